Source: an optimization exercise on an open RTL-to-GDS flow (aim: small area, a short achievable clock period and few clock cycles per item). Production flows keep margins and buffers that such runs may drop.
Where RTL was checked, it was by simulation tests only, not by an equivalence proof against the original.
Runs are listed by start time; runs that overlapped did not see each other's results, and the first one shown may already differ from the original design.
Not every run is shown, and edits may drop behaviour that the tests do not exercise.
Function not checked in runs 2, 3, 7, 8, 12, 16, 17 and 22: the RTL went through the layout flow alone.

==> flow/design.v <==
module muldiv_unit #(
  parameter int XLEN = 32
) (
  input  logic            clk_i,
  input  logic            rst_i,
  input  logic            flush_i,
  input  logic            valid_i,
  output logic            ready_o,
  input  logic [2:0]      op_i,
  input  logic [XLEN-1:0] rs1_i,
  input  logic [XLEN-1:0] rs2_i,
  input  logic [4:0]      rd_addr_i,
  output logic            valid_o,
  input  logic            ready_i,
  output logic [XLEN-1:0] result_o,
  output logic [4:0]      rd_addr_o
);
  localparam logic [1:0] S_IDLE = 2'd0;
  localparam logic [1:0] S_PREP = 2'd1;
  localparam logic [1:0] S_ITER = 2'd2;
  localparam logic [1:0] S_FIX  = 2'd3;
  function automatic logic [4:0] msb_pos(input logic [31:0] x);
    logic [15:0] y16;
    logic [7:0]  y8;
    logic [3:0]  y4;
    logic [1:0]  y2;
    logic [4:0]  p;
    p[4] = |x[31:16];
    y16  = p[4] ? x[31:16] : x[15:0];
    p[3] = |y16[15:8];
    y8   = p[3] ? y16[15:8] : y16[7:0];
    p[2] = |y8[7:4];
    y4   = p[2] ? y8[7:4] : y8[3:0];
    p[1] = |y4[3:2];
    y2   = p[1] ? y4[3:2] : y4[1:0];
    p[0] = y2[1];
    msb_pos = p;
  endfunction
  logic [1:0]  state_q;
  logic [2:0]  op_q;
  logic [4:0]  rd_q;
  logic [31:0] r_q;      
  logic [31:0] m_q;      
  logic [31:0] x_q;      
  logic [4:0]  cnt_q;    
  logic [2:0]  j_q;      
  logic        neg_q;    
  logic        ready_q;
  logic        vo_q;
  logic [31:0] res_q;
  logic [4:0]  rdo_q;
  assign ready_o   = ready_q;
  assign valid_o   = vo_q;
  assign result_o  = res_q;
  assign rd_addr_o = rdo_q;
  logic accept;
  assign accept = valid_i & ready_q & ~flush_i;
  logic        is_mul;
  logic        sa_en, sb_en, na, nb;
  logic [31:0] abs_a, abs_b;
  logic        za, zb;
  logic [4:0]  pa, pb;
  logic        a_le_b;
  logic [4:0]  pm;
  logic [4:0]  dshift;
  logic [31:0] sh_in, sh_out;
  always_comb begin
    is_mul = ~op_q[2];
    sa_en  = (op_q == 3'd0) | (op_q == 3'd1) | (op_q == 3'd2) | (op_q == 3'd4) | (op_q == 3'd6);
    sb_en  = (op_q == 3'd0) | (op_q == 3'd1) | (op_q == 3'd4) | (op_q == 3'd6);
    na     = sa_en & r_q[31];
    nb     = sb_en & m_q[31];
    abs_a  = na ? (~r_q + 32'd1) : r_q;
    abs_b  = nb ? (~m_q + 32'd1) : m_q;
    za     = (r_q == 32'd0);
    zb     = (m_q == 32'd0);
    pa     = msb_pos(abs_a);
    pb     = msb_pos(abs_b);
    a_le_b = (pa <= pb);
    pm     = a_le_b ? pa : pb;
    dshift = pa - pb;
    sh_in  = (is_mul & a_le_b) ? abs_b : (is_mul ? abs_a : abs_b);
    sh_out = sh_in << (is_mul ? 5'd0 : dshift);
  end
  logic [35:0] msum;
  logic [32:0] ddiff;
  logic        qb;
  always_comb begin
    msum  = {4'd0, r_q}
          + ({36{x_q[0]}} & {4'd0, m_q})
          + ({36{x_q[1]}} & {3'd0, m_q, 1'b0})
          + ({36{x_q[2]}} & {2'd0, m_q, 2'b0})
          + ({36{x_q[3]}} & {1'd0, m_q, 3'b0});
    ddiff = {1'b0, r_q} - {1'b0, m_q};
    qb    = ~ddiff[32];
  end
  logic [63:0] fsrc;
  logic [63:0] fsh;
  logic [31:0] fval;
  logic [31:0] lomask;
  logic        lo_zero;
  logic        fcin;
  logic [31:0] fres;
  always_comb begin
    fsrc    = (op_q == 3'd0) ? {r_q, x_q} : {32'd0, r_q};
    fsh     = fsrc >> {j_q, 2'b00};
    lomask  = ~(32'hFFFF_FFFF << {j_q, 2'b00});
    lo_zero = (x_q == 32'd0) & ((r_q & lomask) == 32'd0);
    if (is_mul) begin
      fval = fsh[31:0];
      fcin = (op_q == 3'd0) | lo_zero;
    end else begin
      fval = op_q[1] ? r_q : x_q;
      fcin = 1'b1;
    end
    fres = (fval ^ {32{neg_q}}) + {31'd0, neg_q & fcin};
  end
  logic [1:0]  state_d;
  logic        vo_d;
  logic        fix_done;
  always_comb begin
    fix_done = (state_q == S_FIX) & (~vo_q | ready_i);
    state_d  = state_q;
    case (state_q)
      S_PREP: begin
        if (is_mul) state_d = (za | zb) ? S_FIX : S_ITER;
        else        state_d = (zb | za | (pa < pb)) ? S_FIX : S_ITER;
      end
      S_ITER:  if (cnt_q == 5'd0) state_d = S_FIX;
      S_FIX:   if (fix_done) state_d = S_IDLE;
      default: state_d = state_q;
    endcase
    if (accept) state_d = S_PREP;
    if (flush_i) state_d = S_IDLE;
    vo_d = vo_q;
    if (ready_i) vo_d = 1'b0;
    if (fix_done) vo_d = 1'b1;
    if (flush_i) vo_d = 1'b0;
  end
  always_ff @(posedge clk_i) begin
    if (rst_i) begin
      state_q <= S_IDLE;
      vo_q    <= 1'b0;
      ready_q <= 1'b1;
    end else begin
      state_q <= state_d;
      vo_q    <= vo_d;
      ready_q <= (state_d == S_IDLE) | ((state_d == S_FIX) & ~vo_d);
    end
  end
  always_ff @(posedge clk_i) begin
    if (fix_done) begin
      res_q <= fres;
      rdo_q <= rd_q;
    end
  end
  always_ff @(posedge clk_i) begin
    if (accept) begin
      op_q <= op_i;
      rd_q <= rd_addr_i;
      r_q  <= rs1_i;
      m_q  <= rs2_i;
    end else begin
      case (state_q)
        S_PREP: begin
          if (is_mul) begin
            neg_q <= na ^ nb;
            r_q   <= 32'd0;
            m_q   <= sh_out;
            x_q   <= (za | zb) ? 32'd0 : (a_le_b ? abs_a : abs_b);
            cnt_q <= {2'd0, pm[4:2]};
            j_q   <= ~pm[4:2];
          end else begin
            neg_q <= op_q[1] ? na : ((na ^ nb) & ~zb);
            r_q   <= abs_a;
            m_q   <= sh_out;
            x_q   <= zb ? 32'hFFFF_FFFF : 32'd0;
            cnt_q <= dshift;
          end
        end
        S_ITER: begin
          cnt_q <= cnt_q - 5'd1;
          if (is_mul) begin
            r_q <= msum[35:4];
            x_q <= {msum[3:0], x_q[31:4]};
          end else begin
            if (qb) r_q <= ddiff[31:0];
            x_q <= {x_q[30:0], qb};
            m_q <= {1'b0, m_q[31:1]};
          end
        end
        default: ;
      endcase
    end
  end
endmodule
==> flow/run.sh <==
#!/bin/bash
# synth_recipe.tcl (not shown) runs the flow's synth.tcl, then flattens the netlist and writes it again
# the make line also repeats each setting of config.mk as NAME=value (left out here)
make -C /OpenROAD-flow-scripts/flow DESIGN_CONFIG=/design/flow/config.mk WORK_HOME=/design/flow/orfs CLKGATE_MAP_FILE= SYNTH_SCRIPT=/design/flow/synth_recipe.tcl finish
==> flow/config.mk <==
export PLATFORM = sky130hd
export DESIGN_NAME = muldiv_unit
export DESIGN_NICKNAME = muldiv_unit
export VERILOG_FILES = /design/flow/design.v
export SDC_FILE = /design/flow/constraint.sdc
export NUM_CORES = 4
export LEC_CHECK = 0
export CAP_MARGIN = 20
export CORE_MARGIN = 2
export CORE_UTILIZATION = 40
export SLEW_MARGIN = 20
==> flow/constraint.sdc <==
create_clock -name core_clock -period 12.0 [get_ports {clk_i}]
set_input_delay 2.4000 -clock core_clock [delete_from_list [all_inputs] [get_ports {clk_i}]]
set_output_delay 2.4000 -clock core_clock [all_outputs]
set_load 0.01 [all_outputs]
==> qor.txt, run 1 <==
CTS Root Cell = clkbuf_16
H-tree depth = 4
CTS Hold Bufs = 0
Final Hold Fails = 0
max_cap viols = 0
vias per inst = 6.52
synthesized-area fraction occupied by adder cells = 13.2%
period utilization = 82.0%
R2R Setup Slk = 2.16 ns
worst-margin pin slew = 1.24 ns
PostCTS Resize Cnt = 0
slowest CP cell = nor3_4
Post-synth EDFFs = 150
GPL Wtd Cong = 1.02
Max Clock Freq = 102 MHz
largest net degree at the start of global routing = 64
die area = 57800 um2
status = no timing/DRC/antenna violations
CTS max path bufs = 2
first-pass GRT wire length = 157000 um
startpoint class of the critical path = register
Async S/R FF share, synth = 0%
Layout area overhead = 12.9%
Die W = 241 um
Row Count = 86
final worst path period need = 9.84 ns
CTS tree = built
Hold Crit Class = reg2reg
Synth area leader = edfxtp_1
commonest non-fill, non-tap cell in the layout = nand2_1
ys flop type = edfxtp_1
vias post-DR = 23266
CP Class = reg2reg
Pre-Repair DR Iteration Count = 5
DRC = 0
XOR/XNOR share of the synthesized area = 7.12%
clk slew on worst S/H paths = 0.07 ns
critical path endpoint category = register
clock sink total = 154
vias in the first global route = 22401
Die Y = 241 um
core box area = 55200 um2
Compound-Gate Fraction of Synth Area = 21.4%
routed len/inst = 30.5 um
worst skew pair latency = 0.52 ns
all-layer global routing usage = 37.8%
post-CTS setup repair buffer count = 0
IO Port Bufs = 115
Mean Syn Cell Area = 8.07 um2
post-route antenna net violation count = 0
area share of the largest cell type after synthesis = 20.1%
dpl hpwl = 83200 um
grt ovf = 0
nets@finish = 3061
crit-path max cell delay = 0.91 ns
total CTS buffers = 17
share of layout cells above drive strength 1 = 8.70%
Ys Warns = 1
top cells by area, synth = edfxtp_1 (20%), mux2i_1 (8.5%), fa_1 (8.4%)
most frequent cell on the critical path = nor2_1
Mapped Nets = 3031
Arrival @ worst endpoint = 10.13 ns
clock skew = 0.0261 ns
final setup violation count = 0
mapped cell area = 22400 um2
Pins Over Slew Limit = 0
final setup TNS = 0 ns
post-synthesis mux area share = 11.1%
most frequent cells in the layout = nand2_1 (250), nor2_1 (243), a21oi_1 (220), mux2i_1 (189), o21ai_0 (181)
critical path fanouts, max = 24
Cells after Synth = 2774
simple-gate share of the synthesized area = 21.3%
Crit path required time = 12.29 ns
RSZ-0062 raised after global routing = no
Netlist cell types = 91
Yosys reg bits = 154
DRT Wirelength = 109000 um
DR iter-0 viols = 2401
Seq/Total Area, Yosys = 20.5%
antenna violations before repair = 8
top-level port count = 116
combinational family with the most area after synthesis = compound AO/OA/AOI/OAI gates
starting density of the core = 40.5%
Max-slew headroom = 17.0%
state kept, by name, summed over array words and instances (netlist names):
| register | flops |
|---|---|
| m_q | 32 |
| vo_q | 1 |
| ready_q | 1 |
| rdo_q | 5 |
| r_q | 32 |
| x_q | 32 |
| neg_q | 1 |
| j_q | 3 |
| cnt_q | 5 |
| res_q | 32 |
| rd_q | 5 |
| op_q | 3 |
| state_q | 2 |
worst max-delay path, delay by kind of cell (launching register included):
kind                     cells  cell delay, ns
adder cells (fa/ha/maj)      2            0.56
AND/OR/NAND/NOR             14            5.51
AO/OA/AOI/OAI                8            1.88
buffers and inverters        3            0.71
flip-flops                   1            0.66
multiplexers                 1            0.25
metrics by stage:
stage	setup WS, ns	instance area [um2]	util (%)	hold slack (ns)	cells
after floorplan	4.97	22400	-	0.400	2774
after global placement	2.45	24600	44.5	0.403	3531
after detailed placement	2.44	24600	44.6	0.412	3532
after CTS	2.40	25200	45.7	0.427	3564
after global routing	1.87	25300	45.7	0.439	3565
final	2.16	25300	45.8	0.429	3567
cell type report:
class                      count  area [um2]
antenna                        2        5.00
clock buffer                  18         429
clock inverter                14         209
fill                        5572       29900
inverter                      86         323
multi-input combinational   2311       16700
sequential                   154        4580
tap                          748         936
timing repair buffer         234        2060
path summary, 6_finish.rpt:
path         depth (start not counted)  endpoint     from
max                                 28   m_q[17]   m_q[0]
min                                  0  rdo_q[0]  rd_q[0]
max reg2reg                         28   m_q[17]   m_q[0]
min reg2reg                          0  rdo_q[0]  rd_q[0]
per-layer routing:
layer,GRT usage [%],wire length [um],vias to the layer above
met5,0,41,-
li1,-,-,10188
met2,59.2,48400,1226
met4,21.5,6910,6
met1,49.5,44800,11555
met3,6.12,8470,291
cell usage after synthesis (9+ instances only):
cell,number
nand2_1,250
nor2_1,245
a21oi_1,220
mux2i_1,189
clkbuf_1,186
o21ai_0,183
edfxtp_1,150
and2_1,143
xnor2_1,122
fa_1,94
ha_1,86
inv_1,79
nor3_1,71
nand3_1,69
xor2_1,58
a211oi_1,46
nor4_1,41
a31oi_1,35
o211ai_1,33
a221oi_1,32
and3_1,26
mux2_2,26
or3_1,25
nand2b_1,24
o21a_1,23
o31ai_1,22
buf_1,21
nand4_1,20
a21o_1,19
mux4_2,13
or2_2,12
buf_2,11
o2111ai_1,11
a311oi_1,9
a32oi_1,9
nor2b_1,9
or4_1,9
logic make-up after synthesis:
logic type	count (synthesis)
buffers and inverters	309
AND/OR/NAND/NOR	973
adder cells (fa/ha/maj)	180
XOR/XNOR	181
flip-flops	154
AO/OA/AOI/OAI	749
multiplexers	228
Testbench counts, summed over its fixed seeds: cycles 21,891, ops 3,200.
Power of run 1 is not shown: the default activity estimate is doubtful for this run.
==> inputs of run 2 (changes only) <==
==> flow/design.v (replaced) <==
module muldiv_unit #(
  parameter int XLEN = 32
) (
  input  logic            clk_i,
  input  logic            rst_i,
  input  logic            flush_i,
  input  logic            valid_i,
  output logic            ready_o,
  input  logic [2:0]      op_i,
  input  logic [XLEN-1:0] rs1_i,
  input  logic [XLEN-1:0] rs2_i,
  input  logic [4:0]      rd_addr_i,
  output logic            valid_o,
  input  logic            ready_i,
  output logic [XLEN-1:0] result_o,
  output logic [4:0]      rd_addr_o
);
  localparam logic [2:0] S_IDLE = 3'd0;
  localparam logic [2:0] S_P1   = 3'd1;
  localparam logic [2:0] S_P2   = 3'd2;
  localparam logic [2:0] S_P3   = 3'd3;
  localparam logic [2:0] S_ITER = 3'd4;
  localparam logic [2:0] S_F1   = 3'd5;
  localparam logic [2:0] S_F2   = 3'd6;
  function automatic logic [4:0] msb_pos(input logic [31:0] x);
    logic [15:0] y16;
    logic [7:0]  y8;
    logic [3:0]  y4;
    logic [1:0]  y2;
    logic [4:0]  p;
    p[4] = |x[31:16];
    y16  = p[4] ? x[31:16] : x[15:0];
    p[3] = |y16[15:8];
    y8   = p[3] ? y16[15:8] : y16[7:0];
    p[2] = |y8[7:4];
    y4   = p[2] ? y8[7:4] : y8[3:0];
    p[1] = |y4[3:2];
    y2   = p[1] ? y4[3:2] : y4[1:0];
    p[0] = y2[1];
    msb_pos = p;
  endfunction
  logic [2:0]  state_q;
  logic [2:0]  op_q;
  logic [4:0]  rd_q;
  logic [33:0] r_q;      
  logic [33:0] c_q;      
  logic        ci_q;     
  logic [31:0] m_q;      
  logic [31:0] x_q;      
  logic [4:0]  cnt_q;    
  logic [2:0]  j_q;      
  logic        neg_q;    
  logic        ready_q;
  logic        vo_q;
  logic [31:0] res_q;
  logic [4:0]  rdo_q;
  assign ready_o   = ready_q;
  assign valid_o   = vo_q;
  assign result_o  = res_q;
  assign rd_addr_o = rdo_q;
  logic accept;
  assign accept = valid_i & ready_q & ~flush_i;
  logic is_mul;
  assign is_mul = ~op_q[2];
  logic        sa_en, sb_en, na, nb;
  logic [31:0] abs_a, abs_b;
  always_comb begin
    sa_en = (op_q == 3'd0) | (op_q == 3'd1) | (op_q == 3'd2) | (op_q == 3'd4) | (op_q == 3'd6);
    sb_en = (op_q == 3'd0) | (op_q == 3'd1) | (op_q == 3'd4) | (op_q == 3'd6);
    na    = sa_en & r_q[31];
    nb    = sb_en & m_q[31];
    abs_a = na ? (~r_q[31:0] + 32'd1) : r_q[31:0];
    abs_b = nb ? (~m_q + 32'd1) : m_q;
  end
  logic        za, zb;
  logic [4:0]  pa, pb;
  logic        a_le_b;
  logic [4:0]  pm;
  always_comb begin
    za     = (r_q[31:0] == 32'd0);
    zb     = (m_q == 32'd0);
    pa     = msb_pos(r_q[31:0]);
    pb     = msb_pos(m_q);
    a_le_b = (pa <= pb);
    pm     = a_le_b ? pa : pb;
  end
  logic [37:0] pp0, pp1, pp2, pp3, acs, acc;
  logic [37:0] s1, c1, s2, c2, s3, c3, s4, c4;
  logic [4:0]  low5;
  always_comb begin
    acs = {4'd0, r_q};
    acc = {4'd0, c_q};
    pp0 = {38{x_q[0]}} & {6'd0, m_q};
    pp1 = {38{x_q[1]}} & {5'd0, m_q, 1'b0};
    pp2 = {38{x_q[2]}} & {4'd0, m_q, 2'b0};
    pp3 = {38{x_q[3]}} & {3'd0, m_q, 3'b0};
    s1 = acs ^ acc ^ pp0;
    c1 = ((acs & acc) | (acs & pp0) | (acc & pp0)) << 1;
    s2 = pp1 ^ pp2 ^ pp3;
    c2 = ((pp1 & pp2) | (pp1 & pp3) | (pp2 & pp3)) << 1;
    s3 = s1 ^ c1 ^ s2;
    c3 = ((s1 & c1) | (s1 & s2) | (c1 & s2)) << 1;
    s4 = s3 ^ c3 ^ c2;
    c4 = ((s3 & c3) | (s3 & c2) | (c3 & c2)) << 1;
    low5 = {1'b0, s4[3:0]} + {1'b0, c4[3:0]} + {4'd0, ci_q};
  end
  logic [33:0] add_b;
  logic        add_ci;
  logic [33:0] add_s;
  logic        qb;
  always_comb begin
    add_b  = is_mul ? c_q : ~{2'b00, m_q};
    add_ci = is_mul ? ci_q : 1'b1;
    add_s  = r_q + add_b + {33'd0, add_ci};
    qb     = ~add_s[33];
  end
  logic [63:0] fsrc;
  logic [63:0] fsh;
  logic [31:0] fval;
  logic [31:0] lomask;
  logic        lo_zero;
  logic        fcin;
  logic [31:0] fres;
  always_comb begin
    fsrc    = (op_q == 3'd0) ? {r_q[31:0], x_q} : {32'd0, r_q[31:0]};
    fsh     = fsrc >> {j_q, 2'b00};
    lomask  = ~(32'hFFFF_FFFF << {j_q, 2'b00});
    lo_zero = (x_q == 32'd0) & ((r_q[31:0] & lomask) == 32'd0);
    if (is_mul) begin
      fval = fsh[31:0];
      fcin = (op_q == 3'd0) | lo_zero;
    end else begin
      fval = op_q[1] ? r_q[31:0] : x_q;
      fcin = 1'b1;
    end
    fres = (fval ^ {32{neg_q}}) + {31'd0, neg_q & fcin};
  end
  logic [2:0]  state_d;
  logic        vo_d;
  logic        fix_done;
  always_comb begin
    fix_done = (state_q == S_F2) & (~vo_q | ready_i);
    state_d  = state_q;
    case (state_q)
      S_P1: state_d = S_P2;
      S_P2: begin
        if (is_mul) state_d = (za | zb) ? S_F2 : S_ITER;
        else        state_d = (zb | za | (pa < pb)) ? S_F2 : S_P3;
      end
      S_P3: state_d = S_ITER;
      S_ITER: if (cnt_q == 5'd0) state_d = is_mul ? S_F1 : S_F2;
      S_F1: state_d = S_F2;
      S_F2: if (fix_done) state_d = S_IDLE;
      default: state_d = state_q;
    endcase
    if (accept) state_d = S_P1;
    if (flush_i) state_d = S_IDLE;
    vo_d = vo_q;
    if (ready_i) vo_d = 1'b0;
    if (fix_done) vo_d = 1'b1;
    if (flush_i) vo_d = 1'b0;
  end
  always_ff @(posedge clk_i) begin
    if (rst_i) begin
      state_q <= S_IDLE;
      vo_q    <= 1'b0;
      ready_q <= 1'b1;
    end else begin
      state_q <= state_d;
      vo_q    <= vo_d;
      ready_q <= (state_d == S_IDLE) | ((state_d == S_F2) & ~vo_d);
    end
  end
  always_ff @(posedge clk_i) begin
    if (fix_done) begin
      res_q <= fres;
      rdo_q <= rd_q;
    end
  end
  always_ff @(posedge clk_i) begin
    if (accept) begin
      op_q <= op_i;
      rd_q <= rd_addr_i;
      r_q  <= {2'b00, rs1_i};
      m_q  <= rs2_i;
    end else begin
      case (state_q)
        S_P1: begin
          r_q   <= {2'b00, abs_a};
          m_q   <= abs_b;
          neg_q <= (is_mul | ~op_q[1]) ? (na ^ nb) : na;
        end
        S_P2: begin
          if (is_mul) begin
            r_q   <= '0;
            c_q   <= '0;
            ci_q  <= 1'b0;
            if (~a_le_b) m_q <= r_q[31:0];
            x_q   <= (za | zb) ? 32'd0 : (a_le_b ? r_q[31:0] : m_q);
            cnt_q <= {2'd0, pm[4:2]};
            j_q   <= ~pm[4:2];
          end else begin
            if (zb & ~op_q[1]) neg_q <= 1'b0;
            x_q   <= zb ? 32'hFFFF_FFFF : 32'd0;
            cnt_q <= pa - pb;
          end
        end
        S_P3: begin
          m_q <= m_q << cnt_q;
        end
        S_ITER: begin
          cnt_q <= cnt_q - 5'd1;
          if (is_mul) begin
            r_q  <= s4[37:4];
            c_q  <= c4[37:4];
            ci_q <= low5[4];
            x_q  <= {low5[3:0], x_q[31:4]};
          end else begin
            if (qb) r_q <= {2'b00, add_s[31:0]};
            x_q <= {x_q[30:0], qb};
            m_q <= {1'b0, m_q[31:1]};
          end
        end
        S_F1: begin
          r_q <= add_s;
        end
        default: ;
      endcase
    end
  end
endmodule
--- a/flow/config.mk
+++ b/flow/config.mk
@@ -8,4 +8,5 @@
 export CAP_MARGIN = 20
 export CORE_MARGIN = 2
 export CORE_UTILIZATION = 40
+export SETUP_SLACK_MARGIN = 5
 export SLEW_MARGIN = 20
==> run 2 against run 1 <==
Flip-flop and latch count is 36 higher; area after synthesis is 1.1% higher; cell count is 8.2% lower; first-iteration DRC count is 24% higher; core utilization is 1.0 points lower; wire length is 14% lower; maximum frequency is 50% higher.
==> qor.txt, run 2 <==
status = no timing/DRC/antenna violations
slowest CP cell = nor3b_1
most frequent cells in the layout = a21oi_1 (239), nor2_1 (211), nand2_1 (185), edfxtp_1 (183), and2_1 (177)
top cells by area, synth = edfxtp_1 (24%), fa_1 (11%), a21oi_1 (5.3%)
all-layer global routing usage = 31.8% (-6.0 points)
top-level port count = 116 (unchanged)
starting density of the core = 40.3% (-0.27 points)
FF-to-FF End = ready_q
Row Count = 87 (+1.2%)
clk slew on worst S/H paths = 0.08 ns (about the same)
post-CTS setup repair buffer count = 0 (unchanged)
area occupied by registers = 5640 um2 (+23%)
clock sink total = 190 (+23%)
Multi-input gate area = 15900 um2 (-4.8%)
Post-synth EDFFs = 183 (+22%)
Mapped Nets = 2767 (-8.7%)
DRT Wirelength = 93700 um (-14%)
Seq/Total Area, Yosys = 24.9% (+4.4 points)
critical path endpoint category = register
commonest non-fill, non-tap cell in the layout = a21oi_1
DR iter-0 viols = 2981 (+24%)
worst setup path endpoint = ready_q
share of layout cells above drive strength 1 = 11.3% (+2.6 points)
Ys Warns = 1 (unchanged)
CTS max path bufs = 2 (unchanged)
startpoint class of the critical path = register
fin util = 44.8% (-1.0 points)
final setup violation count = 0 (unchanged)
mapped cell area = 22600 um2 (+1.1%)
Worst path top cell family by delay = simple AND/OR/NAND/NOR gates
count leader, synth = a21oi_1
Max-slew headroom = 22.8% (+5.7 points)
Pre-Repair DR Iteration Count = 6 (+1)
final worst path period need = 6.56 ns (-3.28 ns)
CP Class = reg2reg
worst-case reg-to-reg path depth = 22 (-21%)
CTS Root Cell = clkbuf_16
max FFs per register = 34
Mean Syn Cell Area = 9.00 um2 (+12%)
H-tree depth = 4 (unchanged)
Crit path required time = 12.41 ns (+0.12 ns)
vias per inst = 6.53 (about the same)
post-route antenna net violation count = 0 (unchanged)
worst-margin pin slew = 1.15 ns (-0.0940 ns)
RSZ-0062 raised after global routing = no
WP buf/inv = 2 (-1)
CP Cell Sequence = or4_1, nor4_1, and4b_2, mux2i_1, nor2_1, nand2_1, inv_1, a221oi_1, o221ai_1, inv_1, and2_1, ha_1, nor2b_1, o21ai_0, a21boi_0, o21ai_0, a21oi_1, nor3b_1, nand2_1, a21o_1, a311oi_1, nor2_1
core box area = 56200 um2 (+1.8%)
dpl hpwl = 64800 um (-22%)
Biggest register = r_q
Synth area leader = edfxtp_1
Netlist cell types = 97 (+6.6%)
Pins Over Slew Limit = 0 (unchanged)
total CTS buffers = 17 (unchanged)
final setup TNS = 0 ns (unchanged)
vias in the first global route = 20925 (-6.6%)
crit-path max cell delay = 0.74 ns (-0.17 ns)
clock skew = 0.0150 ns (-0.0111 ns)
nets@finish = 2758 (-9.9%)
vias post-DR = 21369 (-8.2%)
R2R Setup Slk = 5.44 ns (+3.28 ns)
IO Port Bufs = 115 (unchanged)
RR Startpoint = m_q[27]
antenna violations before repair = 3 (-5)
period utilization = 54.7% (-27 points)
Hold Crit Class = reg2reg
Layout area overhead = 11.2%
max_cap viols = 0 (unchanged)
CTS tree = built
Levels on crit path = 22 (-21%)
grt ovf = 0 (unchanged)
Final Hold Fails = 0 (unchanged)
Cells after Synth = 2512 (-9.4%)
Async S/R FF share, synth = 0% (unchanged)
GPL Wtd Cong = 0.962 (-5.6%)
routed len/inst = 28.6 um (-6.0%)
largest net degree at the start of global routing = 143 (+120%)
Max Clock Freq = 152 MHz (+50%)
Arrival @ worst endpoint = 6.97 ns (-3.16 ns)
die area = 58500 um2 (+1.1%)
DRC = 0 (unchanged)
critical path fanouts, max = 15 (-38%)
first-pass GRT wire length = 139000 um (-12%)
Die Y = 242 um (+0.52%)
Die W = 242 um (+0.52%)
worst skew pair latency = 0.53 ns (about the same)
Yosys reg bits = 190 (+23%)
fillcell total = 5586 (+0.25%)
ys flop type = edfxtp_1
Synth top cells by count = a21oi_1 (240), nor2_1 (214), clkbuf_1 (188), nand2_1 (186), edfxtp_1 (183)
Worst setup startpoint = m_q[27]
area share of the largest cell type after synthesis = 24.3% (+4.2 points)
## run 2: cell types whose count changed after synthesis, moves of 35 or more
| cell | previous run | this run |
|---|---|---|
| fa_1 | 94 | 129 |
| ha_1 | 86 | 49 |
| inv_1 | 79 | 36 |
| mux2i_1 | 189 | 116 |
| nand2_1 | 250 | 186 |
| nand3_1 | 69 | 27 |
| o21ai_0 | 183 | 113 |
## run 2: timing repair
action / in CTS / in global routing
setup endpoints to repair: 0 / 32
gates resized for setup: 0 / 5
hold buffers: 0 / 0
## run 2: cell families after synthesis
family	count (synthesis)	share of synthesized area [%]
muxes	217	12.3
adders and majority gates	178	14.1
DFF	190	24.9
and+or+nand+nor	821	18.6
xor gates and xnor gates	142	5.57
AOI/OAI and AO/OA	682	19.4
buffers and inverters	282	5.16
## run 2: metal layers
metal | wire (um) | track usage [%]
met4 | 5610 | 17.1
met5 | 13 | 0
met2 | 40000 | 47.0
met1 | 37600 | 42.5
met3 | 10500 | 8.30
## run 2: worst min-delay path by stage
stage	start	endpoint	slack, ns	depth (start not counted)
final	rd_q[3]	rdo_q[3]	0.42	0
after global routing	rd_q[3]	rdo_q[3]	0.43	0
after CTS	rd_q[3]	rdo_q[3]	0.43	0
after detailed placement	rd_q[3]	rdo_q[3]	0.41	0
after global placement	rd_q[3]	rdo_q[3]	0.41	0
after floorplan	rd_q[0]	rdo_q[0]	0.40	0
## run 2: stage by stage
step	setup slack, ns	std cells	cell area, um2	hold slack, ns
floorplan	5.55	2512	22600	0.400
global placement	5.38	3238	24500	0.408
detailed placement	5.19	3238	24500	0.407
CTS	5.13	3270	25100	0.428
global route	5.02	3272	25100	0.434
finish	5.44	3273	25100	0.423
## run 2: cell type report
| cell class | instances | share of cell area [%] |
|---|---|---|
| flip-flops and latches | 190 | 22.4 |
| well taps | 756 | 3.76 |
| repair buffers | 210 | 7.50 |
| multi-input cells | 2041 | 63.3 |
| clock buffers | 17 | 1.69 |
| clock inverters | 15 | 0.697 |
| inverters | 43 | 0.642 |
| diodes | 1 | 0.00995 |
Power of run 2 is not shown: the default activity estimate is doubtful for this run.
==> inputs of run 3 (changes only) <==
==> flow/flow/run.sh (new file) <==
#!/bin/bash
set -euo pipefail
export SETUP_SLACK_MARGIN=8
bash standard.sh > standard_flow.log 2>&1
==> flow/standard.sh (new file) <==
#!/bin/bash
# synth_recipe.tcl (not shown) runs the flow's synth.tcl, then flattens the netlist and writes it again
# the make line also repeats each setting of config.mk as NAME=value (left out here)
make -C /OpenROAD-flow-scripts/flow DESIGN_CONFIG=/design/flow/config.mk WORK_HOME=/design/flow/orfs CLKGATE_MAP_FILE= SYNTH_SCRIPT=/design/flow/synth_recipe.tcl "${@:-finish}"
--- a/flow/config.mk
+++ b/flow/config.mk
@@ -8,5 +8,4 @@
 export CAP_MARGIN = 20
 export CORE_MARGIN = 2
 export CORE_UTILIZATION = 40
-export SETUP_SLACK_MARGIN = 5
 export SLEW_MARGIN = 20
removed: flow/run.sh
==> run 3 against run 2 <==
Flip-flop and latch count stayed put; highest routed layer unchanged; largest cell class unchanged; critical path type unchanged; global-route usage rose by 1.7 points; sequential share of layout area decreased by 2.5 points; still clean; maximum frequency up 41%; die area unchanged; register-to-register slack improved by 1.9 ns; first-iteration DRC count increased by 7.0%.
==> qor.txt, run 3 <==
clock skew = 0.0179 ns (+0.00284 ns)
mapped cell area = 22600 um2 (unchanged)
CP Class = reg2reg
CP Cell Sequence = or4_4, nor4_4, and4b_4, mux2i_2, buf_4, o311ai_4, o221a_4, and2_4, ha_4, nor2b_4, o21ai_2, a21boi_2, o21ai_2, a2bb2oi_4, buf_12, buf_12, mux2_4, a221oi_2, a21oi_1
dpl cells = 3231 (-0.22%)
critical path fanouts, max = 8 (-7)
CTS tree = built
Mean Syn Cell Area = 9.00 um2 (unchanged)
antenna violations before repair = 3 (unchanged)
fillcell total = 5211 (-6.7%)
all-layer global routing usage = 33.5% (+1.7 points)
CTS Hold Bufs = 0 (unchanged)
top cells by area, synth = edfxtp_1 (24%), fa_1 (11%), a21oi_1 (5.3%)
vias in the first global route = 22254 (+6.4%)
final setup violation count = 0 (unchanged)
Row Count = 87 (unchanged)
slowest CP cell = or4_4
Ys Warns = 1 (unchanged)
startpoint class of the critical path = register
final worst path period need = 4.66 ns (-1.90 ns)
Synth area leader = edfxtp_1
max FFs per register = 34 (unchanged)
Arrival @ worst endpoint = 4.91 ns (-2.06 ns)
count leader, synth = a21oi_1
clock sink total = 190 (unchanged)
fin util = 50.3% (+5.5 points)
Hold Crit Class = reg2reg
Multi-input gate area = 17200 um2 (+8.2%)
first-pass GRT wire length = 147000 um (+5.5%)
Die W = 242 um (unchanged)
grt ovf = 0 (unchanged)
area occupied by registers = 5640 um2 (unchanged)
core box area = 56200 um2 (unchanged)
post-route antenna net violation count = 0 (unchanged)
H-tree depth = 4 (unchanged)
Pre-Repair DR Iteration Count = 6 (unchanged)
period utilization = 38.9% (-16 points)
CTS Root Cell = clkbuf_16
Max Clock Freq = 214 MHz (+41%)
non-filler instance count after layout = 3414 (+4.3%)
Max-slew headroom = 19.9% (-2.9 points)
Post-synth EDFFs = 183 (unchanged)
starting density of the core = 40.3% (unchanged)
Biggest register = r_q
CTS max path bufs = 2 (unchanged)
max_cap viols = 0 (unchanged)
Pins Over Slew Limit = 0 (unchanged)
routed len/inst = 29.3 um (+2.2%)
GPL Wtd Cong = 0.972 (+0.99%)
ys flop type = edfxtp_1
most frequent cells in the layout = a21oi_1 (197), nor2_1 (194), edfxtp_1 (183), and2_1 (173), nand2_1 (172)
area share of the largest cell type after synthesis = 24.3% (unchanged)
share of layout cells above drive strength 1 = 22.2% (+11 points)
status = no timing/DRC/antenna violations
Die Y = 242 um (unchanged)
Cells after Synth = 2512 (unchanged)
Layout area overhead = 24.9%
clk slew on worst S/H paths = 0.08 ns (about the same)
vias per inst = 6.64 (+1.7%)
die area = 58500 um2 (unchanged)
top-level port count = 116 (unchanged)
IO Port Bufs = 115 (unchanged)
largest net degree at the start of global routing = 64 (-55%)
commonest non-fill, non-tap cell in the layout = a21oi_1
crit-path max cell delay = 0.59 ns (-0.15 ns)
Mapped Nets = 2767 (unchanged)
DRC = 0 (unchanged)
Netlist cell types = 97 (unchanged)
nets@finish = 2896 (+5.0%)
worst skew pair latency = 0.52 ns (about the same)
Final Hold Fails = 0 (unchanged)
vias post-DR = 22676 (+6.1%)
Seq/Total Area, Yosys = 24.9% (unchanged)
worst-margin pin slew = 1.19 ns (+0.0426 ns)
Synth top cells by count = a21oi_1 (240), nor2_1 (214), clkbuf_1 (188), nand2_1 (186), edfxtp_1 (183)
Async S/R FF share, synth = 0% (unchanged)
DR iter-0 viols = 3191 (+7.0%)
RSZ-0062 raised after global routing = yes
final setup TNS = 0 ns (unchanged)
DRT Wirelength = 99900 um (+6.6%)
total CTS buffers = 17 (unchanged)
Crit path required time = 12.24 ns (-0.17 ns)
Yosys reg bits = 190 (unchanged)
critical path endpoint category = register
dpl hpwl = 62800 um (-3.1%)
-- run 3: cell types whose count changed in the layout (fill, tap and decap cells not counted), moves of 14 or more --
cell     change
mux2_2      -26
o21ai_0     -22
a21oi_2     +37
nor2_1      -17
a21oi_1     -42
mux2_4      +26
buf_12      +18
buf_16      +14
nor2_4      +16
buf_6       +21
buf_4       +72
-- run 3: what timing repair did --
| action | CTS | global route |
|---|---|---|
| cloned | 24 | 0 |
| setup buffers | 91 | 32 |
| resized for setup | 190 | 97 |
| setup endpoints to repair | 278 | 185 |
| pin swaps | 73 | 68 |
-- run 3: area by class of cell --
class | instances | share of cell area, %
Timing Repair Buffer | 344 | 13.0
Antenna cell | 4 | 0.0354
Tap cell | 756 | 3.35
Inverter | 43 | 0.620
Clock buffer | 22 | 1.57
Multi-Input combinational cell | 2045 | 60.9
Clock inverter | 10 | 0.580
Sequential cell | 190 | 19.9
-- run 3: final timing paths --
check | startpoint | end | slack [ns] | depth (start not counted)
min | rd_q[3] | rdo_q[3] | 0.42 | 0
min reg2reg | rd_q[3] | rdo_q[3] | 0.42 | 0
max reg2reg | m_q[26] | x_q[30] | 7.34 | 19
max | m_q[26] | x_q[30] | 7.34 | 19
-- run 3: cells by family after synthesis --
family / Yosys count / synth area share (%)
mux: 217 / 12.3
buf+inv: 282 / 5.16
simple gates: 821 / 18.6
fa+ha+maj: 178 / 14.1
compound gates: 682 / 19.4
flops: 190 / 24.9
xor+xnor: 142 / 5.57
-- run 3: stage by stage --
stage               setup WS [ns]  hold WS (ns)  area, um2
floorplan                    7.13         0.400      23200
global placement             6.30         0.403      24800
detailed placement           6.20         0.407      24800
CTS                          7.32         0.413      27600
global route                 7.23         0.422      28200
finish                       7.34         0.418      28300
-- run 3: layer usage --
metal  GRT usage [%]  up-vias  part of all wire [%]
met5               0        -                 0.022
met4            21.2        4                   6.8
met3            9.79      410                    13
met2            49.6     1687                    44
met1            42.7    11071                    37
li1                -     9504                     -
-- run 3: worst max-delay path: cells and delay by family (launching register included) --
kind | cells | cell delay [ns]
and+or+nand+nor | 5 | 1.38
DFF | 1 | 0.46
buffers and inverters | 3 | 0.50
AOI/OAI and AO/OA | 8 | 1.23
muxes | 2 | 0.56
adders and majority gates | 1 | 0.26
Power of run 3 is not shown: the default activity estimate is doubtful for this run.
==> inputs of run 4 (changes only) <==
==> flow/design.v: back to that of run 1 <==
==> flow/run.sh (new file) <==
#!/bin/bash
# synth_recipe.tcl (not shown) runs the flow's synth.tcl, then flattens the netlist and writes it again
# the make line also repeats each setting of config.mk as NAME=value (left out here)
make -C /OpenROAD-flow-scripts/flow DESIGN_CONFIG=/design/flow/config.mk WORK_HOME=/design/flow/orfs CLKGATE_MAP_FILE= SYNTH_SCRIPT=/design/flow/synth_recipe.tcl finish
--- a/flow/config.mk
+++ b/flow/config.mk
@@ -8,4 +8,5 @@
 export CAP_MARGIN = 20
 export CORE_MARGIN = 2
 export CORE_UTILIZATION = 40
+export SETUP_SLACK_MARGIN = 5
 export SLEW_MARGIN = 20
removed: flow/flow/run.sh
removed: flow/standard.sh
==> run 4 against run 3 <==
Clock-buffer cell count is 4 lower; critical path depth up 10; non-clock buffer count decreased by 7.
==> qor.txt, run 4 <==
Mapped Nets = 3031 (+9.5%)
most frequent cell on the critical path = buf_4
CTS max path bufs = 2 (unchanged)
Arrival @ worst endpoint = 7.47 ns (+2.56 ns)
Pre-Repair DR Iteration Count = 6 (unchanged)
top-level port count = 116 (unchanged)
total CTS buffers = 17 (unchanged)
Mean Syn Cell Area = 8.07 um2 (-10%)
antenna violations before repair = 4 (+1)
Worst Hold End = rdo_q[3]
synthesized-area fraction occupied by adder cells = 13.2% (-0.91 points)
hold path cells = 0 (unchanged)
mapped cell area = 22400 um2 (-1.1%)
clock sink total = 154 (-19%)
worst skew pair latency = 0.52 ns (about the same)
vias per inst = 6.51 (-2.1%)
Pins Over Slew Limit = 0 (unchanged)
largest net degree at the start of global routing = 72 (+13%)
most frequent cells in the layout = nand2_1 (243), nor2_1 (233), a21oi_1 (212), buf_4 (190), mux2i_1 (176)
max_cap viols = 0 (unchanged)
Ys Warns = 1 (unchanged)
die area = 57800 um2 (-1.0%)
FF-to-FF End = m_q[30]
DRT Wirelength = 109000 um (+9.2%)
nets@finish = 3164 (+9.3%)
H-tree depth = 4 (unchanged)
XOR/XNOR share of the synthesized area = 7.12% (+1.6 points)
Hold Crit Class = reg2reg
worst-case reg-to-reg path depth = 29 (+10)
ys flop type = edfxtp_1
area share of the largest cell type after synthesis = 20.1% (-4.2 points)
Crit path required time = 12.26 ns (+0.02 ns)
clock skew = 0.0243 ns (+0.00648 ns)
DRC = 0 (unchanged)
Compound-Gate Fraction of Synth Area = 21.4% (+2.0 points)
Post-synth EDFFs = 150 (-18%)
dpl hpwl = 80100 um (+28%)
Seq/Total Area, Yosys = 20.5% (-4.4 points)
starting density of the core = 40.5% (+0.27 points)
CP Class = reg2reg
Netlist cell types = 91 (-6.2%)
status = no timing/DRC/antenna violations
core box area = 55200 um2 (-1.7%)
Max Clock Freq = 139 MHz (-35%)
post-route antenna net violation count = 0 (unchanged)
final setup TNS = 0 ns (unchanged)
DR iter-0 viols = 2614 (-18%)
Yosys reg bits = 154 (-19%)
vias in the first global route = 22843 (+2.6%)
all-layer global routing usage = 37.3% (+3.8 points)
Die Y = 241 um (-0.52%)
CTS tree = built
combinational family with the most area after synthesis = compound AO/OA/AOI/OAI gates
Layout area overhead = 21.3%
CTS Root Cell = clkbuf_16
startpoint class of the critical path = register
critical path endpoint category = register
R2R Setup Slk = 4.79 ns (-2.55 ns)
commonest non-fill, non-tap cell in the layout = nand2_1
critical path fanouts, max = 23 (+15)
grt ovf = 0 (unchanged)
top cells by area, synth = edfxtp_1 (20%), mux2i_1 (8.5%), fa_1 (8.4%)
post-synthesis mux area share = 11.1% (-1.2 points)
RR Startpoint = op_q[2]
crit-path max cell delay = 0.61 ns (+0.02 ns)
Synth area leader = edfxtp_1
share of layout cells above drive strength 1 = 16.5% (-5.7 points)
Final Hold Fails = 0 (unchanged)
count leader, synth = nand2_1
Die W = 241 um (-0.52%)
period utilization = 60.1% (+21 points)
Synth top cells by count = nand2_1 (250), nor2_1 (245), a21oi_1 (220), mux2i_1 (189), clkbuf_1 (186)
first-pass GRT wire length = 155000 um (+6.1%)
routed len/inst = 29.7 um (+1.5%)
Cells after Synth = 2774 (+10%)
Row Count = 86 (-1.1%)
Max-slew headroom = 17.4% (-2.5 points)
IO Port Bufs = 115 (unchanged)
Worst Hold Launch = rd_q[3]
worst-margin pin slew = 1.23 ns (+0.0414 ns)
clk slew on worst S/H paths = 0.09 ns (about the same)
final worst path period need = 7.21 ns (+2.55 ns)
Async S/R FF share, synth = 0% (unchanged)
GPL Wtd Cong = 1.04 (+7.0%)
final setup violation count = 0 (unchanged)
RSZ-0062 raised after global routing = yes
simple-gate share of the synthesized area = 21.3% (+2.7 points)
slowest CP cell = edfxtp_1
vias post-DR = 23882 (+5.3%)
==> run 4: cell families (layout without fill, tap and decap cells) <==
| kind of cell | after synthesis | count (layout) |
|---|---|---|
| AOI/OAI and AO/OA | 749 | 749 |
| other | 0 | 3 |
| buffers and inverters | 309 | 455 |
| adders and majority gates | 180 | 180 |
| and+or+nand+nor | 973 | 973 |
| xor gates and xnor gates | 181 | 181 |
| muxes | 228 | 228 |
| DFF | 154 | 154 |
==> run 4: repair_timing <==
| item | CTS | global route |
|---|---|---|
| setup endpoints to repair | 76 | 62 |
| pin swaps | 22 | 69 |
| hold buffers | 0 | 0 |
| setup buffers | 53 | 43 |
| gates resized for setup | 106 | 144 |
| hold endpoints to repair | 0 | 0 |
| cloned | 2 | 2 |
==> run 4: worst max-delay path by stage <==
stage,startpoint,end,cells past startpoint
after detailed placement,op_q[2],m_q[27],27
final,op_q[2],m_q[30],29
after CTS,op_q[2],m_q[27],24
after global routing,op_q[2],m_q[27],26
after global placement,r_q[1],m_q[27],31
after floorplan,r_q[1],m_q[27],31
==> run 4: layout make-up <==
type	instances	area [um2]
sequential	154	4580
clock buffer	18	429
multi-input combinational	2311	17600
fill	5336	28000
timing repair buffer	337	3080
inverter	86	330
tap	748	936
clock inverter	14	138
antenna	3	7.51
==> run 4: routing by layer <==
metal	track usage, %	up-vias	part of all wire [%]
li1	-	10390	-
met1	47.4	11628	39
met2	58.4	1502	44
met3	7.81	360	9.6
met4	22.0	2	6.7
met5	0	-	0.012
==> run 4: stage by stage <==
stage                     cells  setup slack [ns]  utilization, %  instance area (um2)  hold slack, ns
final                      3671              4.79            49.2                27200           0.423
after floorplan            2774              5.10               -                22400           0.400
after detailed placement   3535              2.77            44.6                24600           0.406
after global placement     3534              2.46            44.5                24600           0.401
after CTS                  3622              4.92            47.3                26100           0.424
after global routing       3668              4.70            49.2                27100           0.431
==> run 4: worst max-delay path: cells and delay by family (launching register included) <==
family                     cells  cell delay [ns]
AOI/OAI and AO/OA             11             2.49
xor gates and xnor gates       1             0.39
adders and majority gates      1             0.37
buffers and inverters          7             0.98
DFF                            1             0.61
muxes                          3             0.99
and+or+nand+nor                6             1.10
Testbench counts for the RTL of run 4, summed over its fixed seeds: cycles 21,891, ops 3,200.
Power of run 4 is not shown: the default activity estimate is doubtful for this run.
==> inputs of run 5 (changes only) <==
==> flow/design.v (replaced) <==
module muldiv_unit #(
  parameter int XLEN = 32
) (
  input  logic            clk_i,
  input  logic            rst_i,
  input  logic            flush_i,
  input  logic            valid_i,
  output logic            ready_o,
  input  logic [2:0]      op_i,
  input  logic [XLEN-1:0] rs1_i,
  input  logic [XLEN-1:0] rs2_i,
  input  logic [4:0]      rd_addr_i,
  output logic            valid_o,
  input  logic            ready_i,
  output logic [XLEN-1:0] result_o,
  output logic [4:0]      rd_addr_o
);
  localparam logic [1:0] F_EMPTY = 2'd0;
  localparam logic [1:0] F_RAW   = 2'd1;
  localparam logic [1:0] F_ABS   = 2'd2;
  localparam logic [1:0] E_IDLE = 2'd0;
  localparam logic [1:0] E_ITER = 2'd1;
  localparam logic [1:0] E_F1   = 2'd2;
  localparam logic [1:0] E_F2   = 2'd3;
  function automatic logic [4:0] msb_pos(input logic [31:0] x);
    logic [15:0] y16;
    logic [7:0]  y8;
    logic [3:0]  y4;
    logic [1:0]  y2;
    logic [4:0]  p;
    p[4] = |x[31:16];
    y16  = p[4] ? x[31:16] : x[15:0];
    p[3] = |y16[15:8];
    y8   = p[3] ? y16[15:8] : y16[7:0];
    p[2] = |y8[7:4];
    y4   = p[2] ? y8[7:4] : y8[3:0];
    p[1] = |y4[3:2];
    y2   = p[1] ? y4[3:2] : y4[1:0];
    p[0] = y2[1];
    msb_pos = p;
  endfunction
  logic [1:0]  fst_q;
  logic [2:0]  fop_q;
  logic [4:0]  frd_q;
  logic [31:0] fa_q;     
  logic [31:0] fb_q;     
  logic [4:0]  fpa_q, fpb_q;
  logic        fza_q, fzb_q;
  logic        fneg_q;
  logic [1:0]  est_q;
  logic [2:0]  op_q;
  logic [4:0]  rd_q;
  logic [33:0] r_q;      
  logic [33:0] c_q;      
  logic        ci_q;     
  logic [31:0] m_q;      
  logic [31:0] x_q;      
  logic [4:0]  cnt_q;    
  logic [2:0]  j_q;      
  logic        neg_q;    
  logic        ready_q;
  logic        vo_q;
  logic [31:0] res_q;
  logic [4:0]  rdo_q;
  assign ready_o   = ready_q;
  assign valid_o   = vo_q;
  assign result_o  = res_q;
  assign rd_addr_o = rdo_q;
  logic accept;
  assign accept = valid_i & ready_q & ~flush_i;
  logic is_mul;
  assign is_mul = ~op_q[2];
  logic        sa_en, sb_en, na, nb;
  logic [31:0] abs_a, abs_b;
  always_comb begin
    sa_en = (fop_q == 3'd0) | (fop_q == 3'd1) | (fop_q == 3'd2) | (fop_q == 3'd4) | (fop_q == 3'd6);
    sb_en = (fop_q == 3'd0) | (fop_q == 3'd1) | (fop_q == 3'd4) | (fop_q == 3'd6);
    na    = sa_en & fa_q[31];
    nb    = sb_en & fb_q[31];
    abs_a = na ? (~fa_q + 32'd1) : fa_q;
    abs_b = nb ? (~fb_q + 32'd1) : fb_q;
  end
  logic        f_mul;
  logic        a_le_b;
  logic [4:0]  pm;
  logic [4:0]  dsh;
  always_comb begin
    f_mul  = ~fop_q[2];
    a_le_b = (fpa_q <= fpb_q);
    pm     = a_le_b ? fpa_q : fpb_q;
    dsh    = fpa_q - fpb_q;
  end
  logic [37:0] pp0, pp1, pp2, pp3, acs, acc;
  logic [37:0] s1, c1, s2, c2, s3, c3, s4, c4;
  logic [4:0]  low5;
  always_comb begin
    acs = {4'd0, r_q};
    acc = {4'd0, c_q};
    pp0 = {38{x_q[0]}} & {6'd0, m_q};
    pp1 = {38{x_q[1]}} & {5'd0, m_q, 1'b0};
    pp2 = {38{x_q[2]}} & {4'd0, m_q, 2'b0};
    pp3 = {38{x_q[3]}} & {3'd0, m_q, 3'b0};
    s1 = acs ^ acc ^ pp0;
    c1 = ((acs & acc) | (acs & pp0) | (acc & pp0)) << 1;
    s2 = pp1 ^ pp2 ^ pp3;
    c2 = ((pp1 & pp2) | (pp1 & pp3) | (pp2 & pp3)) << 1;
    s3 = s1 ^ c1 ^ s2;
    c3 = ((s1 & c1) | (s1 & s2) | (c1 & s2)) << 1;
    s4 = s3 ^ c3 ^ c2;
    c4 = ((s3 & c3) | (s3 & c2) | (c3 & c2)) << 1;
    low5 = {1'b0, s4[3:0]} + {1'b0, c4[3:0]} + {4'd0, ci_q};
  end
  logic [33:0] add_b;
  logic        add_ci;
  logic [33:0] add_s;
  logic        qb;
  always_comb begin
    add_b  = is_mul ? c_q : ~{2'b00, m_q};
    add_ci = is_mul ? ci_q : 1'b1;
    add_s  = r_q + add_b + {33'd0, add_ci};
    qb     = ~add_s[33];
  end
  logic [63:0] fsrc;
  logic [63:0] fsh;
  logic [31:0] fval;
  logic [31:0] lomask;
  logic        lo_zero;
  logic        fcin;
  logic [31:0] fres;
  always_comb begin
    fsrc    = (op_q == 3'd0) ? {r_q[31:0], x_q} : {32'd0, r_q[31:0]};
    fsh     = fsrc >> {j_q, 2'b00};
    lomask  = ~(32'hFFFF_FFFF << {j_q, 2'b00});
    lo_zero = (x_q == 32'd0) & ((r_q[31:0] & lomask) == 32'd0);
    if (is_mul) begin
      fval = fsh[31:0];
      fcin = (op_q == 3'd0) | lo_zero;
    end else begin
      fval = op_q[1] ? r_q[31:0] : x_q;
      fcin = 1'b1;
    end
    fres = (fval ^ {32{neg_q}}) + {31'd0, neg_q & fcin};
  end
  logic [1:0]  fst_d, est_d;
  logic        vo_d;
  logic        fix_done;
  logic        eng_load;
  always_comb begin
    fix_done = (est_q == E_F2) & (~vo_q | ready_i);
    eng_load = (fst_q == F_ABS) & ((est_q == E_IDLE) | fix_done);
    fst_d = fst_q;
    if (fst_q == F_RAW) fst_d = F_ABS;
    if (eng_load) fst_d = F_EMPTY;
    if (accept) fst_d = F_RAW;
    if (flush_i) fst_d = F_EMPTY;
    est_d = est_q;
    case (est_q)
      E_ITER: if (cnt_q == 5'd0) est_d = is_mul ? E_F1 : E_F2;
      E_F1:   est_d = E_F2;
      E_F2:   if (fix_done) est_d = E_IDLE;
      default: est_d = est_q;
    endcase
    if (eng_load) begin
      if (f_mul) est_d = (fza_q | fzb_q) ? E_F2 : E_ITER;
      else       est_d = (fzb_q | fza_q | (fpa_q < fpb_q)) ? E_F2 : E_ITER;
    end
    if (flush_i) est_d = E_IDLE;
    vo_d = vo_q;
    if (ready_i) vo_d = 1'b0;
    if (fix_done) vo_d = 1'b1;
    if (flush_i) vo_d = 1'b0;
  end
  always_ff @(posedge clk_i) begin
    if (rst_i) begin
      fst_q   <= F_EMPTY;
      est_q   <= E_IDLE;
      vo_q    <= 1'b0;
      ready_q <= 1'b1;
    end else begin
      fst_q   <= fst_d;
      est_q   <= est_d;
      vo_q    <= vo_d;
      ready_q <= (fst_d == F_EMPTY) |
                 ((fst_d == F_ABS) & ((est_d == E_IDLE) | ((est_d == E_F2) & ~vo_d)));
    end
  end
  always_ff @(posedge clk_i) begin
    if (fix_done) begin
      res_q <= fres;
      rdo_q <= rd_q;
    end
  end
  always_ff @(posedge clk_i) begin
    if (accept) begin
      fop_q <= op_i;
      frd_q <= rd_addr_i;
      fa_q  <= rs1_i;
      fb_q  <= rs2_i;
    end else if (fst_q == F_RAW) begin
      fa_q   <= abs_a;
      fb_q   <= abs_b;
      fpa_q  <= msb_pos(abs_a);
      fpb_q  <= msb_pos(abs_b);
      fza_q  <= (fa_q == 32'd0);
      fzb_q  <= (fb_q == 32'd0);
      if (~fop_q[2]) fneg_q <= na ^ nb;
      else if (fop_q[1]) fneg_q <= na;
      else fneg_q <= (na ^ nb) & (fb_q != 32'd0);
    end
  end
  always_ff @(posedge clk_i) begin
    if (eng_load) begin
      op_q  <= fop_q;
      rd_q  <= frd_q;
      neg_q <= fneg_q;
      ci_q  <= 1'b0;
      if (f_mul) begin
        r_q   <= '0;
        c_q   <= '0;
        m_q   <= a_le_b ? fb_q : fa_q;
        x_q   <= (fza_q | fzb_q) ? 32'd0 : (a_le_b ? fa_q : fb_q);
        cnt_q <= {2'd0, pm[4:2]};
        j_q   <= ~pm[4:2];
      end else begin
        r_q   <= {2'b00, fa_q};
        m_q   <= fb_q << dsh;
        x_q   <= fzb_q ? 32'hFFFF_FFFF : 32'd0;
        cnt_q <= dsh;
      end
    end else begin
      case (est_q)
        E_ITER: begin
          cnt_q <= cnt_q - 5'd1;
          if (is_mul) begin
            r_q  <= s4[37:4];
            c_q  <= c4[37:4];
            ci_q <= low5[4];
            x_q  <= {low5[3:0], x_q[31:4]};
          end else begin
            if (qb) r_q <= {2'b00, add_s[31:0]};
            x_q <= {x_q[30:0], qb};
            m_q <= {1'b0, m_q[31:1]};
          end
        end
        E_F1: begin
          r_q <= add_s;
        end
        default: ;
      endcase
    end
  end
endmodule
==> flow/flow/run.sh (new file) <==
#!/bin/bash
set -euo pipefail
export SETUP_SLACK_MARGIN=10
bash standard.sh > standard_flow.log 2>&1
==> flow/standard.sh (new file) <==
#!/bin/bash
# synth_recipe.tcl (not shown) runs the flow's synth.tcl, then flattens the netlist and writes it again
# the make line also repeats each setting of config.mk as NAME=value (left out here)
make -C /OpenROAD-flow-scripts/flow DESIGN_CONFIG=/design/flow/config.mk WORK_HOME=/design/flow/orfs CLKGATE_MAP_FILE= SYNTH_SCRIPT=/design/flow/synth_recipe.tcl "${@:-finish}"
--- a/flow/config.mk
+++ b/flow/config.mk
@@ -8,5 +8,4 @@
 export CAP_MARGIN = 20
 export CORE_MARGIN = 2
 export CORE_UTILIZATION = 40
-export SETUP_SLACK_MARGIN = 5
 export SLEW_MARGIN = 20
removed: flow/run.sh
==> run 5 against run 4 <==
Still clean on timing, DRC and antenna; area after synthesis increased by 20%; non-clock buffer count increased by 268; maximum frequency rose by 68%; first-iteration DRC count increased by 39%; core utilization grew 11 points; critical path type unchanged; critical endpoint is now r_q[32]; highest routed layer is now met4.
==> qor.txt, run 5 <==
status = no timing/DRC/antenna violations
Pins Over Slew Limit = 0 (unchanged)
first-pass GRT wire length = 178000 um (+14%)
CP Class = reg2reg
ys flop type = edfxtp_1
final setup TNS = 0 ns (unchanged)
clock skew = 0.0186 ns (-0.00579 ns)
share of layout cells above drive strength 1 = 38.6% (+22 points)
Synth area leader = edfxtp_1
Netlist cell types = 97 (+6.6%)
Final Hold Fails = 0 (unchanged)
Arrival @ worst endpoint = 4.61 ns (-2.86 ns)
Pre-Repair DR Iteration Count = 8 (+2)
total CTS buffers = 37 (+20)
Synth top cells by count = edfxtp_1 (269), nand2_1 (228), a21oi_1 (220), nor2_1 (213), o21ai_0 (212)
DR iter-0 viols = 3646 (+39%)
IO Port Bufs = 115 (unchanged)
GPL Wtd Cong = 0.961 (-7.5%)
Max-slew headroom = 29.2% (+12 points)
post-route antenna net violation count = 0 (unchanged)
largest net degree at the start of global routing = 68 (-5.6%)
CTS Root Cell = clkbuf_16
worst-margin pin slew = 1.06 ns (-0.171 ns)
top cells by area, synth = edfxtp_1 (30%), fa_1 (9.7%), mux2i_1 (7.6%)
R2R Setup Slk = 7.70 ns (+2.91 ns)
Async S/R FF share, synth = 0% (unchanged)
Layout area overhead = 47.8%
Cells after Synth = 2878 (+3.7%)
grt ovf = 0 (unchanged)
Multi-input gate area = 20900 um2 (+18%)
dpl hpwl = 69700 um (-13%)
Ys Warns = 1 (unchanged)
nets@finish = 3598 (+14%)
area of placed instances = 29100 um2 (+18%)
die area = 69000 um2 (+19%)
count leader, synth = edfxtp_1
startpoint class of the critical path = register
Seq/Total Area, Yosys = 30.7% (+10 points)
Crit path required time = 12.30 ns (+0.04 ns)
cell area after layout = 39500 um2 (+46%)
max_cap viols = 0 (unchanged)
CTS max path bufs = 3 (+1)
period utilization = 35.9% (-24 points)
starting density of the core = 40.5% (about the same)
CTS tree = built
DRC = 0 (unchanged)
most frequent cells in the layout = edfxtp_1 (269), buf_4 (260), mux2i_1 (185), inv_1 (183), nand2_1 (170)
core box area = 66000 um2 (+20%)
mapped cell area = 26800 um2 (+20%)
area occupied by registers = 8220 um2 (+79%)
Post-synth EDFFs = 269 (+79%)
top-level port count = 116 (unchanged)
commonest non-fill, non-tap cell in the layout = edfxtp_1
vias in the first global route = 27257 (+19%)
Max Clock Freq = 232 MHz (+68%)
clk slew on worst S/H paths = 0.06 ns (-0.03 ns)
Die W = 263 um (+9.2%)
Biggest register = r_q
critical path fanouts, max = 6 (-74%)
all-layer global routing usage = 34.3% (-3.0 points)
vias per inst = 6.53 (+0.30%)
H-tree depth = 2 (-2)
Hold Crit Class = reg2reg
clock sink total = 276 (+79%)
Yosys reg bits = 276 (+79%)
antenna violations before repair = 2 (-2)
final setup violation count = 0 (unchanged)
CTS Hold Bufs = 0 (unchanged)
fillcell total = 5096 (-4.5%)
area share of the largest cell type after synthesis = 30.2% (+10 points)
Die Y = 263 um (+9.2%)
final worst path period need = 4.30 ns (-2.91 ns)
critical path endpoint category = register
Mean Syn Cell Area = 9.30 um2 (+15%)
Row Count = 94 (+9.3%)
routed len/inst = 29.5 um (-0.62%)
max FFs per register = 34
DRT Wirelength = 125000 um (+15%)
vias post-DR = 27640 (+16%)
worst skew pair latency = 0.60 ns (+0.08 ns)
Mapped Nets = 3133 (+3.4%)
RSZ-0062 raised after global routing = yes
[run 5: cell count changes after synthesis, moves of 29 or more]
cell	change
edfxtp_1	+119
inv_1	+115
mux4_2	+45
ha_1	-37
fa_1	+35
xnor2_1	-34
nor2_1	-32
o21ai_0	+29
[run 5: cells by family after synthesis]
group | Yosys count | share of synthesized area [%]
simple gates | 892 | 17.1
xor+xnor | 143 | 4.76
flops | 276 | 30.7
compound gates | 701 | 16.2
mux | 277 | 13.3
fa+ha+maj | 178 | 11.9
buf+inv | 411 | 5.95
[run 5: metal layers]
layer | global-route usage (%) | wire length [um]
met5 | 0 | 0
met4 | 25.0 | 11800
met3 | 8.82 | 14700
met2 | 53.8 | 55400
met1 | 40.9 | 43300
[run 5: path summary, 6_finish.rpt]
path,to,startpoint,cells after the start
setup / recovery,r_q[32],op_q[2],17
hold / removal,rdo_q[4],rd_q[4],0
setup reg to reg,r_q[32],op_q[2],17
hold reg to reg,rdo_q[4],rd_q[4],0
[run 5: stage by stage]
step	setup WS (ns)	hold WS (ns)	std cells	util, %
after floorplan	6.80	0.400	2878	-
after global routing	7.64	0.427	4235	59.9
final	7.70	0.419	4236	59.9
after CTS	7.84	0.416	4130	56.1
after detailed placement	5.05	0.406	3676	44.1
after global placement	5.21	0.406	3675	44.1
[run 5: repair_timing]
action,CTS,global route
resized for setup,853,366
setup buffers,293,100
setup endpoints to repair,570,570
pin swaps,171,138
cloned,94,4
[run 5: layout make-up]
cell class                      count  area share [%]
Clock buffer                       49            2.53
Timing Repair inverter              5           0.206
Clock inverter                     18           0.557
Antenna cell                        1         0.00633
Inverter                          197            2.03
Timing Repair Buffer              605            18.3
Multi-Input combinational cell   2221            52.8
Tap cell                          864            2.73
Sequential cell                   276            20.8
[run 5: critical path, cell delays in order (launching register included)]
cell	delay, ns
edfxtp_1	0.44
buf_6	0.17
buf_16	0.14
buf_12	0.14
buf_16	0.14
nor2_2	0.15
a21oi_4	0.05
ha_4	0.30
nand4_1	0.26
a2111o_1	0.55
a211oi_2	0.26
o2111ai_2	0.19
a31o_2	0.29
a21oi_4	0.20
xnor2_2	0.11
a31oi_4	0.28
buf_6	0.19
buf_16	0.13
Testbench counts for the RTL of run 5, summed over its fixed seeds: cycles 21,198, ops 3,200.
Power of run 5 is not shown: the default activity estimate is doubtful for this run.
==> inputs of run 6 (changes only) <==
==> flow/flow/run.sh (replaced) <==
#!/bin/bash
set -euo pipefail
export SETUP_SLACK_MARGIN=8
bash standard.sh > standard_flow.log 2>&1
==> run 6 against run 5 <==
Core utilization shrank 9.5 points; flip-flop and latch count did not move; worst hold slack got worse by 0.0012 ns; sequential share of layout area is 3.9 points higher; first-iteration DRC count decreased by 21%; synthesized cell count did not move; register-to-register slack lost 0.05 ns; clock skew up 0.017 ns; wire length decreased by 15%; via count down 10%; area after synthesis stayed put; critical path type unchanged.
==> qor.txt, run 6 <==
Max Clock Freq = 230 MHz (-1.1%)
commonest non-fill, non-tap cell in the layout = edfxtp_1
Mean Syn Cell Area = 9.30 um2 (unchanged)
period utilization = 36.3% (+0.39 points)
GPL Wtd Cong = 0.951 (-1.1%)
Arrival @ worst endpoint = 4.66 ns (+0.05 ns)
clk slew on worst S/H paths = 0.06 ns (about the same)
antenna violations before repair = 9 (+7)
hold path cells = 0 (unchanged)
Synth area leader = edfxtp_1
Synth top cells by count = edfxtp_1 (269), nand2_1 (228), a21oi_1 (220), nor2_1 (213), o21ai_0 (212)
worst setup path endpoint = res_q[13]
startpoint class of the critical path = register
most frequent cells in the layout = edfxtp_1 (269), nand2_1 (219), a21oi_1 (211), o21ai_0 (205), mux2i_1 (201)
vias post-DR = 24810 (-10%)
Post-synth EDFFs = 269 (unchanged)
mapped cell area = 26800 um2 (unchanged)
count leader, synth = edfxtp_1
Pre-Repair DR Iteration Count = 6 (-2)
Yosys reg bits = 276 (unchanged)
Layout area overhead = 24.2%
Biggest register = r_q
Max-slew headroom = 31.1% (+1.9 points)
Netlist cell types = 97 (unchanged)
total CTS buffers = 36 (-2.7%)
clock sink total = 276 (unchanged)
slowest CP cell = mux4_2
die area = 69000 um2 (unchanged)
Hold Crit Class = reg2reg
Row Count = 94 (unchanged)
nets@finish = 3341 (-7.1%)
FF-to-FF End = res_q[13]
Cells after Synth = 2878 (unchanged)
final setup violation count = 0 (unchanged)
Worst path top cell family by delay = simple AND/OR/NAND/NOR gates
RR Startpoint = op_q[2]
Crit path required time = 12.31 ns (about the same)
max_cap viols = 0 (unchanged)
top cells by area, synth = edfxtp_1 (30%), fa_1 (9.7%), mux2i_1 (7.6%)
Ys Warns = 1 (unchanged)
share of layout cells above drive strength 1 = 18.5% (-20 points)
IO Port Bufs = 115 (unchanged)
all-layer global routing usage = 30.0% (-4.3 points)
DRC = 0 (unchanged)
largest net degree at the start of global routing = 70 (+2.9%)
Mapped Nets = 3133 (unchanged)
Worst setup startpoint = op_q[2]
top-level port count = 116 (unchanged)
most frequent cell on the critical path = buf_6
worst-case reg-to-reg path depth = 15 (-2)
ys flop type = edfxtp_1
Die Y = 263 um (unchanged)
CTS tree = built
WP buf/inv = 6 (unchanged)
post-route antenna net violation count = 0 (unchanged)
final worst path period need = 4.35 ns (+0.0472 ns)
Levels on crit path = 15 (-2)
routed len/inst = 26.8 um (-9.2%)
worst-margin pin slew = 1.03 ns (-0.0333 ns)
worst skew pair latency = 0.59 ns (about the same)
CP Cell Sequence = buf_12, buf_16, buf_12, buf_6, or4b_4, and2_4, mux4_2, a32oi_2, o21ai_2, or4_4, a2111o_1, buf_6, nand3b_4, buf_6, xnor2_1
grt ovf = 0 (unchanged)
DR iter-0 viols = 2866 (-21%)
crit-path max cell delay = 0.52 ns (-0.03 ns)
H-tree depth = 2 (unchanged)
vias per inst = 6.23 (-4.5%)
area share of the largest cell type after synthesis = 30.2% (unchanged)
CTS max path bufs = 3 (unchanged)
CTS Root Cell = clkbuf_16
Async S/R FF share, synth = 0% (unchanged)
starting density of the core = 40.5% (unchanged)
first-pass GRT wire length = 157000 um (-12%)
Final Hold Fails = 0 (unchanged)
Seq/Total Area, Yosys = 30.7% (unchanged)
critical path fanouts, max = 5 (-1)
clock skew = 0.0353 ns (+0.0168 ns)
core box area = 66000 um2 (unchanged)
critical path endpoint category = register
final setup TNS = 0 ns (unchanged)
Pins Over Slew Limit = 0 (unchanged)
CP Class = reg2reg
RSZ-0062 raised after global routing = yes
status = no timing/DRC/antenna violations
max FFs per register = 34 (unchanged)
vias in the first global route = 24211 (-11%)
R2R Setup Slk = 7.65 ns (-0.05 ns)
Die W = 263 um (unchanged)
dpl hpwl = 70200 um (+0.80%)
Hold Slack = 0.418 ns (-0.00117 ns)
DRT Wirelength = 107000 um (-15%)
-- run 6: area by class of cell --
type | instances | area (um2)
tap | 864 | 1080
timing repair buffer | 374 | 3920
multi-input combinational | 2200 | 18100
timing repair inverter | 1 | 8.76
inverter | 197 | 767
sequential | 276 | 8220
clock inverter | 25 | 243
clock buffer | 41 | 920
antenna | 2 | 5.00
fill | 6010 | 32700
-- run 6: how the worst min path moves through the flow --
stage | startpoint | endpoint | slack (ns)
global route | rd_q[3] | rdo_q[3] | 0.43
CTS | frd_q[3] | rd_q[3] | 0.42
finish | frd_q[2] | rd_q[2] | 0.42
global placement | frd_q[1] | rd_q[1] | 0.40
detailed placement | frd_q[3] | rd_q[3] | 0.41
floorplan | fneg_q | neg_q | 0.40
-- run 6: through the flow --
stage | setup WS (ns) | cells | instance area, um2 | util (%)
global placement | 5.20 | 3676 | 28600 | 43.4
floorplan | 6.78 | 2878 | 27100 | -
global route | 7.55 | 3978 | 33200 | 50.4
detailed placement | 5.07 | 3677 | 28700 | 43.4
CTS | 7.66 | 3889 | 32100 | 48.7
finish | 7.65 | 3980 | 33200 | 50.4
-- run 6: cells by family (layout without fill, tap and decap cells) --
| group | count (synthesis) | count (layout) | synth area share, % |
|---|---|---|---|
| AO/OA/AOI/OAI | 701 | 701 | 16.2 |
| other | 0 | 2 | 0 |
| XOR/XNOR | 143 | 143 | 4.76 |
| flip-flops | 276 | 276 | 30.7 |
| AND/OR/NAND/NOR | 892 | 901 | 17.1 |
| adder cells (fa/ha/maj) | 178 | 178 | 11.9 |
| buffers and inverters | 411 | 638 | 5.95 |
| multiplexers | 277 | 277 | 13.3 |
-- run 6: worst register-to-register path: cells and delay by family, from the launching register on --
family | cells | cell delay, ns
AOI/OAI and AO/OA | 3 | 0.78
buffers and inverters | 6 | 0.91
xor gates and xnor gates | 1 | 0.12
DFF | 1 | 0.43
muxes | 1 | 0.52
and+or+nand+nor | 4 | 1.36
-- run 6: repair_timing --
action / in CTS / in global routing
cloned: 27 / 3
setup buffers: 119 / 86
setup endpoints to repair: 425 / 151
gates resized for setup: 158 / 81
pin swaps: 54 / 38
hold buffers: 0 / 0
-- run 6: metal layers --
layer | vias up | part of all wire [%] | global-route usage [%]
met4 | 12 | 5.8 | 15.5
met2 | 1457 | 44 | 46.5
li1 | 10852 | - | -
met1 | 12174 | 40 | 39.6
met5 | - | 0.075 | 0
met3 | 315 | 10 | 6.23
Power of run 6 is not shown: the default activity estimate is doubtful for this run.
==> inputs of run 7 (changes only) <==
--- a/flow/design.v
+++ b/flow/design.v
@@ -56,7 +56,7 @@
   logic [31:0] m_q;      
   logic [31:0] x_q;      
   logic [4:0]  cnt_q;    
-  logic [2:0]  j_q;      
+  logic [1:0]  j_q;      
   logic        neg_q;    
   logic        ready_q;
   logic        vo_q;
@@ -90,35 +90,55 @@
     pm     = a_le_b ? fpa_q : fpb_q;
     dsh    = fpa_q - fpb_q;
   end
-  logic [37:0] pp0, pp1, pp2, pp3, acs, acc;
-  logic [37:0] s1, c1, s2, c2, s3, c3, s4, c4;
-  logic [4:0]  low5;
-  always_comb begin
-    acs = {4'd0, r_q};
-    acc = {4'd0, c_q};
-    pp0 = {38{x_q[0]}} & {6'd0, m_q};
-    pp1 = {38{x_q[1]}} & {5'd0, m_q, 1'b0};
-    pp2 = {38{x_q[2]}} & {4'd0, m_q, 2'b0};
-    pp3 = {38{x_q[3]}} & {3'd0, m_q, 3'b0};
-    s1 = acs ^ acc ^ pp0;
-    c1 = ((acs & acc) | (acs & pp0) | (acc & pp0)) << 1;
-    s2 = pp1 ^ pp2 ^ pp3;
-    c2 = ((pp1 & pp2) | (pp1 & pp3) | (pp2 & pp3)) << 1;
-    s3 = s1 ^ c1 ^ s2;
-    c3 = ((s1 & c1) | (s1 & s2) | (c1 & s2)) << 1;
-    s4 = s3 ^ c3 ^ c2;
-    c4 = ((s3 & c3) | (s3 & c2) | (c3 & c2)) << 1;
-    low5 = {1'b0, s4[3:0]} + {1'b0, c4[3:0]} + {4'd0, ci_q};
-  end
-  logic [33:0] add_b;
-  logic        add_ci;
+  localparam int W = 42;
+  logic [W-1:0] pp [8];
+  logic [W-1:0] acs, acc;
+  logic [W-1:0] s1, c1, s2, c2, s3, c3, s4, c4, s5, c5, s6, c6, s7, c7, s8, c8;
+  logic [8:0]   low9;
+  always_comb begin
+    acs = {{(W-34){1'b0}}, r_q};
+    acc = {{(W-34){1'b0}}, c_q};
+    for (int i = 0; i < 8; i++) begin
+      pp[i] = {W{x_q[i]}} & ({{(W-32){1'b0}}, m_q} << i);
+    end
+    s1 = acs ^ acc ^ pp[0];
+    c1 = ((acs & acc) | (acs & pp[0]) | (acc & pp[0])) << 1;
+    s2 = pp[1] ^ pp[2] ^ pp[3];
+    c2 = ((pp[1] & pp[2]) | (pp[1] & pp[3]) | (pp[2] & pp[3])) << 1;
+    s3 = pp[4] ^ pp[5] ^ pp[6];
+    c3 = ((pp[4] & pp[5]) | (pp[4] & pp[6]) | (pp[5] & pp[6])) << 1;
+    s4 = s1 ^ c1 ^ s2;
+    c4 = ((s1 & c1) | (s1 & s2) | (c1 & s2)) << 1;
+    s5 = c2 ^ s3 ^ c3;
+    c5 = ((c2 & s3) | (c2 & c3) | (s3 & c3)) << 1;
+    s6 = s4 ^ c4 ^ s5;
+    c6 = ((s4 & c4) | (s4 & s5) | (c4 & s5)) << 1;
+    s7 = s6 ^ c6 ^ c5;
+    c7 = ((s6 & c6) | (s6 & c5) | (c6 & c5)) << 1;
+    s8 = s7 ^ c7 ^ pp[7];
+    c8 = ((s7 & c7) | (s7 & pp[7]) | (c7 & pp[7])) << 1;
+    low9 = {1'b0, s8[7:0]} + {1'b0, c8[7:0]} + {8'd0, ci_q};
+  end
   logic [33:0] add_s;
-  logic        qb;
-  always_comb begin
-    add_b  = is_mul ? c_q : ~{2'b00, m_q};
-    add_ci = is_mul ? ci_q : 1'b1;
-    add_s  = r_q + add_b + {33'd0, add_ci};
-    qb     = ~add_s[33];
+  always_comb begin
+    add_s  = r_q + c_q + {33'd0, ci_q};
+  end
+  logic [34:0] t1;       
+  logic [35:0] d3a, d3b, d3s, d3c;
+  logic [35:0] t3;       
+  logic        q1, q0;
+  logic [33:0] dnext;
+  always_comb begin
+    t1  = {1'b0, r_q} + {c_q, 1'b1} + 35'd1;
+    d3a = {1'b1, c_q, 1'b1};
+    d3b = {2'b11, c_q};
+    d3s = {2'b00, r_q} ^ d3a ^ d3b;
+    d3c = ((({2'b00, r_q} & d3a) | ({2'b00, r_q} & d3b) | (d3a & d3b)) << 1) | 36'd1;
+    t3  = d3s + d3c + 36'd1;
+    q1  = ~t1[34];
+    q0  = q1 ? ~t3[35] : ~add_s[33];
+    if (q1) dnext = q0 ? t3[33:0] : t1[33:0];
+    else    dnext = q0 ? add_s : r_q;
   end
   logic [63:0] fsrc;
   logic [63:0] fsh;
@@ -129,8 +149,8 @@
   logic [31:0] fres;
   always_comb begin
     fsrc    = (op_q == 3'd0) ? {r_q[31:0], x_q} : {32'd0, r_q[31:0]};
-    fsh     = fsrc >> {j_q, 2'b00};
-    lomask  = ~(32'hFFFF_FFFF << {j_q, 2'b00});
+    fsh     = fsrc >> {j_q, 3'b000};
+    lomask  = ~(32'hFFFF_FFFF << {j_q, 3'b000});
     lo_zero = (x_q == 32'd0) & ((r_q[31:0] & lomask) == 32'd0);
     if (is_mul) begin
       fval = fsh[31:0];
@@ -213,33 +233,34 @@
       op_q  <= fop_q;
       rd_q  <= frd_q;
       neg_q <= fneg_q;
-      ci_q  <= 1'b0;
       if (f_mul) begin
+        ci_q  <= 1'b0;
         r_q   <= '0;
         c_q   <= '0;
         m_q   <= a_le_b ? fb_q : fa_q;
         x_q   <= (fza_q | fzb_q) ? 32'd0 : (a_le_b ? fa_q : fb_q);
-        cnt_q <= {2'd0, pm[4:2]};
-        j_q   <= ~pm[4:2];
+        cnt_q <= {3'd0, pm[4:3]};
+        j_q   <= ~pm[4:3];
       end else begin
         r_q   <= {2'b00, fa_q};
-        m_q   <= fb_q << dsh;
+        c_q   <= ~{2'b00, fb_q << {dsh[4:1], 1'b0}};
+        ci_q  <= 1'b1;
         x_q   <= fzb_q ? 32'hFFFF_FFFF : 32'd0;
-        cnt_q <= dsh;
+        cnt_q <= {1'b0, dsh[4:1]};
       end
     end else begin
       case (est_q)
         E_ITER: begin
           cnt_q <= cnt_q - 5'd1;
           if (is_mul) begin
-            r_q  <= s4[37:4];
-            c_q  <= c4[37:4];
-            ci_q <= low5[4];
-            x_q  <= {low5[3:0], x_q[31:4]};
+            r_q  <= s8[41:8];
+            c_q  <= c8[41:8];
+            ci_q <= low9[8];
+            x_q  <= {low9[7:0], x_q[31:8]};
           end else begin
-            if (qb) r_q <= {2'b00, add_s[31:0]};
-            x_q <= {x_q[30:0], qb};
-            m_q <= {1'b0, m_q[31:1]};
+            r_q <= dnext;
+            x_q <= {x_q[29:0], q1, q0};
+            c_q <= {2'b11, c_q[33:2]};
           end
         end
         E_F1: begin
==> run 7 against run 6 <==
Maximum frequency is 3.1% lower; register-to-register slack worse by 0.14 ns; die area is 25% higher; setup slack worse by 0.14 ns; non-clock buffer count is 138 higher; clock-buffer cell count is 6 higher; sequential share of layout area is 5.2 points lower; largest cell class unchanged; highest routed layer unchanged.
==> qor.txt, run 7 <==
status = no timing/DRC/antenna violations
final worst setup slack = 7.51 ns (-0.140 ns)
CTS Root Cell = clkbuf_16
Async S/R FF share, synth = 0% (unchanged)
nets@finish = 4423 (+32%)
CTS max path bufs = 3 (unchanged)
Netlist cell types = 104 (+7.2%)
Max-slew headroom = 16.0% (-15 points)
DRC = 0 (unchanged)
Post-synth EDFFs = 270 (+0.37%)
grt ovf = 0 (unchanged)
area share of the largest cell type after synthesis = 24.2% (-6.0 points)
first-pass GRT wire length = 197000 um (+26%)
final setup TNS = 0 ns (unchanged)
Arrival @ worst endpoint = 4.79 ns (+0.13 ns)
CTS Hold Bufs = 0 (unchanged)
top cells by area, synth = edfxtp_1 (24%), fa_1 (17%), ha_1 (4.9%)
CTS tree = built
RSZ-0062 raised after global routing = yes
Synth top cells by count = a21oi_1 (321), nand2_1 (317), fa_1 (288), inv_1 (281), edfxtp_1 (270)
Cells after Synth = 3592 (+25%)
Synth area leader = edfxtp_1
Pre-Repair DR Iteration Count = 6 (unchanged)
Row Count = 106 (+13%)
commonest non-fill, non-tap cell in the layout = buf_4
routed len/inst = 26.9 um (+0.32%)
worst skew pair latency = 0.58 ns (about the same)
H-tree depth = 2 (unchanged)
largest net degree at the start of global routing = 90 (+29%)
core box area = 83300 um2 (+26%)
top flop regs = r_q x34, c_q x33
clock sink total = 276 (unchanged)
Placement Setup Slack = 6.59 ns (+1.51 ns)
Ys Warns = 2 (+1)
DRT Wirelength = 135000 um (+27%)
fillcell total = 7677 (+28%)
Mapped Nets = 4089 (+31%)
all-layer global routing usage = 30.7% (+0.73 points)
Die Y = 293 um (+12%)
max_cap viols = 0 (unchanged)
clock skew = 0.0217 ns (-0.0136 ns)
area occupied by registers = 8230 um2 (+0.11%)
clk slew on worst S/H paths = 0.06 ns (about the same)
startpoint class of the critical path = register
met1 usage = 42.1% (+2.5 points)
critical path fanouts, max = 5 (unchanged)
post-route antenna net violation count = 0 (unchanged)
vias post-DR = 31031 (+25%)
Biggest register = r_q
CP Class = reg2reg
Seq/Total Area, Yosys = 24.6% (-6.1 points)
period utilization = 37.4% (+1.2 points)
crit-path max cell delay = 0.54 ns (+0.02 ns)
Max Clock Freq = 223 MHz (-3.1%)
Crit path required time = 12.30 ns (about the same)
Final Hold Fails = 0 (unchanged)
Yosys reg bits = 276 (unchanged)
met3 GRT Util = 5.79% (-0.44 points)
busiest grt layer = met2
worst-margin pin slew = 1.25 ns (+0.220 ns)
DR iter-0 viols = 3371 (+18%)
vias per inst = 6.16 (-1.1%)
vias in the first global route = 29600 (+22%)
top-level port count = 116 (unchanged)
IO Port Bufs = 115 (unchanged)
Layout area overhead = 25.9%
share of layout cells above drive strength 1 = 25.1% (+6.6 points)
Pins Over Slew Limit = 0 (unchanged)
ys flop type = edfxtp_1
critical path endpoint category = register
Hold Crit Class = reg2reg
most frequent cells in the layout = buf_4 (311), nand2_1 (302), a21oi_1 (283), edfxtp_1 (270), inv_1 (239)
Die W = 293 um (+12%)
met2 Resource Use GR = 46.0% (-0.52 points)
most frequent cell on the critical path = fa_2
GPL Wtd Cong = 0.994 (+4.5%)
final setup violation count = 0 (unchanged)
die area = 86000 um2 (+25%)
antenna violations before repair = 6 (-3)
slowest CP cell = fa_1
count leader, synth = a21oi_1
max FFs per register = 34 (unchanged)
starting density of the core = 40.2% (-0.38 points)
final worst path period need = 4.49 ns (+0.140 ns)
Mean Syn Cell Area = 9.31 um2 (+0.20%)
Multi-input gate area = 25300 um2 (+40%)
CP Cell Sequence = buf_6, buf_6, buf_12, buf_12, buf_8, and2_4, fa_2, fa_1, inv_2, fa_1, inv_2, fa_2, fa_2, a221oi_1, a21oi_1
dpl hpwl = 94800 um (+35%)
mapped cell area = 33500 um2 (+25%)
total CTS buffers = 37 (+2.8%)
-- run 7: cell count changes in the layout (fill, tap and decap cells not counted), sizes merged, moves of 83 or more --
cell,delta
a21oi,+103
buf,+145
fa,+159
ha,+83
inv,+90
nand2,+86
-- run 7: per-stage QoR --
step	area, um2	hold WS, ns	instances	utilization, %
4_1_cts	40400	0.419	4898	48.5
6_report	42100	0.418	5035	50.6
3_5_place_dp	35700	0.405	4611	42.9
5_1_grt	42100	0.429	5033	50.6
3_3_place_gp	35700	0.401	4611	42.9
2_1_floorplan	33900	0.400	3592	-
-- run 7: layer usage --
metal  share of wire, %  vias up  wire length, um
met4                6.2        4             8360
met2                 43     1784            58400
met5              0.020        -               27
li1                   -    13490                -
met1                 40    15384            54400
met3                 11      369            14200
-- run 7: worst max-delay path: cells and delay by family (launching register included) --
| kind | cells | cell delay, ns |
|---|---|---|
| flip-flops | 1 | 0.42 |
| AND/OR/NAND/NOR | 1 | 0.14 |
| AO/OA/AOI/OAI | 2 | 0.45 |
| buffers and inverters | 7 | 0.74 |
| adder cells (fa/ha/maj) | 5 | 2.46 |
-- run 7: cell families after synthesis --
kind of cell | synth area share (%)
buffers and inverters | 5.92
muxes | 8.96
DFF | 24.6
and+or+nand+nor | 15.9
adders and majority gates | 22.2
AOI/OAI and AO/OA | 16.8
xor gates and xnor gates | 5.65
-- run 7: layout make-up --
type                       count  area share (%)
clock buffer                  47            2.46
sequential                   276            19.5
multi-input combinational   2815            60.0
inverter                     284            2.54
timing repair buffer         512            11.6
clock inverter                19           0.645
antenna                        2          0.0119
tap                         1080            3.21
-- run 7: path summary, 6_finish.rpt --
check	slack (ns)	endpoint	startpoint	depth (start not counted)
max	7.51	r_q[16]	x_q[6]	15
min	0.42	rdo_q[3]	rd_q[3]	0
max reg2reg	7.51	r_q[16]	x_q[6]	15
min reg2reg	0.42	rdo_q[3]	rd_q[3]	0
-- run 7: repair_timing --
| item | 4_1_cts | 5_1_grt |
|---|---|---|
| resized for setup | 334 | 182 |
| setup buffers | 207 | 134 |
| pin swaps | 167 | 191 |
| setup endpoints to repair | 249 | 179 |
| gates cloned | 14 | 1 |
Power of run 7 is not shown: the default activity estimate is doubtful for this run.
==> inputs of run 8 (changes only) <==
--- a/flow/design.v
+++ b/flow/design.v
@@ -39,6 +39,11 @@
     p[0] = y2[1];
     msb_pos = p;
   endfunction
+  function automatic logic [4:0] tz_cnt(input logic [31:0] x);
+    logic [31:0] rev;
+    for (int i = 0; i < 32; i++) rev[i] = x[31-i];
+    tz_cnt = ~msb_pos(rev);
+  endfunction
   logic [1:0]  fst_q;
   logic [2:0]  fop_q;
   logic [4:0]  frd_q;
@@ -47,6 +52,7 @@
   logic [4:0]  fpa_q, fpb_q;
   logic        fza_q, fzb_q;
   logic        fneg_q;
+  logic        fcin_q;   
   logic [1:0]  est_q;
   logic [2:0]  op_q;
   logic [4:0]  rd_q;
@@ -58,6 +64,8 @@
   logic [4:0]  cnt_q;    
   logic [1:0]  j_q;      
   logic        neg_q;    
+  logic        lo_q;     
+  logic        cin_q;    
   logic        ready_q;
   logic        vo_q;
   logic [31:0] res_q;
@@ -142,24 +150,11 @@
   end
   logic [63:0] fsrc;
   logic [63:0] fsh;
-  logic [31:0] fval;
-  logic [31:0] lomask;
-  logic        lo_zero;
-  logic        fcin;
   logic [31:0] fres;
   always_comb begin
-    fsrc    = (op_q == 3'd0) ? {r_q[31:0], x_q} : {32'd0, r_q[31:0]};
-    fsh     = fsrc >> {j_q, 3'b000};
-    lomask  = ~(32'hFFFF_FFFF << {j_q, 3'b000});
-    lo_zero = (x_q == 32'd0) & ((r_q[31:0] & lomask) == 32'd0);
-    if (is_mul) begin
-      fval = fsh[31:0];
-      fcin = (op_q == 3'd0) | lo_zero;
-    end else begin
-      fval = op_q[1] ? r_q[31:0] : x_q;
-      fcin = 1'b1;
-    end
-    fres = (fval ^ {32{neg_q}}) + {31'd0, neg_q & fcin};
+    fsrc = lo_q ? {r_q[31:0], x_q} : {32'd0, r_q[31:0]};
+    fsh  = fsrc >> {j_q, 3'b000};
+    fres = (fsh[31:0] ^ {32{neg_q}}) + {31'd0, neg_q & cin_q};
   end
   logic [1:0]  fst_d, est_d;
   logic        vo_d;
@@ -223,6 +218,11 @@
       fpb_q  <= msb_pos(abs_b);
       fza_q  <= (fa_q == 32'd0);
       fzb_q  <= (fb_q == 32'd0);
+      if (~fop_q[2] & (fop_q != 3'd0)) begin
+        fcin_q <= (fa_q == 32'd0) | (fb_q == 32'd0) | ((6'(tz_cnt(fa_q)) + 6'(tz_cnt(fb_q))) >= 6'd32);
+      end else begin
+        fcin_q <= 1'b1;
+      end
       if (~fop_q[2]) fneg_q <= na ^ nb;
       else if (fop_q[1]) fneg_q <= na;
       else fneg_q <= (na ^ nb) & (fb_q != 32'd0);
@@ -233,6 +233,7 @@
       op_q  <= fop_q;
       rd_q  <= frd_q;
       neg_q <= fneg_q;
+      cin_q <= fcin_q;
       if (f_mul) begin
         ci_q  <= 1'b0;
         r_q   <= '0;
@@ -241,10 +242,13 @@
         x_q   <= (fza_q | fzb_q) ? 32'd0 : (a_le_b ? fa_q : fb_q);
         cnt_q <= {3'd0, pm[4:3]};
         j_q   <= ~pm[4:3];
+        lo_q  <= (fop_q[1:0] == 2'd0);
       end else begin
         r_q   <= {2'b00, fa_q};
         c_q   <= ~{2'b00, fb_q << {dsh[4:1], 1'b0}};
         ci_q  <= 1'b1;
+        j_q   <= 2'd0;
+        lo_q  <= ~fop_q[1];
         x_q   <= fzb_q ? 32'hFFFF_FFFF : 32'd0;
         cnt_q <= {1'b0, dsh[4:1]};
       end
==> run 8 against run 7 <==
Global-route usage rose by 0.10 points; clock skew fell by 0.0025 ns; die area fell by 2.7%; first-iteration DRC count rose by 2.8%; cell count fell by 0.99%; area after synthesis fell by 2.7%; via count fell by 2.4%; setup slack got worse by 0.048 ns; worst hold slack barely moved; critical path depth rose by 1; largest cell class unchanged; wire length fell by 3.0%.
==> qor.txt, run 8 <==
status = no timing/DRC/antenna violations
fin util = 51.4% (+0.85 points)
Worst setup startpoint = x_q[1]
Max Clock Freq = 220 MHz (-1.0%)
Mapped Nets = 4026 (-1.5%)
Ys Warns = 2 (unchanged)
CTS tree = built
top flop regs = r_q x34, c_q x33
clock skew = 0.0192 ns (-0.00254 ns)
DR iter-0 viols = 3467 (+2.8%)
H-tree depth = 2 (unchanged)
DRT Wirelength = 131000 um (-3.0%)
Cells after Synth = 3524 (-1.9%)
area share of the largest cell type after synthesis = 25.0% (+0.78 points)
mapped cell area = 32500 um2 (-2.7%)
count leader, synth = nand2_1
CTS max path bufs = 3 (unchanged)
Die Y = 289 um (-1.4%)
fillcell total = 7239 (-5.7%)
Pins Over Slew Limit = 0 (unchanged)
die area = 83600 um2 (-2.7%)
R2R Setup Slk = 7.46 ns (-0.05 ns)
Pre-Repair DR Iteration Count = 10 (+4)
starting density of the core = 40.4% (+0.23 points)
final setup TNS = 0 ns (unchanged)
max_cap viols = 0 (unchanged)
clock sink total = 277 (+0.36%)
Placement Setup Slack = 5.57 ns (-1.01 ns)
DRC = 0 (unchanged)
nets@finish = 4400 (-0.52%)
final worst path period need = 4.54 ns (+0.0475 ns)
dpl hpwl = 89000 um (-6.1%)
Yosys reg bits = 277 (+0.36%)
Arrival @ worst endpoint = 4.84 ns (+0.05 ns)
cell area after layout = 41400 um2 (-1.7%)
Mean Syn Cell Area = 9.23 um2 (-0.87%)
CTS Hold Bufs = 0 (unchanged)
routed len/inst = 26.3 um (-2.0%)
final worst setup slack = 7.46 ns (-0.0475 ns)
Post-synth EDFFs = 271 (+0.37%)
final setup violation count = 0 (unchanged)
worst setup path endpoint = x_q[31]
Seq/Total Area, Yosys = 25.4% (+0.79 points)
startpoint class of the critical path = register
antenna violations before repair = 2 (-4)
Final Hold Fails = 0 (unchanged)
RSZ-0062 raised after global routing = yes
max FFs per register = 34 (unchanged)
period utilization = 37.8% (+0.40 points)
post-route antenna net violation count = 0 (unchanged)
total CTS buffers = 36 (-2.7%)
vias per inst = 6.07 (-1.5%)
Hold Crit Class = reg2reg
Async S/R FF share, synth = 0% (unchanged)
largest net degree at the start of global routing = 85 (-5.6%)
worst-case reg-to-reg path depth = 16 (+1)
Die W = 289 um (-1.4%)
area of placed instances = 34700 um2 (-2.9%)
clk slew on worst S/H paths = 0.06 ns (about the same)
top-level port count = 116 (unchanged)
FF-to-FF End = x_q[31]
RR Startpoint = x_q[1]
top cells by area, synth = edfxtp_1 (25%), fa_1 (18%), ha_1 (5.3%)
Row Count = 104 (-1.9%)
grt ovf = 0 (unchanged)
GPL Wtd Cong = 1.01 (+1.9%)
vias in the first global route = 29354 (-0.83%)
share of layout cells above drive strength 1 = 24.2% (-0.92 points)
IO Port Bufs = 115 (unchanged)
Crit path required time = 12.30 ns (about the same)
Max-slew headroom = 28.2% (+12 points)
critical path endpoint category = register
Layout area overhead = 27.3%
commonest non-fill, non-tap cell in the layout = nand2_1
Netlist cell types = 99 (-4.8%)
worst skew pair latency = 0.58 ns (about the same)
core box area = 80500 um2 (-3.3%)
Synth top cells by count = nand2_1 (368), a21oi_1 (315), fa_1 (288), edfxtp_1 (271), inv_1 (257)
most frequent cells in the layout = nand2_1 (348), buf_4 (334), a21oi_1 (289), edfxtp_1 (271)
CP Class = reg2reg
critical path fanouts, max = 7 (+2)
all-layer global routing usage = 30.8% (+0.10 points)
ys flop type = edfxtp_1
Synth area leader = edfxtp_1
Biggest register = r_q
vias post-DR = 30277 (-2.4%)
CTS Root Cell = clkbuf_16
first-pass GRT wire length = 191000 um (-3.1%)
worst-margin pin slew = 1.07 ns (-0.180 ns)
## run 8: changes by cell type after synthesis, sizes merged, moves of 18 or more
cell	previous run	this run
inv	282	258
nor2	192	231
mux4	29	10
a211oi	48	30
a31oi	49	30
nand2	318	369
nor4	39	21
and2	178	160
o21ai	169	198
nor3	69	47
## run 8: kinds of logic (layout without fill, tap and decap cells)
family                   count (synthesis)  count (layout)  share of synthesized area (%)
AO/OA/AOI/OAI                          848             849                           16.3
XOR/XNOR                               217             217                           5.86
adder cells (fa/ha/maj)                425             425                           23.0
buffers and inverters                  469             861                           5.63
flip-flops                             277             277                           25.4
multiplexers                           241             241                           8.05
other                                    0               3                              0
AND/OR/NAND/NOR                       1047            1052                           15.7
## run 8: repair_timing
action	4_1_cts	5_1_grt
endpoints found under the hold margin	0	0
setup buffers	268	100
pin swaps	175	176
resized for setup	299	237
setup endpoints to repair	288	198
gates cloned	21	4
## run 8: worst max-delay path, stage by stage (launching register included)
cell	delay (ns)
edfxtp_1	0.43
buf_12	0.18
and2_4	0.16
fa_1	0.52
inv_1	0.05
fa_1	0.52
fa_1	0.46
fa_1	0.51
inv_2	0.05
ha_4	0.26
ha_4	0.19
a41o_1	0.20
a21oi_4	0.20
xor2_4	0.21
nor2_1	0.08
a211oi_2	0.19
a31oi_1	0.06
## run 8: final cells by class
type / count / area [um2] / share of cell area (%)
flip-flops and latches: 277 / 8260 / 19.9
multi-input cells: 2784 / 24500 / 59.1
diodes: 3 / 7.51 / 0.0181
clock inverters: 17 / 150 / 0.363
clock buffers: 45 / 997 / 2.41
well taps: 1060 / 1330 / 3.20
repair buffers: 537 / 5180 / 12.5
inverters: 262 / 997 / 2.41
## run 8: worst min-delay path by stage
stage,startpoint,endpoint,slack (ns),cells past startpoint
2_1_floorplan,fcin_q,cin_q,0.40,0
3_3_place_gp,fneg_q,neg_q,0.40,0
3_5_place_dp,fneg_q,neg_q,0.40,0
4_1_cts,fneg_q,neg_q,0.42,0
5_1_grt,fcin_q,cin_q,0.42,0
6_report,fneg_q,neg_q,0.42,0
## run 8: stage by stage
step	instances	hold slack, ns
floorplan	3524	0.400
global placement	4527	0.402
detailed placement	4527	0.405
CTS	4878	0.419
global route	4982	0.420
finish	4985	0.418
## run 8: per-layer routing
layer	wire length (um)	vias up	part of all wire [%]	global-route usage, %
met5	111	-	0.085	0
met4	9210	4	7.0	16.7
met3	14300	448	11	6.32
met2	58200	1877	44	48.2
met1	49500	14760	38	40.1
li1	-	13188	-	-
Power of run 8 is not shown: the default activity estimate is doubtful for this run.
==> inputs of run 9 (changes only) <==
--- a/flow/design.v
+++ b/flow/design.v
@@ -65,6 +65,7 @@
   logic [1:0]  j_q;      
   logic        neg_q;    
   logic        lo_q;     
+  logic        usecpa_q;  
   logic        cin_q;    
   logic        ready_q;
   logic        vo_q;
@@ -92,11 +93,13 @@
   logic        a_le_b;
   logic [4:0]  pm;
   logic [4:0]  dsh;
+  logic        mneg;
   always_comb begin
     f_mul  = ~fop_q[2];
     a_le_b = (fpa_q <= fpb_q);
     pm     = a_le_b ? fpa_q : fpb_q;
     dsh    = fpa_q - fpb_q;
+    mneg   = fneg_q & (fop_q == 3'd0) & ~fza_q & ~fzb_q;
   end
   localparam int W = 42;
   logic [W-1:0] pp [8];
@@ -148,13 +151,16 @@
     if (q1) dnext = q0 ? t3[33:0] : t1[33:0];
     else    dnext = q0 ? add_s : r_q;
   end
-  logic [63:0] fsrc;
-  logic [63:0] fsh;
+  logic [63:0] fsrc_a;
+  logic [63:0] fsh_a;
+  logic [31:0] fval_b;
   logic [31:0] fres;
   always_comb begin
-    fsrc = lo_q ? {r_q[31:0], x_q} : {32'd0, r_q[31:0]};
-    fsh  = fsrc >> {j_q, 3'b000};
-    fres = (fsh[31:0] ^ {32{neg_q}}) + {31'd0, neg_q & cin_q};
+    fsrc_a = lo_q ? {add_s[31:0], x_q} : {32'd0, add_s[31:0]};
+    fsh_a  = fsrc_a >> {j_q, 3'b000};
+    fval_b = lo_q ? x_q : (r_q[31:0] >> {j_q, 3'b000});
+    if (usecpa_q) fres = fsh_a[31:0];
+    else          fres = (fval_b ^ {32{neg_q}}) + {31'd0, neg_q & cin_q};
   end
   logic [1:0]  fst_d, est_d;
   logic        vo_d;
@@ -170,7 +176,7 @@
     if (flush_i) fst_d = F_EMPTY;
     est_d = est_q;
     case (est_q)
-      E_ITER: if (cnt_q == 5'd0) est_d = is_mul ? E_F1 : E_F2;
+      E_ITER: if (cnt_q == 5'd0) est_d = (is_mul & ~usecpa_q) ? E_F1 : E_F2;
       E_F1:   est_d = E_F2;
       E_F2:   if (fix_done) est_d = E_IDLE;
       default: est_d = est_q;
@@ -234,11 +240,12 @@
       rd_q  <= frd_q;
       neg_q <= fneg_q;
       cin_q <= fcin_q;
+      usecpa_q <= f_mul & (~fneg_q | (fop_q == 3'd0));
       if (f_mul) begin
         ci_q  <= 1'b0;
-        r_q   <= '0;
+        r_q   <= mneg ? {2'b00, (a_le_b ? fa_q : fb_q)} : 34'd0;
         c_q   <= '0;
-        m_q   <= a_le_b ? fb_q : fa_q;
+        m_q   <= (a_le_b ? fb_q : fa_q) ^ {32{mneg}};
         x_q   <= (fza_q | fzb_q) ? 32'd0 : (a_le_b ? fa_q : fb_q);
         cnt_q <= {3'd0, pm[4:3]};
         j_q   <= ~pm[4:3];
==> run 9 against run 8 <==
Via count up 11%; largest cell class unchanged; still clean on timing, DRC and antenna; sequential share of layout area down 0.67 points; synthesized cell count up 8.1%; non-clock buffer count down 6; cell area up 3.9%; maximum frequency down 2.4%; setup slack worse by 0.11 ns; flip-flop and latch count up 1; first-iteration DRC count up 29%; critical path type unchanged; worst hold slack about the same; wire length up 16%; cell count up 6.4%.
==> qor.txt, run 9 <==
status = no timing/DRC/antenna violations
ys flop type = edfxtp_1
top flop regs = r_q x34, c_q x33
vias post-DR = 33737 (+11%)
post-synthesis mux area share = 6.76% (-1.3 points)
total CTS buffers = 31 (-14%)
fin util = 50.7% (-0.74 points)
max FFs per register = 34 (unchanged)
worst-margin pin slew = 1.18 ns (+0.118 ns)
Post-synth EDFFs = 272 (+0.37%)
Row Count = 107 (+2.9%)
final worst path period need = 4.65 ns (+0.110 ns)
RSZ-0062 raised after global routing = yes
die area = 87800 um2 (+4.9%)
crit-path max cell delay = 0.52 ns (about the same)
DRT Wirelength = 153000 um (+16%)
Max-slew headroom = 20.5% (-7.7 points)
most frequent cells in the layout = nand2_1 (370), buf_4 (323), a21oi_1 (304), edfxtp_1 (272), nor2_1 (241)
count leader, synth = nand2_1
Die W = 296 um (+2.4%)
period utilization = 38.7% (+0.92 points)
RR Startpoint = x_q[2]
vias per inst = 6.36 (+4.7%)
routed len/inst = 28.8 um (+9.1%)
Mean Syn Cell Area = 8.97 um2 (-2.9%)
Synth area leader = edfxtp_1
nets@finish = 4633 (+5.3%)
top cells by area, synth = edfxtp_1 (24%), fa_1 (17%), ha_1 (5.0%)
Multi-input gate area = 25800 um2 (+5.3%)
Mapped Nets = 4312 (+7.1%)
Pre-Repair DR Iteration Count = 10 (unchanged)
slowest CP cell = fa_1
R2R Setup Slk = 7.35 ns (-0.11 ns)
Netlist cell types = 103 (+4.0%)
all-layer global routing usage = 34.0% (+3.1 points)
Seq/Total Area, Yosys = 24.3% (-1.1 points)
fillcell total = 7881 (+8.9%)
commonest non-fill, non-tap cell in the layout = nand2_1
largest net degree at the start of global routing = 93 (+9.4%)
area occupied by registers = 8290 um2 (+0.36%)
Die Y = 296 um (+2.4%)
synthesized-area fraction occupied by adder cells = 21.9% (-1.1 points)
Biggest register = r_q
dpl hpwl = 104000 um (+16%)
Ys Warns = 2 (unchanged)
worst setup path endpoint = x_q[31]
GPL Wtd Cong = 1.04 (+2.2%)
mapped cell area = 34200 um2 (+5.0%)
final setup violation count = 0 (unchanged)
DRC = 0 (unchanged)
IO Port Bufs = 115 (unchanged)
CP Cell Sequence = buf_12, buf_8, buf_12, and2_1, fa_1, fa_2, fa_1, ha_1, ha_2, and3_1, a21o_1, a21oi_4, xor2_4, nor2_4, a211oi_2, a31oi_1
first-pass GRT wire length = 217000 um (+14%)
Layout area overhead = 25.9%
post-route antenna net violation count = 0 (unchanged)
Cells after Synth = 3810 (+8.1%)
CP Class = reg2reg
Synth top cells by count = nand2_1 (392), a21oi_1 (332), fa_1 (288), edfxtp_1 (272), inv_1 (264)
CTS tree = built
combinational family with the most area after synthesis = adder cells
critical path endpoint category = register
starting density of the core = 40.3% (-0.14 points)
core box area = 84900 um2 (+5.4%)
simple-gate share of the synthesized area = 16.1% (+0.31 points)
top-level port count = 116 (unchanged)
Max Clock Freq = 215 MHz (-2.4%)
Arrival @ worst endpoint = 5.05 ns (+0.21 ns)
CTS Hold Bufs = 0 (unchanged)
clock sink total = 278 (+0.36%)
Yosys reg bits = 278 (+0.36%)
CTS max path bufs = 3 (unchanged)
worst-case reg-to-reg path depth = 16 (unchanged)
max_cap viols = 0 (unchanged)
XOR/XNOR share of the synthesized area = 6.28% (+0.42 points)
clk slew on worst S/H paths = 0.07 ns (about the same)
startpoint class of the critical path = register
final setup TNS = 0 ns (unchanged)
clock skew = 0.0523 ns (+0.0331 ns)
antenna violations before repair = 12 (+10)
share of layout cells above drive strength 1 = 22.6% (-1.6 points)
critical path fanouts, max = 6 (-1)
Compound-Gate Fraction of Synth Area = 18.9% (+2.6 points)
CTS Root Cell = clkbuf_16
Crit path required time = 12.40 ns (+0.10 ns)
FF-to-FF End = x_q[31]
grt ovf = 0 (unchanged)
H-tree depth = 1 (-1)
Async S/R FF share, synth = 0% (unchanged)
Hold Crit Class = reg2reg
Final Hold Fails = 0 (unchanged)
DR iter-0 viols = 4480 (+29%)
area share of the largest cell type after synthesis = 23.9% (-1.1 points)
vias in the first global route = 31754 (+8.2%)
worst skew pair latency = 0.66 ns (+0.08 ns)
Pins Over Slew Limit = 0 (unchanged)
Worst setup startpoint = x_q[2]
run 9: cell count changes after synthesis, moves of 17 or more:
cell	previous run	this run
xor2_1	95	113
nor2_1	229	257
clkbuf_1	170	205
a21oi_1	315	332
mux2_2	66	45
o21ai_0	197	214
nand2_1	368	392
run 9: cell families (layout without fill, tap and decap cells):
family,after synthesis,in the layout
AOI/OAI and AO/OA,1009,1009
xor gates and xnor gates,245,245
adders and majority gates,425,425
buffers and inverters,517,858
DFF,278,278
muxes,215,215
other,0,5
and+or+nand+nor,1121,1126
run 9: per-layer routing:
metal  GRT usage [%]  wire length [um]  up-vias
li1                -                 -    14198
met1            42.7             54500    16363
met5           0.443               137        -
met4            21.5             12300       12
met3            11.7             21900      658
met2            49.8             63700     2506
run 9: worst min path at each step:
stage | start | end | slack, ns | cells past startpoint
after global placement | frd_q[3] | rd_q[3] | 0.40 | 0
after detailed placement | frd_q[0] | rd_q[0] | 0.40 | 0
after floorplan | fcin_q | cin_q | 0.40 | 0
final | rd_q[4] | rdo_q[4] | 0.42 | 0
after CTS | frd_q[0] | rd_q[0] | 0.42 | 0
after global routing | frd_q[1] | rd_q[1] | 0.44 | 0
run 9: area by class of cell:
class	instances	share of cell area [%]
Antenna cell	5	0.0291
Clock buffer	35	1.89
Clock inverter	23	0.733
Inverter	269	2.37
Multi-Input combinational cell	3020	60.0
Sequential cell	278	19.3
Tap cell	1144	3.33
Timing Repair Buffer	531	12.4
run 9: critical path, delay by kind of cell, from the launching register on:
kind | cells | cell delay (ns)
compound gates | 4 | 0.75
xor+xnor | 1 | 0.20
fa+ha+maj | 5 | 2.00
buf+inv | 3 | 0.49
flops | 1 | 0.48
simple gates | 3 | 0.50
run 9: through the flow:
step	cells	hold slack (ns)	cell area, um2	setup slack, ns
finish	5305	0.418	43000	7.35
global route	5300	0.439	43000	7.28
CTS	5206	0.419	41600	7.41
detailed placement	4878	0.405	36400	5.60
global placement	4877	0.402	36400	5.64
floorplan	3810	0.400	34400	7.24
run 9: what timing repair did:
action / CTS / global route
pin swaps: 249 / 176
resized for setup: 377 / 161
setup buffers: 245 / 94
hold endpoints to repair: 0 / 0
cloned: 25 / 0
setup endpoints to repair: 297 / 184
Testbench counts for the RTL of run 9, summed over its fixed seeds: cycles 12,459, ops 3,200.
Power of run 9 is not shown: the default activity estimate is doubtful for this run.
==> inputs of run 10 (changes only) <==
--- a/flow/config.mk
+++ b/flow/config.mk
@@ -9,3 +9,4 @@
 export CORE_MARGIN = 2
 export CORE_UTILIZATION = 40
 export SLEW_MARGIN = 20
+export TNS_END_PERCENT = 10
==> run 10 against run 9 <==
Clock-buffer cell count is 4 higher; non-clock buffer count shrank 67; register-to-register slack worse by 0.11 ns; cell count fell by 1.3%; flip-flop and latch count unchanged; sequential share of layout area rose by 0.67 points; synthesized cell count is the same; critical path type unchanged; critical endpoint is now r_q[8].
==> qor.txt, run 10 <==
nets@finish = 4566 (-1.4%)
final setup TNS = 0 ns (unchanged)
XOR/XNOR share of the synthesized area = 6.28% (unchanged)
Final Hold Fails = 0 (unchanged)
Synth top cells by count = nand2_1 (392), a21oi_1 (332), fa_1 (288), edfxtp_1 (272), inv_1 (264)
IO Port Bufs = 115 (unchanged)
Compound-Gate Fraction of Synth Area = 18.9% (unchanged)
core box area = 84900 um2 (unchanged)
vias per inst = 6.29 (-1.1%)
Cells after Synth = 3810 (unchanged)
combinational family with the most area after synthesis = adder cells
clock sink total = 278 (unchanged)
DRT Wirelength = 150000 um (-1.4%)
RSZ-0062 raised after global routing = yes
top-level port count = 116 (unchanged)
Pins Over Slew Limit = 0 (unchanged)
R2R Setup Slk = 7.25 ns (-0.11 ns)
max_cap viols = 0 (unchanged)
post-route antenna net violation count = 0 (unchanged)
Max Clock Freq = 210 MHz (-2.2%)
vias in the first global route = 30933 (-2.6%)
final worst path period need = 4.75 ns (+0.105 ns)
Arrival @ worst endpoint = 5.03 ns (-0.02 ns)
area share of the largest cell type after synthesis = 23.9% (unchanged)
Biggest register = r_q
top flop regs = r_q x34, c_q x33
commonest non-fill, non-tap cell in the layout = nand2_1
post-synthesis mux area share = 6.76% (unchanged)
DR iter-0 viols = 4818 (+7.5%)
fillcell total = 8082 (+2.6%)
total CTS buffers = 35 (+13%)
vias post-DR = 32937 (-2.4%)
CP Class = reg2reg
count leader, synth = nand2_1
FF-to-FF End = r_q[8]
Row Count = 107 (unchanged)
Yosys reg bits = 278 (unchanged)
Post-synth EDFFs = 272 (unchanged)
most frequent cells in the layout = nand2_1 (382), a21oi_1 (323), buf_4 (281), edfxtp_1 (272), fa_1 (268)
Worst Hold Launch = rd_q[3]
DRC = 0 (unchanged)
Async S/R FF share, synth = 0% (unchanged)
critical path fanouts, max = 4 (-2)
Crit path required time = 12.28 ns (-0.12 ns)
first-pass GRT wire length = 212000 um (-2.5%)
Die W = 296 um (unchanged)
Worst Hold End = rdo_q[3]
Synth area leader = edfxtp_1
startpoint class of the critical path = register
Hold Crit Class = reg2reg
ys flop type = edfxtp_1
CTS max path bufs = 3 (unchanged)
Seq/Total Area, Yosys = 24.3% (unchanged)
worst-case reg-to-reg path depth = 13 (-3)
max FFs per register = 34 (unchanged)
starting density of the core = 40.3% (unchanged)
Max-slew headroom = 11.5% (-9.0 points)
grt ovf = 0 (unchanged)
CTS tree = built
synthesized-area fraction occupied by adder cells = 21.9% (unchanged)
hold path cells = 0 (unchanged)
RR Startpoint = x_q[3]
Netlist cell types = 103 (unchanged)
Layout area overhead = 21.6%
simple-gate share of the synthesized area = 16.1% (unchanged)
die area = 87800 um2 (unchanged)
largest net degree at the start of global routing = 81 (-13%)
clk slew on worst S/H paths = 0.06 ns (about the same)
antenna violations before repair = 10 (-2)
final setup violation count = 0 (unchanged)
dpl hpwl = 107000 um (+3.2%)
top cells by area, synth = edfxtp_1 (24%), fa_1 (17%), ha_1 (5.0%)
clock skew = 0.0288 ns (-0.0235 ns)
share of layout cells above drive strength 1 = 17.2% (-5.4 points)
routed len/inst = 28.7 um (-0.16%)
status = no timing/DRC/antenna violations
worst-margin pin slew = 1.32 ns (+0.134 ns)
Mapped Nets = 4312 (unchanged)
mapped cell area = 34200 um2 (unchanged)
CTS Root Cell = clkbuf_16
period utilization = 39.6% (+0.88 points)
Pre-Repair DR Iteration Count = 13 (+3)
critical path endpoint category = register
worst skew pair latency = 0.58 ns (-0.08 ns)
GPL Wtd Cong = 1.06 (+2.7%)
Mean Syn Cell Area = 8.97 um2 (unchanged)
Ys Warns = 2 (unchanged)
all-layer global routing usage = 33.2% (-0.73 points)
H-tree depth = 2 (+1)
Die Y = 296 um (unchanged)
==> run 10: cell type report <==
| cell class | count | area (um2) | area share, % |
|---|---|---|---|
| Antenna cell | 7 | 17.5 | 0.0421 |
| Clock buffer | 39 | 912 | 2.19 |
| Clock inverter | 21 | 176 | 0.424 |
| Inverter | 269 | 1030 | 2.47 |
| Multi-Input combinational cell | 3016 | 25100 | 60.3 |
| Sequential cell | 278 | 8290 | 19.9 |
| Tap cell | 1144 | 1430 | 3.44 |
| Timing Repair Buffer | 464 | 4640 | 11.2 |
==> run 10: worst max-delay path, cell delays in order, from the launching register on <==
cell and delay [ns]:
edfxtp_1 0.49, buf_6 0.17, buf_6 0.13, buf_16 0.12
nand2_1 0.07, fa_1 0.54, fa_2 0.43, fa_1 0.57
inv_2 0.04, fa_1 0.47, fa_1 0.53, a22o_1 0.20
a222oi_1 0.57, o21ai_1 0.13
==> run 10: metrics by stage <==
| step | utilization, % | cells | cell area, um2 | setup WS [ns] | hold slack (ns) |
|---|---|---|---|---|---|
| after floorplan | - | 3810 | 34300 | 7.23 | 0.400 |
| after global placement | 42.8 | 4879 | 36300 | 5.67 | 0.403 |
| after detailed placement | 42.8 | 4880 | 36400 | 5.49 | 0.405 |
| after CTS | 46.6 | 5082 | 39600 | 7.33 | 0.423 |
| after global routing | 49.0 | 5231 | 41500 | 7.18 | 0.429 |
| final | 49.0 | 5238 | 41600 | 7.25 | 0.420 |
==> run 10: cells by family after synthesis <==
family          count (synthesis)
compound gates               1009
xor+xnor                      245
fa+ha+maj                     425
buf+inv                       517
flops                         278
mux                           215
simple gates                 1121
==> run 10: worst max path at each step <==
| stage | from | end | slack (ns) | cells past startpoint |
|---|---|---|---|---|
| after CTS | x_q[4] | r_q[15] | 7.33 | 14 |
| after detailed placement | ready_i | r_q[21] | 5.49 | 12 |
| after global placement | ready_i | r_q[27] | 5.67 | 12 |
| final | x_q[3] | r_q[8] | 7.25 | 13 |
| after global routing | x_q[3] | x_q[31] | 7.18 | 16 |
| after floorplan | ready_i | m_q[0] | 7.23 | 7 |
==> run 10: per-layer routing <==
| metal | track usage, % | vias to the layer above | part of all wire (%) |
|---|---|---|---|
| met5 | 0.942 | - | 0.12 |
| met3 | 9.60 | 589 | 13 |
| met2 | 49.4 | 2312 | 42 |
| met1 | 42.2 | 15968 | 37 |
| li1 | - | 14054 | - |
| met4 | 21.2 | 14 | 8.1 |
==> run 10: timing repair <==
| item | in CTS | in global routing |
|---|---|---|
| gates resized for setup | 154 | 161 |
| hold buffers | 0 | 0 |
| setup buffers | 127 | 144 |
| setup endpoints to repair | 298 | 261 |
| cloned | 15 | 4 |
| pin swaps | 60 | 115 |
Power of run 10 is not shown: the default activity estimate is doubtful for this run.
==> inputs of run 11 (changes only) <==
==> flow/flow/run.sh (replaced) <==
#!/bin/bash
set -euo pipefail
export SETUP_SLACK_MARGIN=6
bash standard.sh > standard_flow.log 2>&1
--- a/flow/config.mk
+++ b/flow/config.mk
@@ -9,4 +9,3 @@
 export CORE_MARGIN = 2
 export CORE_UTILIZATION = 40
 export SLEW_MARGIN = 20
-export TNS_END_PERCENT = 10
==> run 11 against run 10 <==
Clock-buffer cell count grew 5; sequential share of layout area rose by 2.1 points; cell count shrank 5.5%; cell area down 9.6%; non-clock buffer count shrank 293; first-iteration DRC count is 16% lower; global-route usage decreased by 1.9 points; setup slack got worse by 0.97 ns; via count down 5.3%; die area unchanged; critical path type unchanged; largest cell class unchanged; highest routed layer unchanged.
==> qor.txt, run 11 <==
largest net degree at the start of global routing = 82 (+1.2%)
R2R Setup Slk = 6.27 ns (-0.97 ns)
vias post-DR = 31180 (-5.3%)
RR Startpoint = x_q[3]
top-level port count = 116 (unchanged)
Cells after Synth = 3810 (unchanged)
startpoint class of the critical path = register
Row Count = 107 (unchanged)
routed len/inst = 28.1 um (-2.3%)
die area = 87800 um2 (unchanged)
CP Class = reg2reg
grt ovf = 0 (unchanged)
count leader, synth = nand2_1
Biggest register = r_q
vias in the first global route = 30308 (-2.0%)
final worst path period need = 5.73 ns (+0.974 ns)
all-layer global routing usage = 31.4% (-1.9 points)
status = no timing/DRC/antenna violations
final setup violation count = 0 (unchanged)
Worst path top cell family by delay = adder cells
Die Y = 296 um (unchanged)
Seq/Total Area, Yosys = 24.3% (unchanged)
post-route antenna net violation count = 0 (unchanged)
nets@finish = 4273 (-6.4%)
top cells by area, synth = edfxtp_1 (24%), fa_1 (17%), ha_1 (5.0%)
Worst Hold Launch = rd_q[0]
clock skew = 0.0342 ns (+0.00535 ns)
Arrival @ worst endpoint = 6.04 ns (+1.01 ns)
Crit path required time = 12.31 ns (+0.03 ns)
core box area = 84900 um2 (unchanged)
Pre-Repair DR Iteration Count = 9 (-4)
clock sink total = 278 (unchanged)
area share of the largest cell type after synthesis = 23.9% (unchanged)
critical path fanouts, max = 33 (+29)
Mean Syn Cell Area = 8.97 um2 (unchanged)
Die W = 296 um (unchanged)
Hold Crit Class = reg2reg
Async S/R FF share, synth = 0% (unchanged)
slowest CP cell = buf_4
Ys Warns = 2 (unchanged)
Layout area overhead = 9.96%
antenna violations before repair = 8 (-2)
Worst Hold End = rdo_q[0]
ys flop type = edfxtp_1
Synth area leader = edfxtp_1
clk slew on worst S/H paths = 0.06 ns (about the same)
mapped cell area = 34200 um2 (unchanged)
period utilization = 47.7% (+8.1 points)
Final Hold Fails = 0 (unchanged)
hold path cells = 0 (unchanged)
CP Cell Sequence = buf_4, and2_1, fa_1, inv_1, fa_1, fa_1, fa_1, inv_1, ha_1, ha_1, a21o_1, a21oi_1, xor2_1, nor2_1, a211oi_1, a31oi_1
commonest non-fill, non-tap cell in the layout = nand2_1
crit-path max cell delay = 0.61 ns (+0.04 ns)
H-tree depth = 2 (unchanged)
most frequent cells in the layout = nand2_1 (389), a21oi_1 (331), fa_1 (288), edfxtp_1 (272), inv_1 (263)
Post-synth EDFFs = 272 (unchanged)
IO Port Bufs = 115 (unchanged)
CTS tree = built
top flop regs = r_q x34, c_q x33
final setup TNS = 0 ns (unchanged)
GPL Wtd Cong = 1.04 (-2.3%)
final worst setup slack = 6.27 ns (-0.974 ns)
worst-margin pin slew = 1.27 ns (-0.0447 ns)
DR iter-0 viols = 4030 (-16%)
worst-case reg-to-reg path depth = 16 (+3)
CTS max path bufs = 3 (unchanged)
DRT Wirelength = 139000 um (-7.7%)
fillcell total = 8386 (+3.8%)
Synth top cells by count = nand2_1 (392), a21oi_1 (332), fa_1 (288), edfxtp_1 (272), inv_1 (264)
Max-slew headroom = 14.8% (+3.3 points)
max FFs per register = 34 (unchanged)
CTS Root Cell = clkbuf_16
Max Clock Freq = 175 MHz (-17%)
Netlist cell types = 103 (unchanged)
dpl hpwl = 107000 um (-0.35%)
total CTS buffers = 36 (+2.9%)
starting density of the core = 40.3% (unchanged)
first-pass GRT wire length = 202000 um (-4.5%)
most frequent cell on the critical path = fa_1
vias per inst = 6.30 (+0.19%)
Pins Over Slew Limit = 0 (unchanged)
Levels on crit path = 16 (+3)
share of layout cells above drive strength 1 = 6.45% (-11 points)
critical path endpoint category = register
max_cap viols = 0 (unchanged)
post-CTS setup repair buffer count = 0 (-100%)
Yosys reg bits = 278 (unchanged)
WP buf/inv = 3 (-1)
Placement Setup Slack = 5.08 ns (-0.406 ns)
RSZ-0062 raised after global routing = no
worst skew pair latency = 0.59 ns (about the same)
DRC = 0 (unchanged)
FF-to-FF End = x_q[31]
Mapped Nets = 4312 (unchanged)
-- run 11: changes by cell type in the layout (fill, tap and decap cells not counted), sizes merged --
cell           before  now
buf               337   56
bufbuf              8    0
bufinv              1    4
clkinv             16   13
clkbuf             43   44
clkdlybuf4s50     114  115
clkinvlp            2    3
diode               7    6
dlygate4sd2         1    0
or3                16   15
-- run 11: final cells by class --
| type | instances | area [um2] | area share, % |
|---|---|---|---|
| Inverter | 269 | 1010 | 2.69 |
| Clock buffer | 44 | 962 | 2.56 |
| Antenna cell | 6 | 15.0 | 0.0400 |
| Multi-Input combinational cell | 3015 | 24000 | 63.9 |
| Clock inverter | 22 | 264 | 0.703 |
| Sequential cell | 278 | 8290 | 22.1 |
| Tap cell | 1144 | 1430 | 3.81 |
| Timing Repair Buffer | 171 | 1600 | 4.26 |
-- run 11: worst max-delay path by stage --
stage            start  endpoint  slack, ns
2_1_floorplan  ready_i    c_q[0]       6.37
3_3_place_gp   ready_i    x_q[8]       5.11
3_5_place_dp   ready_i   x_q[12]       5.08
4_1_cts         c_q[1]    r_q[0]       6.13
5_1_grt         r_q[2]   r_q[32]       6.03
6_report        x_q[3]   x_q[31]       6.27
-- run 11: kinds of logic after synthesis --
family / Yosys count / synth area share (%)
adders and majority gates: 425 / 21.9
muxes: 215 / 6.76
buffers and inverters: 517 / 5.83
xor gates and xnor gates: 245 / 6.28
AOI/OAI and AO/OA: 1009 / 18.9
and+or+nand+nor: 1121 / 16.1
DFF: 278 / 24.3
-- run 11: what timing repair did --
item,4_1_cts,5_1_grt
setup endpoints to repair,32,54
resized for setup,2,4
hold buffers,0,0
-- run 11: layer usage --
layer / global-route usage, % / share of wire (%) / up-vias
li1: - / - / 13465
met2: 49.0 / 45 / 1902
met4: 17.0 / 6.1 / 4
met5: 0 / 0.023 / -
met3: 6.30 / 11 / 414
met1: 40.8 / 39 / 15395
-- run 11: through the flow --
| step | utilization, % | hold WS [ns] | instance area, um2 | instances |
|---|---|---|---|---|
| after floorplan | - | 0.400 | 34200 | 3810 |
| after global placement | 42.7 | 0.405 | 36300 | 4874 |
| after detailed placement | 42.8 | 0.407 | 36300 | 4877 |
| after CTS | 44.2 | 0.418 | 37500 | 4943 |
| after global routing | 44.3 | 0.428 | 37600 | 4943 |
| final | 44.3 | 0.416 | 37600 | 4949 |
Power of run 11 is not shown: the default activity estimate is doubtful for this run.
==> inputs of run 12 (changes only) <==
--- a/flow/design.v
+++ b/flow/design.v
@@ -39,10 +39,13 @@
     p[0] = y2[1];
     msb_pos = p;
   endfunction
-  function automatic logic [4:0] tz_cnt(input logic [31:0] x);
-    logic [31:0] rev;
-    for (int i = 0; i < 32; i++) rev[i] = x[31-i];
-    tz_cnt = ~msb_pos(rev);
+  function automatic logic low_word_zero(input logic [31:0] a, input logic [31:0] b);
+    logic [31:0] tzm;
+    logic [31:0] brev;
+    tzm[0] = ~a[0];
+    for (int i = 1; i < 32; i++) tzm[i] = tzm[i-1] & ~a[i];
+    for (int i = 0; i < 32; i++) brev[i] = b[31-i];
+    low_word_zero = ((brev & ~tzm) == 32'd0);
   endfunction
   logic [1:0]  fst_q;
   logic [2:0]  fop_q;
@@ -58,7 +61,8 @@
   logic [4:0]  rd_q;
   logic [33:0] r_q;      
   logic [33:0] c_q;      
-  logic        ci_q;     
+  logic [7:0]  slo_q;    
+  logic [7:0]  clo_q;    
   logic [31:0] m_q;      
   logic [31:0] x_q;      
   logic [4:0]  cnt_q;    
@@ -105,15 +109,16 @@
   logic [W-1:0] pp [8];
   logic [W-1:0] acs, acc;
   logic [W-1:0] s1, c1, s2, c2, s3, c3, s4, c4, s5, c5, s6, c6, s7, c7, s8, c8;
-  logic [8:0]   low9;
+  logic [8:0]   pend;
   always_comb begin
     acs = {{(W-34){1'b0}}, r_q};
     acc = {{(W-34){1'b0}}, c_q};
     for (int i = 0; i < 8; i++) begin
       pp[i] = {W{x_q[i]}} & ({{(W-32){1'b0}}, m_q} << i);
     end
+    pend = {1'b0, slo_q} + {1'b0, clo_q};
     s1 = acs ^ acc ^ pp[0];
-    c1 = ((acs & acc) | (acs & pp[0]) | (acc & pp[0])) << 1;
+    c1 = (((acs & acc) | (acs & pp[0]) | (acc & pp[0])) << 1) | {{(W-1){1'b0}}, pend[8]};
     s2 = pp[1] ^ pp[2] ^ pp[3];
     c2 = ((pp[1] & pp[2]) | (pp[1] & pp[3]) | (pp[2] & pp[3])) << 1;
     s3 = pp[4] ^ pp[5] ^ pp[6];
@@ -128,11 +133,10 @@
     c7 = ((s6 & c6) | (s6 & c5) | (c6 & c5)) << 1;
     s8 = s7 ^ c7 ^ pp[7];
     c8 = ((s7 & c7) | (s7 & pp[7]) | (c7 & pp[7])) << 1;
-    low9 = {1'b0, s8[7:0]} + {1'b0, c8[7:0]} + {8'd0, ci_q};
   end
   logic [33:0] add_s;
   always_comb begin
-    add_s  = r_q + c_q + {33'd0, ci_q};
+    add_s  = r_q + c_q + {33'd0, ~is_mul | pend[8]};
   end
   logic [34:0] t1;       
   logic [35:0] d3a, d3b, d3s, d3c;
@@ -156,7 +160,7 @@
   logic [31:0] fval_b;
   logic [31:0] fres;
   always_comb begin
-    fsrc_a = lo_q ? {add_s[31:0], x_q} : {32'd0, add_s[31:0]};
+    fsrc_a = lo_q ? {add_s[31:0], pend[7:0], x_q[31:8]} : {32'd0, add_s[31:0]};
     fsh_a  = fsrc_a >> {j_q, 3'b000};
     fval_b = lo_q ? x_q : (r_q[31:0] >> {j_q, 3'b000});
     if (usecpa_q) fres = fsh_a[31:0];
@@ -167,7 +171,7 @@
   logic        fix_done;
   logic        eng_load;
   always_comb begin
-    fix_done = (est_q == E_F2) & (~vo_q | ready_i);
+    fix_done = (est_q == E_F2) & ~vo_q;
     eng_load = (fst_q == F_ABS) & ((est_q == E_IDLE) | fix_done);
     fst_d = fst_q;
     if (fst_q == F_RAW) fst_d = F_ABS;
@@ -212,7 +216,7 @@
     end
   end
   always_ff @(posedge clk_i) begin
-    if (accept) begin
+    if (ready_q) begin
       fop_q <= op_i;
       frd_q <= rd_addr_i;
       fa_q  <= rs1_i;
@@ -225,7 +229,7 @@
       fza_q  <= (fa_q == 32'd0);
       fzb_q  <= (fb_q == 32'd0);
       if (~fop_q[2] & (fop_q != 3'd0)) begin
-        fcin_q <= (fa_q == 32'd0) | (fb_q == 32'd0) | ((6'(tz_cnt(fa_q)) + 6'(tz_cnt(fb_q))) >= 6'd32);
+        fcin_q <= low_word_zero(fa_q, fb_q);
       end else begin
         fcin_q <= 1'b1;
       end
@@ -242,7 +246,8 @@
       cin_q <= fcin_q;
       usecpa_q <= f_mul & (~fneg_q | (fop_q == 3'd0));
       if (f_mul) begin
-        ci_q  <= 1'b0;
+        slo_q <= 8'd0;
+        clo_q <= 8'd0;
         r_q   <= mneg ? {2'b00, (a_le_b ? fa_q : fb_q)} : 34'd0;
         c_q   <= '0;
         m_q   <= (a_le_b ? fb_q : fa_q) ^ {32{mneg}};
@@ -253,7 +258,6 @@
       end else begin
         r_q   <= {2'b00, fa_q};
         c_q   <= ~{2'b00, fb_q << {dsh[4:1], 1'b0}};
-        ci_q  <= 1'b1;
         j_q   <= 2'd0;
         lo_q  <= ~fop_q[1];
         x_q   <= fzb_q ? 32'hFFFF_FFFF : 32'd0;
@@ -266,8 +270,9 @@
           if (is_mul) begin
             r_q  <= s8[41:8];
             c_q  <= c8[41:8];
-            ci_q <= low9[8];
-            x_q  <= {low9[7:0], x_q[31:8]};
+            slo_q <= s8[7:0];
+            clo_q <= c8[7:0];
+            x_q   <= {pend[7:0], x_q[31:8]};
           end else begin
             r_q <= dnext;
             x_q <= {x_q[29:0], q1, q0};
==> flow/flow/run.sh (replaced) <==
#!/bin/bash
set -euo pipefail
export SETUP_SLACK_MARGIN=7
bash standard.sh > standard_flow.log 2>&1
==> run 12 against run 11 <==
Flip-flop and latch count is 11 higher; clock-buffer cell count is 2 lower; core utilization is 1.1 points higher; register-to-register slack improved by 0.89 ns; sequential share of layout area shrank 0.17 points; global-route usage increased by 0.78 points; die area grew 2.7%; wire length is 5.8% higher; still clean; non-clock buffer count is 42 higher; cell count up 1.4%.
==> qor.txt, run 12 <==
top-level port count = 116 (unchanged)
H-tree depth = 2 (unchanged)
vias in the first global route = 30928 (+2.0%)
vias post-DR = 31882 (+2.3%)
first-pass GRT wire length = 213000 um (+5.2%)
Pre-Repair DR Iteration Count = 8 (-1)
crit-path max cell delay = 0.58 ns (-0.03 ns)
Yosys reg bits = 289 (+4.0%)
total CTS buffers = 38 (+5.6%)
Max Clock Freq = 207 MHz (+18%)
clock sink total = 289 (+4.0%)
CP Class = reg2reg
CTS Root Cell = clkbuf_16
DRC = 0 (unchanged)
Async S/R FF share, synth = 0% (unchanged)
final setup violation count = 0 (unchanged)
CTS max path bufs = 3 (unchanged)
largest net degree at the start of global routing = 78 (-4.9%)
DR iter-0 viols = 4467 (+11%)
max FFs per register = 34 (unchanged)
Mean Syn Cell Area = 9.21 um2 (+2.7%)
critical path endpoint category = register
max_cap viols = 0 (unchanged)
GPL Wtd Cong = 1.05 (+1.2%)
Ys Warns = 2 (unchanged)
Cells after Synth = 3812 (+0.052%)
Die Y = 300 um (+1.3%)
Synth area leader = edfxtp_1
CTS Hold Bufs = 0 (unchanged)
starting density of the core = 40.4% (+0.15 points)
Synth top cells by count = nand2_1 (349), fa_1 (289), inv_1 (289), edfxtp_1 (283), a21oi_1 (268)
grt ovf = 0 (unchanged)
Arrival @ worst endpoint = 5.17 ns (-0.87 ns)
antenna violations before repair = 13 (+5)
ys flop type = edfxtp_1
final worst path period need = 4.84 ns (-0.893 ns)
period utilization = 40.3% (-7.4 points)
most frequent cell on the critical path = fa_2
IO Port Bufs = 115 (unchanged)
Biggest register = r_q
critical path fanouts, max = 5 (-85%)
post-route antenna net violation count = 0 (unchanged)
commonest non-fill, non-tap cell in the layout = nand2_1
Final Hold Fails = 0 (unchanged)
Netlist cell types = 102 (-0.97%)
RSZ-0062 raised after global routing = no
clock skew = 0.0296 ns (-0.00462 ns)
fillcell total = 8464 (+0.93%)
mapped cell area = 35100 um2 (+2.7%)
routed len/inst = 29.3 um (+4.4%)
Crit path required time = 12.33 ns (+0.02 ns)
share of layout cells above drive strength 1 = 9.10% (+2.6 points)
Mapped Nets = 4314 (+0.046%)
top cells by area, synth = edfxtp_1 (24%), fa_1 (16%), mux2i_1 (5.3%)
slowest CP cell = mux4_2
Pins Over Slew Limit = 0 (unchanged)
core box area = 86900 um2 (+2.4%)
Max-slew headroom = 18.0% (+3.2 points)
status = no timing/DRC/antenna violations
area share of the largest cell type after synthesis = 24.2% (+0.30 points)
count leader, synth = nand2_1
Layout area overhead = 12.2%
top flop regs = r_q x34, c_q x33
CTS tree = built
nets@finish = 4331 (+1.4%)
CP Cell Sequence = ha_1, inv_1, fa_2, nor2b_1, o21ai_0, nand2b_1, nor2_1, fa_2, fa_2, nor2b_1, o21ai_1, a21oi_2, o211ai_1, nand4_1, a31o_2, o31ai_1, xnor2_2, mux4_2, a221o_1
worst skew pair latency = 0.59 ns (about the same)
Die W = 300 um (+1.3%)
Post-synth EDFFs = 283 (+4.0%)
Row Count = 108 (+0.93%)
dpl hpwl = 109000 um (+2.8%)
all-layer global routing usage = 32.1% (+0.78 points)
clk slew on worst S/H paths = 0.06 ns (about the same)
final setup TNS = 0 ns (unchanged)
startpoint class of the critical path = register
most frequent cells in the layout = nand2_1 (345), inv_1 (288), fa_1 (286), edfxtp_1 (283), a21oi_1 (264)
worst-margin pin slew = 1.22 ns (-0.0521 ns)
Seq/Total Area, Yosys = 24.5% (+0.29 points)
DRT Wirelength = 147000 um (+5.8%)
vias per inst = 6.35 (+0.87%)
die area = 90200 um2 (+2.7%)
Hold Crit Class = reg2reg
-- run 12: cell types whose count changed after synthesis, moves of 15 or more --
cell	delta
and2_1	+21
a21oi_1	-64
o21ai_0	+15
xor2_1	-23
mux2i_1	+25
nand2_1	-43
nor2_1	-81
mux2_2	+29
inv_1	+25
or3_1	+17
o221ai_1	-16
-- run 12: logic make-up (layout without fill, tap and decap cells) --
logic type,after synthesis,after routing,synth area share (%)
XOR/XNOR,231,231,5.76
multiplexers,274,274,8.54
flip-flops,289,289,24.5
adder cells (fa/ha/maj),425,425,21.3
buffers and inverters,528,574,5.73
other,0,3,0
AO/OA/AOI/OAI,978,978,18.4
AND/OR/NAND/NOR,1087,1088,15.7
-- run 12: cell type report --
class                           instances  area (um2)  share of cell area [%]
Inverter                              291        1090                    2.77
Clock buffer                           42         997                    2.53
Timing Repair Buffer                  213        1980                    5.04
Clock inverter                         28         414                    1.05
Antenna cell                            3        7.51                  0.0191
Sequential cell                       289        8620                    21.9
Multi-Input combinational cell       2996       24800                    63.0
Tap cell                             1155        1450                    3.67
-- run 12: timing repair --
action | CTS | global route
gates resized for setup | 26 | 25
pin swaps | 6 | 10
cloned | 1 | 0
setup endpoints to repair | 89 | 97
setup buffers | 15 | 19
-- run 12: path summary, 6_finish.rpt --
path | start | to | slack (ns) | cells past startpoint
setup reg to reg | slo_q[4] | res_q[4] | 7.16 | 19
hold / removal | frd_q[0] | rd_q[0] | 0.42 | 0
setup / recovery | slo_q[4] | res_q[4] | 7.16 | 19
hold reg to reg | frd_q[0] | rd_q[0] | 0.42 | 0
-- run 12: stage by stage --
step	cell area, um2	hold WS, ns	std cells	worst slack (ns)	utilization, %
floorplan	35100	0.400	3812	7.07	-
global placement	37400	0.401	4909	6.08	43.0
detailed placement	37400	0.405	4909	5.91	43.0
CTS	39100	0.408	4995	7.00	45.0
global route	39400	0.420	5014	6.97	45.3
finish	39400	0.420	5017	7.16	45.3
-- run 12: worst max-delay path, delay by kind of cell (launching register included) --
kind | cells | cell delay (ns)
buffers and inverters | 1 | 0.07
xor gates and xnor gates | 1 | 0.32
muxes | 1 | 0.58
AOI/OAI and AO/OA | 7 | 1.77
and+or+nand+nor | 5 | 0.57
adders and majority gates | 4 | 0.89
DFF | 1 | 0.36
-- run 12: metal layers --
layer | track usage [%] | up-vias | wire, um | part of all wire, %
met4 | 15.5 | 4 | 8390 | 5.7
met1 | 42.9 | 15717 | 57300 | 39
met2 | 48.2 | 2017 | 63200 | 43
met5 | 0 | - | 27 | 0.018
li1 | - | 13724 | - | -
met3 | 8.57 | 420 | 18000 | 12
Power of run 12 is not shown: the default activity estimate is doubtful for this run.
==> inputs of run 13 (changes only) <==
==> flow/design.v: back to that of run 9 <==
==> run 13 against run 12 <==
Flip-flop and latch count shrank 11; clock skew grew 0.013 ns; via count shrank 1.6%; maximum frequency shrank 1.6%; wire length shrank 4.5%; worst hold slack lost 0.0027 ns; critical path type unchanged; largest cell class unchanged.
==> qor.txt, run 13 <==
all-layer global routing usage = 31.6% (-0.58 points)
busiest grt layer = met2
Biggest register = r_q
die area = 87800 um2 (-2.6%)
count leader, synth = nand2_1
critical path endpoint category = register
DRC = 0 (unchanged)
CTS max path bufs = 3 (unchanged)
most frequent cells in the layout = nand2_1 (390), a21oi_1 (329), fa_1 (288), edfxtp_1 (272), inv_1 (263)
Mapped Nets = 4312 (-0.046%)
CP Cell Sequence = buf_6, nand2_1, fa_1, fa_1, fa_1, inv_1, fa_1, fa_1, a22o_1, a222oi_1, o21ai_1
Levels on crit path = 11 (-8)
CTS tree = built
vias in the first global route = 30090 (-2.7%)
top-level port count = 116 (unchanged)
Final Hold Fails = 0 (unchanged)
period utilization = 41.0% (+0.67 points)
grt ovf = 0 (unchanged)
Arrival @ worst endpoint = 5.19 ns (+0.02 ns)
Seq/Total Area, Yosys = 24.3% (-0.29 points)
Synth area leader = edfxtp_1
dpl cells = 4879 (-0.61%)
Die W = 296 um (-1.3%)
Layout area overhead = 11.7%
post-route antenna net violation count = 0 (unchanged)
first-pass GRT wire length = 203000 um (-4.6%)
H-tree depth = 2 (unchanged)
top flop regs = r_q x34, c_q x33
mapped cell area = 34200 um2 (-2.7%)
share of layout cells above drive strength 1 = 8.24% (-0.86 points)
Worst path top cell family by delay = adder cells
vias post-DR = 31379 (-1.6%)
area share of the largest cell type after synthesis = 23.9% (-0.30 points)
Row Count = 107 (-0.93%)
met2 Resource Use GR = 48.8% (+0.51 points)
Max Clock Freq = 203 MHz (-1.6%)
slowest CP cell = edfxtp_1
cell area after layout = 38200 um2 (-3.1%)
CTS Root Cell = clkbuf_16
antenna violations before repair = 4 (-9)
hold path cells = 0 (unchanged)
nets@finish = 4325 (-0.14%)
most frequent cell on the critical path = fa_1
Synth top cells by count = nand2_1 (392), a21oi_1 (332), fa_1 (288), edfxtp_1 (272), inv_1 (264)
Post-synth EDFFs = 272 (-3.9%)
core box area = 84900 um2 (-2.3%)
Die Y = 296 um (-1.3%)
Pre-Repair DR Iteration Count = 9 (+1)
Pins Over Slew Limit = 0 (unchanged)
ys flop type = edfxtp_1
Ys Warns = 2 (unchanged)
worst skew pair latency = 0.59 ns (about the same)
max_cap viols = 0 (unchanged)
met1 usage = 40.8% (-2.1 points)
startpoint class of the critical path = register
area of placed instances = 36400 um2 (-2.8%)
GPL Wtd Cong = 1.08 (+2.5%)
top cells by area, synth = edfxtp_1 (24%), fa_1 (17%), ha_1 (5.0%)
Max-slew headroom = 14.1% (-4.0 points)
WP buf/inv = 2 (+1)
routed len/inst = 28.1 um (-4.1%)
largest net degree at the start of global routing = 90 (+15%)
final setup TNS = 0 ns (unchanged)
worst-margin pin slew = 1.28 ns (+0.0586 ns)
CTS Hold Bufs = 0 (unchanged)
Mean Syn Cell Area = 8.97 um2 (-2.6%)
RSZ-0062 raised after global routing = yes
starting density of the core = 40.3% (-0.15 points)
Yosys reg bits = 278 (-3.8%)
crit-path max cell delay = 0.69 ns (+0.11 ns)
CP Class = reg2reg
DRT Wirelength = 140000 um (-4.5%)
clock sink total = 278 (-3.8%)
met3 GRT Util = 7.58% (-0.99 points)
max FFs per register = 34 (unchanged)
Netlist cell types = 103 (+0.98%)
Crit path required time = 12.27 ns (-0.06 ns)
dpl hpwl = 107000 um (-2.1%)
Cells after Synth = 3810 (-0.052%)
clock skew = 0.0421 ns (+0.0126 ns)
Hold Crit Class = reg2reg
commonest non-fill, non-tap cell in the layout = nand2_1
Async S/R FF share, synth = 0% (unchanged)
worst-case reg-to-reg path depth = 11 (-8)
final setup violation count = 0 (unchanged)
IO Port Bufs = 115 (unchanged)
status = no timing/DRC/antenna violations
DR iter-0 viols = 4329 (-3.1%)
final worst path period need = 4.91 ns (+0.0798 ns)
clk slew on worst S/H paths = 0.06 ns (about the same)
total CTS buffers = 35 (-7.9%)
vias per inst = 6.28 (-1.2%)
critical path fanouts, max = 26 (+21)
non-filler instance count after layout = 4997 (-0.40%)
-- run 13: path summary, 6_finish.rpt --
| path | startpoint | to | slack, ns |
|---|---|---|---|
| setup / recovery | x_q[2] | r_q[20] | 7.09 |
| hold / removal | rd_q[2] | rdo_q[2] | 0.42 |
| setup reg to reg | x_q[2] | r_q[20] | 7.09 |
| hold reg to reg | rd_q[2] | rdo_q[2] | 0.42 |
-- run 13: repair_timing --
action,in CTS,in global routing
gates resized for setup,19,35
setup buffers,11,39
gates cloned,1,0
endpoints found under the setup margin,78,64
pin swaps,1,6
-- run 13: cell type report --
type / instances / area [um2]
Antenna cell: 5 / 12.5
Clock buffer: 41 / 898
Clock inverter: 21 / 253
Fill cell: 8425 / 46700
Inverter: 269 / 1010
Multi-Input combinational cell: 3016 / 24200
Sequential cell: 278 / 8290
Tap cell: 1144 / 1430
Timing Repair Buffer: 223 / 2060
-- run 13: cells by family after synthesis --
group	after synthesis	share of synthesized area, %
flip-flops	278	24.3
buffers and inverters	517	5.83
adder cells (fa/ha/maj)	425	21.9
multiplexers	215	6.76
AND/OR/NAND/NOR	1121	16.1
XOR/XNOR	245	6.28
AO/OA/AOI/OAI	1009	18.9
-- run 13: routing by layer --
layer / share of wire, % / wire length, um / vias to the layer above
met5: 0.022 / 31 / -
met1: 38 / 53700 / 15359
met4: 6.3 / 8900 / 4
met2: 44 / 61600 / 1969
li1: - / - / 13585
met3: 11 / 16100 / 462
-- run 13: per-stage QoR --
stage / utilization (%) / setup slack [ns] / hold slack [ns]
after floorplan: - / 7.00 / 0.400
after global placement: 42.8 / 6.35 / 0.401
after detailed placement: 42.8 / 6.27 / 0.405
after CTS: 44.4 / 6.88 / 0.419
after global routing: 44.9 / 6.85 / 0.431
final: 45.0 / 7.09 / 0.417
Testbench counts for the RTL of run 13, summed over its fixed seeds: cycles 12,459, ops 3,200.
Power of run 13 is not shown: the default activity estimate is doubtful for this run.
==> inputs of run 14 (changes only) <==
--- a/flow/config.mk
+++ b/flow/config.mk
@@ -9,3 +9,4 @@
 export CORE_MARGIN = 2
 export CORE_UTILIZATION = 40
 export SLEW_MARGIN = 20
+export TNS_END_PERCENT = 20
==> run 14 against run 13 <==
Clock-buffer cell count shrank 3; die area is the same; register-to-register slack lost 0.06 ns; global-route usage shrank 0.52 points; setup slack lost 0.065 ns.
==> qor.txt, run 14 <==
status = no timing/DRC/antenna violations
Seq/Total Area, Yosys = 24.3% (unchanged)
DRC = 0 (unchanged)
nets@finish = 4339 (+0.32%)
Async S/R FF share, synth = 0% (unchanged)
core box area = 84900 um2 (unchanged)
slowest CP cell = edfxtp_1
met1 usage = 40.7% (-0.15 points)
Max-slew headroom = 10.1% (-3.9 points)
total CTS buffers = 34 (-2.9%)
GPL Wtd Cong = 1.02 (-4.9%)
clk slew on worst S/H paths = 0.07 ns (about the same)
top flop regs = r_q x34, c_q x33
busiest grt layer = met2
Worst path top cell family by delay = compound AO/OA/AOI/OAI gates
critical path fanouts, max = 20 (-23%)
critical path endpoint category = register
CTS Hold Bufs = 0 (unchanged)
top-level port count = 116 (unchanged)
Crit path required time = 12.42 ns (+0.15 ns)
Pre-Repair DR Iteration Count = 9 (unchanged)
worst skew pair latency = 0.59 ns (about the same)
met3 GRT Util = 7.79% (+0.20 points)
XOR/XNOR share of the synthesized area = 6.28% (unchanged)
antenna violations before repair = 8 (+4)
Die W = 296 um (unchanged)
H-tree depth = 2 (unchanged)
final setup TNS = 0 ns (unchanged)
final setup violation count = 0 (unchanged)
RSZ-0062 raised after global routing = yes
dpl hpwl = 105000 um (-2.5%)
area occupied by registers = 8290 um2 (unchanged)
most frequent cells in the layout = nand2_1 (389), a21oi_1 (326), fa_1 (288), edfxtp_1 (272), inv_1 (262)
WP buf/inv = 1 (-1)
Ys Warns = 2 (unchanged)
CTS tree = built
DRT Wirelength = 139000 um (-0.61%)
Multi-input gate area = 24300 um2 (+0.22%)
routed len/inst = 27.8 um (-0.83%)
starting density of the core = 40.3% (unchanged)
Post-synth EDFFs = 272 (unchanged)
CTS max path bufs = 3 (unchanged)
mapped cell area = 34200 um2 (unchanged)
top cells by area, synth = edfxtp_1 (24%), fa_1 (17%), ha_1 (5.0%)
Final Hold Fails = 0 (unchanged)
Row Count = 107 (unchanged)
Layout area overhead = 12.3%
max_cap viols = 0 (unchanged)
CP Class = reg2reg
worst-margin pin slew = 1.34 ns (+0.0588 ns)
Synth area leader = edfxtp_1
die area = 87800 um2 (unchanged)
DR iter-0 viols = 4024 (-7.0%)
crit-path max cell delay = 0.77 ns (+0.08 ns)
fillcell total = 8283 (-1.7%)
vias per inst = 6.23 (-0.83%)
max FFs per register = 34 (unchanged)
Max Clock Freq = 201 MHz (-1.3%)
ys flop type = edfxtp_1
post-route antenna net violation count = 0 (unchanged)
grt ovf = 0 (unchanged)
largest net degree at the start of global routing = 80 (-11%)
Hold Slack = 0.418 ns (+0.000455 ns)
Cells after Synth = 3810 (unchanged)
Mapped Nets = 4312 (unchanged)
share of layout cells above drive strength 1 = 8.80% (+0.57 points)
CP Cell Sequence = fa_1, ha_1, a211oi_1, o211ai_1, nand3_1, nand2_1, a221o_1, a21o_2, mux2i_4, a21oi_4, buf_12, mux2i_1, o211ai_1, nand2_1
final worst setup slack = 7.02 ns (-0.0647 ns)
period utilization = 41.5% (+0.54 points)
Compound-Gate Fraction of Synth Area = 18.9% (unchanged)
final worst path period need = 4.98 ns (+0.0647 ns)
Yosys reg bits = 278 (unchanged)
Mean Syn Cell Area = 8.97 um2 (unchanged)
all-layer global routing usage = 31.0% (-0.52 points)
first-pass GRT wire length = 200000 um (-1.4%)
startpoint class of the critical path = register
area share of the largest cell type after synthesis = 23.9% (unchanged)
simple-gate share of the synthesized area = 16.1% (unchanged)
post-synthesis mux area share = 6.76% (unchanged)
Arrival @ worst endpoint = 5.40 ns (+0.21 ns)
Biggest register = r_q
commonest non-fill, non-tap cell in the layout = nand2_1
Placement Setup Slack = 5.28 ns (-0.988 ns)
Netlist cell types = 103 (unchanged)
clock skew = 0.0548 ns (+0.0127 ns)
Synth top cells by count = nand2_1 (392), a21oi_1 (332), fa_1 (288), edfxtp_1 (272), inv_1 (264)
synthesized-area fraction occupied by adder cells = 21.9% (unchanged)
vias in the first global route = 29934 (-0.52%)
IO Port Bufs = 115 (unchanged)
Pins Over Slew Limit = 0 (unchanged)
combinational family with the most area after synthesis = adder cells
Die Y = 296 um (unchanged)
CTS Root Cell = clkbuf_16
clock sink total = 278 (unchanged)
met2 Resource Use GR = 47.1% (-1.6 points)
vias post-DR = 31188 (-0.61%)
count leader, synth = nand2_1
Hold Crit Class = reg2reg
[run 14: cell counts after synthesis]
No cell type changed its count.
[run 14: final timing paths]
kind / cells past startpoint / slack, ns / to / from
max: 14 / 7.02 / r_q[10] / r_q[20]
max reg2reg: 14 / 7.02 / r_q[10] / r_q[20]
min reg2reg: 0 / 0.42 / rd_q[0] / frd_q[0]
min: 0 / 0.42 / rd_q[0] / frd_q[0]
[run 14: layout make-up]
| cell class | instances | area share [%] |
|---|---|---|
| antenna | 2 | 0.0130 |
| clock buffer | 38 | 2.33 |
| clock inverter | 23 | 0.476 |
| inverter | 269 | 2.64 |
| multi-input combinational | 3016 | 63.2 |
| sequential | 278 | 21.6 |
| tap | 1144 | 3.73 |
| timing repair buffer | 238 | 6.01 |
[run 14: kinds of logic after synthesis]
kind of cell               Yosys count
adders and majority gates          425
muxes                              215
buffers and inverters              517
AOI/OAI and AO/OA                 1009
and+or+nand+nor                   1121
DFF                                278
xor gates and xnor gates           245
[run 14: per-layer routing]
metal	wire [um]	vias up	part of all wire, %
met3	16300	410	12
met5	55	-	0.039
met4	8540	8	6.1
li1	-	13611	-
met1	53900	15218	39
met2	60600	1941	43
[run 14: timing repair]
action                                  CTS  global route
gates resized for setup                  24            50
endpoints found under the setup margin  182            88
gates cloned                              1             6
pin swaps                                 1            14
setup buffers                            10            47
[run 14: through the flow]
step                      instance area, um2  util (%)  cells
after floorplan                        34200         -   3810
after global placement                 36300      42.8   4881
after detailed placement               36300      42.8   4881
after CTS                              37600      44.3   4953
after global routing                   38400      45.2   5006
final                                  38400      45.2   5008
Power of run 14 is not shown: the default activity estimate is doubtful for this run.
==> inputs of run 15 (changes only) <==
==> flow/flow/run.sh (replaced) <==
#!/bin/bash
set -euo pipefail
export SETUP_SLACK_MARGIN=7.5
bash standard.sh > standard_flow.log 2>&1
--- a/flow/config.mk
+++ b/flow/config.mk
@@ -9,4 +9,3 @@
 export CORE_MARGIN = 2
 export CORE_UTILIZATION = 40
 export SLEW_MARGIN = 20
-export TNS_END_PERCENT = 20
==> run 15 against run 14 <==
Core utilization grew 3.4 points; cell count grew 4.4%; highest routed layer unchanged; worst hold slack gained 0.0023 ns; area after synthesis is the same; sequential share of layout area shrank 1.5 points; first-iteration DRC count grew 7.7%.
==> qor.txt, run 15 <==
antenna violations before repair = 11 (+3)
vias post-DR = 32719 (+4.9%)
mapped cell area = 34200 um2 (unchanged)
DRC = 0 (unchanged)
Async S/R FF share, synth = 0% (unchanged)
top-level port count = 116 (unchanged)
clk slew on worst S/H paths = 0.06 ns (about the same)
Synth top cells by count = nand2_1 (392), a21oi_1 (332), fa_1 (288), edfxtp_1 (272), inv_1 (264)
vias in the first global route = 30944 (+3.4%)
Biggest register = r_q
CTS Hold Bufs = 0 (unchanged)
critical path fanouts, max = 5 (-75%)
Mean Syn Cell Area = 8.97 um2 (unchanged)
top cells by area, synth = edfxtp_1 (24%), fa_1 (17%), ha_1 (5.0%)
Arrival @ worst endpoint = 4.98 ns (-0.42 ns)
DRT Wirelength = 148000 um (+6.3%)
Mapped Nets = 4312 (unchanged)
share of layout cells above drive strength 1 = 17.7% (+8.9 points)
die area = 87800 um2 (unchanged)
Max-slew headroom = 10.7% (+0.54 points)
total CTS buffers = 34 (unchanged)
first-pass GRT wire length = 210000 um (+4.8%)
Hold Crit Class = reg2reg
Seq/Total Area, Yosys = 24.3% (unchanged)
worst-margin pin slew = 1.33 ns (-0.00803 ns)
area share of the largest cell type after synthesis = 23.9% (unchanged)
post-route antenna net violation count = 0 (unchanged)
Layout area overhead = 20.7%
CTS tree = built
count leader, synth = nand2_1
commonest non-fill, non-tap cell in the layout = nand2_1
nets@finish = 4557 (+5.0%)
routed len/inst = 28.4 um (+1.9%)
RSZ-0062 raised after global routing = yes
Row Count = 107 (unchanged)
period utilization = 39.5% (-2.0 points)
Crit path required time = 12.25 ns (-0.17 ns)
final setup TNS = 0 ns (unchanged)
status = no timing/DRC/antenna violations
final setup violation count = 0 (unchanged)
fin util = 48.6% (+3.4 points)
DR iter-0 viols = 4332 (+7.7%)
clock sink total = 278 (unchanged)
H-tree depth = 2 (unchanged)
core box area = 84900 um2 (unchanged)
Die Y = 296 um (unchanged)
largest net degree at the start of global routing = 80 (unchanged)
top flop regs = r_q x34, c_q x33
clock skew = 0.0565 ns (+0.00177 ns)
dpl hpwl = 105000 um (+0.58%)
grt ovf = 0 (unchanged)
startpoint class of the critical path = register
CTS max path bufs = 3 (unchanged)
vias per inst = 6.26 (+0.51%)
Die W = 296 um (unchanged)
max_cap viols = 0 (unchanged)
starting density of the core = 40.3% (unchanged)
IO Port Bufs = 115 (unchanged)
Synth area leader = edfxtp_1
CTS Root Cell = clkbuf_16
GPL Wtd Cong = 1.03 (+0.68%)
Ys Warns = 2 (unchanged)
Final Hold Fails = 0 (unchanged)
worst skew pair latency = 0.59 ns (about the same)
max FFs per register = 34 (unchanged)
Netlist cell types = 103 (unchanged)
Yosys reg bits = 278 (unchanged)
final worst path period need = 4.73 ns (-0.245 ns)
Pins Over Slew Limit = 0 (unchanged)
R2R Setup Slk = 7.27 ns (+0.25 ns)
Pre-Repair DR Iteration Count = 14 (+5)
most frequent cells in the layout = nand2_1 (382), a21oi_1 (318), buf_4 (273), edfxtp_1 (272), nor2_1 (245)
Post-synth EDFFs = 272 (unchanged)
Max Clock Freq = 211 MHz (+5.2%)
CP Class = reg2reg
ys flop type = edfxtp_1
all-layer global routing usage = 32.9% (+1.8 points)
critical path endpoint category = register
Cells after Synth = 3810 (unchanged)
==> run 15: cell counts after synthesis <==
Identical to the previous run, type by type.
==> run 15: critical path, stage by stage, from the launching register on <==
cell,delay [ns]
edfxtp_1,0.46
buf_12,0.18
buf_8,0.13
buf_12,0.14
nand2_4,0.05
fa_1,0.44
fa_1,0.52
fa_1,0.52
inv_1,0.05
fa_1,0.50
fa_1,0.48
a22o_1,0.23
a222oi_1,0.55
o211ai_1,0.16
==> run 15: metal layers <==
metal,share of wire [%],track usage (%)
met5,0.063,0
met4,7.8,20.9
met3,13,9.74
met2,42,48.9
met1,37,41.7
==> run 15: through the flow <==
step                      area [um2]  hold slack [ns]  cells  worst slack [ns]
after detailed placement       36300            0.405   4877              5.58
after floorplan                34300            0.400   3810              7.25
final                          41200            0.420   5227              7.27
after global placement         36300            0.405   4877              5.70
after global routing           41200            0.428   5224              7.22
after CTS                      39500            0.420   5060              7.34
==> run 15: cells by family after synthesis <==
logic type	count (synthesis)	share of synthesized area [%]
xor gates and xnor gates	245	6.28
AOI/OAI and AO/OA	1009	18.9
and+or+nand+nor	1121	16.1
DFF	278	24.3
adders and majority gates	425	21.9
muxes	215	6.76
buffers and inverters	517	5.83
==> run 15: area by class of cell <==
type	instances	area, um2
antenna	3	7.51
clock buffer	38	876
clock inverter	23	236
fill	8132	43600
inverter	269	1020
multi-input combinational	3017	24800
sequential	278	8290
tap	1144	1430
timing repair buffer	455	4570
==> run 15: path summary, 6_finish.rpt <==
path | depth (start not counted) | to | start
hold reg to reg | 0 | rd_q[4] | frd_q[4]
setup / recovery | 13 | r_q[15] | x_q[2]
hold / removal | 0 | rd_q[4] | frd_q[4]
setup reg to reg | 13 | r_q[15] | x_q[2]
==> run 15: timing repair <==
item / CTS / global route
pin swaps: 66 / 182
setup buffers: 101 / 163
cloned: 21 / 1
resized for setup: 148 / 156
setup endpoints to repair: 275 / 112
Power of run 15 is not shown: the default activity estimate is doubtful for this run.
==> inputs of run 16 (changes only) <==
--- a/flow/design.v
+++ b/flow/design.v
@@ -39,10 +39,13 @@
     p[0] = y2[1];
     msb_pos = p;
   endfunction
-  function automatic logic [4:0] tz_cnt(input logic [31:0] x);
-    logic [31:0] rev;
-    for (int i = 0; i < 32; i++) rev[i] = x[31-i];
-    tz_cnt = ~msb_pos(rev);
+  function automatic logic low_word_zero(input logic [31:0] a, input logic [31:0] b);
+    logic [31:0] tzm;
+    logic [31:0] brev;
+    tzm[0] = ~a[0];
+    for (int i = 1; i < 32; i++) tzm[i] = tzm[i-1] & ~a[i];
+    for (int i = 0; i < 32; i++) brev[i] = b[31-i];
+    low_word_zero = ((brev & ~tzm) == 32'd0);
   endfunction
   logic [1:0]  fst_q;
   logic [2:0]  fop_q;
@@ -167,7 +170,7 @@
   logic        fix_done;
   logic        eng_load;
   always_comb begin
-    fix_done = (est_q == E_F2) & (~vo_q | ready_i);
+    fix_done = (est_q == E_F2) & ~vo_q;
     eng_load = (fst_q == F_ABS) & ((est_q == E_IDLE) | fix_done);
     fst_d = fst_q;
     if (fst_q == F_RAW) fst_d = F_ABS;
@@ -212,7 +215,7 @@
     end
   end
   always_ff @(posedge clk_i) begin
-    if (accept) begin
+    if (ready_q) begin
       fop_q <= op_i;
       frd_q <= rd_addr_i;
       fa_q  <= rs1_i;
@@ -225,7 +228,7 @@
       fza_q  <= (fa_q == 32'd0);
       fzb_q  <= (fb_q == 32'd0);
       if (~fop_q[2] & (fop_q != 3'd0)) begin
-        fcin_q <= (fa_q == 32'd0) | (fb_q == 32'd0) | ((6'(tz_cnt(fa_q)) + 6'(tz_cnt(fb_q))) >= 6'd32);
+        fcin_q <= low_word_zero(fa_q, fb_q);
       end else begin
         fcin_q <= 1'b1;
       end
==> flow/flow/run.sh (replaced) <==
#!/bin/bash
set -euo pipefail
export SETUP_SLACK_MARGIN=7
bash standard.sh > standard_flow.log 2>&1
==> run 16 against run 15 <==
Clock skew down 0.021 ns; still clean on timing, DRC and antenna; critical path depth down 1; non-clock buffer count down 203; sequential share of layout area up 1.2 points; area after synthesis up 1.1%; clock-buffer cell count up 5; highest routed layer unchanged.
==> qor.txt, run 16 <==
final worst path period need = 5.04 ns (+0.307 ns)
top-level port count = 116 (unchanged)
largest net degree at the start of global routing = 71 (-11%)
Max-slew headroom = 15.6% (+5.0 points)
Die Y = 298 um (+0.55%)
top cells by area, synth = edfxtp_1 (24%), fa_1 (17%), mux2i_1 (5.0%)
CTS tree = built
Post-synth EDFFs = 272 (unchanged)
GPL Wtd Cong = 1.03 (about the same)
max FFs per register = 34 (unchanged)
Async S/R FF share, synth = 0% (unchanged)
CTS max path bufs = 3 (unchanged)
combinational family with the most area after synthesis = adder cells
critical path fanouts, max = 12 (+7)
vias per inst = 6.33 (+1.1%)
nets@finish = 4395 (-3.6%)
Worst Hold End = rdo_q[1]
max_cap viols = 0 (unchanged)
Hold Crit Class = reg2reg
Pre-Repair DR Iteration Count = 7 (-7)
clock sink total = 278 (unchanged)
vias in the first global route = 30739 (-0.66%)
mapped cell area = 34600 um2 (+1.1%)
area share of the largest cell type after synthesis = 23.6% (-0.26 points)
worst-margin pin slew = 1.26 ns (-0.0739 ns)
routed len/inst = 28.9 um (+1.7%)
RR Startpoint = r_q[28]
Worst Hold Launch = rd_q[1]
first-pass GRT wire length = 210000 um (+0.13%)
Yosys reg bits = 278 (unchanged)
final setup violation count = 0 (unchanged)
CTS Root Cell = clkbuf_16
most frequent cells in the layout = nand2_1 (384), a21oi_1 (327), inv_1 (290), fa_1 (287), edfxtp_1 (272)
Netlist cell types = 96 (-6.8%)
Biggest register = r_q
Crit path required time = 12.28 ns (+0.03 ns)
Multi-input gate area = 24600 um2 (-0.90%)
ys flop type = edfxtp_1
worst skew pair latency = 0.60 ns (about the same)
startpoint class of the critical path = register
count leader, synth = nand2_1
fillcell total = 8439 (+3.8%)
Seq/Total Area, Yosys = 24.0% (-0.27 points)
CP Class = reg2reg
all-layer global routing usage = 31.8% (-1.1 points)
post-route antenna net violation count = 0 (unchanged)
Cells after Synth = 3853 (+1.1%)
FF-to-FF End = r_q[20]
critical path endpoint category = register
Final Hold Fails = 0 (unchanged)
Max Clock Freq = 198 MHz (-6.1%)
Mapped Nets = 4351 (+0.90%)
Mean Syn Cell Area = 8.97 um2 (about the same)
R2R Setup Slk = 6.96 ns (-0.31 ns)
worst-case reg-to-reg path depth = 12 (-1)
dpl hpwl = 109000 um (+3.5%)
Synth top cells by count = nand2_1 (387), a21oi_1 (330), inv_1 (290), fa_1 (288), edfxtp_1 (272)
vias post-DR = 32057 (-2.0%)
commonest non-fill, non-tap cell in the layout = nand2_1
final setup TNS = 0 ns (unchanged)
clk slew on worst S/H paths = 0.06 ns (about the same)
H-tree depth = 2 (unchanged)
IO Port Bufs = 115 (unchanged)
total CTS buffers = 36 (+5.9%)
DRT Wirelength = 146000 um (-1.4%)
RSZ-0062 raised after global routing = no
Compound-Gate Fraction of Synth Area = 18.9% (-0.079 points)
Synth area leader = edfxtp_1
period utilization = 42.0% (+2.6 points)
starting density of the core = 40.5% (+0.19 points)
top flop regs = r_q x34, c_q x33
status = no timing/DRC/antenna violations
Pins Over Slew Limit = 0 (unchanged)
synthesized-area fraction occupied by adder cells = 21.5% (-0.39 points)
share of layout cells above drive strength 1 = 9.74% (-8.0 points)
XOR/XNOR share of the synthesized area = 6.01% (-0.27 points)
die area = 88800 um2 (+1.1%)
CTS Hold Bufs = 0 (unchanged)
simple-gate share of the synthesized area = 15.7% (-0.37 points)
Layout area overhead = 12.7%
clock skew = 0.0353 ns (-0.0213 ns)
Row Count = 107 (unchanged)
core box area = 85400 um2 (+0.63%)
hold path cells = 0 (unchanged)
grt ovf = 0 (unchanged)
DR iter-0 viols = 4359 (+0.62%)
Die W = 298 um (+0.55%)
DRC = 0 (unchanged)
post-synthesis mux area share = 7.94% (+1.2 points)
antenna violations before repair = 9 (-2)
Arrival @ worst endpoint = 5.33 ns (+0.35 ns)
Ys Warns = 2 (unchanged)
area occupied by registers = 8290 um2 (about the same)
## run 16: cell count changes in the layout (fill, tap and decap cells not counted), sizes merged, moves of 10 or more
cell | before | now
a32o | 1 | 12
o221ai | 21 | 6
xnor2 | 132 | 148
mux2i | 162 | 174
buf | 332 | 133
a221oi | 14 | 32
inv | 271 | 298
mux2 | 45 | 71
a21o | 55 | 65
a22o | 14 | 4
nor2 | 259 | 216
a222oi | 29 | 10
xor2 | 113 | 89
o21ai | 223 | 211
## run 16: metal layers
layer	wire length [um]	track usage (%)
met2	62200	47.9
met1	58600	43.8
met3	16800	6.71
met5	45	0
met4	8630	14.5
## run 16: cell families (layout without fill, tap and decap cells)
logic type	count (synthesis)	after routing
compound gates	1016	1016
xor+xnor	237	237
fa+ha+maj	421	421
buf+inv	543	613
flops	278	278
mux	254	254
other cells	0	1
simple gates	1104	1104
## run 16: how the worst max path moves through the flow
stage | from | end | slack, ns | cells past startpoint
2_1_floorplan | c_q[1] | r_q[10] | 7.00 | 18
3_3_place_gp | c_q[1] | r_q[11] | 5.77 | 18
3_5_place_dp | c_q[1] | r_q[11] | 5.81 | 18
4_1_cts | r_q[1] | r_q[12] | 7.00 | 19
5_1_grt | c_q[0] | r_q[22] | 6.97 | 20
6_report | r_q[28] | r_q[20] | 6.96 | 12
## run 16: stage by stage
stage	hold WS [ns]	std cells	setup WS [ns]	cell area, um2	util, %
after floorplan	0.400	3853	7.00	34600	-
after global placement	0.404	4944	5.77	36900	43.2
after detailed placement	0.405	4944	5.81	36900	43.2
after CTS	0.418	5025	7.00	38400	44.9
after global routing	0.423	5067	6.97	39000	45.6
final	0.417	5068	6.96	39000	45.6
## run 16: what timing repair did
item                                   CTS  global route
setup buffers                           17            37
setup endpoints to repair               82            95
pin swaps                                5            11
resized for setup                       30            48
cloned                                   0             4
endpoints found under the hold margin    0             0
## run 16: final cells by class
class | count | area share (%)
multi-input combinational | 3032 | 63.1
clock inverter | 21 | 0.623
sequential | 278 | 21.3
timing repair buffer | 252 | 6.04
tap | 1144 | 3.67
antenna | 1 | 0.00642
clock buffer | 43 | 2.38
inverter | 297 | 2.86
## run 16: worst max-delay path, cell delays in order (launching register included)
cell,delay [ns]
edfxtp_1,0.88
ha_1,0.44
o21a_1,0.23
a2111oi_0,0.78
a211oi_1,0.19
nor2b_1,0.25
a211oi_1,0.13
nor3_2,0.40
o31ai_4,0.15
buf_4,0.25
a22o_1,0.24
a222oi_1,0.60
o21ai_0,0.19
Power of run 16 is not shown: the default activity estimate is doubtful for this run.
==> inputs of run 17 (changes only) <==
--- a/flow/design.v
+++ b/flow/design.v
@@ -47,6 +47,21 @@
     for (int i = 0; i < 32; i++) brev[i] = b[31-i];
     low_word_zero = ((brev & ~tzm) == 32'd0);
   endfunction
+  function automatic logic [4:0] msb_mag(input logic [31:0] x, input logic neg);
+    logic [31:0] y;
+    logic        lowmask;
+    y       = neg ? ~x : x;
+    lowmask = (({1'b0, y[31:1]} & ~y) == 32'd0);
+    msb_mag = msb_pos((neg & lowmask) ? {y[30:0], 1'b1} : y);
+  endfunction
+  function automatic logic [1:0] top_byte(input logic [31:0] x, input logic neg);
+    logic [31:0] y;
+    y = neg ? ~x : x;
+    if (|y[31:24])      top_byte = 2'd3;
+    else if (|y[23:16]) top_byte = 2'd2;
+    else if (|y[15:8])  top_byte = 2'd1;
+    else                top_byte = 2'd0;
+  endfunction
   logic [1:0]  fst_q;
   logic [2:0]  fop_q;
   logic [4:0]  frd_q;
@@ -56,6 +71,7 @@
   logic        fza_q, fzb_q;
   logic        fneg_q;
   logic        fcin_q;   
+  logic        fmneg_q;  
   logic [1:0]  est_q;
   logic [2:0]  op_q;
   logic [4:0]  rd_q;
@@ -82,8 +98,14 @@
   assign accept = valid_i & ready_q & ~flush_i;
   logic is_mul;
   assign is_mul = ~op_q[2];
+  logic fix_done;
+  logic eng_load;
+  logic ld_q;            
   logic        sa_en, sb_en, na, nb;
   logic [31:0] abs_a, abs_b;
+  logic [4:0]  pa_r, pb_r;
+  logic        swap, mneg1;
+  logic [31:0] new_a, new_b;
   always_comb begin
     sa_en = (fop_q == 3'd0) | (fop_q == 3'd1) | (fop_q == 3'd2) | (fop_q == 3'd4) | (fop_q == 3'd6);
     sb_en = (fop_q == 3'd0) | (fop_q == 3'd1) | (fop_q == 3'd4) | (fop_q == 3'd6);
@@ -91,29 +113,41 @@
     nb    = sb_en & fb_q[31];
     abs_a = na ? (~fa_q + 32'd1) : fa_q;
     abs_b = nb ? (~fb_q + 32'd1) : fb_q;
+    pa_r  = msb_mag(fa_q, na);
+    pb_r  = msb_mag(fb_q, nb);
+    swap  = ~fop_q[2] & (top_byte(fa_q, na) > top_byte(fb_q, nb));
+    mneg1 = (fop_q == 3'd0) & (na ^ nb) & (fa_q != 32'd0) & (fb_q != 32'd0);
+    new_a = swap ? abs_b : abs_a;
+    new_b = (swap ? abs_a : abs_b) ^ {32{mneg1}};
   end
   logic        f_mul;
-  logic        a_le_b;
   logic [4:0]  pm;
   logic [4:0]  dsh;
-  logic        mneg;
   always_comb begin
     f_mul  = ~fop_q[2];
-    a_le_b = (fpa_q <= fpb_q);
-    pm     = a_le_b ? fpa_q : fpb_q;
+    pm     = fpa_q;
     dsh    = fpa_q - fpb_q;
-    mneg   = fneg_q & (fop_q == 3'd0) & ~fza_q & ~fzb_q;
   end
   localparam int W = 42;
   logic [W-1:0] pp [8];
   logic [W-1:0] acs, acc;
   logic [W-1:0] s1, c1, s2, c2, s3, c3, s4, c4, s5, c5, s6, c6, s7, c7, s8, c8;
   logic [8:0]   low9;
-  always_comb begin
-    acs = {{(W-34){1'b0}}, r_q};
-    acc = {{(W-34){1'b0}}, c_q};
+  logic         ld_mul;
+  logic [31:0]  x_in, m_in;
+  logic [33:0]  r_in, c_in;
+  logic         ci_in;
+  always_comb begin
+    ld_mul = eng_load & f_mul;
+    x_in   = ld_mul ? fa_q : x_q;
+    m_in   = ld_mul ? fb_q : m_q;
+    r_in   = ld_mul ? (fmneg_q ? {2'b00, fa_q} : 34'd0) : r_q;
+    c_in   = ld_mul ? 34'd0 : c_q;
+    ci_in  = ld_mul ? 1'b0 : ci_q;
+    acs = {{(W-34){1'b0}}, r_in};
+    acc = {{(W-34){1'b0}}, c_in};
     for (int i = 0; i < 8; i++) begin
-      pp[i] = {W{x_q[i]}} & ({{(W-32){1'b0}}, m_q} << i);
+      pp[i] = {W{x_in[i]}} & ({{(W-32){1'b0}}, m_in} << i);
     end
     s1 = acs ^ acc ^ pp[0];
     c1 = ((acs & acc) | (acs & pp[0]) | (acc & pp[0])) << 1;
@@ -131,7 +165,7 @@
     c7 = ((s6 & c6) | (s6 & c5) | (c6 & c5)) << 1;
     s8 = s7 ^ c7 ^ pp[7];
     c8 = ((s7 & c7) | (s7 & pp[7]) | (c7 & pp[7])) << 1;
-    low9 = {1'b0, s8[7:0]} + {1'b0, c8[7:0]} + {8'd0, ci_q};
+    low9 = {1'b0, s8[7:0]} + {1'b0, c8[7:0]} + {8'd0, ci_in};
   end
   logic [33:0] add_s;
   always_comb begin
@@ -167,11 +201,9 @@
   end
   logic [1:0]  fst_d, est_d;
   logic        vo_d;
-  logic        fix_done;
-  logic        eng_load;
   always_comb begin
     fix_done = (est_q == E_F2) & ~vo_q;
-    eng_load = (fst_q == F_ABS) & ((est_q == E_IDLE) | fix_done);
+    eng_load = ld_q;
     fst_d = fst_q;
     if (fst_q == F_RAW) fst_d = F_ABS;
     if (eng_load) fst_d = F_EMPTY;
@@ -185,7 +217,8 @@
       default: est_d = est_q;
     endcase
     if (eng_load) begin
-      if (f_mul) est_d = (fza_q | fzb_q) ? E_F2 : E_ITER;
+      if (f_mul) est_d = (pm[4:3] != 2'd0) ? E_ITER :
+                         ((~fneg_q | (fop_q == 3'd0)) ? E_F2 : E_F1);
       else       est_d = (fzb_q | fza_q | (fpa_q < fpb_q)) ? E_F2 : E_ITER;
     end
     if (flush_i) est_d = E_IDLE;
@@ -200,10 +233,12 @@
       est_q   <= E_IDLE;
       vo_q    <= 1'b0;
       ready_q <= 1'b1;
+      ld_q    <= 1'b0;
     end else begin
       fst_q   <= fst_d;
       est_q   <= est_d;
       vo_q    <= vo_d;
+      ld_q    <= (fst_d == F_ABS) & ((est_d == E_IDLE) | ((est_d == E_F2) & ~vo_d));
       ready_q <= (fst_d == F_EMPTY) |
                  ((fst_d == F_ABS) & ((est_d == E_IDLE) | ((est_d == E_F2) & ~vo_d)));
     end
@@ -221,10 +256,11 @@
       fa_q  <= rs1_i;
       fb_q  <= rs2_i;
     end else if (fst_q == F_RAW) begin
-      fa_q   <= abs_a;
-      fb_q   <= abs_b;
-      fpa_q  <= msb_pos(abs_a);
-      fpb_q  <= msb_pos(abs_b);
+      fa_q   <= new_a;
+      fb_q   <= new_b;
+      fpa_q  <= swap ? pb_r : pa_r;
+      fpb_q  <= swap ? pa_r : pb_r;
+      fmneg_q <= mneg1;
       fza_q  <= (fa_q == 32'd0);
       fzb_q  <= (fb_q == 32'd0);
       if (~fop_q[2] & (fop_q != 3'd0)) begin
@@ -245,12 +281,12 @@
       cin_q <= fcin_q;
       usecpa_q <= f_mul & (~fneg_q | (fop_q == 3'd0));
       if (f_mul) begin
-        ci_q  <= 1'b0;
-        r_q   <= mneg ? {2'b00, (a_le_b ? fa_q : fb_q)} : 34'd0;
-        c_q   <= '0;
-        m_q   <= (a_le_b ? fb_q : fa_q) ^ {32{mneg}};
-        x_q   <= (fza_q | fzb_q) ? 32'd0 : (a_le_b ? fa_q : fb_q);
-        cnt_q <= {3'd0, pm[4:3]};
+        r_q   <= s8[41:8];
+        c_q   <= c8[41:8];
+        ci_q  <= low9[8];
+        m_q   <= fb_q;
+        x_q   <= {low9[7:0], fa_q[31:8]};
+        cnt_q <= {3'd0, pm[4:3]} - 5'd1;
         j_q   <= ~pm[4:3];
         lo_q  <= (fop_q[1:0] == 2'd0);
       end else begin
==> run 17 against run 16 <==
First-iteration DRC count is 7.8% higher; critical path depth rose by 4; cell count is 12% higher; wire length grew 12%; clock-buffer cell count increased by 3; via count is 13% higher; setup slack got worse by 0.085 ns; clock skew shrank 0.0023 ns; register-to-register slack worse by 0.08 ns; flip-flop and latch count increased by 2; global-route usage is 1.9 points higher; core utilization increased by 2.0 points.
==> qor.txt, run 17 <==
status = no timing/DRC/antenna violations
Async S/R FF share, synth = 0% (unchanged)
total CTS buffers = 38 (+5.6%)
DRC = 0 (unchanged)
Max-slew headroom = 16.1% (+0.48 points)
Yosys reg bits = 280 (+0.72%)
CTS Root Cell = clkbuf_16
die area = 93400 um2 (+5.2%)
worst-margin pin slew = 1.25 ns (-0.00243 ns)
antenna violations before repair = 7 (-2)
largest net degree at the start of global routing = 72 (+1.4%)
DRT Wirelength = 164000 um (+12%)
nets@finish = 4968 (+13%)
Max Clock Freq = 195 MHz (-1.7%)
clock sink total = 280 (+0.72%)
area share of the largest cell type after synthesis = 22.5% (-1.1 points)
ys flop type = edfxtp_1
commonest non-fill, non-tap cell in the layout = nand2_1
most frequent cell on the critical path = fa_1
all-layer global routing usage = 33.7% (+1.9 points)
Post-synth EDFFs = 273 (+0.37%)
Row Count = 110 (+2.8%)
period utilization = 42.7% (+0.71 points)
clock skew = 0.0330 ns (-0.00228 ns)
Netlist cell types = 96 (unchanged)
final setup TNS = 0 ns (unchanged)
starting density of the core = 40.4% (about the same)
first-pass GRT wire length = 232000 um (+10%)
Synth top cells by count = nand2_1 (544), nor2_1 (456), a21oi_1 (318), fa_1 (288)
Crit path required time = 12.33 ns (+0.05 ns)
IO Port Bufs = 115 (unchanged)
Pre-Repair DR Iteration Count = 6 (-1)
Seq/Total Area, Yosys = 22.9% (-1.1 points)
top flop regs = r_q x34, c_q x33
crit-path max cell delay = 0.53 ns (-0.35 ns)
DR iter-0 viols = 4701 (+7.8%)
CP Cell Sequence = bufinv_16, nand2_8, clkinv_16, mux2i_4, buf_12, buf_4, nor2_1, fa_1, inv_1, fa_1, fa_1, inv_1, fa_1, fa_1, mux2_2, a221o_1
clk slew on worst S/H paths = 0.06 ns (about the same)
Biggest register = r_q
CP Class = reg2reg
vias post-DR = 36281 (+13%)
critical path fanouts, max = 7 (-5)
Arrival @ worst endpoint = 5.45 ns (+0.12 ns)
top-level port count = 116 (unchanged)
max FFs per register = 34 (unchanged)
Layout area overhead = 17.8%
most frequent cells in the layout = nand2_1 (538), nor2_1 (437), a21oi_1 (306), edfxtp_1 (273), inv_1 (267)
final worst path period need = 5.13 ns (+0.0850 ns)
count leader, synth = nand2_1
Synth area leader = edfxtp_1
Final Hold Fails = 0 (unchanged)
mapped cell area = 36400 um2 (+5.3%)
post-route antenna net violation count = 0 (unchanged)
share of layout cells above drive strength 1 = 12.8% (+3.0 points)
worst skew pair latency = 0.60 ns (about the same)
grt ovf = 0 (unchanged)
RSZ-0062 raised after global routing = yes
Mapped Nets = 4859 (+12%)
CTS tree = built
Cells after Synth = 4356 (+13%)
Die Y = 306 um (+2.6%)
max_cap viols = 0 (unchanged)
critical path endpoint category = register
Pins Over Slew Limit = 0 (unchanged)
startpoint class of the critical path = register
top cells by area, synth = edfxtp_1 (23%), fa_1 (16%), nand2_1 (5.6%)
Hold Crit Class = reg2reg
Ys Warns = 2 (unchanged)
core box area = 90000 um2 (+5.4%)
Mean Syn Cell Area = 8.35 um2 (-6.9%)
H-tree depth = 2 (unchanged)
slowest CP cell = fa_1
routed len/inst = 28.9 um (+0.21%)
vias per inst = 6.40 (+1.1%)
CTS max path bufs = 3 (unchanged)
vias in the first global route = 34203 (+11%)
GPL Wtd Cong = 1.02 (-1.5%)
dpl hpwl = 115000 um (+6.0%)
final setup violation count = 0 (unchanged)
Die W = 306 um (+2.6%)
==> run 17: cell count changes after synthesis, moves of 20 or more <==
| cell | delta |
|---|---|
| a31oi_1 | +21 |
| a21o_1 | -20 |
| and2_1 | -137 |
| clkbuf_1 | +30 |
| xnor2_1 | +21 |
| nand2_1 | +157 |
| nor2_1 | +240 |
| mux2i_1 | -29 |
| a211oi_1 | +46 |
| nor3_1 | +34 |
| nand3_1 | +42 |
| nor2b_1 | +54 |
| o21ai_0 | +64 |
==> run 17: metrics by stage <==
stage                     area (um2)  hold WS, ns  util (%)  setup WS (ns)  cells
after floorplan                36500        0.400         -           7.02   4356
after global placement         39000        0.400      43.3           4.82   5468
after detailed placement       39000        0.405      43.3           4.78   5468
after CTS                      41500        0.417      46.1           6.87   5593
after global routing           42800        0.422      47.6           6.72   5671
final                          42800        0.413      47.6           6.87   5672
==> run 17: worst max-delay path: cells and delay by family (launching register included) <==
family | cells | cell delay, ns
fa+ha+maj | 5 | 2.49
compound gates | 1 | 0.29
simple gates | 2 | 0.21
mux | 2 | 0.61
flops | 1 | 0.43
buf+inv | 6 | 0.81
==> run 17: worst paths after layout <==
check                start        to  slack [ns]  cells past startpoint
setup / recovery  fop_q[2]   r_q[20]        6.87                     16
hold / removal     rd_q[1]  rdo_q[1]        0.41                      0
setup reg to reg  fop_q[2]   r_q[20]        6.87                     16
hold reg to reg    rd_q[1]  rdo_q[1]        0.41                      0
==> run 17: area by class of cell <==
| class | count | area, um2 |
|---|---|---|
| antenna | 2 | 5.00 |
| clock buffer | 46 | 1010 |
| clock inverter | 23 | 262 |
| fill | 8677 | 47200 |
| inverter | 274 | 1080 |
| multi-input combinational | 3509 | 27000 |
| sequential | 280 | 8350 |
| tap | 1176 | 1470 |
| timing repair buffer | 357 | 3640 |
| timing repair inverter | 5 | 60.1 |
==> run 17: per-layer routing <==
| layer | share of wire, % | GRT usage [%] | vias to the layer above |
|---|---|---|---|
| li1 | - | - | 15593 |
| met5 | 0.024 | 0 | - |
| met3 | 12 | 7.91 | 649 |
| met1 | 37 | 43.0 | 17494 |
| met4 | 8.2 | 20.7 | 6 |
| met2 | 43 | 51.6 | 2539 |
==> run 17: cells by family after synthesis <==
logic type | share of synthesized area, %
flip-flops | 22.9
adder cells (fa/ha/maj) | 20.6
AO/OA/AOI/OAI | 19.4
multiplexers | 6.37
buffers and inverters | 6.04
AND/OR/NAND/NOR | 18.4
XOR/XNOR | 6.26
==> run 17: repair_timing <==
item                       4_1_cts  5_1_grt
pin swaps                        5       41
setup buffers                   44       63
hold buffers                     0        0
setup endpoints to repair      138      119
cloned                          12       12
resized for setup              130      132
Power of run 17 is not shown: the default activity estimate is doubtful for this run.
==> inputs of run 18 (changes only) <==
==> flow/design.v: back to that of run 9 <==
==> flow/flow/run.sh (replaced) <==
#!/bin/bash
set -euo pipefail
export SETUP_SLACK_MARGIN=7
export BUFFER_PORTS_ARGS="-buffer_cell sky130_fd_sc_hd__buf_1"
bash standard.sh > standard_flow.log 2>&1
==> run 18 against run 17 <==
Still clean on timing, DRC and antenna; critical path depth did not move; clock skew rose by 0.020 ns; maximum frequency grew 3.7%; global-route usage fell by 2.5 points; highest routed layer unchanged; first-iteration DRC count shrank 12%; non-clock buffer count is 137 lower; cell count fell by 12%.
==> qor.txt, run 18 <==
commonest non-fill, non-tap cell in the layout = nand2_1
worst-case reg-to-reg path depth = 16 (unchanged)
largest net degree at the start of global routing = 80 (+11%)
GPL Wtd Cong = 1.08 (+6.3%)
clk slew on worst S/H paths = 0.07 ns (about the same)
starting density of the core = 40.3% (-0.16 points)
antenna violations before repair = 8 (+1)
top cells by area, synth = edfxtp_1 (24%), fa_1 (17%), ha_1 (5.0%)
Netlist cell types = 103 (+7.3%)
non-filler instance count after layout = 4992 (-12%)
Placement Setup Slack = 5.84 ns (+1.06 ns)
CTS Root Cell = clkbuf_16
Post-synth EDFFs = 272 (-0.37%)
vias per inst = 6.29 (-1.7%)
DRT Wirelength = 139000 um (-15%)
Worst Hold Launch = rd_q[2]
max_cap viols = 0 (unchanged)
met2 WL = 60300 um (-15%)
DR iter-0 viols = 4131 (-12%)
vias post-DR = 31396 (-13%)
Seq/Total Area, Yosys = 24.3% (+1.3 points)
routed len/inst = 27.9 um (-3.5%)
Mean Syn Cell Area = 8.97 um2 (+7.4%)
Max Clock Freq = 202 MHz (+3.7%)
CTS Hold Bufs = 0 (unchanged)
FF-to-FF End = x_q[31]
CTS max path bufs = 3 (unchanged)
Crit path required time = 12.31 ns (-0.02 ns)
DRC = 0 (unchanged)
max FFs per register = 34 (unchanged)
Row Count = 107 (-2.7%)
Hold Crit Class = reg2reg
Ys Warns = 2 (unchanged)
Pins Over Slew Limit = 0 (unchanged)
share of layout cells above drive strength 1 = 8.43% (-4.3 points)
critical path endpoint category = register
top flop regs = r_q x34, c_q x33
IO Port Bufs = 115 (unchanged)
final setup violation count = 0 (unchanged)
dpl hpwl = 105000 um (-8.9%)
die area = 87800 um2 (-6.0%)
RR Startpoint = x_q[1]
worst-margin pin slew = 1.25 ns (-0.00495 ns)
dpl cells = 4873 (-11%)
Worst Hold End = rdo_q[2]
Pre-Repair DR Iteration Count = 9 (+3)
Max-slew headroom = 16.1% (about the same)
top sig layer = met5
Worst setup startpoint = x_q[1]
RSZ-0062 raised after global routing = yes
final worst setup slack = 7.06 ns (+0.183 ns)
top-level port count = 116 (unchanged)
Mapped Nets = 4312 (-11%)
grt ovf = 0 (unchanged)
core box area = 84900 um2 (-5.7%)
mapped cell area = 34200 um2 (-6.1%)
Arrival @ worst endpoint = 5.26 ns (-0.19 ns)
fillcell total = 8428 (-2.9%)
CTS tree = built
Synth area leader = edfxtp_1
area of placed instances = 35600 um2 (-8.7%)
post-route antenna net violation count = 0 (unchanged)
Synth top cells by count = nand2_1 (392), a21oi_1 (332), fa_1 (288), edfxtp_1 (272), inv_1 (264)
most frequent cells in the layout = nand2_1 (388), a21oi_1 (326), fa_1 (287), edfxtp_1 (272), inv_1 (262)
M1 WL = 53000 um (-12%)
CP Class = reg2reg
ys flop type = edfxtp_1
hold path cells = 0 (unchanged)
Die Y = 296 um (-3.0%)
Cells after Synth = 3810 (-13%)
cell area after layout = 37500 um2 (-13%)
startpoint class of the critical path = register
Async S/R FF share, synth = 0% (unchanged)
nets@finish = 4322 (-13%)
Yosys reg bits = 278 (-0.71%)
critical path fanouts, max = 5 (-2)
final setup TNS = 0 ns (unchanged)
vias in the first global route = 29872 (-13%)
final worst path period need = 4.94 ns (-0.183 ns)
clock sink total = 278 (-0.71%)
Die W = 296 um (-3.0%)
routed wl met3 = 16900 um (-16%)
total CTS buffers = 34 (-11%)
count leader, synth = nand2_1
period utilization = 41.2% (-1.5 points)
all-layer global routing usage = 31.2% (-2.5 points)
Biggest register = r_q
status = no timing/DRC/antenna violations
Final Hold Fails = 0 (unchanged)
Layout area overhead = 9.65%
H-tree depth = 2 (unchanged)
area share of the largest cell type after synthesis = 23.9% (+1.4 points)
R2R Setup Slk = 7.06 ns (+0.18 ns)
worst skew pair latency = 0.60 ns (about the same)
clock skew = 0.0525 ns (+0.0195 ns)
first-pass GRT wire length = 201000 um (-13%)
## run 18: critical path, cell delays in order, from the launching register on
cell and delay, ns:
edfxtp_1 0.48, buf_12 0.19, and2_1 0.15, fa_1 0.53
inv_1 0.05, fa_1 0.49, fa_2 0.48, fa_1 0.55
inv_1 0.04, ha_1 0.28, ha_1 0.32, a21o_1 0.18
a21oi_2 0.18, xor2_2 0.38, nor2_1 0.11, a211oi_2 0.17
a31oi_1 0.06
## run 18: metrics by stage
step	utilization, %	hold slack [ns]
final	44.1	0.409
after CTS	43.6	0.411
after detailed placement	41.9	0.405
after global placement	41.9	0.403
after global routing	44.1	0.422
after floorplan	-	0.400
## run 18: final cells by class
cell class	instances	area, um2	share of cell area (%)
Timing Repair Buffer	220	1340	3.58
Multi-Input combinational cell	3017	24300	64.7
Tap cell	1144	1430	3.82
Clock inverter	23	268	0.715
Sequential cell	278	8290	22.1
Clock buffer	38	866	2.31
Antenna cell	3	7.51	0.0200
Inverter	269	1010	2.70
## run 18: cell families (layout without fill, tap and decap cells)
| kind of cell | count (synthesis) | count (layout) | synth area share, % |
|---|---|---|---|
| adders and majority gates | 425 | 425 | 21.9 |
| DFF | 278 | 278 | 24.3 |
| muxes | 215 | 215 | 6.76 |
| AOI/OAI and AO/OA | 1009 | 1010 | 18.9 |
| and+or+nand+nor | 1121 | 1122 | 16.1 |
| xor gates and xnor gates | 245 | 245 | 6.28 |
| buffers and inverters | 517 | 550 | 5.83 |
| other | 0 | 3 | 0 |
## run 18: worst max path at each step
| stage | end | cells after the start | slack (ns) |
|---|---|---|---|
| 5_1_grt | fcin_q | 20 | 6.89 |
| 3_3_place_gp | r_q[27] | 12 | 5.99 |
| 4_1_cts | r_q[0] | 17 | 6.92 |
| 2_1_floorplan | c_q[10] | 9 | 7.00 |
| 6_report | x_q[31] | 16 | 7.06 |
| 3_5_place_dp | r_q[21] | 12 | 5.84 |
## run 18: what timing repair did
action	CTS	global route
gates resized for setup	34	32
setup buffers	20	31
pin swaps	4	6
endpoints found under the setup margin	86	76
cloned	2	2
## run 18: routing by layer
layer  global-route usage (%)  vias to the layer above
li1                         -                    13541
met1                     40.5                    15367
met2                     47.2                     2030
met3                     8.08                      454
met4                     17.2                        4
met5                        0                        -
Testbench counts for the RTL of run 18, summed over its fixed seeds: cycles 12,459, ops 3,200.
Power of run 18 is not shown: the default activity estimate is doubtful for this run.
==> inputs of run 19 (changes only) <==
--- a/flow/config.mk
+++ b/flow/config.mk
@@ -7,5 +7,5 @@
 export LEC_CHECK = 0
 export CAP_MARGIN = 20
 export CORE_MARGIN = 2
-export CORE_UTILIZATION = 40
+export CORE_UTILIZATION = 50
 export SLEW_MARGIN = 20
==> run 19 against run 18 <==
Still clean; area after synthesis is the same; core utilization grew 11 points; setup slack lost 0.061 ns.
==> qor.txt, run 19 <==
FF-to-FF End = fcin_q
total CTS buffers = 36 (+5.9%)
period utilization = 41.7% (+0.51 points)
Max-slew headroom = 9.20% (-6.9 points)
ys flop type = edfxtp_1
status = no timing/DRC/antenna violations
Arrival @ worst endpoint = 5.33 ns (+0.07 ns)
Die Y = 265 um (-10%)
antenna violations before repair = 6 (-2)
Yosys reg bits = 278 (unchanged)
most frequent cells in the layout = nand2_1 (388), a21oi_1 (325), fa_1 (288), edfxtp_1 (272), inv_1 (262)
post-route antenna net violation count = 0 (unchanged)
Row Count = 95 (-11%)
Netlist cell types = 103 (unchanged)
all-layer global routing usage = 40.1% (+8.9 points)
worst-margin pin slew = 1.35 ns (+0.103 ns)
count leader, synth = nand2_1
CP Cell Sequence = or4_4, or2_1, nor2_1, buf_4, nand2_1, o22ai_1, nand3_1, inv_2, a21oi_1, a21oi_2, nor4_4, a21o_1, a211oi_1, ha_1, a21o_1, a21oi_1, nor2b_1, o21ai_0, nand2_1, or3_1
fillcell total = 6142 (-27%)
R2R Setup Slk = 7.00 ns (-0.06 ns)
top flop regs = r_q x34, c_q x33
clock sink total = 278 (unchanged)
largest net degree at the start of global routing = 94 (+18%)
clock skew = 0.0458 ns (-0.00669 ns)
max FFs per register = 34 (unchanged)
core box area = 67400 um2 (-21%)
CTS tree = built
nets@finish = 4337 (+0.35%)
hold path cells = 0 (unchanged)
final setup TNS = 0 ns (unchanged)
worst-case reg-to-reg path depth = 20 (+4)
Final Hold Fails = 0 (unchanged)
Mean Syn Cell Area = 8.97 um2 (unchanged)
vias per inst = 6.72 (+6.8%)
Multi-input gate area = 24300 um2 (+0.18%)
RSZ-0062 raised after global routing = yes
crit-path max cell delay = 0.59 ns (+0.04 ns)
starting density of the core = 50.7% (+10 points)
Pre-Repair DR Iteration Count = 9 (unchanged)
vias in the first global route = 31271 (+4.7%)
mapped cell area = 34200 um2 (unchanged)
Synth area leader = edfxtp_1
vias post-DR = 31808 (+1.3%)
area occupied by registers = 8290 um2 (unchanged)
RR Startpoint = fb_q[14]
grt ovf = 0 (unchanged)
Max Clock Freq = 200 MHz (-1.2%)
Crit path required time = 12.33 ns (+0.02 ns)
startpoint class of the critical path = register
Hold Crit Class = reg2reg
Ys Warns = 2 (unchanged)
dpl hpwl = 109000 um (+3.8%)
DRT Wirelength = 143000 um (+2.4%)
Mapped Nets = 4312 (unchanged)
Synth top cells by count = nand2_1 (392), a21oi_1 (332), fa_1 (288), edfxtp_1 (272), inv_1 (264)
CTS Root Cell = clkbuf_16
Worst path top cell family by delay = simple AND/OR/NAND/NOR gates
die area = 70500 um2 (-20%)
Seq/Total Area, Yosys = 24.3% (unchanged)
routed len/inst = 30.1 um (+7.9%)
Worst Hold Launch = rd_q[3]
Post-synth EDFFs = 272 (unchanged)
GPL Wtd Cong = 1.03 (-4.4%)
Layout area overhead = 8.97%
Async S/R FF share, synth = 0% (unchanged)
critical path fanouts, max = 21 (+16)
Die W = 265 um (-10%)
critical path endpoint category = register
slowest CP cell = or4_4
share of layout cells above drive strength 1 = 8.84% (+0.41 points)
Worst Hold End = rdo_q[3]
final setup violation count = 0 (unchanged)
max_cap viols = 0 (unchanged)
area share of the largest cell type after synthesis = 23.9% (unchanged)
clk slew on worst S/H paths = 0.06 ns (about the same)
CTS Hold Bufs = 0 (unchanged)
final worst path period need = 5.00 ns (+0.0614 ns)
DR iter-0 viols = 4162 (+0.75%)
top cells by area, synth = edfxtp_1 (24%), fa_1 (17%), ha_1 (5.0%)
WP buf/inv = 2 (-1)
Cells after Synth = 3810 (unchanged)
CP Class = reg2reg
first-pass GRT wire length = 207000 um (+2.9%)
H-tree depth = 2 (unchanged)
CTS max path bufs = 3 (unchanged)
Biggest register = r_q
commonest non-fill, non-tap cell in the layout = nand2_1
DRC = 0 (unchanged)
Pins Over Slew Limit = 0 (unchanged)
top-level port count = 116 (unchanged)
IO Port Bufs = 115 (unchanged)
worst skew pair latency = 0.58 ns (-0.02 ns)
==> run 19: changes by cell type in the layout (fill, tap and decap cells not counted), sizes merged <==
cell and change:
a21oi -1, buf +16, bufinv -4, clkbuf +4, clkinv -3, nor2 +2
==> run 19: layer usage <==
layer  vias up  global-route usage, %  part of all wire (%)
li1      13580                      -                     -
met1     15622                   50.7                    37
met2      2045                   61.6                    44
met3       557                   8.91                    11
met4         4                   26.8                   7.7
met5         -                      0                 0.018
==> run 19: final cells by class <==
| cell class | instances | share of cell area, % |
|---|---|---|
| diodes | 3 | 0.0202 |
| clock inverters | 16 | 0.323 |
| clock buffers | 46 | 2.78 |
| repair buffers | 232 | 3.73 |
| multi-input cells | 3018 | 65.2 |
| inverters | 269 | 2.71 |
| flip-flops and latches | 278 | 22.3 |
| well taps | 873 | 2.93 |
==> run 19: cell families after synthesis <==
group           Yosys count  share of synthesized area (%)
compound gates         1009                           18.9
flops                   278                           24.3
fa+ha+maj               425                           21.9
buf+inv                 517                           5.83
mux                     215                           6.76
simple gates           1121                           16.1
xor+xnor                245                           6.28
==> run 19: timing repair <==
| action | CTS | global route |
|---|---|---|
| gates resized for setup | 27 | 34 |
| pin swaps | 2 | 7 |
| cloned | 2 | 1 |
| endpoints found under the setup margin | 167 | 87 |
| setup buffers | 20 | 42 |
==> run 19: worst max path at each step <==
stage                          to  startpoint  cells after the start
final                      fcin_q    fb_q[14]                     20
after global routing       fcin_q     fa_q[3]                     20
after CTS                  fcin_q    fa_q[12]                     19
after detailed placement  x_q[20]     ready_i                     11
after global placement    x_q[30]     ready_i                     11
after floorplan           c_q[10]     ready_i                      9
==> run 19: metrics by stage <==
stage / cells / util (%) / area, um2 / setup slack [ns] / hold WS (ns)
final: 4735 / 55.3 / 37200 / 7.00 / 0.417
after global routing: 4732 / 55.2 / 37200 / 6.81 / 0.425
after CTS: 4689 / 54.5 / 36700 / 7.00 / 0.419
after detailed placement: 4605 / 52.3 / 35300 / 5.22 / 0.406
after global placement: 4603 / 52.3 / 35200 / 5.49 / 0.405
after floorplan: 3810 / - / 34200 / 7.00 / 0.400
Power of run 19 is not shown: the default activity estimate is doubtful for this run.
==> inputs of run 20 (changes only) <==
==> flow/flow/run.sh (replaced) <==
#!/bin/bash
set -euo pipefail
export SETUP_SLACK_MARGIN=7.25
export BUFFER_PORTS_ARGS="-buffer_cell sky130_fd_sc_hd__buf_1"
bash standard.sh > standard_flow.log 2>&1
--- a/flow/config.mk
+++ b/flow/config.mk
@@ -7,5 +7,5 @@
 export LEC_CHECK = 0
 export CAP_MARGIN = 20
 export CORE_MARGIN = 2
-export CORE_UTILIZATION = 50
+export CORE_UTILIZATION = 40
 export SLEW_MARGIN = 20
==> run 20 against run 19 <==
Synthesized cell count unchanged; global-route usage fell by 8.2 points; register-to-register slack improved by 0.17 ns; core utilization is 9.6 points lower; largest cell class unchanged.
==> qor.txt, run 20 <==
FF-to-FF End = r_q[7]
area occupied by registers = 8290 um2 (unchanged)
vias in the first global route = 30444 (-2.6%)
vias post-DR = 31816 (+0.025%)
critical path fanouts, max = 6 (-71%)
worst skew pair latency = 0.59 ns (about the same)
Ys Warns = 2 (unchanged)
hold path cells = 0 (unchanged)
Post-synth EDFFs = 272 (unchanged)
DRC = 0 (unchanged)
top cells by area, synth = edfxtp_1 (24%), fa_1 (17%), ha_1 (5.0%)
Hold Crit Class = reg2reg
Synth area leader = edfxtp_1
count leader, synth = nand2_1
mapped cell area = 34200 um2 (unchanged)
Biggest register = r_q
XOR/XNOR share of the synthesized area = 6.28% (unchanged)
Seq/Total Area, Yosys = 24.3% (unchanged)
Hold Slack = 0.416 ns (-0.00159 ns)
GPL Wtd Cong = 1.01 (-2.0%)
DR iter-0 viols = 4115 (-1.1%)
status = no timing/DRC/antenna violations
grt ovf = 0 (unchanged)
fin util = 45.7% (-9.6 points)
top flop regs = r_q x34, c_q x33
period utilization = 40.3% (-1.4 points)
final worst path period need = 4.83 ns (-0.173 ns)
CTS tree = built
vias per inst = 6.25 (-7.0%)
most frequent cells in the layout = nand2_1 (388), a21oi_1 (322), fa_1 (278), edfxtp_1 (272), inv_1 (258)
routed len/inst = 28.0 um (-7.1%)
max_cap viols = 0 (unchanged)
Pre-Repair DR Iteration Count = 8 (-1)
worst-case reg-to-reg path depth = 10 (-50%)
antenna violations before repair = 11 (+5)
CTS max path bufs = 3 (unchanged)
Async S/R FF share, synth = 0% (unchanged)
combinational family with the most area after synthesis = adder cells
post-route antenna net violation count = 0 (unchanged)
commonest non-fill, non-tap cell in the layout = nand2_1
Crit path required time = 12.30 ns (-0.03 ns)
final setup violation count = 0 (unchanged)
Mapped Nets = 4312 (unchanged)
Multi-input gate area = 24400 um2 (+0.43%)
Arrival @ worst endpoint = 5.13 ns (-0.20 ns)
Max Clock Freq = 207 MHz (+3.6%)
Max-slew headroom = 24.1% (+15 points)
Layout area overhead = 13.5%
Compound-Gate Fraction of Synth Area = 18.9% (unchanged)
Synth top cells by count = nand2_1 (392), a21oi_1 (332), fa_1 (288), edfxtp_1 (272), inv_1 (264)
Final Hold Fails = 0 (unchanged)
all-layer global routing usage = 31.9% (-8.2 points)
RR Startpoint = r_q[15]
R2R Setup Slk = 7.17 ns (+0.17 ns)
Netlist cell types = 103 (unchanged)
nets@finish = 4418 (+1.9%)
max FFs per register = 34 (unchanged)
starting density of the core = 40.3% (-10 points)
Row Count = 107 (+13%)
post-synthesis mux area share = 6.76% (unchanged)
final setup TNS = 0 ns (unchanged)
fillcell total = 8327 (+36%)
first-pass GRT wire length = 205000 um (-0.72%)
CP Class = reg2reg
worst-margin pin slew = 1.13 ns (-0.222 ns)
largest net degree at the start of global routing = 81 (-14%)
clk slew on worst S/H paths = 0.06 ns (about the same)
synthesized-area fraction occupied by adder cells = 21.9% (unchanged)
area share of the largest cell type after synthesis = 23.9% (unchanged)
critical path endpoint category = register
share of layout cells above drive strength 1 = 11.4% (+2.6 points)
startpoint class of the critical path = register
H-tree depth = 2 (unchanged)
dpl hpwl = 106000 um (-2.7%)
Die Y = 296 um (+12%)
clock skew = 0.0214 ns (-0.0245 ns)
Worst Hold Launch = rd_q[2]
IO Port Bufs = 115 (unchanged)
DRT Wirelength = 142000 um (about the same)
Worst Hold End = rdo_q[2]
die area = 87800 um2 (+25%)
ys flop type = edfxtp_1
top-level port count = 116 (unchanged)
simple-gate share of the synthesized area = 16.1% (unchanged)
Cells after Synth = 3810 (unchanged)
Yosys reg bits = 278 (unchanged)
Mean Syn Cell Area = 8.97 um2 (unchanged)
core box area = 84900 um2 (+26%)
clock sink total = 278 (unchanged)
CTS Root Cell = clkbuf_16
Die W = 296 um (+12%)
RSZ-0062 raised after global routing = yes
total CTS buffers = 36 (unchanged)
Pins Over Slew Limit = 0 (unchanged)
==> run 20: per-stage QoR <==
step,cell area [um2],worst slack (ns),instances
final,38800,7.17,5092
after detailed placement,35700,5.97,4878
after global placement,35600,6.13,4876
after CTS,37700,7.25,4996
after floorplan,34300,7.23,3810
after global routing,38800,7.10,5089
==> run 20: worst max-delay path, cell delays in order (launching register included) <==
cell      delay [ns]
edfxtp_1        0.64
inv_1           0.26
fa_1            0.62
fa_1            0.43
fa_1            0.49
inv_1           0.05
fa_1            0.50
fa_1            0.46
a22o_1          0.26
a222oi_1        0.73
nand2_1         0.10
==> run 20: cell type report <==
class / instances / share of cell area, %
diodes: 4 / 0.0258
flip-flops and latches: 278 / 21.4
clock buffers: 43 / 2.47
multi-input cells: 3017 / 62.9
repair buffers: 314 / 6.11
clock inverters: 23 / 0.797
inverters: 269 / 2.63
well taps: 1144 / 3.69
==> run 20: worst max-delay path by stage <==
stage             from  slack (ns)  cells past startpoint      end
6_report       r_q[15]        7.17                     10   r_q[7]
5_1_grt        m_q[13]        7.10                     11  r_q[12]
4_1_cts         x_q[6]        7.25                     12   r_q[9]
3_5_place_dp    c_q[1]        5.97                     17   r_q[0]
3_3_place_gp    c_q[1]        6.13                     17   r_q[0]
2_1_floorplan  ready_i        7.23                      7   m_q[0]
==> run 20: cell families after synthesis <==
kind of cell / Yosys count
AND/OR/NAND/NOR: 1121
AO/OA/AOI/OAI: 1009
buffers and inverters: 517
adder cells (fa/ha/maj): 425
flip-flops: 278
XOR/XNOR: 245
multiplexers: 215
==> run 20: layer usage <==
metal  vias to the layer above  track usage [%]  part of all wire, %
met1                     15581             41.7                   38
met2                      1987             49.1                   44
met4                        10             17.5                  7.1
met3                       478             6.77                   11
li1                      13760                -                    -
met5                         -            0.111                0.052
==> run 20: timing repair <==
action,4_1_cts,5_1_grt
setup buffers,44,88
hold buffers,0,0
gates resized for setup,56,64
setup endpoints to repair,107,80
pin swaps,11,47
cloned,8,4
Power of run 20 is not shown: the default activity estimate is doubtful for this run.
==> inputs of run 21 (changes only) <==
==> flow/flow/run.sh (replaced) <==
#!/bin/bash
set -euo pipefail
export SETUP_SLACK_MARGIN=7
export BUFFER_PORTS_ARGS="-buffer_cell sky130_fd_sc_hd__buf_1"
bash standard.sh > standard_flow.log 2>&1
--- a/flow/config.mk
+++ b/flow/config.mk
@@ -8,4 +8,5 @@
 export CAP_MARGIN = 20
 export CORE_MARGIN = 2
 export CORE_UTILIZATION = 40
+export PLACE_DENSITY = 0.75
 export SLEW_MARGIN = 20
==> run 21 against run 20 <==
Non-clock buffer count fell by 101; sequential share of layout area increased by 0.89 points; clock skew rose by 0.022 ns.
==> qor.txt, run 21 <==
Biggest register = r_q
H-tree depth = 2 (unchanged)
dpl cells = 4872 (-0.12%)
RR Startpoint = x_q[3]
core box area = 84900 um2 (unchanged)
DR iter-0 viols = 4949 (+20%)
top-level port count = 116 (unchanged)
Yosys reg bits = 278 (unchanged)
DRC = 0 (unchanged)
clock skew = 0.0433 ns (+0.0220 ns)
worst skew pair latency = 0.60 ns (about the same)
R2R Setup Slk = 7.06 ns (-0.11 ns)
die area = 87800 um2 (unchanged)
count leader, synth = nand2_1
hold path cells = 0 (unchanged)
GPL Wtd Cong = 1.07 (+5.8%)
Pre-Repair DR Iteration Count = 9 (+1)
nets@finish = 4315 (-2.3%)
Netlist cell types = 103 (unchanged)
IO Port Bufs = 115 (unchanged)
vias per inst = 6.36 (+1.8%)
mapped cell area = 34200 um2 (unchanged)
DRT Wirelength = 135000 um (-5.0%)
first-pass GRT wire length = 196000 um (-4.2%)
non-filler instance count after layout = 4983 (-2.1%)
all-layer global routing usage = 30.2% (-1.6 points)
critical path fanouts, max = 28 (+22)
total CTS buffers = 34 (-5.6%)
Max Clock Freq = 202 MHz (-2.3%)
Max-slew headroom = 12.8% (-11 points)
dpl hpwl = 103000 um (-2.9%)
commonest non-fill, non-tap cell in the layout = nand2_1
Cells after Synth = 3810 (unchanged)
routed len/inst = 27.2 um (-2.9%)
Ys Warns = 2 (unchanged)
Pins Over Slew Limit = 0 (unchanged)
worst-case reg-to-reg path depth = 12 (+2)
post-route antenna net violation count = 0 (unchanged)
critical path endpoint category = register
FF-to-FF End = r_q[15]
ys flop type = edfxtp_1
Hold Crit Class = reg2reg
Mapped Nets = 4312 (unchanged)
Seq/Total Area, Yosys = 24.3% (unchanged)
largest net degree at the start of global routing = 94 (+16%)
RSZ-0062 raised after global routing = yes
Synth top cells by count = nand2_1 (392), a21oi_1 (332), fa_1 (288), edfxtp_1 (272), inv_1 (264)
Row Count = 107 (unchanged)
top cells by area, synth = edfxtp_1 (24%), fa_1 (17%), ha_1 (5.0%)
worst-margin pin slew = 1.30 ns (+0.168 ns)
final setup TNS = 0 ns (unchanged)
clk slew on worst S/H paths = 0.06 ns (about the same)
starting density of the core = 40.3% (unchanged)
Arrival @ worst endpoint = 5.22 ns (+0.09 ns)
Crit path required time = 12.28 ns (-0.02 ns)
share of layout cells above drive strength 1 = 7.97% (-3.5 points)
most frequent cells in the layout = nand2_1 (389), a21oi_1 (328), fa_1 (288), edfxtp_1 (272), inv_1 (262)
Layout area overhead = 8.95%
Die Y = 296 um (unchanged)
Die W = 296 um (unchanged)
Worst Hold Launch = frd_q[4]
vias post-DR = 31697 (-0.37%)
startpoint class of the critical path = register
Synth area leader = edfxtp_1
antenna violations before repair = 6 (-5)
final worst path period need = 4.94 ns (+0.112 ns)
max FFs per register = 34 (unchanged)
clock sink total = 278 (unchanged)
area share of the largest cell type after synthesis = 23.9% (unchanged)
vias in the first global route = 30228 (-0.71%)
CTS tree = built
CP Class = reg2reg
Worst Hold End = rd_q[4]
grt ovf = 0 (unchanged)
status = no timing/DRC/antenna violations
Async S/R FF share, synth = 0% (unchanged)
Final Hold Fails = 0 (unchanged)
Post-synth EDFFs = 272 (unchanged)
max_cap viols = 0 (unchanged)
CTS Root Cell = clkbuf_16
Mean Syn Cell Area = 8.97 um2 (unchanged)
CTS max path bufs = 3 (unchanged)
period utilization = 41.2% (+0.93 points)
top flop regs = r_q x34, c_q x33
final setup violation count = 0 (unchanged)
-- run 21: changes by cell type in the layout (fill, tap and decap cells not counted), moves of 5 or more --
cell | previous run | this run
a21oi_1 | 322 | 328
a21oi_2 | 10 | 5
buf_12 | 15 | 3
buf_4 | 166 | 87
bufinv_16 | 6 | 1
clkbuf_16 | 41 | 34
fa_1 | 278 | 288
fa_2 | 10 | 0
o21ai_0 | 205 | 212
o21ai_1 | 17 | 10
-- run 21: repair_timing --
action                     4_1_cts  5_1_grt
gates resized for setup         14       35
pin swaps                        0        7
cloned                           1        1
hold buffers                     0        0
setup buffers                   17       30
setup endpoints to repair       75       83
-- run 21: worst max-delay path: stages, from the launching register on --
cell	delay, ns
edfxtp_1	0.54
buf_4	0.18
buf_6	0.33
nand2_1	0.14
fa_1	0.53
fa_1	0.52
fa_1	0.51
inv_1	0.05
fa_1	0.52
fa_1	0.49
a22o_1	0.25
a222oi_1	0.43
o211ai_1	0.15
-- run 21: final cells by class --
class | instances | area [um2]
clock inverters | 20 | 183
diodes | 2 | 5.00
repair buffers | 213 | 1240
inverters | 269 | 1010
well taps | 1144 | 1430
clock buffers | 40 | 883
fillers | 8270 | 47600
multi-input cells | 3017 | 24200
flip-flops and latches | 278 | 8290
-- run 21: worst max path at each step --
| stage | startpoint | slack, ns | cells past startpoint | to |
|---|---|---|---|---|
| floorplan | ready_i | 7.00 | 9 | c_q[10] |
| global placement | ready_i | 6.30 | 12 | r_q[18] |
| detailed placement | ready_i | 6.17 | 11 | r_q[21] |
| CTS | c_q[1] | 6.89 | 17 | r_q[0] |
| global route | fb_q[14] | 6.91 | 20 | fcin_q |
| finish | x_q[3] | 7.06 | 12 | r_q[15] |
-- run 21: cell families (layout without fill, tap and decap cells) --
family,Yosys count,in the layout,share of synthesized area [%]
xor+xnor,245,245,6.28
fa+ha+maj,425,425,21.9
buf+inv,517,542,5.83
mux,215,215,6.76
flops,278,278,24.3
other cells,0,2,0
compound gates,1009,1010,18.9
simple gates,1121,1122,16.1
-- run 21: layer usage --
metal	GRT usage, %	wire length [um]	vias up
li1	-	-	13532
met1	39.6	50100	15291
met5	0	29	-
met3	8.46	18500	507
met2	45.9	58800	2363
met4	14.9	8000	4
-- run 21: through the flow --
stage	setup WS (ns)	hold WS, ns	cell area (um2)	util [%]
final	7.06	0.418	37200	43.9
after global routing	6.91	0.428	37200	43.9
after CTS	6.89	0.419	36900	43.4
after detailed placement	6.17	0.405	35600	41.9
after global placement	6.30	0.404	35600	41.9
after floorplan	7.00	0.400	34200	-
Power of run 21 is not shown: the default activity estimate is doubtful for this run.
==> inputs of run 22 (changes only) <==
==> flow/design.v: back to that of run 12 <==
--- a/flow/config.mk
+++ b/flow/config.mk
@@ -8,5 +8,4 @@
 export CAP_MARGIN = 20
 export CORE_MARGIN = 2
 export CORE_UTILIZATION = 40
-export PLACE_DENSITY = 0.75
 export SLEW_MARGIN = 20
==> run 22 against run 21 <==
Clock-buffer cell count rose by 4; critical path depth increased by 1; area after synthesis increased by 2.7%; worst hold slack worse by 0.0042 ns; synthesized cell count is essentially flat; wire length increased by 9.4%; global-route usage is 2.1 points higher.
==> qor.txt, run 22 <==
dpl hpwl = 111000 um (+8.1%)
Seq/Total Area, Yosys = 24.5% (+0.29 points)
Cells after Synth = 3812 (+0.052%)
Netlist cell types = 102 (-0.97%)
DR iter-0 viols = 4196 (-15%)
simple-gate share of the synthesized area = 15.7% (-0.36 points)
Worst path top cell family by delay = simple AND/OR/NAND/NOR gates
Post-synth EDFFs = 283 (+4.0%)
largest net degree at the start of global routing = 71 (-24%)
count leader, synth = nand2_1
hold path cells = 0 (unchanged)
Die W = 300 um (+1.3%)
top cells by area, synth = edfxtp_1 (24%), fa_1 (16%), mux2i_1 (5.3%)
CTS max path bufs = 3 (unchanged)
Arrival @ worst endpoint = 5.26 ns (+0.04 ns)
final setup violation count = 0 (unchanged)
vias per inst = 6.39 (+0.49%)
Ys Warns = 2 (unchanged)
period utilization = 41.2% (about the same)
Mapped Nets = 4314 (+0.046%)
status = no timing/DRC/antenna violations
clk slew on worst S/H paths = 0.06 ns (about the same)
CP Class = reg2reg
CTS tree = built
routed len/inst = 29.5 um (+8.7%)
DRT Wirelength = 148000 um (+9.4%)
max_cap viols = 0 (unchanged)
post-route antenna net violation count = 0 (unchanged)
slowest CP cell = nor4_1
Yosys reg bits = 289 (+4.0%)
final setup TNS = 0 ns (unchanged)
antenna violations before repair = 9 (+3)
combinational family with the most area after synthesis = adder cells
first-pass GRT wire length = 215000 um (+9.5%)
Worst Hold End = rdo_q[3]
IO Port Bufs = 115 (unchanged)
XOR/XNOR share of the synthesized area = 5.76% (-0.52 points)
nets@finish = 4330 (+0.35%)
clock skew = 0.0266 ns (-0.0167 ns)
grt ovf = 0 (unchanged)
vias post-DR = 32039 (+1.1%)
Worst Hold Launch = rd_q[3]
Biggest register = r_q
WP buf/inv = 2 (-1)
Synth area leader = edfxtp_1
DRC = 0 (unchanged)
Max-slew headroom = 26.2% (+13 points)
vias in the first global route = 31408 (+3.9%)
GPL Wtd Cong = 1.03 (-4.2%)
Final Hold Fails = 0 (unchanged)
Row Count = 108 (+0.93%)
RSZ-0062 raised after global routing = yes
all-layer global routing usage = 32.3% (+2.1 points)
CTS Root Cell = clkbuf_16
R2R Setup Slk = 7.06 ns (about the same)
share of layout cells above drive strength 1 = 9.11% (+1.1 points)
Pre-Repair DR Iteration Count = 9 (unchanged)
H-tree depth = 2 (unchanged)
Compound-Gate Fraction of Synth Area = 18.4% (-0.54 points)
final worst path period need = 4.94 ns (-0.00329 ns)
die area = 90200 um2 (+2.7%)
Pins Over Slew Limit = 0 (unchanged)
worst-case reg-to-reg path depth = 13 (+1)
core box area = 86900 um2 (+2.4%)
Die Y = 300 um (+1.3%)
CP Cell Sequence = buf_4, buf_6, nor3b_2, a221o_1, xnor2_1, o2111ai_1, nor3b_1, nor2b_1, nand3_1, nor4_1, xor2_1, a2bb2oi_1, o21ai_0
synthesized-area fraction occupied by adder cells = 21.3% (-0.56 points)
critical path endpoint category = register
Crit path required time = 12.32 ns (+0.04 ns)
total CTS buffers = 39 (+15%)
commonest non-fill, non-tap cell in the layout = nand2_1
mapped cell area = 35100 um2 (+2.7%)
Hold Crit Class = reg2reg
max FFs per register = 34 (unchanged)
clock sink total = 289 (+4.0%)
area share of the largest cell type after synthesis = 24.2% (+0.30 points)
CTS Hold Bufs = 0 (unchanged)
Synth top cells by count = nand2_1 (349), fa_1 (289), inv_1 (289), edfxtp_1 (283), a21oi_1 (268)
Async S/R FF share, synth = 0% (unchanged)
top flop regs = r_q x34, c_q x33
FF-to-FF End = res_q[28]
worst skew pair latency = 0.59 ns (about the same)
Mean Syn Cell Area = 9.21 um2 (+2.7%)
top-level port count = 116 (unchanged)
Max Clock Freq = 202 MHz (about the same)
critical path fanouts, max = 45 (+61%)
worst-margin pin slew = 1.11 ns (-0.192 ns)
startpoint class of the critical path = register
RR Startpoint = j_q[0]
Layout area overhead = 9.66%
post-synthesis mux area share = 8.54% (+1.8 points)
starting density of the core = 40.4% (+0.15 points)
ys flop type = edfxtp_1
Levels on crit path = 13 (+1)
crit-path max cell delay = 0.56 ns (+0.02 ns)
most frequent cells in the layout = nand2_1 (345), inv_1 (288), fa_1 (286), edfxtp_1 (283), a21oi_1 (265)
## run 22: per-layer routing
metal | wire length [um] | track usage (%) | vias up
met5 | 0 | 0 | -
met4 | 8880 | 15.9 | 0
met3 | 16000 | 6.18 | 424
met2 | 64100 | 49.0 | 2048
met1 | 59100 | 44.2 | 15838
li1 | - | - | 13729
## run 22: what timing repair did
action                                  4_1_cts  5_1_grt
gates cloned                                  0        1
pin swaps                                     6       17
setup buffers                                11       19
endpoints found under the setup margin       92       90
gates resized for setup                      23       34
## run 22: how the worst max path moves through the flow
stage / slack, ns / from / endpoint
after floorplan: 7.07 / c_q[1] / r_q[10]
after global placement: 6.10 / c_q[1] / r_q[14]
after detailed placement: 5.96 / slo_q[4] / r_q[14]
after CTS: 6.98 / slo_q[4] / res_q[4]
after global routing: 6.88 / j_q[0] / res_q[28]
final: 7.06 / j_q[0] / res_q[28]
## run 22: final cells by class
class	instances	area (um2)
Antenna cell	2	5.00
Clock buffer	44	1020
Clock inverter	24	268
Fill cell	8548	48400
Inverter	291	1090
Multi-Input combinational cell	2996	24900
Sequential cell	289	8620
Tap cell	1155	1450
Timing Repair Buffer	211	1170
## run 22: cells by family (layout without fill, tap and decap cells)
group / Yosys count / count (layout)
adder cells (fa/ha/maj): 425 / 425
XOR/XNOR: 231 / 231
flip-flops: 289 / 289
buffers and inverters: 528 / 570
multiplexers: 274 / 274
AND/OR/NAND/NOR: 1087 / 1088
other: 0 / 2
AO/OA/AOI/OAI: 978 / 978
## run 22: metrics by stage
stage,worst slack [ns],hold slack [ns],std cells,util [%],area (um2)
after floorplan,7.07,0.400,3812,-,35100
after global placement,6.10,0.402,4911,42.2,36700
after detailed placement,5.96,0.405,4911,42.2,36700
after CTS,6.98,0.416,4990,43.9,38200
after global routing,6.88,0.424,5010,44.3,38500
final,7.06,0.414,5012,44.3,38500
Power of run 22 is not shown: the default activity estimate is doubtful for this run.

afterwards: timing with drivers on the ports:
How much do the figures lean on ideal ports? The routed layouts below were timed once more, with nothing changed but the port constraints.
Step 1 sets driving cells, clkbuf_16 on the clock port and buf_2 on the other inputs (assumed; they add their load-dependent delay and slew).
Step 2 also shifts input and output timing later by t, the mid clock arrival at the registers, as if the neighbouring blocks saw the same clock.
a / b / c = ideal ports / drivers / drivers and shift; a / b = the first two.
run	t, ns	setup WS [ns]	latest minus earliest clock arrival (ns)
run 1	0.568	2.158 / 2.158 / 2.158	0.026 / 0.027
run 2	0.583	5.440 / 5.440 / 5.440	0.017 / 0.016
run 3	0.578	7.336 / 7.336 / 7.336	0.023 / 0.024
run 4	0.567	4.787 / 4.787 / 4.787	0.024 / 0.025
run 5	0.659	7.696 / 7.696 / 7.582	0.020 / 0.019
run 6	0.639	7.649 / 7.649 / 7.401	0.038 / 0.038
run 7	0.631	7.509 / 7.509 / 7.427	0.022 / 0.022
run 8	0.635	7.461 / 7.461 / 7.229	0.020 / 0.021
run 9	0.705	7.351 / 7.351 / 7.137	0.053 / 0.052
run 10	0.629	7.246 / 7.246 / 7.024	0.029 / 0.029
run 11	0.637	6.272 / 6.272 / 5.803	0.034 / 0.035
run 12	0.650	7.165 / 7.165 / 7.165	0.030 / 0.030
run 13	0.630	7.085 / 7.085 / 6.569	0.042 / 0.042
run 14	0.627	7.020 / 7.020 / 6.492	0.055 / 0.055
run 15	0.627	7.265 / 7.265 / 6.874	0.057 / 0.057
run 16	0.651	6.959 / 6.959 / 6.959	0.036 / 0.035
run 17	0.663	6.874 / 6.874 / 6.874	0.033 / 0.033
run 18	0.640	7.056 / 7.056 / 6.549	0.053 / 0.052
run 19	0.623	6.995 / 6.995 / 6.699	0.046 / 0.047
run 20	0.645	7.168 / 7.168 / 6.709	0.021 / 0.021
run 21	0.635	7.056 / 7.056 / 6.612	0.044 / 0.044
run 22	0.647	7.060 / 7.060 / 7.060	0.026 / 0.027
After both steps setup and hold are still met in every run listed. The setup slack of run 14, which loses most, moves by 0.000 ns with the drivers and by -0.528 ns with both steps.
